Source: an optimization exercise on an open RTL-to-GDS flow (aim: small area). Production flows keep margins and buffers that such runs may drop. Where RTL was checked, it was by simulation tests only, not by an equivalence proof against the original. Order is by start time. A run may have started before the one above it ended, and the first run may already hold edits. Not every run is shown, and edits may drop behaviour that the tests do not exercise. Only the layout flow was run in runs 1, 12 and 13; the RTL was not checked for function there. No activity file was given, so power comes from the tool's default toggle rates. The flow treats the clock pin as an ideal source, which a real chip does not have.

[design/flow/run.sh]
#!/bin/bash
# synth_recipe.tcl (not shown) runs the flow's synth.tcl, then flattens the netlist and writes it again
# the make line also repeats each setting of config.mk as NAME=value (left out here)
make -C /OpenROAD-flow-scripts/flow DESIGN_CONFIG=/design/flow/config.mk WORK_HOME=/design/flow/orfs CLKGATE_MAP_FILE= SYNTH_SCRIPT=/design/flow/synth_recipe.tcl finish
[design/flow/design.v]
package term_pkg;
   typedef logic [15:0] term_addr_t;
   typedef logic [31:0] reg_addr_t;
   typedef logic [15:0] reg_data_t;
   typedef logic [31:0] mem_word_t;
   typedef logic [29:0] mem_addr_t;
   typedef logic [5:0]  burst_len_t;
   typedef enum logic [2:0] {
      mem_write = 3'd0,
      mem_read  = 3'd1
   } mem_instr_t;
   localparam term_addr_t TERM_DRAM      = 16'h0010;
   localparam term_addr_t TERM_DRAM_CTRL = 16'h0011;
   localparam term_addr_t TERM_DUMMY     = 16'h0012;
   localparam reg_data_t DUMMY_VALUE = 16'h9988;
   localparam reg_addr_t CTRL_REG_STATUS    = 32'd0;
   localparam reg_addr_t CTRL_REG_SCRATCH   = 32'd1;
   localparam reg_addr_t CTRL_REG_CMD_COUNT = 32'd2;
endpackage
`timescale 1ns/1ns
module term_router (
   input  term_pkg::term_addr_t term_addr,
   input  logic                 read_mode,
   input  logic                 read_req,
   input  logic                 read,
   input  logic                 write_mode,
   input  logic                 write,
   input  term_pkg::reg_data_t  dram_datao,
   input  term_pkg::reg_data_t  ctrl_datao,
   input  logic                 dram_read_rdy,
   input  logic                 dram_write_rdy,
   output logic                 dram_read_mode,
   output logic                 dram_read_req,
   output logic                 dram_read,
   output logic                 dram_write_mode,
   output logic                 dram_write,
   output logic                 ctrl_write,
   output term_pkg::reg_data_t  reg_datao,
   output logic                 read_rdy,
   output logic                 write_rdy,
   output term_pkg::reg_data_t  transfer_status
);
   logic sel_dram;
   logic sel_ctrl;
   assign sel_dram = (term_addr == term_pkg::TERM_DRAM);
   assign sel_ctrl = (term_addr == term_pkg::TERM_DRAM_CTRL);
   assign dram_read_mode  = sel_dram & read_mode;
   assign dram_read_req   = sel_dram & read_req;
   assign dram_read       = sel_dram & read;
   assign dram_write_mode = sel_dram & write_mode;
   assign dram_write      = sel_dram & write;
   assign ctrl_write      = sel_ctrl & write_mode & write;
   assign transfer_status = '0;
   always_comb begin
      reg_datao = '0;
      read_rdy  = 1'b1;
      write_rdy = 1'b1;
      case (term_addr)
         term_pkg::TERM_DRAM: begin
            reg_datao = dram_datao;
            read_rdy  = dram_read_rdy;
            write_rdy = dram_write_rdy;
         end
         term_pkg::TERM_DRAM_CTRL: reg_datao = ctrl_datao;
         term_pkg::TERM_DUMMY:     reg_datao = term_pkg::DUMMY_VALUE;
         default:        reg_datao = '0;
      endcase
   end
endmodule
`timescale 1ns/1ns
module dram_bridge (
   input  logic                 ifclk,
   input  logic                 rst,
   input  logic                 read_mode,
   input  logic                 read_req,
   input  logic                 read,
   input  logic                 write_mode,
   input  logic                 write,
   input  term_pkg::reg_addr_t  reg_addr,
   input  term_pkg::reg_data_t  reg_datai,
   input  logic                 cmd_full,
   input  logic                 rd_empty,
   input  term_pkg::mem_word_t  rd_data,
   input  logic                 calib_done,
   output term_pkg::reg_data_t  reg_datao,
   output logic                 read_rdy,
   output logic                 write_rdy,
   output logic                 cmd_en,
   output term_pkg::mem_instr_t cmd_instr,
   output term_pkg::burst_len_t cmd_bl,
   output term_pkg::mem_addr_t  cmd_byte_addr,
   output logic                 wr_en,
   output term_pkg::mem_word_t  wr_data,
   output logic                 rd_en
);
   typedef enum logic [2:0] {
      st_idle,
      st_wr_low,
      st_wr_issue,
      st_rd_issue,
      st_rd_wait,
      st_rd_high
   } state_t;
   state_t    state;
   state_t    state_cur;
   logic      write_mode_q;
   logic      read_mode_q;
   logic      wr_start;
   logic      rd_start;
   logic      resume;
   logic      high_req;
   logic      addr_step;
   logic      rdy_set;
   logic      rdy_q;
   logic      half_q;
   term_pkg::mem_addr_t addr_q;
   term_pkg::mem_addr_t addr_base;
   term_pkg::mem_word_t wr_word;
   term_pkg::mem_word_t rd_word;
   assign wr_start = write_mode & ~write_mode_q;
   assign rd_start = read_mode & ~read_mode_q;
   assign resume   = reg_addr[1] &
                     ((wr_start & (state == st_wr_low)) | (rd_start & (state == st_rd_high)));
   always_comb begin
      state_cur = state;
      if ((wr_start || rd_start) && !resume &&
          (state == st_wr_low || state == st_rd_high))
         state_cur = st_idle;
   end
   assign high_req  = (state_cur == st_rd_high) & read_mode & read_req;
   assign addr_step = (state_cur == st_wr_issue) | high_req;
   assign addr_base = (wr_start || rd_start) ? {reg_addr[29:2], 2'b00} : addr_q;
   assign rdy_set   = rd_en | high_req;
   assign cmd_en        = (state == st_wr_issue) | ((state == st_rd_issue) & ~cmd_full);
   assign cmd_instr     = (state == st_rd_issue) ? term_pkg::mem_read : term_pkg::mem_write;
   assign cmd_bl        = '0;
   assign cmd_byte_addr = addr_q;
   assign wr_en         = (state == st_wr_issue);
   assign wr_data       = wr_word;
   assign rd_en         = (state == st_rd_wait) & ~rd_empty;
   assign write_rdy = calib_done & ~cmd_full & ((state == st_idle) | (state == st_wr_low));
   assign read_rdy  = rdy_q;
   assign reg_datao = half_q ? rd_word[31:16] : rd_word[15:0];
   always_ff @(posedge ifclk) begin
      if (rst) begin
         state        <= st_idle;
         write_mode_q <= 1'b0;
         read_mode_q  <= 1'b0;
         rdy_q        <= 1'b0;
      end else begin
         write_mode_q <= write_mode;
         read_mode_q  <= read_mode;
         if (!read_mode)
            rdy_q <= 1'b0;
         else if (rdy_set)
            rdy_q <= 1'b1;
         else if (read)
            rdy_q <= 1'b0;
         state <= state_cur;
         case (state_cur)
            st_idle: begin
               if (write)
                  state <= st_wr_low;
               else if (read_mode && read_req)
                  state <= st_rd_issue;
            end
            st_wr_low: begin
               if (write)
                  state <= st_wr_issue;
            end
            st_wr_issue: state <= st_idle;
            st_rd_issue: begin
               if (!cmd_full)
                  state <= st_rd_wait;
            end
            st_rd_wait: begin
               if (!rd_empty)
                  state <= st_rd_high;
            end
            st_rd_high: begin
               if (high_req)
                  state <= st_idle;
            end
            default: state <= st_idle;
         endcase
      end
   end
   always_ff @(posedge ifclk) begin
      addr_q <= addr_base + (addr_step ? term_pkg::mem_addr_t'(4) : term_pkg::mem_addr_t'(0));
      if (state_cur == st_idle && write)
         wr_word[15:0] <= reg_datai;
      if (state_cur == st_wr_low && write)
         wr_word[31:16] <= reg_datai;
      if (rd_en)
         rd_word <= rd_data;
      if (rdy_set)
         half_q <= high_req;
   end
endmodule
`timescale 1ns/1ns
module dram_ctrl_term (
   input  logic                ifclk,
   input  logic                rst,
   input  logic                write,
   input  term_pkg::reg_addr_t reg_addr,
   input  term_pkg::reg_data_t reg_datai,
   input  logic                calib_done,
   input  logic                cmd_en,
   output term_pkg::reg_data_t reg_datao
);
   term_pkg::reg_data_t scratch;
   term_pkg::reg_data_t cmd_count;
   always_ff @(posedge ifclk) begin
      if (rst) begin
         scratch   <= '0;
         cmd_count <= '0;
      end else begin
         if (write && reg_addr == term_pkg::CTRL_REG_SCRATCH)
            scratch <= reg_datai;
         if (write && reg_addr == term_pkg::CTRL_REG_CMD_COUNT)
            cmd_count <= '0;
         else if (cmd_en)
            cmd_count <= cmd_count + 1'b1;
      end
   end
   always_comb begin
      case (reg_addr)
         term_pkg::CTRL_REG_STATUS:    reg_datao = {15'd0, calib_done};
         term_pkg::CTRL_REG_SCRATCH:   reg_datao = scratch;
         term_pkg::CTRL_REG_CMD_COUNT: reg_datao = cmd_count;
         default:            reg_datao = '0;
      endcase
   end
endmodule
`timescale 1ns/1ns
module mem_port_model #(
   parameter int MEM_WORDS    = 64,
   parameter int CALIB_CYCLES = 16,
   parameter int QUEUE_DEPTH  = 4
) (
   input  logic                 ifclk,
   input  logic                 rst,
   input  logic                 cmd_en,
   input  term_pkg::mem_instr_t cmd_instr,
   input  term_pkg::burst_len_t cmd_bl,
   input  term_pkg::mem_addr_t  cmd_byte_addr,
   input  logic                 wr_en,
   input  term_pkg::mem_word_t  wr_data,
   input  logic                 rd_en,
   output logic                 cmd_full,
   output term_pkg::mem_word_t  rd_data,
   output logic                 rd_empty,
   output logic                 calib_done
);
   localparam int WORD_AW = $clog2(MEM_WORDS);
   localparam int PTR_W   = $clog2(QUEUE_DEPTH);
   localparam int CAL_W   = $clog2(CALIB_CYCLES + 1);
   localparam int WQ = 0;
   localparam int RQ = 1;
   logic [CAL_W-1:0]   calib_cnt;
   logic               cmd_valid;
   term_pkg::mem_instr_t         cmd_instr_q;
   term_pkg::mem_addr_t          cmd_addr_q;
   logic [WORD_AW-1:0] word_idx;
   logic               exec_write;
   logic               exec_read;
   term_pkg::mem_word_t          ram [MEM_WORDS];
   term_pkg::mem_word_t          q_mem [2][QUEUE_DEPTH];
   logic [PTR_W-1:0]   q_wptr [2];
   logic [PTR_W-1:0]   q_rptr [2];
   logic [PTR_W:0]     q_count [2];
   logic [1:0]         q_push;
   logic [1:0]         q_pop;
   term_pkg::mem_word_t          q_din [2];
   always_ff @(posedge ifclk) begin
      if (rst) begin
         calib_cnt  <= '0;
         calib_done <= 1'b0;
      end else if (!calib_done) begin
         if (calib_cnt == CAL_W'(CALIB_CYCLES - 1))
            calib_done <= 1'b1;
         calib_cnt <= calib_cnt + 1'b1;
      end
   end
   always_ff @(posedge ifclk) begin
      if (rst)
         cmd_valid <= 1'b0;
      else
         cmd_valid <= cmd_en;
   end
   always_ff @(posedge ifclk) begin
      if (cmd_en) begin
         cmd_instr_q <= cmd_instr;
         cmd_addr_q  <= cmd_byte_addr;
      end
   end
   assign cmd_full   = ~calib_done | cmd_valid;
   assign word_idx   = cmd_addr_q[WORD_AW+1:2];
   assign exec_write = cmd_valid & (cmd_instr_q == term_pkg::mem_write);
   assign exec_read  = cmd_valid & (cmd_instr_q == term_pkg::mem_read);
   assign q_push[WQ] = wr_en;
   assign q_din[WQ]  = wr_data;
   assign q_pop[WQ]  = exec_write;
   assign q_push[RQ] = exec_read;
   assign q_din[RQ]  = ram[word_idx];
   assign q_pop[RQ]  = rd_en;
   always_ff @(posedge ifclk) begin
      for (int i = 0; i < 2; i++) begin
         if (rst) begin
            q_wptr[i]  <= '0;
            q_rptr[i]  <= '0;
            q_count[i] <= '0;
         end else begin
            if (q_push[i])
               q_wptr[i] <= q_wptr[i] + 1'b1;
            if (q_pop[i])
               q_rptr[i] <= q_rptr[i] + 1'b1;
            if (q_push[i] && !q_pop[i])
               q_count[i] <= q_count[i] + 1'b1;
            else if (q_pop[i] && !q_push[i])
               q_count[i] <= q_count[i] - 1'b1;
         end
      end
   end
   always_ff @(posedge ifclk) begin
      for (int i = 0; i < 2; i++) begin
         if (q_push[i])
            q_mem[i][q_wptr[i]] <= q_din[i];
      end
      if (exec_write)
         ram[word_idx] <= q_mem[WQ][q_rptr[WQ]];
   end
   assign rd_data  = q_mem[RQ][q_rptr[RQ]];
   assign rd_empty = (q_count[RQ] == '0);
endmodule
`timescale 1ns/1ns
module host_terminal_top #(
   parameter int MEM_WORDS    = 64,
   parameter int CALIB_CYCLES = 16,
   parameter int QUEUE_DEPTH  = 4
) (
   input  logic                 ifclk,
   input  logic                 rst,
   input  term_pkg::term_addr_t term_addr,
   input  term_pkg::reg_addr_t  reg_addr,
   input  logic [31:0]          len,
   input  logic                 read_mode,
   input  logic                 read_req,
   input  logic                 read,
   input  logic                 write_mode,
   input  logic                 write,
   input  term_pkg::reg_data_t  reg_datai,
   output term_pkg::reg_data_t  reg_datao,
   output logic                 read_rdy,
   output logic                 write_rdy,
   output term_pkg::reg_data_t  transfer_status
);
   logic       dram_read_mode;
   logic       dram_read_req;
   logic       dram_read;
   logic       dram_write_mode;
   logic       dram_write;
   logic       ctrl_write;
   term_pkg::reg_data_t  dram_datao;
   term_pkg::reg_data_t  ctrl_datao;
   logic       dram_read_rdy;
   logic       dram_write_rdy;
   logic       cmd_en;
   term_pkg::mem_instr_t cmd_instr;
   term_pkg::burst_len_t cmd_bl;
   term_pkg::mem_addr_t  cmd_byte_addr;
   logic       wr_en;
   term_pkg::mem_word_t  wr_data;
   logic       rd_en;
   logic       cmd_full;
   term_pkg::mem_word_t  rd_data;
   logic       rd_empty;
   logic       calib_done;
   term_router term_router_i (
      .term_addr       (term_addr),
      .read_mode       (read_mode),
      .read_req        (read_req),
      .read            (read),
      .write_mode      (write_mode),
      .write           (write),
      .dram_datao      (dram_datao),
      .ctrl_datao      (ctrl_datao),
      .dram_read_rdy   (dram_read_rdy),
      .dram_write_rdy  (dram_write_rdy),
      .dram_read_mode  (dram_read_mode),
      .dram_read_req   (dram_read_req),
      .dram_read       (dram_read),
      .dram_write_mode (dram_write_mode),
      .dram_write      (dram_write),
      .ctrl_write      (ctrl_write),
      .reg_datao       (reg_datao),
      .read_rdy        (read_rdy),
      .write_rdy       (write_rdy),
      .transfer_status (transfer_status)
   );
   dram_bridge dram_bridge_i (
      .ifclk         (ifclk),
      .rst           (rst),
      .read_mode     (dram_read_mode),
      .read_req      (dram_read_req),
      .read          (dram_read),
      .write_mode    (dram_write_mode),
      .write         (dram_write),
      .reg_addr      (reg_addr),
      .reg_datai     (reg_datai),
      .cmd_full      (cmd_full),
      .rd_empty      (rd_empty),
      .rd_data       (rd_data),
      .calib_done    (calib_done),
      .reg_datao     (dram_datao),
      .read_rdy      (dram_read_rdy),
      .write_rdy     (dram_write_rdy),
      .cmd_en        (cmd_en),
      .cmd_instr     (cmd_instr),
      .cmd_bl        (cmd_bl),
      .cmd_byte_addr (cmd_byte_addr),
      .wr_en         (wr_en),
      .wr_data       (wr_data),
      .rd_en         (rd_en)
   );
   dram_ctrl_term dram_ctrl_term_i (
      .ifclk      (ifclk),
      .rst        (rst),
      .write      (ctrl_write),
      .reg_addr   (reg_addr),
      .reg_datai  (reg_datai),
      .calib_done (calib_done),
      .cmd_en     (cmd_en),
      .reg_datao  (ctrl_datao)
   );
   mem_port_model #(
      .MEM_WORDS    (MEM_WORDS),
      .CALIB_CYCLES (CALIB_CYCLES),
      .QUEUE_DEPTH  (QUEUE_DEPTH)
   ) mem_port_model_i (
      .ifclk         (ifclk),
      .rst           (rst),
      .cmd_en        (cmd_en),
      .cmd_instr     (cmd_instr),
      .cmd_bl        (cmd_bl),
      .cmd_byte_addr (cmd_byte_addr),
      .wr_en         (wr_en),
      .wr_data       (wr_data),
      .rd_en         (rd_en),
      .cmd_full      (cmd_full),
      .rd_data       (rd_data),
      .rd_empty      (rd_empty),
      .calib_done    (calib_done)
   );
endmodule
[design/flow/constraint.sdc]
create_clock -name core_clock -period 8.0 [get_ports {ifclk}]
set_input_delay 1.6000 -clock core_clock [delete_from_list [all_inputs] [get_ports {ifclk}]]
set_output_delay 1.6000 -clock core_clock [all_outputs]
set_load 0.01 [all_outputs]
[design/flow/config.mk]
export PLATFORM = sky130hd
export DESIGN_NAME = host_terminal_top
export DESIGN_NICKNAME = host_terminal_top
export VERILOG_FILES = /design/flow/design.v
export SDC_FILE = /design/flow/constraint.sdc
export NUM_CORES = 4
export LEC_CHECK = 0
export CAP_MARGIN = 20
export CORE_MARGIN = 2
export CORE_UTILIZATION = 40
export SLEW_MARGIN = 20
==> qor.csv, run 1 <==
metric,value,unit
status,no timing/DRC/antenna violations,
Avg WL per Cell,30.3,um
family with the most delay on the worst path,simple AND/OR/NAND/NOR gates,
Synth-to-Final Area Change,13.5,%
Critical Path RT,6.40,ns
Port Buffers,88,
critical path arrival,4.98,ns
Crit Path Category,in2out,
die area,237000,sq um
DRT antenna net count,0,
vias per cell,5.78,
Initial Utilization,0.401,
final worst-path cycle share,0.822,
CTS tree,done,
Crit. End Element,output port,
TNS Setup,0,ns
post-CTS setup repair buffer count,0,
grt total ovfl,0,
"Gates resized, CTS repair",0,
"Slew Viols, Final",0,
CP Max Fanout,31,
final WL,231,mm
drc violations,0,
CP startpoint kind,input port,
most frequent cells in the layout,"edfxtp_1 (2376), mux4_2 (576), clkbuf_16 (239)",
#FFs+latches synth,2446,
r2r worst-path depth,6,
first-pass GRT wire length,328,mm
Num Clock Sinks,2446,
min-delay worst type,reg2reg,
cells along the critical path,clkdlybuf4s50_1 -> nor4_1 -> and4_1 -> and3_1 -> a22oi_1 -> o22ai_1 -> clkdlybuf4s50_1,
DP Wirelength,126,mm
Syn Inst Count,4135,
"commonest non-fill, non-tap cell in the layout",edfxtp_1,
CP max stage delay,0.96,ns
post-synth cell types,57,
fraction of layout cells with a size suffix above 1,0.247,
Worst-path clk slew,0.06,ns
CTS buffer count,237,
Post-synth ARST share,0,
gr usage total,0.194,
mean post-synth cell area,22.5,sq um
final setup vio count,0,
instance count on the critical path,7,
register cell area after layout,72800,sq um
Root Driver,clkbuf_16,
antenna violations before repair,14,
worst path bufs/invs,2,
vias in the first global route,44400,
top_reg_cell synth,edfxtp_1,
H-tree levels,4,
TritonRoute pass-1 iters,7,
largest net degree at the start of global routing,111,
Die Y,487,um
most frequent CP cell,clkdlybuf4s50_1,
Ys Warns,8,
RSZ-0062 raised after global routing,no,
Die X,487,um
row cnt,177,
clock latency (worst-skew pair),0.89,ns
clk_skew,0.0328,ns
"Net count, final",4504,
post-layout minimum cycle time,6.58,ns
IO Pins,137,
hold_buf cts,0,
max cap viols,0,
DRT iter0 DRCs,5314,
worst-margin pin slew,1.21,ns
Crit-path slowest cell,and3_1,
relative slew slack,0.195,
Fin. Hold Viols,0,
filler instances,19100,
routed via count,44100,
gpl congestion,0.816,
Core Region,232000,sq um
WHS Path Cells,2,
clk buf depth,3,
number of synthesized flops with an enable pin,2376,
Highest Clock Rate,152,MHz
"Cell Area, Synth",93200,sq um
area of the multi-input gates,19700,sq um
register area share after synthesis,0.781,
## final timing paths
kind / to / startpoint / slack [ns]
setup / recovery: reg_datao[6] / reg_addr[3] / 1.42
setup reg to reg: mem_port_model_i.q_mem[5][14] / flip-flop / 3.83
hold reg to reg: dram_ctrl_term_i.scratch[3] / dram_ctrl_term_i.scratch[3] / 0.48
hold / removal: dram_ctrl_term_i.scratch[3] / dram_ctrl_term_i.scratch[3] / 0.48
## sequential cells by signal (all words and copies together) (netlist names), 5 cells and up, named ones only
signal                       count
mem_port_model_i.ram          2048
mem_port_model_i.calib_cnt       5
dram_bridge_i.wr_word           32
dram_bridge_i.rd_word           32
mem_port_model_i.cmd_addr_q      6
dram_ctrl_term_i.cmd_count      16
mem_port_model_i.q_mem         256
dram_ctrl_term_i.scratch        16
dram_bridge_i.addr_q             6
## through the flow
stage           util  hold WS (ns)  cell area (sq um)  worst slack (ns)  cells
5_1_grt        0.456         0.503             106000              1.15   7628
3_3_place_gp   0.424         0.468              98400              1.45   7190
3_5_place_dp   0.424         0.466              98400              1.43   7190
2_1_floorplan      -         0.421              93200              3.16   4150
6_report       0.456         0.477             106000              1.42   7634
4_1_cts        0.456         0.474             106000              1.42   7627
## layout make-up
type,instances,share of cell area
Sequential cell,2446,0.688
Antenna cell,7,0.000166
Multi-Input combinational cell,1453,0.186
Inverter,15,0.000532
Tap cell,3043,0.0360
Clock inverter,137,0.0109
Timing Repair Buffer,233,0.0197
Clock buffer,300,0.0589
## Yosys cell counts, types with 2 or more instances
| cell | number | area (sq um) |
|---|---|---|
| a211oi_1 | 2 | 15.0 |
| a21boi_0 | 2 | 15.0 |
| a21oi_1 | 67 | 335 |
| a22oi_1 | 79 | 593 |
| and2_1 | 4 | 25.0 |
| and3_1 | 10 | 62.6 |
| and4_1 | 6 | 52.6 |
| buf_1 | 33 | 124 |
| buf_2 | 51 | 255 |
| buf_4 | 22 | 165 |
| buf_6 | 30 | 338 |
| clkbuf_1 | 99 | 372 |
| dfxtp_1 | 70 | 1400 |
| edfxtp_1 | 2376 | 71300 |
| ha_1 | 14 | 175 |
| inv_1 | 15 | 56.3 |
| mux2_2 | 14 | 158 |
| mux2i_1 | 208 | 2080 |
| mux4_2 | 576 | 13000 |
| nand2_1 | 24 | 90.1 |
| nand2b_1 | 9 | 56.3 |
| nand3_1 | 36 | 180 |
| nand3b_1 | 10 | 75.1 |
| nand4_1 | 7 | 43.8 |
| nor2_1 | 114 | 428 |
| nor2b_1 | 11 | 68.8 |
| nor3b_1 | 4 | 30.0 |
| nor4_1 | 11 | 68.8 |
| o21ai_0 | 18 | 90.1 |
| o21ai_1 | 10 | 50.1 |
| o22ai_1 | 106 | 663 |
| o31a_1 | 2 | 17.5 |
| o31ai_1 | 2 | 15.0 |
| or3_1 | 6 | 37.5 |
| or3b_2 | 3 | 26.3 |
| or4_1 | 32 | 240 |
| xnor2_1 | 12 | 105 |
| xor2_1 | 21 | 184 |
## cell families (layout without fill, tap and decap cells)
| group | Yosys count | count (layout) | share of synthesized area |
|---|---|---|---|
| xor+xnor | 33 | 33 | 0.00310 |
| other cells | 1 | 23 | 0.0000402 |
| compound gates | 296 | 296 | 0.0200 |
| flops | 2446 | 2446 | 0.781 |
| buf+inv | 251 | 685 | 0.0141 |
| simple gates | 295 | 295 | 0.0166 |
| fa+ha+maj | 15 | 15 | 0.00209 |
| mux | 798 | 798 | 0.163 |
## routing by layer
layer  vias up  track usage  part of all wire
met1     24100        0.271              0.42
met4        10       0.0584             0.027
met3       324       0.0303             0.068
li1      18000            -                 -
met5         -            0           0.00035
met2      1627        0.316              0.49
## tightest hold or removal path, delay by kind of cell (launching register included)
family | cells | cell delay, ns
AO/OA/AOI/OAI | 2 | 0.13
flip-flops | 1 | 0.31
Power of run 1 is not shown: the default activity estimate is doubtful for this run.
==> run 2: changes to the inputs <==
--- a/design/flow/design.v
+++ b/design/flow/design.v
@@ -69,5 +69,7 @@
 endmodule
 `timescale 1ns/1ns
-module dram_bridge (
+module dram_bridge #(
+   parameter int WORD_AW = 6
+) (
    input  logic                 ifclk,
    input  logic                 rst,
@@ -81,5 +83,5 @@
    input  logic                 cmd_full,
    input  logic                 rd_empty,
-   input  term_pkg::mem_word_t  rd_data,
+   input  term_pkg::mem_word_t  rd_word,
    input  logic                 calib_done,
    output term_pkg::reg_data_t  reg_datao,
@@ -87,10 +89,12 @@
    output logic                 write_rdy,
    output logic                 cmd_en,
-   output term_pkg::mem_instr_t cmd_instr,
-   output term_pkg::burst_len_t cmd_bl,
-   output term_pkg::mem_addr_t  cmd_byte_addr,
+   output logic                 cmd_rd,
    output logic                 wr_en,
-   output term_pkg::mem_word_t  wr_data,
-   output logic                 rd_en
+   output logic                 rd_en,
+   output logic                 wq_load,
+   output logic [WORD_AW-1:0]   wq_addr,
+   output term_pkg::mem_word_t  wq_data,
+   output logic                 cap_win,
+   output logic [WORD_AW-1:0]   cap_addr
 );
    typedef enum logic [2:0] {
@@ -114,8 +118,7 @@
    logic      rdy_q;
    logic      half_q;
-   term_pkg::mem_addr_t addr_q;
-   term_pkg::mem_addr_t addr_base;
-   term_pkg::mem_word_t wr_word;
-   term_pkg::mem_word_t rd_word;
+   logic [WORD_AW-1:0] addr_q;
+   logic [WORD_AW-1:0] addr_base;
+   term_pkg::reg_data_t wr_lo;
    assign wr_start = write_mode & ~write_mode_q;
    assign rd_start = read_mode & ~read_mode_q;
@@ -130,13 +133,16 @@
    assign high_req  = (state_cur == st_rd_high) & read_mode & read_req;
    assign addr_step = (state_cur == st_wr_issue) | high_req;
-   assign addr_base = (wr_start || rd_start) ? {reg_addr[29:2], 2'b00} : addr_q;
+   assign addr_base = (wr_start || rd_start) ? reg_addr[WORD_AW+1:2] : addr_q;
    assign rdy_set   = rd_en | high_req;
-   assign cmd_en        = (state == st_wr_issue) | ((state == st_rd_issue) & ~cmd_full);
-   assign cmd_instr     = (state == st_rd_issue) ? term_pkg::mem_read : term_pkg::mem_write;
-   assign cmd_bl        = '0;
-   assign cmd_byte_addr = addr_q;
-   assign wr_en         = (state == st_wr_issue);
-   assign wr_data       = wr_word;
-   assign rd_en         = (state == st_rd_wait) & ~rd_empty;
+   assign cmd_en    = (state == st_wr_issue) | ((state == st_rd_issue) & ~cmd_full);
+   assign cmd_rd    = (state == st_rd_issue);
+   assign wr_en     = (state == st_wr_issue);
+   assign rd_en     = (state == st_rd_wait) & ~rd_empty;
+   assign wq_load   = (state_cur == st_wr_low) & write;
+   assign wq_addr   = addr_base;
+   assign wq_data   = {reg_datai, wr_lo};
+   assign cap_win   = ((state_cur == st_idle) & read_mode & read_req) |
+                      (state == st_rd_issue) | (state == st_rd_wait);
+   assign cap_addr  = addr_base;
    assign write_rdy = calib_done & ~cmd_full & ((state == st_idle) | (state == st_wr_low));
    assign read_rdy  = rdy_q;
@@ -187,11 +193,7 @@
    end
    always_ff @(posedge ifclk) begin
-      addr_q <= addr_base + (addr_step ? term_pkg::mem_addr_t'(4) : term_pkg::mem_addr_t'(0));
+      addr_q <= addr_base + WORD_AW'(addr_step);
       if (state_cur == st_idle && write)
-         wr_word[15:0] <= reg_datai;
-      if (state_cur == st_wr_low && write)
-         wr_word[31:16] <= reg_datai;
-      if (rd_en)
-         rd_word <= rd_data;
+         wr_lo <= reg_datai;
       if (rdy_set)
          half_q <= high_req;
@@ -237,40 +239,38 @@
    parameter int MEM_WORDS    = 64,
    parameter int CALIB_CYCLES = 16,
-   parameter int QUEUE_DEPTH  = 4
+   parameter int RING         = 4
 ) (
    input  logic                 ifclk,
    input  logic                 rst,
    input  logic                 cmd_en,
-   input  term_pkg::mem_instr_t cmd_instr,
-   input  term_pkg::burst_len_t cmd_bl,
-   input  term_pkg::mem_addr_t  cmd_byte_addr,
+   input  logic                 cmd_rd,
    input  logic                 wr_en,
-   input  term_pkg::mem_word_t  wr_data,
    input  logic                 rd_en,
+   input  logic                 wq_load,
+   input  logic [$clog2(MEM_WORDS)-1:0] wq_addr,
+   input  term_pkg::mem_word_t  wq_data,
+   input  logic                 cap_win,
+   input  logic [$clog2(MEM_WORDS)-1:0] cap_addr,
    output logic                 cmd_full,
-   output term_pkg::mem_word_t  rd_data,
+   output term_pkg::mem_word_t  rd_word,
    output logic                 rd_empty,
    output logic                 calib_done
 );
    localparam int WORD_AW = $clog2(MEM_WORDS);
-   localparam int PTR_W   = $clog2(QUEUE_DEPTH);
+   localparam int RING_W  = $clog2(RING);
+   localparam int RINGS   = MEM_WORDS / RING;
    localparam int CAL_W   = $clog2(CALIB_CYCLES + 1);
-   localparam int WQ = 0;
-   localparam int RQ = 1;
    logic [CAL_W-1:0]   calib_cnt;
    logic               cmd_valid;
-   term_pkg::mem_instr_t         cmd_instr_q;
-   term_pkg::mem_addr_t          cmd_addr_q;
-   logic [WORD_AW-1:0] word_idx;
-   logic               exec_write;
-   logic               exec_read;
-   term_pkg::mem_word_t          ram [MEM_WORDS];
-   term_pkg::mem_word_t          q_mem [2][QUEUE_DEPTH];
-   logic [PTR_W-1:0]   q_wptr [2];
-   logic [PTR_W-1:0]   q_rptr [2];
-   logic [PTR_W:0]     q_count [2];
-   logic [1:0]         q_push;
-   logic [1:0]         q_pop;
-   term_pkg::mem_word_t          q_din [2];
+   logic               cmd_rd_q;
+   logic               rd_pend;
+   logic [RING_W-1:0]  phase;
+   term_pkg::mem_word_t wq_word;
+   logic [WORD_AW-1:0] wq_waddr;
+   logic               wq_valid;
+   logic               wq_cancel;
+   logic               wq_fire;
+   logic               cap;
+   term_pkg::mem_word_t ring_in [RINGS];
    always_ff @(posedge ifclk) begin
       if (rst) begin
@@ -288,49 +288,46 @@
       else
          cmd_valid <= cmd_en;
+      if (cmd_en)
+         cmd_rd_q <= cmd_rd;
    end
    always_ff @(posedge ifclk) begin
-      if (cmd_en) begin
-         cmd_instr_q <= cmd_instr;
-         cmd_addr_q  <= cmd_byte_addr;
-      end
+      if (rst)
+         rd_pend <= 1'b0;
+      else if (cmd_valid && cmd_rd_q)
+         rd_pend <= 1'b1;
+      else if (rd_en)
+         rd_pend <= 1'b0;
    end
-   assign cmd_full   = ~calib_done | cmd_valid;
-   assign word_idx   = cmd_addr_q[WORD_AW+1:2];
-   assign exec_write = cmd_valid & (cmd_instr_q == term_pkg::mem_write);
-   assign exec_read  = cmd_valid & (cmd_instr_q == term_pkg::mem_read);
-   assign q_push[WQ] = wr_en;
-   assign q_din[WQ]  = wr_data;
-   assign q_pop[WQ]  = exec_write;
-   assign q_push[RQ] = exec_read;
-   assign q_din[RQ]  = ram[word_idx];
-   assign q_pop[RQ]  = rd_en;
+   assign cmd_full = ~calib_done | cmd_valid;
+   assign rd_empty = ~rd_pend;
+   always_ff @(posedge ifclk)
+      phase <= phase + 1'b1;
+   assign wq_cancel = rst & wr_en;
+   assign wq_fire   = wq_valid & ~wq_cancel &
+                      (RING_W'(wq_waddr[RING_W-1:0] + phase + 1'b1) == '0);
    always_ff @(posedge ifclk) begin
-      for (int i = 0; i < 2; i++) begin
-         if (rst) begin
-            q_wptr[i]  <= '0;
-            q_rptr[i]  <= '0;
-            q_count[i] <= '0;
-         end else begin
-            if (q_push[i])
-               q_wptr[i] <= q_wptr[i] + 1'b1;
-            if (q_pop[i])
-               q_rptr[i] <= q_rptr[i] + 1'b1;
-            if (q_push[i] && !q_pop[i])
-               q_count[i] <= q_count[i] + 1'b1;
-            else if (q_pop[i] && !q_push[i])
-               q_count[i] <= q_count[i] - 1'b1;
-         end
+      if (wq_load) begin
+         wq_word  <= wq_data;
+         wq_waddr <= wq_addr;
+         wq_valid <= 1'b1;
+      end else if (wq_fire || wq_cancel) begin
+         wq_valid <= 1'b0;
       end
    end
-   always_ff @(posedge ifclk) begin
-      for (int i = 0; i < 2; i++) begin
-         if (q_push[i])
-            q_mem[i][q_wptr[i]] <= q_din[i];
+   for (genvar g = 0; g < RINGS; g++) begin : ring
+      term_pkg::mem_word_t slot [RING];
+      assign ring_in[g] = (wq_fire && wq_waddr[WORD_AW-1:RING_W] == (WORD_AW-RING_W)'(g)) ?
+                          wq_word : slot[RING-1];
+      always_ff @(posedge ifclk) begin
+         slot[0] <= ring_in[g];
+         for (int k = 1; k < RING; k++)
+            slot[k] <= slot[k-1];
       end
-      if (exec_write)
-         ram[word_idx] <= q_mem[WQ][q_rptr[WQ]];
    end
-   assign rd_data  = q_mem[RQ][q_rptr[RQ]];
-   assign rd_empty = (q_count[RQ] == '0);
+   assign cap = cap_win & (RING_W'(cap_addr[RING_W-1:0] + phase + 1'b1) == '0);
+   always_ff @(posedge ifclk) begin
+      if (cap)
+         rd_word <= ring_in[cap_addr[WORD_AW-1:RING_W]];
+   end
 endmodule
 `timescale 1ns/1ns
@@ -338,5 +335,5 @@
    parameter int MEM_WORDS    = 64,
    parameter int CALIB_CYCLES = 16,
-   parameter int QUEUE_DEPTH  = 4
+   parameter int RING         = 4
 ) (
    input  logic                 ifclk,
@@ -356,4 +353,5 @@
    output term_pkg::reg_data_t  transfer_status
 );
+   localparam int WORD_AW = $clog2(MEM_WORDS);
    logic       dram_read_mode;
    logic       dram_read_req;
@@ -367,12 +365,14 @@
    logic       dram_write_rdy;
    logic       cmd_en;
-   term_pkg::mem_instr_t cmd_instr;
-   term_pkg::burst_len_t cmd_bl;
-   term_pkg::mem_addr_t  cmd_byte_addr;
+   logic       cmd_rd;
    logic       wr_en;
-   term_pkg::mem_word_t  wr_data;
    logic       rd_en;
+   logic       wq_load;
+   logic [WORD_AW-1:0]   wq_addr;
+   term_pkg::mem_word_t  wq_data;
+   logic       cap_win;
+   logic [WORD_AW-1:0]   cap_addr;
    logic       cmd_full;
-   term_pkg::mem_word_t  rd_data;
+   term_pkg::mem_word_t  rd_word;
    logic       rd_empty;
    logic       calib_done;
@@ -399,5 +399,7 @@
       .transfer_status (transfer_status)
    );
-   dram_bridge dram_bridge_i (
+   dram_bridge #(
+      .WORD_AW (WORD_AW)
+   ) dram_bridge_i (
       .ifclk         (ifclk),
       .rst           (rst),
@@ -411,5 +413,5 @@
       .cmd_full      (cmd_full),
       .rd_empty      (rd_empty),
-      .rd_data       (rd_data),
+      .rd_word       (rd_word),
       .calib_done    (calib_done),
       .reg_datao     (dram_datao),
@@ -417,10 +419,12 @@
       .write_rdy     (dram_write_rdy),
       .cmd_en        (cmd_en),
-      .cmd_instr     (cmd_instr),
-      .cmd_bl        (cmd_bl),
-      .cmd_byte_addr (cmd_byte_addr),
+      .cmd_rd        (cmd_rd),
       .wr_en         (wr_en),
-      .wr_data       (wr_data),
-      .rd_en         (rd_en)
+      .rd_en         (rd_en),
+      .wq_load       (wq_load),
+      .wq_addr       (wq_addr),
+      .wq_data       (wq_data),
+      .cap_win       (cap_win),
+      .cap_addr      (cap_addr)
    );
    dram_ctrl_term dram_ctrl_term_i (
@@ -437,17 +441,19 @@
       .MEM_WORDS    (MEM_WORDS),
       .CALIB_CYCLES (CALIB_CYCLES),
-      .QUEUE_DEPTH  (QUEUE_DEPTH)
+      .RING         (RING)
    ) mem_port_model_i (
       .ifclk         (ifclk),
       .rst           (rst),
       .cmd_en        (cmd_en),
-      .cmd_instr     (cmd_instr),
-      .cmd_bl        (cmd_bl),
-      .cmd_byte_addr (cmd_byte_addr),
+      .cmd_rd        (cmd_rd),
       .wr_en         (wr_en),
-      .wr_data       (wr_data),
       .rd_en         (rd_en),
+      .wq_load       (wq_load),
+      .wq_addr       (wq_addr),
+      .wq_data       (wq_data),
+      .cap_win       (cap_win),
+      .cap_addr      (cap_addr),
       .cmd_full      (cmd_full),
-      .rd_data       (rd_data),
+      .rd_word       (rd_word),
       .rd_empty      (rd_empty),
       .calib_done    (calib_done)
==> qor.csv, run 2 <==
metric,value,unit
"Gates resized, CTS repair",0,
area of the multi-input gates,13300,sq um
Highest Clock Rate,139,MHz
antenna violations before repair,8,
top_reg_cell synth,dfxtp_1,
DP Wirelength,83.0,mm
Crit Path Category,in2out,
max reg flops,2048,
synth cell count leaders,"dfxtp_1 (2103), o22ai_1 (217), mux2i_1 (207)",
DRT iter0 DRCs,2593,
Synth area leaders,"dfxtp_1 (71%), edfxtp_1 (4.4%), mux2i_1 (3.5%)",
CTS buffer count,197,
status,no timing/DRC/antenna violations,
placed insts,6246,
"Slew Viols, Final",0,
Fin. Hold Viols,0,
Worst-path clk slew,0.07,ns
min-delay worst type,reg2reg,
CP max stage delay,0.77,ns
DRT antenna net count,0,
post-synth cell types,67,
TNS Setup,0,ns
CP startpoint kind,input port,
final setup vio count,0,
clock latency (worst-skew pair),0.82,ns
worst path bufs/invs,2,
Crit-path slowest cell,nor4_1,
CTS tree,done,
register cell area after layout,44700,sq um
CP Max Fanout,16,
top-count cell post-synth,dfxtp_1,
H-tree levels,4,
IO Pins,137,
register area share after synthesis,0.752,
mean post-synth cell area,13.5,sq um
Die X,390,um
vias in the first global route,32700,
reg2reg end,mem_port_model_i.rd_word[19],
post-CTS setup repair buffer count,0,
Core Region,148000,sq um
Root Driver,clkbuf_16,
Reg with most FFs,mem_port_model_i.ring.slot,
die area,152000,sq um
fraction of layout cells with a size suffix above 1,0.162,
Num Clock Sinks,2191,
largest net degree at the start of global routing,166,
CP startpoint,reg_addr[6],
family with the most delay on the worst path,simple AND/OR/NAND/NOR gates,
#FFs+latches synth,2191,
number of synthesized flops with an enable pin,88,
"commonest non-fill, non-tap cell in the layout",dfxtp_1,
max cap viols,0,
clk buf depth,3,
"Net count, final",4623,
post-layout minimum cycle time,7.19,ns
"Cell Area, Synth",59500,sq um
filler instances,12900,
r2r worst-path depth,8,
Reg2Reg Launch Point,mem_port_model_i.wq_waddr[3],
Crit. End Element,output port,
Ys Warns,21,
routed via count,33100,
grt total ovfl,0,
Non-Filler Instances,6619,
gr usage total,0.193,
worst-margin pin slew,1.18,ns
vias per cell,5.00,
Critical Path RT,6.40,ns
capture point of the critical path,reg_datao[3],
first-pass GRT wire length,216,mm
Die Y,390,um
hold_buf cts,0,
r2r setup slk,3.29,ns
most frequent cells in the layout,"dfxtp_1 (2103), o22ai_1 (217), mux2i_1 (206)",
critical path arrival,5.59,ns
RSZ-0062 raised after global routing,no,
relative slew slack,0.194,
clk_skew,0.0362,ns
row cnt,141,
drc violations,0,
Post-synth ARST share,0,
most frequent CP cell,clkdlybuf4s50_1,
Initial Utilization,0.403,
Port Buffers,88,
Syn Inst Count,4410,
TritonRoute pass-1 iters,6,
Synth area leader,dfxtp_1,
Synth-to-Final Area Change,16.9,%
Synth top area share,0.707,
instance count on the critical path,8,
gpl congestion,0.815,
cells along the critical path,clkdlybuf4s50_1 -> nor4_1 -> nand4_1 -> nor3_1 -> and2_1 -> a22oi_1 -> o221ai_1 -> clkdlybuf4s50_1,
final worst-path cycle share,0.898,
Avg WL per Cell,22.3,um
final WL,148,mm
-- run 2: changes by cell type in the layout (fill, tap and decap cells not counted), moves of 74 or more --
cell and change:
dfxtp_1 +2038, o22ai_1 +111, edfxtp_1 -2288, nand2_1 +74, and3_1 +178, a21boi_0 +178
buf_4 -79, mux4_2 -576, mux2_2 +116, inv_1 +182, or2_2 +181
-- run 2: logic make-up (layout without fill, tap and decap cells) --
family | count (synthesis) | after routing | share of synthesized area
compound gates | 676 | 676 | 0.0814
xor+xnor | 27 | 27 | 0.00397
fa+ha+maj | 5 | 5 | 0.00105
buf+inv | 460 | 723 | 0.0315
flops | 2191 | 2191 | 0.752
mux | 348 | 348 | 0.0615
other cells | 1 | 17 | 0.0000630
simple gates | 702 | 702 | 0.0691
-- run 2: routing by layer --
layer / part of all wire / GRT usage / vias to the layer above
li1: - / - / 15400
met1: 0.48 / 0.282 / 16400
met2: 0.42 / 0.283 / 1045
met3: 0.066 / 0.0376 / 258
met4: 0.027 / 0.0678 / 0
met5: 0 / 0 / -
-- run 2: through the flow --
step / hold slack, ns / setup WS [ns] / area (sq um) / utilization
floorplan: 0.310 / 0.993 / 59600 / -
detailed placement: 0.312 / 0.826 / 62700 / 0.424
CTS: 0.309 / 0.799 / 69600 / 0.471
global placement: 0.310 / 0.934 / 62600 / 0.424
global route: 0.315 / 0.551 / 69600 / 0.471
finish: 0.308 / 0.814 / 69600 / 0.471
-- run 2: how the worst min path moves through the flow --
stage | startpoint | to | cells after the start
2_1_floorplan | mem_port_model_i.ring[0].slot[0][0] | mem_port_model_i.ring[0].slot[1][0] | 0
3_3_place_gp | mem_port_model_i.ring[6].slot[1][7] | mem_port_model_i.ring[6].slot[2][7] | 0
3_5_place_dp | mem_port_model_i.ring[0].slot[0][8] | mem_port_model_i.ring[0].slot[1][8] | 0
4_1_cts | mem_port_model_i.ring[1].slot[2][7] | mem_port_model_i.ring[1].slot[3][7] | 0
5_1_grt | mem_port_model_i.ring[5].slot[2][25] | mem_port_model_i.ring[5].slot[3][25] | 0
6_report | mem_port_model_i.ring[5].slot[2][25] | mem_port_model_i.ring[5].slot[3][25] | 0
-- run 2: area by class of cell --
| cell class | instances | area share |
|---|---|---|
| flip-flops and latches | 2191 | 0.643 |
| multi-input cells | 1774 | 0.191 |
| clock buffers | 304 | 0.0871 |
| well taps | 1930 | 0.0347 |
| repair buffers | 154 | 0.0215 |
| clock inverters | 68 | 0.0122 |
| inverters | 197 | 0.0106 |
| diodes | 1 | 0.0000360 |
-- run 2: worst register-to-register path: cells and delay by family (launching register included) --
kind	cells	cell delay, ns
AO/OA/AOI/OAI	2	0.34
multiplexers	1	0.31
flip-flops	1	0.52
AND/OR/NAND/NOR	3	2.24
buffers and inverters	2	1.05
Power of run 2 is not shown: the default activity estimate is doubtful for this run.
==> run 3: changes to the inputs <==
--- a/design/flow/design.v
+++ b/design/flow/design.v
@@ -273,4 +273,6 @@
    logic               cap;
    term_pkg::mem_word_t ring_in [RINGS];
+   term_pkg::mem_word_t ring_out [RINGS];
+   logic               cap_fwd;
    always_ff @(posedge ifclk) begin
       if (rst) begin
@@ -319,4 +321,5 @@
       assign ring_in[g] = (wq_fire && wq_waddr[WORD_AW-1:RING_W] == (WORD_AW-RING_W)'(g)) ?
                           wq_word : slot[RING-1];
+      assign ring_out[g] = slot[RING-1];
       always_ff @(posedge ifclk) begin
          slot[0] <= ring_in[g];
@@ -326,7 +329,8 @@
    end
    assign cap = cap_win & (RING_W'(cap_addr[RING_W-1:0] + phase + 1'b1) == '0);
+   assign cap_fwd = wq_valid & (wq_waddr == cap_addr);
    always_ff @(posedge ifclk) begin
       if (cap)
-         rd_word <= ring_in[cap_addr[WORD_AW-1:RING_W]];
+         rd_word <= cap_fwd ? wq_word : ring_out[cap_addr[WORD_AW-1:RING_W]];
    end
 endmodule
--- a/design/flow/config.mk
+++ b/design/flow/config.mk
@@ -6,6 +6,9 @@
 export NUM_CORES = 4
 export LEC_CHECK = 0
+export ABC_AREA = 1
 export CAP_MARGIN = 20
 export CORE_MARGIN = 2
 export CORE_UTILIZATION = 40
+export CTS_BUF_LIST = sky130_fd_sc_hd__clkbuf_4
+export CTS_CLUSTER_SIZE = 20
 export SLEW_MARGIN = 20
==> qor.csv, run 3 <==
metric,value,unit
post-CTS setup repair buffer count,0,
final setup vio count,0,
Reg with most FFs,mem_port_model_i.ring.slot,
row cnt,139,
Die Y,383,um
CTS buffer count,495,
DP Wirelength,73.2,mm
#FFs+latches synth,2191,
gr usage total,0.185,
"Net count, final",5614,
final WL,136,mm
number of synthesized flops with an enable pin,88,
Post-synth ARST share,0,
antenna violations before repair,4,
die area,147000,sq um
TritonRoute pass-1 iters,6,
register cell area after layout,44700,sq um
capture point of the critical path,reg_datao[14],
relative slew slack,0.210,
register area share after synthesis,0.778,
CP startpoint,reg_addr[19],
vias per cell,4.51,
Highest Clock Rate,146,MHz
max reg flops,2048,
clk buf depth,4,
Port Buffers,88,
Synth area leader,dfxtp_1,
area of the multi-input gates,11500,sq um
DRT iter0 DRCs,2576,
"Gates resized, CTS repair",0,
synth cell count leaders,"dfxtp_1 (2103), nand2_1 (1292), o21ai_0 (550)",
TNS Setup,0,ns
"Cell Area, Synth",57500,sq um
Core Region,143000,sq um
Die X,383,um
CTS tree,done,
Num Clock Sinks,2191,
min-delay worst type,reg2reg,
Avg WL per Cell,17.4,um
Layout Utilization,0.464,
post-layout minimum cycle time,6.85,ns
CP Max Fanout,12,
clock latency (worst-skew pair),1.31,ns
Synth area leaders,"dfxtp_1 (73%), nand2_1 (8.4%), o21ai_0 (4.8%)",
final worst-path cycle share,0.857,
max cap viols,0,
Synth top area share,0.732,
routed via count,35000,
Synth-to-Final Area Change,15.5,%
hold_buf cts,0,
Syn Inst Count,5111,
grt total ovfl,0,
top_reg_cell synth,dfxtp_1,
Worst-path clk slew,0.07,ns
Critical Path RT,6.40,ns
"Slew Viols, Final",0,
largest net degree at the start of global routing,65,
Root Driver,clkbuf_4,
filler instances,13300,
vias in the first global route,34900,
reg2reg end,mem_port_model_i.rd_word[25],
critical path arrival,5.25,ns
Initial Utilization,0.402,
gpl congestion,0.810,
Crit Path Category,in2out,
IO Pins,137,
Ys Warns,22,
most frequent cells in the layout,"dfxtp_1 (2103), nand2_1 (1276), clkbuf_4 (755)",
status,no timing/DRC/antenna violations,
mean post-synth cell area,11.2,sq um
Reg2Reg Launch Point,dram_bridge_i.write_mode_q,
post-synth cell types,38,
first-pass GRT wire length,206,mm
CP startpoint kind,input port,
clk_skew,0.136,ns
drc violations,0,
RSZ-0062 raised after global routing,no,
r2r setup slk,3.64,ns
"commonest non-fill, non-tap cell in the layout",dfxtp_1,
H-tree levels,5,
fraction of layout cells with a size suffix above 1,0.150,
worst-margin pin slew,1.17,ns
DRT antenna net count,0,
top-count cell post-synth,dfxtp_1,
Fin. Hold Viols,0,
Crit. End Element,output port,
r2r worst-path depth,14,
## run 3: changes by cell type after synthesis, moves of 64 or more
cell | before | now
inv_1 | 197 | 112
and3_1 | 190 | 3
nand2_1 | 97 | 1292
mux2i_1 | 207 | 10
a21boi_0 | 179 | 0
mux2_2 | 132 | 0
o21ai_0 | 8 | 550
or2_2 | 182 | 5
o2111ai_1 | 64 | 0
o22ai_1 | 217 | 11
nand3_1 | 19 | 236
nor2_1 | 71 | 292
## run 3: per-stage QoR
step           setup WS, ns  instance area, sq um  hold slack, ns  cells
2_1_floorplan          3.10                 57600           0.310   5126
3_3_place_gp           1.09                 60200           0.309   6910
3_5_place_dp           1.12                 60200           0.312   6912
4_1_cts                1.09                 66400           0.225   7766
5_1_grt                1.02                 66400           0.239   7771
6_report               1.15                 66400           0.244   7772
## run 3: area by class of cell
| type | count | share of cell area |
|---|---|---|
| Clock buffer | 755 | 0.0853 |
| Antenna cell | 6 | 0.000226 |
| Clock inverter | 99 | 0.00778 |
| Sequential cell | 2191 | 0.674 |
| Multi-Input combinational cell | 2576 | 0.172 |
| Timing Repair Buffer | 126 | 0.0182 |
| Tap cell | 1903 | 0.0358 |
| Inverter | 116 | 0.00657 |
## run 3: worst min path at each step
stage / startpoint / endpoint / slack, ns / depth (start not counted)
5_1_grt: mem_port_model_i.ring[15].slot[0][15] / mem_port_model_i.ring[15].slot[1][15] / 0.24 / 0
6_report: mem_port_model_i.ring[15].slot[0][15] / mem_port_model_i.ring[15].slot[1][15] / 0.24 / 0
3_3_place_gp: mem_port_model_i.ring[15].slot[0][24] / mem_port_model_i.ring[15].slot[1][24] / 0.31 / 0
3_5_place_dp: mem_port_model_i.ring[10].slot[2][21] / mem_port_model_i.ring[10].slot[3][21] / 0.31 / 0
4_1_cts: mem_port_model_i.ring[15].slot[0][15] / mem_port_model_i.ring[15].slot[1][15] / 0.22 / 0
2_1_floorplan: mem_port_model_i.ring[0].slot[0][0] / mem_port_model_i.ring[0].slot[1][0] / 0.31 / 0
## run 3: cells by family (layout without fill, tap and decap cells)
family	after synthesis	after routing	synth area share
mux	10	10	0.00174
fa+ha+maj	5	5	0.00109
xor+xnor	12	12	0.00183
simple gates	1912	1912	0.135
flops	2191	2191	0.778
buf+inv	359	1096	0.0274
compound gates	621	621	0.0548
other cells	1	22	0.0000652
## run 3: critical path, stage by stage
cell and delay, ns:
clkdlybuf4s50_1 0.40, nor2_1 0.10, nand2_1 0.06, nor4_1 0.68, inv_1 0.14, nor2_1 0.37
nand2_1 0.12, buf_4 0.21, o22ai_1 0.12, nand3_1 0.20, o21ai_0 0.53, clkdlybuf4s50_1 0.71
## run 3: metal layers
metal | vias to the layer above | track usage | share of wire
met3 | 175 | 0.0358 | 0.052
met2 | 908 | 0.277 | 0.44
met1 | 16600 | 0.262 | 0.49
li1 | 17400 | - | -
met4 | 0 | 0.0731 | 0.019
met5 | - | 0 | 0
Power of run 3 is not shown: the default activity estimate is doubtful for this run.
==> run 4: changes to the inputs <==
--- a/design/flow/config.mk
+++ b/design/flow/config.mk
@@ -9,6 +9,6 @@
 export CAP_MARGIN = 20
 export CORE_MARGIN = 2
-export CORE_UTILIZATION = 40
-export CTS_BUF_LIST = sky130_fd_sc_hd__clkbuf_4
-export CTS_CLUSTER_SIZE = 20
+export CORE_UTILIZATION = 60
+export CTS_BUF_LIST = sky130_fd_sc_hd__clkbuf_2 sky130_fd_sc_hd__clkbuf_4 sky130_fd_sc_hd__clkbuf_8
+export CTS_CLUSTER_SIZE = 30
 export SLEW_MARGIN = 20
==> qor.csv, run 4 <==
metric,value,unit
fraction of layout cells with a size suffix above 1,0.120,
Worst-path clk slew,0.06,ns
Avg WL per Cell,19.5,um
Crit Path Category,in2out,
Reg2Reg Launch Point,dram_bridge_i.write_mode_q,
post-CTS setup repair buffer count,0,
CP Max Fanout,16,
final WL,133,mm
"commonest non-fill, non-tap cell in the layout",dfxtp_1,
Reg with most FFs,mem_port_model_i.ring.slot,
r2r worst-path depth,14,
gr usage total,0.272,
row cnt,113,
Ys Warns,22,
cells along the critical path,clkdlybuf4s50_1 -> nor2_1 -> nand2_1 -> nor4_1 -> inv_1 -> nor2_1 -> nand2_1 -> o21ai_2 -> nand3_1 -> o21ai_0 -> clkdlybuf4s50_1,
Syn Inst Count,5111,
WHS Endpoint,mem_port_model_i.ring[7].slot[2][5],
first-pass GRT wire length,200,mm
min-delay src,mem_port_model_i.ring[7].slot[1][5],
grt total ovfl,0,
"Gates resized, CTS repair",0,
Fin. Hold Viols,0,
min-delay worst type,reg2reg,
Root Driver,clkbuf_8,
H-tree levels,5,
clk_skew,0.0722,ns
number of synthesized flops with an enable pin,88,
Die Y,314,um
CTS buffer count,329,
Initial Utilization,0.605,
max cap viols,0,
Synth area leaders,"dfxtp_1 (73%), nand2_1 (8.4%), o21ai_0 (4.8%)",
clk buf depth,4,
DRT antenna net count,0,
WHS Path Cells,0,
post-layout minimum cycle time,6.35,ns
top_reg_cell synth,dfxtp_1,
reg2reg end,mem_port_model_i.rd_word[23],
"Net count, final",5445,
CTS tree,done,
synth cell count leaders,"dfxtp_1 (2103), nand2_1 (1292), o21ai_0 (550)",
register area share after synthesis,0.778,
CP startpoint kind,input port,
filler instances,7284,
max reg flops,2048,
Core Region,95000,sq um
gpl congestion,0.810,
Die X,314,um
"Cell Area, Synth",57500,sq um
RSZ-0062 raised after global routing,no,
hold_buf cts,0,
status,no timing/DRC/antenna violations,
mean post-synth cell area,11.2,sq um
Critical Path RT,6.40,ns
r2r setup slk,3.99,ns
largest net degree at the start of global routing,65,
CP max stage delay,0.61,ns
critical path arrival,4.75,ns
vias in the first global route,33000,
vias per cell,4.98,
worst-margin pin slew,1.14,ns
relative slew slack,0.241,
IO Pins,137,
Post-synth ARST share,0,
#FFs+latches synth,2191,
Highest Clock Rate,157,MHz
Crit. End Element,output port,
antenna violations before repair,3,
TNS Setup,0,ns
TritonRoute pass-1 iters,7,
"Slew Viols, Final",0,
worst hold slack,0.277,ns
DP Wirelength,71.4,mm
routed via count,34100,
most frequent cells in the layout,"dfxtp_1 (2103), nand2_1 (1276), o21ai_0 (550)",
Crit-path slowest cell,clkdlybuf4s50_1,
Synth area leader,dfxtp_1,
Synth-to-Final Area Change,15.1,%
final worst-path cycle share,0.794,
final setup vio count,0,
post-synth cell types,38,
clock latency (worst-skew pair),0.96,ns
top-count cell post-synth,dfxtp_1,
Num Clock Sinks,2191,
DRT iter0 DRCs,2574,
Port Buffers,88,
die area,98300,sq um
drc violations,0,
Synth top area share,0.732,
run 4: cell types whose count changed in the layout (fill, tap and decap cells not counted), moves of 2 or more:
| cell | previous run | this run |
|---|---|---|
| inv_2 | 9 | 4 |
| diode_2 | 6 | 3 |
| clkbuf_8 | 0 | 406 |
| clkinvlp_4 | 0 | 6 |
| buf_4 | 35 | 31 |
| clkbuf_4 | 755 | 118 |
| clkinv_2 | 4 | 19 |
| clkinv_1 | 84 | 3 |
| buf_12 | 2 | 4 |
| inv_6 | 1 | 4 |
run 4: critical path: cells and delay by family:
kind | cells | cell delay [ns]
AND/OR/NAND/NOR | 6 | 1.42
buffers and inverters | 3 | 1.14
AO/OA/AOI/OAI | 2 | 0.59
run 4: through the flow:
step,worst slack (ns),cell area [sq um],cells,util
floorplan,3.10,57600,5126,-
global placement,1.46,59400,6269,0.625
detailed placement,1.42,59400,6270,0.625
CTS,1.40,66200,6831,0.696
global route,1.28,66200,6833,0.697
finish,1.65,66200,6835,0.697
run 4: final cells by class:
cell class / instances / area, sq um / share of cell area
well taps: 1265 / 1580 / 0.0239
clock inverters: 37 / 319 / 0.00482
diodes: 3 / 7.51 / 0.000113
repair buffers: 123 / 1190 / 0.0180
inverters: 116 / 437 / 0.00660
multi-input cells: 2576 / 11400 / 0.173
clock buffers: 524 / 6470 / 0.0978
flip-flops and latches: 2191 / 44700 / 0.676
run 4: logic make-up (layout without fill, tap and decap cells):
logic type / after synthesis / in the layout / share of synthesized area
other cells: 1 / 19 / 0.0000652
buf+inv: 359 / 800 / 0.0274
xor+xnor: 12 / 12 / 0.00183
compound gates: 621 / 621 / 0.0548
simple gates: 1912 / 1912 / 0.135
flops: 2191 / 2191 / 0.778
fa+ha+maj: 5 / 5 / 0.00109
mux: 10 / 10 / 0.00174
run 4: worst max-delay path by stage:
stage | startpoint | endpoint | cells past startpoint
after floorplan | term_addr[15] | mem_port_model_i.rd_word[0] | 12
after detailed placement | reg_addr[23] | reg_datao[9] | 11
after global placement | reg_addr[19] | reg_datao[9] | 11
final | reg_addr[23] | reg_datao[9] | 11
after CTS | reg_addr[23] | reg_datao[9] | 11
after global routing | reg_addr[23] | reg_datao[6] | 11
run 4: routing by layer:
layer	routed length (um)	track usage
met1	65800	0.405
met5	0	0
met3	7330	0.0530
met2	57000	0.402
met4	2980	0.0859
Power of run 4 is not shown: the default activity estimate is doubtful for this run.
==> run 5: changes to the inputs <==
==> design/flow/flow/run.sh (new file) <==
#!/bin/bash
# Standard layout with a leaner clock tree (no dummy loads, larger sink
# clusters) and single-size port buffers. Synthesis is the standard flow's own.
set -euo pipefail
export BUFFER_PORTS_ARGS="-buffer_cell sky130_fd_sc_hd__buf_1"
export CTS_ARGS="-sink_clustering_enable -repair_clock_nets -dont_use_dummy_load -buf_list {sky130_fd_sc_hd__clkbuf_8 sky130_fd_sc_hd__clkbuf_16} -sink_clustering_size 25 -sink_clustering_max_diameter 60"
bash standard.sh > flow_make.log 2>&1
==> design/flow/standard.sh (new file) <==
#!/bin/bash
# synth_recipe.tcl (not shown) runs the flow's synth.tcl, then flattens the netlist and writes it again
# the make line also repeats each setting of config.mk as NAME=value (left out here)
make -C /OpenROAD-flow-scripts/flow DESIGN_CONFIG=/design/flow/config.mk WORK_HOME=/design/flow/orfs CLKGATE_MAP_FILE= SYNTH_SCRIPT=/design/flow/synth_recipe.tcl "${@:-finish}"
--- a/design/flow/config.mk
+++ b/design/flow/config.mk
@@ -10,5 +10,3 @@
 export CORE_MARGIN = 2
 export CORE_UTILIZATION = 60
-export CTS_BUF_LIST = sky130_fd_sc_hd__clkbuf_2 sky130_fd_sc_hd__clkbuf_4 sky130_fd_sc_hd__clkbuf_8
-export CTS_CLUSTER_SIZE = 30
 export SLEW_MARGIN = 20
removed: design/flow/run.sh
==> qor.csv, run 5 <==
metric,value,unit
post-route setup slack,2.32,ns
first-pass GRT wire length,193,mm
IO Pins,137,
largest net degree at the start of global routing,65,
relative slew slack,0.238,
TNS Setup,0,ns
worst slack at placement,1.97,ns
RSZ-0062 raised after global routing,no,
min-delay src,mem_port_model_i.ring[14].slot[0][7],
post-CTS setup repair buffer count,0,
"Net count, final",5244,
family with the most delay on the worst path,simple AND/OR/NAND/NOR gates,
Avg WL per Cell,20.3,um
final WL,130,mm
die area,98300,sq um
#FFs+latches synth,2191,
post-synth cell types,38,
DRT antenna net count,0,
GRT busiest layer,met2,
CTS tree,done,
Port Buffers,88,
Worst-path clk slew,0.08,ns
met3 Track Usage GR,0.0406,
top-count cell post-synth,dfxtp_1,
register area share after synthesis,0.778,
drc violations,0,
antenna violations before repair,4,
CTS buffer count,131,
H-tree levels,4,
Critical Path RT,6.40,ns
CP startpoint,term_addr[1],
Reg2Reg Launch Point,dram_bridge_i.read_mode_q,
Reg with most FFs,mem_port_model_i.ring.slot,
Post-DP Area,58800,sq um
clock latency (worst-skew pair),0.76,ns
final worst-path cycle share,0.710,
Fin. Hold Viols,0,
Post-synth ARST share,0,
Ys Warns,22,
Highest Clock Rate,176,MHz
Die X,314,um
r2r worst-path depth,14,
Root Driver,clkbuf_16,
row cnt,113,
WHS Path Cells,0,
Final Cell Area,62100,sq um
critical path arrival,4.08,ns
Synth area leader,dfxtp_1,
mean post-synth cell area,11.2,sq um
worst-margin pin slew,1.14,ns
final setup vio count,0,
"Cell Area, Synth",57500,sq um
DP Wirelength,71.2,mm
"Gates resized, CTS repair",0,
Die Y,314,um
r2r setup slk,3.62,ns
CP startpoint kind,input port,
max reg flops,2048,
Crit Path Category,in2out,
reg2reg end,mem_port_model_i.rd_word[0],
met1 usage,0.389,
clk buf depth,3,
grt total ovfl,0,
Initial Utilization,0.605,
Synth area leaders,"dfxtp_1 (73%), nand2_1 (8.4%), o21ai_0 (4.8%)",
most frequent cells in the layout,"dfxtp_1 (2103), nand2_1 (1276), o21ai_0 (550)",
clk_skew,0.0709,ns
number of synthesized flops with an enable pin,88,
"Slew Viols, Final",0,
gr usage total,0.265,
met2 global-route usage,0.408,
vias in the first global route,31000,
Core Region,95000,sq um
TritonRoute pass-1 iters,7,
min-delay worst type,reg2reg,
status,no timing/DRC/antenna violations,
Synth top area share,0.732,
vias per cell,5.08,
synth cell count leaders,"dfxtp_1 (2103), nand2_1 (1292), o21ai_0 (550)",
Synth-to-Final Area Change,8.01,%
hold_buf cts,0,
WHS Endpoint,mem_port_model_i.ring[14].slot[1][7],
"commonest non-fill, non-tap cell in the layout",dfxtp_1,
DRT iter0 DRCs,2654,
routed via count,32500,
cells along the critical path,buf_1 -> nor2_1 -> nand2_1 -> nor2_2 -> nand2_1 -> inv_1 -> o211ai_1 -> nand3_1 -> buf_1,
Num Clock Sinks,2191,
fraction of layout cells with a size suffix above 1,0.0462,
worst path bufs/invs,3,
post-layout minimum cycle time,5.68,ns
gpl congestion,0.831,
Syn Inst Count,5111,
worst hold slack,0.294,ns
Crit-path slowest cell,inv_1,
CP Max Fanout,12,
max cap viols,0,
top_reg_cell synth,dfxtp_1,
CP max stage delay,0.70,ns
Crit. End Element,output port,
[run 5: worst max path at each step]
stage / end / slack (ns) / cells past startpoint
2_1_floorplan: mem_port_model_i.rd_word[0] / 3.10 / 12
3_3_place_gp: mem_port_model_i.rd_word[0] / 1.96 / 17
4_1_cts: reg_datao[9] / 2.12 / 11
3_5_place_dp: mem_port_model_i.rd_word[0] / 1.97 / 17
5_1_grt: reg_datao[9] / 2.14 / 11
6_report: reg_datao[12] / 2.32 / 9
[run 5: stage by stage]
step,util,cells
final,0.654,6404
after floorplan,-,5126
after global routing,0.654,6400
after CTS,0.653,6398
after global placement,0.619,6267
after detailed placement,0.619,6267
[run 5: worst register-to-register path, stage by stage, from the launching register on]
cell	delay, ns
dfxtp_1	0.33
inv_1	0.07
nand4_1	0.51
nand2_1	0.43
nand2_1	0.19
nand2_2	0.16
nor2_4	0.82
buf_4	0.50
buf_4	0.61
nand3_1	0.19
nand2_1	0.09
nor2_1	0.07
nand2_1	0.11
o21ai_1	0.09
nand2_1	0.10
[run 5: cell families after synthesis]
| group | share of synthesized area |
|---|---|
| AND/OR/NAND/NOR | 0.135 |
| other | 0.0000652 |
| flip-flops | 0.778 |
| buffers and inverters | 0.0274 |
| XOR/XNOR | 0.00183 |
| adder cells (fa/ha/maj) | 0.00109 |
| multiplexers | 0.00174 |
| AO/OA/AOI/OAI | 0.0548 |
[run 5: final cells by class]
cell class | instances | area, sq um
flip-flops and latches | 2191 | 44700
fillers | 7529 | 32900
multi-input cells | 2576 | 11400
clock buffers | 131 | 3280
well taps | 1265 | 1580
repair buffers | 120 | 603
inverters | 116 | 437
diodes | 5 | 12.5
[run 5: per-layer routing]
metal	vias up	share of wire
met5	-	0.000069
met4	2	0.028
met3	215	0.049
met2	684	0.44
met1	15500	0.49
li1	16200	-
Power of run 5 is not shown: the default activity estimate is doubtful for this run.
==> run 6: changes to the inputs <==
==> design/flow/flow/run.sh (replaced) <==
#!/bin/bash
# Standard layout with a leaner clock tree (no dummy loads, larger sink
# clusters) and single-size port buffers. Synthesis is the standard flow's own.
set -euo pipefail
export BUFFER_PORTS_ARGS="-buffer_cell sky130_fd_sc_hd__buf_1"
export CTS_ARGS="-sink_clustering_enable -repair_clock_nets -dont_use_dummy_load -buf_list {sky130_fd_sc_hd__clkbuf_16} -sink_clustering_size 36 -sink_clustering_max_diameter 70"
bash standard.sh > flow_make.log 2>&1
==> qor.csv, run 6 <==
metric,value,unit
gpl congestion,0.831,
"Cell Area, Synth",57500,sq um
post-synth cell types,38,
status,no timing/DRC/antenna violations,
Highest Clock Rate,175,MHz
top-count cell post-synth,dfxtp_1,
clk_skew,0.0695,ns
Post-DP Area,58800,sq um
most frequent cells in the layout,"dfxtp_1 (2103), nand2_1 (1276), o21ai_0 (550)",
Synth area leader,dfxtp_1,
hold_buf cts,0,
cells along the critical path,buf_1 -> nor2_1 -> nand2_1 -> nor2_2 -> nand2_1 -> inv_1 -> o211ai_1 -> nand3_1 -> buf_1,
grt total ovfl,0,
post-layout minimum cycle time,5.73,ns
CTS buffer count,81,
Final Cell Area,60800,sq um
Die X,314,um
"Net count, final",5194,
Core Region,95000,sq um
TritonRoute pass-1 iters,5,
#FFs+latches synth,2191,
CP max stage delay,0.73,ns
row cnt,113,
Crit. End Element,output port,
post-CTS setup repair buffer count,0,
Initial Utilization,0.605,
Port Buffers,88,
routed via count,32200,
largest net degree at the start of global routing,65,
register area share after synthesis,0.778,
placed insts,6267,
final worst-path cycle share,0.716,
top_reg_cell synth,dfxtp_1,
Root Driver,clkbuf_16,
Post-synth ARST share,0,
final WL,129,mm
fraction of layout cells with a size suffix above 1,0.0368,
Syn Inst Count,5111,
Reg with most FFs,mem_port_model_i.ring.slot,
antenna violations before repair,4,
Synth-to-Final Area Change,5.82,%
gr usage total,0.262,
drc violations,0,
critical path arrival,4.13,ns
CP startpoint kind,input port,
CP Max Fanout,12,
Crit Path Category,in2out,
worst-margin pin slew,1.14,ns
DRT iter0 DRCs,2789,
TNS Setup,0,ns
Ys Warns,22,
Fin. Hold Viols,0,
Synth area leaders,"dfxtp_1 (73%), nand2_1 (8.4%), o21ai_0 (4.8%)",
worst slack at placement,1.97,ns
max reg flops,2048,
Worst-path clk slew,0.12,ns
vias per cell,5.07,
Num Clock Sinks,2191,
post-route setup slack,2.27,ns
"Gates resized, CTS repair",0,
Critical Path RT,6.40,ns
mean post-synth cell area,11.2,sq um
clk buf depth,3,
synth cell count leaders,"dfxtp_1 (2103), nand2_1 (1292), o21ai_0 (550)",
first-pass GRT wire length,191,mm
DP Wirelength,71.2,mm
CTS tree,done,
IO Pins,137,
die area,98300,sq um
Die Y,314,um
number of synthesized flops with an enable pin,88,
vias in the first global route,30300,
clock latency (worst-skew pair),0.70,ns
DRT antenna net count,0,
H-tree levels,3,
final setup vio count,0,
min-delay worst type,reg2reg,
relative slew slack,0.238,
Synth top area share,0.732,
"commonest non-fill, non-tap cell in the layout",dfxtp_1,
Avg WL per Cell,20.2,um
RSZ-0062 raised after global routing,no,
Non-Filler Instances,6350,
"Slew Viols, Final",0,
Crit-path slowest cell,inv_1,
max cap viols,0,
==> run 6: cell counts after synthesis <==
Identical to the previous run, type by type.
==> run 6: critical path: cells and delay by family <==
| family | cells | cell delay, ns |
|---|---|---|
| simple gates | 5 | 1.10 |
| compound gates | 1 | 0.42 |
| buf+inv | 3 | 0.99 |
==> run 6: routing by layer <==
layer	GRT usage	share of wire	up-vias
met5	0	0.00015	-
met4	0.0737	0.028	4
met3	0.0336	0.045	188
met2	0.403	0.43	672
met1	0.391	0.49	15300
li1	-	-	16000
==> run 6: through the flow <==
stage,utilization,hold slack [ns]
after global routing,0.640,0.296
after CTS,0.640,0.294
after floorplan,-,0.310
after global placement,0.619,0.310
final,0.640,0.293
after detailed placement,0.619,0.312
==> run 6: area by class of cell <==
class | count | area (sq um)
Clock buffer | 81 | 2030
Timing Repair Buffer | 120 | 603
Multi-Input combinational cell | 2576 | 11400
Sequential cell | 2191 | 44700
Inverter | 116 | 437
Antenna cell | 1 | 2.50
Tap cell | 1265 | 1580
Fill cell | 7623 | 34200
==> run 6: cell families (layout without fill, tap and decap cells) <==
| kind of cell | Yosys count | after routing | share of synthesized area |
|---|---|---|---|
| muxes | 10 | 10 | 0.00174 |
| and+or+nand+nor | 1912 | 1912 | 0.135 |
| AOI/OAI and AO/OA | 621 | 621 | 0.0548 |
| xor gates and xnor gates | 12 | 12 | 0.00183 |
| adders and majority gates | 5 | 5 | 0.00109 |
| other | 1 | 17 | 0.0000652 |
| buffers and inverters | 359 | 317 | 0.0274 |
| DFF | 2191 | 2191 | 0.778 |
==> run 6: worst paths after layout <==
check	end	from	slack (ns)	cells after the start
setup / recovery	reg_datao[12]	term_addr[1]	2.27	9
hold / removal	mem_port_model_i.ring[2].slot[2][31]	mem_port_model_i.ring[2].slot[1][31]	0.29	0
setup reg to reg	mem_port_model_i.rd_word[0]	dram_bridge_i.write_mode_q	3.67	14
hold reg to reg	mem_port_model_i.ring[2].slot[2][31]	mem_port_model_i.ring[2].slot[1][31]	0.29	0
Power of run 6 is not shown: the default activity estimate is doubtful for this run.
==> run 7: changes to the inputs <==
==> design/flow/flow/run.sh (replaced) <==
#!/bin/bash
# Standard layout with a leaner clock tree (no dummy loads, larger sink
# clusters) and single-size port buffers. Synthesis is the standard flow's own.
set -euo pipefail
export BUFFER_PORTS_ARGS="-buffer_cell sky130_fd_sc_hd__buf_1"
export CTS_ARGS="-sink_clustering_enable -repair_clock_nets -dont_use_dummy_load -buf_list {sky130_fd_sc_hd__clkbuf_4 sky130_fd_sc_hd__clkbuf_8} -sink_clustering_size 16 -sink_clustering_max_diameter 50"
bash standard.sh > flow_make.log 2>&1
==> qor.csv, run 7 <==
metric,value,unit
Highest Clock Rate,175,MHz
Reg with most FFs,mem_port_model_i.ring.slot,
Syn Inst Count,5111,
"commonest non-fill, non-tap cell in the layout",dfxtp_1,
"Gates resized, CTS repair",0,
IO Pins,137,
Port Buffers,88,
Synth area leaders,"dfxtp_1 (73%), nand2_1 (8.4%), o21ai_0 (4.8%)",
max cap viols,0,
number of synthesized flops with an enable pin,88,
Critical Path RT,6.40,ns
"Cell Area, Synth",57500,sq um
Crit. End Element,output port,
relative slew slack,0.240,
grt total ovfl,0,
CP startpoint,term_addr[1],
clk buf depth,3,
Final Cell Area,61100,sq um
area of the multi-input gates,11400,sq um
met3 Track Usage GR,0.0406,
Initial Utilization,0.605,
min-delay src,mem_port_model_i.ring[10].slot[2][7],
Layout Utilization,0.643,
vias per cell,5.07,
post-synth cell types,38,
CTS buffer count,164,
filler instances,7667,
max reg flops,2048,
WHS Path Cells,0,
Die X,314,um
Core Region,95000,sq um
antenna violations before repair,5,
DRT iter0 DRCs,2658,
family with the most delay on the worst path,simple AND/OR/NAND/NOR gates,
clk_skew,0.0723,ns
Crit-path slowest cell,inv_1,
vias in the first global route,31100,
register area share after synthesis,0.778,
CP startpoint kind,input port,
gr usage total,0.266,
Synth-to-Final Area Change,6.22,%
Avg WL per Cell,20.2,um
worst-margin pin slew,1.14,ns
Num Clock Sinks,2191,
most frequent cells in the layout,"dfxtp_1 (2103), nand2_1 (1276), o21ai_0 (550)",
Reg2Reg Launch Point,dram_bridge_i.write_mode_q,
Synth top area share,0.732,
met1 usage,0.391,
Root Driver,clkbuf_8,
post-layout minimum cycle time,5.73,ns
final setup vio count,0,
status,no timing/DRC/antenna violations,
DP Wirelength,71.2,mm
Crit Path Category,in2out,
GRT busiest layer,met2,
Post-synth ARST share,0,
TritonRoute pass-1 iters,6,
CTS tree,done,
CP max stage delay,0.71,ns
row cnt,113,
gpl congestion,0.831,
Post-DP Area,58800,sq um
Ys Warns,22,
H-tree levels,4,
Worst-path clk slew,0.09,ns
largest net degree at the start of global routing,65,
fraction of layout cells with a size suffix above 1,0.0523,
RSZ-0062 raised after global routing,no,
"Slew Viols, Final",0,
first-pass GRT wire length,194,mm
r2r worst-path depth,14,
cells along the critical path,buf_1 -> nor2_1 -> nand2_1 -> nor2_2 -> nand2_1 -> inv_1 -> o211ai_1 -> nand3_1 -> buf_1,
Die Y,314,um
final WL,130,mm
CP Max Fanout,12,
Synth area leader,dfxtp_1,
mean post-synth cell area,11.2,sq um
top-count cell post-synth,dfxtp_1,
top_reg_cell synth,dfxtp_1,
synth cell count leaders,"dfxtp_1 (2103), nand2_1 (1292), o21ai_0 (550)",
TNS Setup,0,ns
#FFs+latches synth,2191,
drc violations,0,
die area,98300,sq um
clock latency (worst-skew pair),0.88,ns
"Net count, final",5277,
register cell area after layout,44700,sq um
worst hold slack,0.294,ns
worst path bufs/invs,3,
post-CTS setup repair buffer count,0,
final worst-path cycle share,0.716,
min-delay worst type,reg2reg,
met2 global-route usage,0.406,
DRT antenna net count,0,
hold_buf cts,0,
routed via count,32600,
critical path arrival,4.13,ns
Fin. Hold Viols,0,
instance count on the critical path,9,
[run 7: kinds of logic after synthesis]
| group | after synthesis | synth area share |
|---|---|---|
| multiplexers | 10 | 0.00174 |
| adder cells (fa/ha/maj) | 5 | 0.00109 |
| XOR/XNOR | 12 | 0.00183 |
| flip-flops | 2191 | 0.778 |
| buffers and inverters | 359 | 0.0274 |
| AND/OR/NAND/NOR | 1912 | 0.135 |
| other | 1 | 0.0000652 |
| AO/OA/AOI/OAI | 621 | 0.0548 |
[run 7: metrics by stage]
| stage | setup WS (ns) | std cells |
|---|---|---|
| floorplan | 3.10 | 5126 |
| global placement | 1.96 | 6267 |
| detailed placement | 1.97 | 6267 |
| CTS | 2.12 | 6431 |
| global route | 2.14 | 6434 |
| finish | 2.27 | 6434 |
[run 7: path summary, 6_finish.rpt]
| kind | end | slack (ns) |
|---|---|---|
| max | reg_datao[12] | 2.27 |
| min reg2reg | mem_port_model_i.ring[10].slot[3][7] | 0.29 |
| min | mem_port_model_i.ring[10].slot[3][7] | 0.29 |
| max reg2reg | mem_port_model_i.rd_word[0] | 3.66 |
[run 7: area by class of cell]
cell class | count | share of cell area
antenna | 2 | 0.0000819
timing repair buffer | 120 | 0.00987
clock buffer | 164 | 0.0370
sequential | 2191 | 0.733
multi-input combinational | 2576 | 0.187
inverter | 116 | 0.00715
tap | 1265 | 0.0259
[run 7: routing by layer]
layer	vias to the layer above	wire (um)
met5	-	19
met4	4	3770
met3	227	6110
met2	711	56000
met1	15500	63800
li1	16200	-
Power of run 7 is not shown: the default activity estimate is doubtful for this run.
==> run 8: changes to the inputs <==
==> design/flow/flow/run.sh (replaced) <==
#!/bin/bash
# Standard layout with a leaner clock tree (no dummy loads, larger sink
# clusters) and single-size port buffers. Synthesis is the standard flow's own.
set -euo pipefail
export BUFFER_PORTS_ARGS="-buffer_cell sky130_fd_sc_hd__buf_1"
export CTS_ARGS="-sink_clustering_enable -repair_clock_nets -dont_use_dummy_load -buf_list {sky130_fd_sc_hd__clkbuf_16} -sink_clustering_size 36 -sink_clustering_max_diameter 50"
bash standard.sh > flow_make.log 2>&1
--- a/design/flow/config.mk
+++ b/design/flow/config.mk
@@ -9,4 +9,4 @@
 export CAP_MARGIN = 20
 export CORE_MARGIN = 2
-export CORE_UTILIZATION = 60
+export CORE_UTILIZATION = 75
 export SLEW_MARGIN = 20
==> qor.csv, run 8 <==
metric,value,unit
met1 usage,0.472,
final worst-path cycle share,0.750,
top-count cell post-synth,dfxtp_1,
"Slew Viols, Final",0,
routed via count,34200,
DRT antenna net count,0,
Crit Path Category,in2out,
mean post-synth cell area,11.2,sq um
vias per cell,5.54,
"Gates resized, CTS repair",0,
post-synth cell types,38,
row cnt,101,
IO Pins,137,
"Net count, final",5252,
cells along the critical path,buf_1 -> nor2_1 -> nand2_1 -> nor2_4 -> nand2_1 -> inv_1 -> o211ai_1 -> nand3_1 -> buf_1,
family with the most delay on the worst path,simple AND/OR/NAND/NOR gates,
Highest Clock Rate,167,MHz
TritonRoute pass-1 iters,8,
Num Clock Sinks,2191,
Synth area leader,dfxtp_1,
grt total ovfl,0,
DP Wirelength,71.2,mm
synth cell count leaders,"dfxtp_1 (2103), nand2_1 (1292), o21ai_0 (550)",
#FFs+latches synth,2191,
most frequent cells in the layout,"dfxtp_1 (2103), nand2_1 (1276), o21ai_0 (550)",
hold_buf cts,0,
CP Max Fanout,12,
clk_skew,0.0653,ns
Synth-to-Final Area Change,7.57,%
"Cell Area, Synth",57500,sq um
CTS tree,done,
die area,78900,sq um
min-delay worst type,reg2reg,
Port Buffers,88,
top_reg_cell synth,dfxtp_1,
gpl congestion,0.836,
Core Region,75900,sq um
clk buf depth,3,
Crit. End Element,output port,
register area share after synthesis,0.778,
H-tree levels,4,
Initial Utilization,0.757,
TNS Setup,0,ns
Ys Warns,22,
gr usage total,0.334,
Root Driver,clkbuf_16,
relative slew slack,0.207,
drc violations,0,
Crit-path slowest cell,inv_1,
Die Y,281,um
critical path arrival,4.40,ns
max cap viols,0,
number of synthesized flops with an enable pin,88,
Synth area leaders,"dfxtp_1 (73%), nand2_1 (8.4%), o21ai_0 (4.8%)",
antenna violations before repair,5,
GRT busiest layer,met2,
final setup vio count,0,
Reg with most FFs,mem_port_model_i.ring.slot,
post-layout minimum cycle time,6.00,ns
worst path bufs/invs,3,
"commonest non-fill, non-tap cell in the layout",dfxtp_1,
Synth top area share,0.732,
clock latency (worst-skew pair),0.74,ns
Avg WL per Cell,21.1,um
Post-synth ARST share,0,
RSZ-0062 raised after global routing,no,
CP max stage delay,0.85,ns
DRT iter0 DRCs,3178,
Critical Path RT,6.40,ns
Syn Inst Count,5111,
Fin. Hold Viols,0,
CTS buffer count,135,
first-pass GRT wire length,195,mm
vias in the first global route,33000,
status,no timing/DRC/antenna violations,
max reg flops,2048,
post-CTS setup repair buffer count,0,
Worst-path clk slew,0.09,ns
met3 Track Usage GR,0.0591,
CP startpoint kind,input port,
met2 global-route usage,0.507,
Die X,281,um
worst-margin pin slew,1.19,ns
final WL,131,mm
fraction of layout cells with a size suffix above 1,0.0476,
filler instances,4397,
largest net degree at the start of global routing,68,
[run 8: cells by family after synthesis]
kind of cell	Yosys count	synth area share
flip-flops	2191	0.778
AND/OR/NAND/NOR	1912	0.135
AO/OA/AOI/OAI	621	0.0548
buffers and inverters	359	0.0274
XOR/XNOR	12	0.00183
multiplexers	10	0.00174
adder cells (fa/ha/maj)	5	0.00109
other	1	0.0000652
[run 8: path summary, 6_finish.rpt]
kind | startpoint | endpoint | slack, ns | cells after the start
hold / removal | mem_port_model_i.ring[5].slot[2][11] | mem_port_model_i.ring[5].slot[3][11] | 0.28 | 0
setup reg to reg | dram_bridge_i.write_mode_q | mem_port_model_i.rd_word[28] | 3.86 | 13
hold reg to reg | mem_port_model_i.ring[5].slot[2][11] | mem_port_model_i.ring[5].slot[3][11] | 0.28 | 0
setup / recovery | term_addr[15] | reg_datao[11] | 2.00 | 9
[run 8: layout make-up]
cell class / instances / area [sq um] / area share
Multi-Input combinational cell: 2576 / 11400 / 0.184
Antenna cell: 2 / 5.00 / 0.0000809
Tap cell: 1030 / 1290 / 0.0208
Clock buffer: 135 / 3380 / 0.0546
Inverter: 116 / 435 / 0.00704
Sequential cell: 2191 / 44700 / 0.723
Timing Repair Buffer: 124 / 613 / 0.00991
[run 8: through the flow]
step,std cells,worst slack (ns),hold slack [ns],utilization,instance area [sq um]
floorplan,5126,3.10,0.310,-,57600
global placement,6037,2.01,0.309,0.770,58500
detailed placement,6037,1.97,0.312,0.770,58500
CTS,6172,1.95,0.275,0.814,61800
global route,6172,1.88,0.281,0.814,61800
finish,6174,2.00,0.281,0.814,61900
[run 8: layer usage]
layer | vias up | routed length (um)
met3 | 380 | 11500
met1 | 16300 | 56200
li1 | 16200 | -
met5 | - | 63
met4 | 8 | 5990
met2 | 1404 | 56800
Power of run 8 is not shown: the default activity estimate is doubtful for this run.
==> run 9: changes to the inputs <==
==> design/flow/flow/run.sh (replaced) <==
#!/bin/bash
# Standard layout with a leaner clock tree (no dummy loads, larger sink
# clusters) and single-size port buffers. Synthesis is the standard flow's own.
set -euo pipefail
export BUFFER_PORTS_ARGS="-buffer_cell sky130_fd_sc_hd__buf_1"
export CTS_ARGS="-sink_clustering_enable -repair_clock_nets -dont_use_dummy_load -buf_list {sky130_fd_sc_hd__clkbuf_16} -sink_clustering_size 36 -sink_clustering_max_diameter 40"
bash standard.sh > flow_make.log 2>&1
--- a/design/flow/config.mk
+++ b/design/flow/config.mk
@@ -9,4 +9,5 @@
 export CAP_MARGIN = 20
 export CORE_MARGIN = 2
-export CORE_UTILIZATION = 75
+export CORE_UTILIZATION = 60
+export PLACE_DENSITY = 0.8
 export SLEW_MARGIN = 20
==> qor.csv, run 9 <==
metric,value,unit
status,no timing/DRC/antenna violations,
first-pass GRT wire length,194,mm
mean post-synth cell area,11.2,sq um
Die X,314,um
simple logic cell fraction of the synthesized area,0.135,
DP Wirelength,71.3,mm
top-count cell post-synth,dfxtp_1,
clk buf depth,3,
Avg WL per Cell,20.2,um
final WL,130,mm
clk_skew,0.0656,ns
TNS Setup,0,ns
"Gates resized, CTS repair",0,
IO Pins,137,
gpl congestion,0.891,
Die Y,314,um
final worst-path cycle share,0.803,
mux cell area share after synthesis,0.00174,
max reg flops,2048,
vias in the first global route,33300,
critical path arrival,4.82,ns
row cnt,113,
RSZ-0062 raised after global routing,no,
main combinational cell family by area after synthesis,simple AND/OR/NAND/NOR gates,
DRT iter0 DRCs,3836,
Adder-Cell Fraction of Synth Area,0.00109,
min-delay worst type,reg2reg,
H-tree levels,4,
Synth top area share,0.732,
Initial Utilization,0.605,
Root Driver,clkbuf_16,
compound-gate portion of the synthesized area,0.0548,
family with the most delay on the worst path,simple AND/OR/NAND/NOR gates,
grt total ovfl,0,
final setup vio count,0,
hold_buf cts,0,
"commonest non-fill, non-tap cell in the layout",dfxtp_1,
Port Buffers,88,
gr usage total,0.261,
Reg2Reg Launch Point,dram_bridge_i.write_mode_q,
routed via count,34400,
max cap viols,0,
Synth-to-Final Area Change,8.53,%
Worst-path clk slew,0.09,ns
largest net degree at the start of global routing,65,
"Slew Viols, Final",0,
Core Region,95000,sq um
post-CTS setup repair buffer count,0,
DRT antenna net count,0,
#FFs+latches synth,2191,
post-layout minimum cycle time,6.42,ns
clock latency (worst-skew pair),0.76,ns
post-synthesis xor/xnor area fraction,0.00183,
CP Max Fanout,16,
"Cell Area, Synth",57500,sq um
Post-synth ARST share,0,
register area share after synthesis,0.778,
relative slew slack,0.208,
Crit-path slowest cell,nor4_1,
Synth area leaders,"dfxtp_1 (73%), nand2_1 (8.4%), o21ai_0 (4.8%)",
Critical Path RT,6.40,ns
Syn Inst Count,5111,
"Net count, final",5264,
min-delay src,mem_port_model_i.ring[5].slot[0][21],
drc violations,0,
top_reg_cell synth,dfxtp_1,
CP startpoint kind,input port,
worst path bufs/invs,3,
antenna violations before repair,8,
synth cell count leaders,"dfxtp_1 (2103), nand2_1 (1292), o21ai_0 (550)",
CTS tree,done,
Ys Warns,22,
CP startpoint,reg_addr[23],
Crit. End Element,output port,
Reg with most FFs,mem_port_model_i.ring.slot,
Synth area leader,dfxtp_1,
vias per cell,5.36,
TritonRoute pass-1 iters,6,
worst hold slack,0.276,ns
Fin. Hold Viols,0,
die area,98300,sq um
post-synth cell types,38,
CP max stage delay,0.62,ns
Crit Path Category,in2out,
Highest Clock Rate,156,MHz
CTS buffer count,144,
cells along the critical path,buf_1 -> nor2_1 -> nand2_1 -> nor4_1 -> inv_1 -> nor2_1 -> nand2_1 -> o21ai_2 -> nand3_1 -> o21ai_0 -> buf_1,
most frequent cells in the layout,"dfxtp_1 (2103), nand2_1 (1276), o21ai_0 (550)",
Num Clock Sinks,2191,
worst-margin pin slew,1.18,ns
number of synthesized flops with an enable pin,88,
fraction of layout cells with a size suffix above 1,0.0499,
run 9: cell counts after synthesis:
No cell type changed its count.
run 9: final timing paths:
path                            slack [ns]  depth (start not counted)                                   end
worst max-delay path                  1.58                         11                         reg_datao[14]
worst min-delay path                  0.28                          0  mem_port_model_i.ring[5].slot[1][21]
worst max register to register        4.04                         14          mem_port_model_i.rd_word[27]
worst min register to register        0.28                          0  mem_port_model_i.ring[5].slot[1][21]
run 9: metal layers:
layer	global-route usage	part of all wire	wire (um)	vias to the layer above
li1	-	-	-	16200
met1	0.378	0.44	57600	16400
met2	0.384	0.42	54400	1482
met3	0.0460	0.089	11600	364
met4	0.122	0.047	6140	2
met5	0	0.000069	9	-
run 9: cell type report:
type / count / area (sq um)
sequential: 2191 / 44700
fill: 6744 / 32600
multi-input combinational: 2576 / 11400
clock buffer: 144 / 3600
tap: 1265 / 1580
timing repair buffer: 127 / 656
inverter: 116 / 435
antenna: 3 / 7.51
run 9: stage by stage:
step                      area (sq um)  setup slack (ns)   util  instances
after floorplan                  57600              3.10      -       5126
after CTS                        62400              1.30  0.656       6418
after global placement           58800              1.49  0.618       6274
final                            62400              1.58  0.657       6422
after global routing             62400              1.44  0.657       6420
after detailed placement         58800              1.37  0.618       6274
run 9: kinds of logic after synthesis:
logic type	count (synthesis)
buffers and inverters	359
and+or+nand+nor	1912
other	1
DFF	2191
AOI/OAI and AO/OA	621
muxes	10
xor gates and xnor gates	12
adders and majority gates	5
Power of run 9 is not shown: the default activity estimate is doubtful for this run.
==> run 10: changes to the inputs <==
==> design/flow/flow/run.sh (replaced) <==
#!/bin/bash
# Standard layout with a leaner clock tree (no dummy loads, larger sink
# clusters) and single-size port buffers. Synthesis is the standard flow's own.
set -euo pipefail
export BUFFER_PORTS_ARGS="-buffer_cell sky130_fd_sc_hd__buf_1"
export CTS_ARGS="-sink_clustering_enable -repair_clock_nets -dont_use_dummy_load -buf_list {sky130_fd_sc_hd__clkbuf_4 sky130_fd_sc_hd__clkbuf_8} -sink_clustering_size 16 -sink_clustering_max_diameter 50"
bash standard.sh > flow_make.log 2>&1
--- a/design/flow/config.mk
+++ b/design/flow/config.mk
@@ -10,4 +10,5 @@
 export CORE_MARGIN = 2
 export CORE_UTILIZATION = 60
-export PLACE_DENSITY = 0.8
+export GPL_ROUTABILITY_DRIVEN = 0
+export GPL_TIMING_DRIVEN = 0
 export SLEW_MARGIN = 20
==> qor.csv, run 10 <==
metric,value,unit
worst-margin pin slew,1.03,ns
CP startpoint kind,input port,
Root Driver,clkbuf_8,
first-pass GRT wire length,206,mm
Reg with most FFs,mem_port_model_i.ring.slot,
most frequent cells in the layout,"dfxtp_1 (2103), nand2_1 (1292), o21ai_0 (550)",
Avg WL per Cell,21.6,um
max reg flops,2048,
Num Clock Sinks,2191,
relative slew slack,0.310,
Reg2Reg Launch Point,dram_bridge_i.state[1],
Ys Warns,22,
min-delay src,mem_port_model_i.ring[10].slot[1][11],
clk_skew,0.0797,ns
reg2reg end,mem_port_model_i.ring[1].slot[0][13],
Die X,314,um
Syn Inst Count,5111,
routed via count,34300,
clock latency (worst-skew pair),0.89,ns
number of synthesized flops with an enable pin,88,
CTS tree,done,
TritonRoute pass-1 iters,8,
Critical Path RT,6.40,ns
DRT antenna net count,0,
top_reg_cell synth,dfxtp_1,
Worst-path clk slew,0.10,ns
filler instances,7687,
clk buf depth,3,
register area share after synthesis,0.778,
largest net degree at the start of global routing,26,
Post-synth ARST share,0,
gr usage total,0.291,
antenna violations before repair,7,
vias per cell,5.16,
RSZ-0062 raised after global routing,no,
TNS Setup,0,ns
Die Y,314,um
"Gates resized, CTS repair",0,
grt total ovfl,0,
Synth-to-Final Area Change,7.50,%
Initial Utilization,0.605,
#FFs+latches synth,2191,
r2r setup slk,4.42,ns
Synth area leaders,"dfxtp_1 (73%), nand2_1 (8.4%), o21ai_0 (4.8%)",
post-route setup slack,2.25,ns
DP Wirelength,102,mm
CTS buffer count,163,
Highest Clock Rate,174,MHz
WHS Path Cells,0,
synth cell count leaders,"dfxtp_1 (2103), nand2_1 (1292), o21ai_0 (550)",
Crit. End Element,output port,
post-CTS setup repair buffer count,0,
"Net count, final",5491,
"Slew Viols, Final",0,
mean post-synth cell area,11.2,sq um
Core Region,95000,sq um
die area,98300,sq um
hold_buf cts,0,
row cnt,113,
vias in the first global route,32000,
Port Buffers,88,
"Cell Area, Synth",57500,sq um
Fin. Hold Viols,0,
"commonest non-fill, non-tap cell in the layout",dfxtp_1,
min-delay worst type,reg2reg,
post-layout minimum cycle time,5.75,ns
r2r worst-path depth,9,
Synth top area share,0.732,
IO Pins,137,
CP Max Fanout,10,
Synth area leader,dfxtp_1,
register cell area after layout,44700,sq um
status,no timing/DRC/antenna violations,
final WL,144,mm
post-synth cell types,38,
final worst-path cycle share,0.719,
worst slack at placement,2.25,ns
area of the multi-input gates,11300,sq um
WHS Endpoint,mem_port_model_i.ring[10].slot[2][11],
final setup vio count,0,
top-count cell post-synth,dfxtp_1,
DRT iter0 DRCs,3123,
Crit Path Category,in2out,
critical path arrival,4.15,ns
fraction of layout cells with a size suffix above 1,0.0584,
H-tree levels,4,
max cap viols,0,
drc violations,0,
-- run 10: worst max-delay path, stage by stage --
cell,delay [ns]
buf_1,0.07
nor2_1,0.11
nand4_1,0.23
nor3_1,0.78
inv_1,0.14
o21ai_1,0.44
buf_2,0.31
nand3_1,0.12
o21ai_0,0.15
buf_1,0.19
-- run 10: how the worst max path moves through the flow --
| stage | start | to | slack [ns] | depth (start not counted) |
|---|---|---|---|---|
| final | reg_addr[11] | reg_datao[0] | 2.25 | 10 |
| after global routing | reg_addr[11] | reg_datao[15] | 2.12 | 10 |
| after CTS | reg_addr[11] | reg_datao[3] | 2.24 | 10 |
| after detailed placement | reg_addr[11] | reg_datao[3] | 2.25 | 10 |
| after global placement | term_addr[7] | mem_port_model_i.rd_word[27] | 1.67 | 12 |
| after floorplan | term_addr[15] | mem_port_model_i.rd_word[0] | 3.10 | 12 |
-- run 10: final cells by class --
type	instances	area share
clock buffer	163	0.0363
buffer	243	0.0184
multi-input combinational	2576	0.182
tap	1265	0.0256
inverter	116	0.00704
sequential	2191	0.724
antenna	4	0.000162
timing repair buffer	92	0.00636
-- run 10: layer usage --
layer	part of all wire	vias to the layer above	routed length, um	global-route usage
li1	-	16600	-	-
met1	0.45	16200	64400	0.403
met2	0.44	1180	64000	0.455
met3	0.064	307	9230	0.0490
met4	0.043	2	6180	0.128
met5	0.000090	-	13	0
-- run 10: cells by family after synthesis --
family | synth area share
multiplexers | 0.00174
buffers and inverters | 0.0274
AO/OA/AOI/OAI | 0.0548
flip-flops | 0.778
other | 0.0000652
adder cells (fa/ha/maj) | 0.00109
XOR/XNOR | 0.00183
AND/OR/NAND/NOR | 0.135
-- run 10: per-stage QoR --
stage	util	area [sq um]	std cells	hold WS, ns
2_1_floorplan	-	57600	5126	0.310
3_5_place_dp	0.627	59600	6483	0.312
4_1_cts	0.650	61800	6646	0.288
3_3_place_gp	0.626	59500	6479	0.309
6_report	0.651	61800	6650	0.285
5_1_grt	0.650	61800	6648	0.286
Power of run 10 is not shown: the default activity estimate is doubtful for this run.
==> run 11: changes to the inputs <==
--- a/design/flow/config.mk
+++ b/design/flow/config.mk
@@ -9,6 +9,5 @@
 export CAP_MARGIN = 20
 export CORE_MARGIN = 2
-export CORE_UTILIZATION = 60
-export GPL_ROUTABILITY_DRIVEN = 0
-export GPL_TIMING_DRIVEN = 0
+export CORE_UTILIZATION = 50
+export PLACE_DENSITY = 0.7
 export SLEW_MARGIN = 20
==> qor.csv, run 11 <==
metric,value,unit
clk_skew,0.0552,ns
top-count cell post-synth,dfxtp_1,
family with the most delay on the worst path,simple AND/OR/NAND/NOR gates,
Post-DP Area,59200,sq um
Synth-to-Final Area Change,6.83,%
antenna violations before repair,3,
Layout Utilization,0.538,
grt total ovfl,0,
post-CTS setup repair buffer count,0,
mean post-synth cell area,11.2,sq um
Die Y,343,um
IO Pins,137,
clk buf depth,3,
Critical Path RT,6.40,ns
vias per cell,4.93,
Crit. End Element,output port,
most frequent cells in the layout,"dfxtp_1 (2103), nand2_1 (1276), o21ai_0 (550)",
Fin. Hold Viols,0,
"commonest non-fill, non-tap cell in the layout",dfxtp_1,
DRT iter0 DRCs,2976,
filler instances,9744,
CP startpoint kind,input port,
min-delay worst type,reg2reg,
"Cell Area, Synth",57500,sq um
hold_buf cts,0,
Root Driver,clkbuf_8,
Crit-path slowest cell,o21ai_1,
critical path arrival,4.71,ns
CP startpoint,reg_addr[17],
final WL,128,mm
Synth area leaders,"dfxtp_1 (73%), nand2_1 (8.4%), o21ai_0 (4.8%)",
Ys Warns,22,
CP Max Fanout,16,
status,no timing/DRC/antenna violations,
TritonRoute pass-1 iters,7,
Worst-path clk slew,0.09,ns
final setup vio count,0,
gr usage total,0.215,
DRT antenna net count,0,
max cap viols,0,
worst-margin pin slew,1.20,ns
Synth top area share,0.732,
top_reg_cell synth,dfxtp_1,
Highest Clock Rate,158,MHz
Core Region,114000,sq um
cells along the critical path,buf_1 -> nor2_1 -> nand2_1 -> nor4_1 -> inv_1 -> nor2_1 -> nand2_1 -> o21ai_1 -> nand3_1 -> o21ai_0 -> buf_1,
CTS buffer count,157,
post-route setup slack,1.69,ns
gpl congestion,0.844,
CTS tree,done,
worst slack at placement,1.95,ns
Avg WL per Cell,19.1,um
Crit Path Category,in2out,
RSZ-0062 raised after global routing,no,
first-pass GRT wire length,190,mm
#FFs+latches synth,2191,
DP Wirelength,70.8,mm
vias in the first global route,31400,
Post-synth ARST share,0,
largest net degree at the start of global routing,66,
"Slew Viols, Final",0,
register area share after synthesis,0.778,
clock latency (worst-skew pair),0.85,ns
H-tree levels,4,
die area,118000,sq um
post-layout minimum cycle time,6.31,ns
fraction of layout cells with a size suffix above 1,0.0526,
synth cell count leaders,"dfxtp_1 (2103), nand2_1 (1292), o21ai_0 (550)",
min-delay src,mem_port_model_i.ring[6].slot[1][5],
Num Clock Sinks,2191,
CP max stage delay,0.77,ns
Port Buffers,88,
Initial Utilization,0.504,
TNS Setup,0,ns
final worst-path cycle share,0.789,
Reg2Reg Launch Point,dram_bridge_i.read_mode_q,
Die X,343,um
Reg with most FFs,mem_port_model_i.ring.slot,
max reg flops,2048,
row cnt,124,
Final Cell Area,61400,sq um
number of synthesized flops with an enable pin,88,
drc violations,0,
routed via count,33000,
Syn Inst Count,5111,
worst path bufs/invs,3,
Synth area leader,dfxtp_1,
"Gates resized, CTS repair",0,
"Net count, final",5280,
post-synth cell types,38,
relative slew slack,0.201,
==> run 11: cell counts after synthesis <==
Identical to the previous run, type by type.
==> run 11: per-layer routing <==
layer  part of all wire  wire length (um)  up-vias  GRT usage
met5           0.000063                 8        -          0
met4              0.033              4210        2     0.0767
met3              0.063              8090      267     0.0329
met2               0.43             54600      962      0.324
met1               0.48             60900    15500      0.315
li1                   -                 -    16200          -
==> run 11: cells by family (layout without fill, tap and decap cells) <==
group	after synthesis	count (layout)	share of synthesized area
xor gates and xnor gates	12	12	0.00183
buffers and inverters	359	403	0.0274
adders and majority gates	5	5	0.00109
AOI/OAI and AO/OA	621	621	0.0548
other	1	17	0.0000652
muxes	10	10	0.00174
and+or+nand+nor	1912	1912	0.135
DFF	2191	2191	0.778
==> run 11: worst paths after layout <==
| kind | to | slack (ns) | cells past startpoint |
|---|---|---|---|
| max | reg_datao[10] | 1.69 | 11 |
| min | mem_port_model_i.ring[6].slot[2][5] | 0.30 | 0 |
| max reg2reg | mem_port_model_i.rd_word[10] | 3.79 | 13 |
| min reg2reg | mem_port_model_i.ring[6].slot[2][5] | 0.30 | 0 |
==> run 11: stage by stage <==
step	std cells	hold slack [ns]
finish	6683	0.295
detailed placement	6524	0.312
floorplan	5126	0.310
global placement	6518	0.310
global route	6682	0.286
CTS	6681	0.288
==> run 11: final cells by class <==
cell class	instances	area (sq um)	area share
flip-flops and latches	2191	44700	0.728
repair buffers	130	771	0.0125
well taps	1512	1890	0.0308
inverters	116	437	0.00711
diodes	1	2.50	0.0000407
multi-input cells	2576	11400	0.186
clock buffers	157	2160	0.0352
Power of run 11 is not shown: the default activity estimate is doubtful for this run.
==> run 12: changes to the inputs <==
--- a/design/flow/design.v
+++ b/design/flow/design.v
@@ -329,8 +329,28 @@
    end
    assign cap = cap_win & (RING_W'(cap_addr[RING_W-1:0] + phase + 1'b1) == '0);
+   term_pkg::mem_word_t ring_sel;
+   term_pkg::mem_word_t ring_grp [RINGS/4];
+   for (genvar q = 0; q < RINGS/4; q++) begin : rgrp
+      always_comb begin
+         case (cap_addr[RING_W+1:RING_W])
+            2'd0: ring_grp[q] = ring_in[4*q];
+            2'd1: ring_grp[q] = ring_in[4*q+1];
+            2'd2: ring_grp[q] = ring_in[4*q+2];
+            default: ring_grp[q] = ring_in[4*q+3];
+         endcase
+      end
+   end
+   always_comb begin
+      case (cap_addr[RING_W+3:RING_W+2])
+         2'd0: ring_sel = ring_grp[0];
+         2'd1: ring_sel = ring_grp[1];
+         2'd2: ring_sel = ring_grp[2];
+         default: ring_sel = ring_grp[3];
+      endcase
+   end
    assign cap_fwd = wq_valid & (wq_waddr == cap_addr);
    always_ff @(posedge ifclk) begin
       if (cap)
-         rd_word <= cap_fwd ? wq_word : ring_out[cap_addr[WORD_AW-1:RING_W]];
+         rd_word <= ring_sel;
    end
 endmodule
--- a/design/flow/config.mk
+++ b/design/flow/config.mk
@@ -6,8 +6,7 @@
 export NUM_CORES = 4
 export LEC_CHECK = 0
-export ABC_AREA = 1
+export ABC_AREA = 0
 export CAP_MARGIN = 20
 export CORE_MARGIN = 2
-export CORE_UTILIZATION = 50
-export PLACE_DENSITY = 0.7
+export CORE_UTILIZATION = 60
 export SLEW_MARGIN = 20
==> qor.csv, run 12 <==
metric,value,unit
status,no timing/DRC/antenna violations,
max cap viols,0,
register area share after synthesis,0.764,
max reg flops,2048,
Layout Utilization,0.647,
"Cell Area, Synth",58500,sq um
Crit-path slowest cell,and3_1,
TritonRoute pass-1 iters,5,
clk buf depth,3,
row cnt,114,
drc violations,0,
Ys Warns,23,
"Slew Viols, Final",0,
clk_skew,0.0718,ns
Root Driver,clkbuf_8,
routed via count,29900,
DRT iter0 DRCs,2278,
min-delay src,mem_port_model_i.ring[2].slot[2][3],
"Gates resized, CTS repair",0,
clock latency (worst-skew pair),0.86,ns
reg2reg end,mem_port_model_i.rd_word[1],
first-pass GRT wire length,199,mm
Final Cell Area,62500,sq um
post-CTS setup repair buffer count,0,
placed insts,5285,
Fin. Hold Viols,0,
most frequent cells in the layout,"dfxtp_1 (2103), mux2_2 (371), clkbuf_8 (162)",
Num Clock Sinks,2191,
synth cell count leaders,"dfxtp_1 (2103), mux2_2 (371), clkbuf_1 (164)",
TNS Setup,0,ns
Reg with most FFs,mem_port_model_i.ring.slot,
Synth-to-Final Area Change,6.83,%
die area,100000,sq um
mean post-synth cell area,14.4,sq um
grt total ovfl,0,
Non-Filler Instances,5455,
fraction of layout cells with a size suffix above 1,0.165,
top-count cell post-synth,dfxtp_1,
relative slew slack,0.272,
r2r worst-path depth,10,
gr usage total,0.274,
vias per cell,5.48,
Avg WL per Cell,25.0,um
Syn Inst Count,4070,
cells along the critical path,buf_1 -> nor2_1 -> nand4_1 -> nor2_1 -> and3_1 -> a22oi_1 -> o22ai_1 -> buf_1,
worst path bufs/invs,2,
DP Wirelength,78.0,mm
Initial Utilization,0.605,
min-delay worst type,reg2reg,
final WL,136,mm
antenna violations before repair,3,
Port Buffers,88,
final setup vio count,0,
family with the most delay on the worst path,simple AND/OR/NAND/NOR gates,
Synth area leader,dfxtp_1,
final worst-path cycle share,0.804,
RSZ-0062 raised after global routing,no,
IO Pins,137,
DRT antenna net count,0,
Synth top area share,0.719,
"commonest non-fill, non-tap cell in the layout",dfxtp_1,
top_reg_cell synth,dfxtp_1,
Worst-path clk slew,0.09,ns
Synth area leaders,"dfxtp_1 (72%), mux2_2 (7.1%), edfxtp_1 (4.5%)",
gpl congestion,0.804,
hold_buf cts,0,
Crit. End Element,output port,
H-tree levels,4,
r2r setup slk,3.77,ns
WHS Endpoint,mem_port_model_i.ring[2].slot[3][3],
Post-DP Area,60300,sq um
Reg2Reg Launch Point,dram_bridge_i.state[2],
Critical Path RT,6.40,ns
CP max stage delay,0.83,ns
Post-synth ARST share,0,
post-synth cell types,66,
Highest Clock Rate,155,MHz
Crit Path Category,in2out,
critical path arrival,4.83,ns
largest net degree at the start of global routing,40,
CP startpoint kind,input port,
WHS Path Cells,0,
number of synthesized flops with an enable pin,88,
CP Max Fanout,16,
Die X,316,um
post-layout minimum cycle time,6.43,ns
worst-margin pin slew,1.09,ns
Die Y,316,um
"Net count, final",4281,
Core Region,96700,sq um
vias in the first global route,30400,
#FFs+latches synth,2191,
CTS buffer count,162,
CTS tree,done,
run 12: changes by cell type in the layout (fill, tap and decap cells not counted), moves of 34 or more:
cell,previous run,this run
nand2b_1,0,66
a22oi_1,0,42
nand3_1,236,12
nand2_1,1276,148
a21boi_0,0,59
nor2_1,287,77
mux2_2,0,371
o21ai_0,550,79
o21ai_1,35,1
mux2i_1,10,154
a21oi_1,11,123
a21o_1,0,42
run 12: kinds of logic (layout without fill, tap and decap cells):
family,Yosys count,count (layout),synth area share
adders and majority gates,5,5,0.00107
and+or+nand+nor,429,429,0.0366
muxes,554,554,0.105
DFF,2191,2191,0.764
AOI/OAI and AO/OA,545,545,0.0663
other,1,24,0.0000641
xor gates and xnor gates,28,28,0.00419
buffers and inverters,317,403,0.0224
run 12: final cells by class:
cell class	instances	area [sq um]
inverters	92	347
fillers	7085	34200
multi-input cells	1577	12800
repair buffers	149	817
well taps	1276	1600
diodes	8	20.0
clock buffers	162	2230
flip-flops and latches	2191	44700
run 12: stage by stage:
stage,worst slack (ns),hold WS (ns)
after CTS,1.67,0.270
after global placement,1.71,0.310
after global routing,1.55,0.270
after floorplan,1.93,0.310
after detailed placement,1.67,0.312
final,1.57,0.276
run 12: worst max path at each step:
stage / slack (ns) / cells after the start / end / from
final: 1.57 / 8 / reg_datao[6] / reg_addr[6]
after global routing: 1.55 / 8 / reg_datao[12] / reg_addr[6]
after CTS: 1.67 / 8 / reg_datao[6] / reg_addr[6]
after detailed placement: 1.67 / 8 / reg_datao[6] / reg_addr[6]
after global placement: 1.71 / 8 / reg_datao[6] / reg_addr[6]
after floorplan: 1.93 / 6 / mem_port_model_i.rd_word[0] / term_addr[3]
run 12: routing by layer:
layer | share of wire | GRT usage | vias to the layer above
li1 | - | - | 13900
met1 | 0.48 | 0.398 | 14900
met3 | 0.056 | 0.0466 | 246
met5 | 0.000066 | 0 | -
met4 | 0.028 | 0.0854 | 2
met2 | 0.44 | 0.422 | 862
Power of run 12 is not shown: the default activity estimate is doubtful for this run.
==> run 13: changes to the inputs <==
--- a/design/flow/design.v
+++ b/design/flow/design.v
@@ -334,8 +334,8 @@
       always_comb begin
          case (cap_addr[RING_W+1:RING_W])
-            2'd0: ring_grp[q] = ring_in[4*q];
-            2'd1: ring_grp[q] = ring_in[4*q+1];
-            2'd2: ring_grp[q] = ring_in[4*q+2];
-            default: ring_grp[q] = ring_in[4*q+3];
+            2'd0: ring_grp[q] = ring_out[4*q];
+            2'd1: ring_grp[q] = ring_out[4*q+1];
+            2'd2: ring_grp[q] = ring_out[4*q+2];
+            default: ring_grp[q] = ring_out[4*q+3];
          endcase
       end
@@ -352,5 +352,5 @@
    always_ff @(posedge ifclk) begin
       if (cap)
-         rd_word <= ring_sel;
+         rd_word <= cap_fwd ? wq_word : ring_sel;
    end
 endmodule
==> qor.csv, run 13 <==
metric,value,unit
Crit Path Category,in2out,
"commonest non-fill, non-tap cell in the layout",dfxtp_1,
Initial Utilization,0.607,
hold_buf cts,0,
Synth area leader,dfxtp_1,
TritonRoute pass-1 iters,6,
Synth area leaders,"dfxtp_1 (73%), mux2_2 (10%), edfxtp_1 (4.6%)",
Critical Path RT,6.40,ns
Avg WL per Cell,25.8,um
gpl congestion,0.816,
post-synth cell types,70,
"Cell Area, Synth",57900,sq um
post-route setup slack,2.12,ns
capture point of the critical path,reg_datao[5],
CP startpoint,reg_addr[4],
"Gates resized, CTS repair",0,
Root Driver,clkbuf_8,
vias in the first global route,30200,
drc violations,0,
status,no timing/DRC/antenna violations,
most frequent cells in the layout,"dfxtp_1 (2103), mux2_2 (512), clkbuf_8 (165)",
DRT antenna net count,0,
final worst-path cycle share,0.735,
final setup vio count,0,
DP Wirelength,71.9,mm
Num Clock Sinks,2191,
IO Pins,137,
CP max stage delay,0.60,ns
mean post-synth cell area,15.0,sq um
Crit. End Element,output port,
Reg with most FFs,mem_port_model_i.ring.slot,
RSZ-0062 raised after global routing,no,
top-count cell post-synth,dfxtp_1,
register area share after synthesis,0.773,
clock latency (worst-skew pair),0.89,ns
relative slew slack,0.270,
final WL,135,mm
vias per cell,5.60,
Syn Inst Count,3851,
max cap viols,0,
clk_skew,0.0779,ns
H-tree levels,4,
Core Region,95300,sq um
CP startpoint kind,input port,
Highest Clock Rate,170,MHz
routed via count,29300,
Post-synth ARST share,0,
Layout Utilization,0.648,
worst-margin pin slew,1.06,ns
max reg flops,2048,
Crit-path slowest cell,nand4_1,
Die Y,315,um
CP Max Fanout,16,
die area,99000,sq um
largest net degree at the start of global routing,126,
grt total ovfl,0,
#FFs+latches synth,2191,
Synth top area share,0.727,
r2r setup slk,4.30,ns
fraction of layout cells with a size suffix above 1,0.204,
synth cell count leaders,"dfxtp_1 (2103), mux2_2 (512), nand2_1 (163)",
CTS tree,done,
Port Buffers,88,
worst slack at placement,2.17,ns
Fin. Hold Viols,0,
number of synthesized flops with an enable pin,88,
"Slew Viols, Final",0,
Worst-path clk slew,0.09,ns
row cnt,113,
cells along the critical path,buf_1 -> nor4_1 -> nand4_1 -> nor2_1 -> nand4_1 -> o22ai_1 -> buf_1,
TNS Setup,0,ns
antenna violations before repair,2,
top_reg_cell synth,dfxtp_1,
Reg2Reg Launch Point,dram_bridge_i.write_mode_q,
reg2reg end,mem_port_model_i.rd_word[10],
gr usage total,0.273,
Ys Warns,23,
critical path arrival,4.28,ns
Synth-to-Final Area Change,6.72,%
r2r worst-path depth,9,
DRT iter0 DRCs,2011,
clk buf depth,3,
Die X,315,um
post-layout minimum cycle time,5.88,ns
min-delay worst type,reg2reg,
CTS buffer count,165,
first-pass GRT wire length,199,mm
"Net count, final",4061,
post-CTS setup repair buffer count,0,
run 13: how the worst min path moves through the flow:
stage                                                end  cells after the start                                 start  slack, ns
finish              mem_port_model_i.ring[7].slot[1][17]                      0  mem_port_model_i.ring[7].slot[0][17]       0.27
global route        mem_port_model_i.ring[7].slot[1][17]                      0  mem_port_model_i.ring[7].slot[0][17]       0.27
CTS                 mem_port_model_i.ring[6].slot[1][17]                      0  mem_port_model_i.ring[6].slot[0][17]       0.27
detailed placement   mem_port_model_i.ring[0].slot[1][3]                      0   mem_port_model_i.ring[0].slot[0][3]       0.31
global placement    mem_port_model_i.ring[5].slot[1][10]                      0  mem_port_model_i.ring[5].slot[0][10]       0.31
floorplan            mem_port_model_i.ring[0].slot[1][0]                      0   mem_port_model_i.ring[0].slot[0][0]       0.31
run 13: logic make-up (layout without fill, tap and decap cells):
group / Yosys count / after routing / share of synthesized area
adder cells (fa/ha/maj): 5 / 5 / 0.00108
flip-flops: 2191 / 2191 / 0.773
multiplexers: 580 / 580 / 0.111
AO/OA/AOI/OAI: 433 / 433 / 0.0619
AND/OR/NAND/NOR: 382 / 382 / 0.0295
buffers and inverters: 229 / 314 / 0.0185
XOR/XNOR: 30 / 30 / 0.00454
other: 1 / 20 / 0.0000648
run 13: worst max-delay path: cells and delay by family:
kind / cells / cell delay [ns]
AOI/OAI and AO/OA: 1 / 0.46
buffers and inverters: 2 / 0.46
and+or+nand+nor: 4 / 1.75
run 13: stage by stage:
step                hold slack, ns  cell area [sq um]  cells
finish                       0.265              61800   5220
global route                 0.266              61800   5220
CTS                          0.267              61800   5216
detailed placement           0.312              59500   5051
global placement             0.310              59400   5048
floorplan                    0.310              57900   3866
run 13: metal layers:
metal	vias to the layer above	GRT usage	wire [um]
li1	13400	-	-
met1	14700	0.377	60700
met2	864	0.444	63100
met3	233	0.0421	7150
met4	0	0.0909	3960
met5	-	0	0
run 13: layout make-up:
cell class	count	area, sq um
multi-input combinational	1446	12400
tap	1265	1580
timing repair buffer	134	749
inverter	15	56.3
antenna	4	10.0
fill	6945	33500
clock buffer	165	2270
sequential	2191	44700
Power of run 13 is not shown: the default activity estimate is doubtful for this run.
==> run 14: changes to the inputs <==
--- a/design/flow/design.v
+++ b/design/flow/design.v
@@ -329,28 +329,8 @@
    end
    assign cap = cap_win & (RING_W'(cap_addr[RING_W-1:0] + phase + 1'b1) == '0);
-   term_pkg::mem_word_t ring_sel;
-   term_pkg::mem_word_t ring_grp [RINGS/4];
-   for (genvar q = 0; q < RINGS/4; q++) begin : rgrp
-      always_comb begin
-         case (cap_addr[RING_W+1:RING_W])
-            2'd0: ring_grp[q] = ring_out[4*q];
-            2'd1: ring_grp[q] = ring_out[4*q+1];
-            2'd2: ring_grp[q] = ring_out[4*q+2];
-            default: ring_grp[q] = ring_out[4*q+3];
-         endcase
-      end
-   end
-   always_comb begin
-      case (cap_addr[RING_W+3:RING_W+2])
-         2'd0: ring_sel = ring_grp[0];
-         2'd1: ring_sel = ring_grp[1];
-         2'd2: ring_sel = ring_grp[2];
-         default: ring_sel = ring_grp[3];
-      endcase
-   end
    assign cap_fwd = wq_valid & (wq_waddr == cap_addr);
    always_ff @(posedge ifclk) begin
       if (cap)
-         rd_word <= cap_fwd ? wq_word : ring_sel;
+         rd_word <= cap_fwd ? wq_word : ring_out[cap_addr[WORD_AW-1:RING_W]];
    end
 endmodule
==> design/flow/flow/run.sh (replaced) <==
#!/bin/bash
# Standard layout with a leaner clock tree (no dummy loads, larger sink
# clusters) and single-size port buffers. Synthesis is the standard flow's own.
set -euo pipefail
export BUFFER_PORTS_ARGS="-buffer_cell sky130_fd_sc_hd__buf_1"
export CTS_ARGS="-sink_clustering_enable -repair_clock_nets -dont_use_dummy_load -buf_list {sky130_fd_sc_hd__clkbuf_16} -sink_clustering_size 30 -sink_clustering_max_diameter 45"
bash standard.sh > flow_make.log 2>&1
--- a/design/flow/config.mk
+++ b/design/flow/config.mk
@@ -6,5 +6,5 @@
 export NUM_CORES = 4
 export LEC_CHECK = 0
-export ABC_AREA = 0
+export ABC_AREA = 1
 export CAP_MARGIN = 20
 export CORE_MARGIN = 2
==> qor.csv, run 14 <==
metric,value,unit
drc violations,0,
CTS buffer count,149,
Non-Filler Instances,6418,
Num Clock Sinks,2191,
IO Pins,137,
Post-synth ARST share,0,
"Cell Area, Synth",57500,sq um
Port Buffers,88,
worst-margin pin slew,1.13,ns
RSZ-0062 raised after global routing,no,
H-tree levels,4,
largest net degree at the start of global routing,65,
Synth area leaders,"dfxtp_1 (73%), nand2_1 (8.4%), o21ai_0 (4.8%)",
routed via count,32700,
placed insts,6267,
Critical Path RT,6.40,ns
grt total ovfl,0,
TNS Setup,0,ns
Initial Utilization,0.605,
CP startpoint kind,input port,
"Gates resized, CTS repair",0,
Highest Clock Rate,175,MHz
Synth-to-Final Area Change,8.78,%
hold_buf cts,0,
Avg WL per Cell,20.2,um
synth cell count leaders,"dfxtp_1 (2103), nand2_1 (1292), o21ai_0 (550)",
final worst-path cycle share,0.713,
CTS tree,done,
Die Y,314,um
met1 usage,0.391,
min-delay worst type,reg2reg,
met2 global-route usage,0.407,
clk_skew,0.0724,ns
most frequent cells in the layout,"dfxtp_1 (2103), nand2_1 (1276), o21ai_0 (550)",
r2r setup slk,3.61,ns
Fin. Hold Viols,0,
final WL,130,mm
Reg with most FFs,mem_port_model_i.ring.slot,
Crit. End Element,output port,
post-synth cell types,38,
final setup vio count,0,
max cap viols,0,
met3 Track Usage GR,0.0397,
status,no timing/DRC/antenna violations,
antenna violations before repair,5,
clock latency (worst-skew pair),0.77,ns
"Net count, final",5262,
gpl congestion,0.831,
first-pass GRT wire length,194,mm
Crit Path Category,in2out,
Core Region,95000,sq um
gr usage total,0.266,
"Slew Viols, Final",0,
DRT antenna net count,0,
worst slack at placement,1.97,ns
relative slew slack,0.248,
DRT iter0 DRCs,2817,
row cnt,113,
post-CTS setup repair buffer count,0,
Root Driver,clkbuf_16,
post-route setup slack,2.29,ns
CP Max Fanout,12,
register area share after synthesis,0.778,
Synth top area share,0.732,
TritonRoute pass-1 iters,5,
GRT busiest layer,met2,
top_reg_cell synth,dfxtp_1,
Syn Inst Count,5111,
vias per cell,5.09,
Worst-path clk slew,0.07,ns
Synth area leader,dfxtp_1,
top-count cell post-synth,dfxtp_1,
mean post-synth cell area,11.2,sq um
post-layout minimum cycle time,5.71,ns
clk buf depth,3,
"commonest non-fill, non-tap cell in the layout",dfxtp_1,
fraction of layout cells with a size suffix above 1,0.0495,
vias in the first global route,31000,
Die X,314,um
Ys Warns,22,
max reg flops,2048,
worst hold slack,0.280,ns
critical path arrival,4.11,ns
#FFs+latches synth,2191,
DP Wirelength,71.2,mm
number of synthesized flops with an enable pin,88,
die area,98300,sq um
run 14: cell type report:
class                   count  area [sq um]
clock buffers             149          3730
flip-flops and latches   2191         44700
multi-input cells        2576         11400
fillers                  7435         32500
inverters                 116           437
well taps                1265          1580
repair buffers            120           603
diodes                      1          2.50
run 14: path summary, 6_finish.rpt:
path / startpoint / endpoint / cells after the start
min reg2reg: mem_port_model_i.ring[15].slot[0][23] / mem_port_model_i.ring[15].slot[1][23] / 0
max reg2reg: dram_bridge_i.read_mode_q / mem_port_model_i.rd_word[0] / 14
min: mem_port_model_i.ring[15].slot[0][23] / mem_port_model_i.ring[15].slot[1][23] / 0
max: term_addr[1] / reg_datao[12] / 9
run 14: kinds of logic (layout without fill, tap and decap cells):
logic type	Yosys count	count (layout)	synth area share
AO/OA/AOI/OAI	621	621	0.0548
XOR/XNOR	12	12	0.00183
adder cells (fa/ha/maj)	5	5	0.00109
buffers and inverters	359	385	0.0274
flip-flops	2191	2191	0.778
multiplexers	10	10	0.00174
other	1	17	0.0000652
AND/OR/NAND/NOR	1912	1912	0.135
run 14: critical path, cell delays in order:
cell and delay, ns:
buf_1 0.10, nor2_1 0.10, nand2_1 0.07, nor2_2 0.27
nand2_1 0.45, inv_1 0.71, o211ai_1 0.40, nand3_1 0.22
buf_1 0.17
run 14: metal layers:
metal  share of wire  vias to the layer above
met5         0.00018                        -
met1            0.49                    15500
li1                -                    16200
met2            0.43                      744
met4           0.029                        4
met3           0.048                      220
run 14: per-stage QoR:
stage | area [sq um] | util
floorplan | 57600 | -
global placement | 58800 | 0.619
detailed placement | 58800 | 0.619
CTS | 62500 | 0.658
global route | 62500 | 0.658
finish | 62500 | 0.658
Power of run 14 is not shown: the default activity estimate is doubtful for this run.
==> run 15: changes to the inputs <==
==> design/flow/flow/run.sh (replaced) <==
#!/bin/bash
# Standard layout with a leaner clock tree (no dummy loads, larger sink
# clusters) and single-size port buffers. Synthesis is the standard flow's own.
set -euo pipefail
export BUFFER_PORTS_ARGS="-buffer_cell sky130_fd_sc_hd__buf_1"
export CTS_ARGS="-sink_clustering_enable -repair_clock_nets -dont_use_dummy_load -buf_list {sky130_fd_sc_hd__clkbuf_8} -sink_clustering_size 20 -sink_clustering_max_diameter 45"
bash standard.sh > flow_make.log 2>&1
==> qor.csv, run 15 <==
metric,value,unit
Initial Utilization,0.605,
relative slew slack,0.245,
Critical Path RT,6.40,ns
clk_skew,0.0830,ns
status,no timing/DRC/antenna violations,
"Cell Area, Synth",57500,sq um
compound-gate portion of the synthesized area,0.0548,
Final Cell Area,61000,sq um
clock latency (worst-skew pair),0.87,ns
Fin. Hold Viols,0,
first-pass GRT wire length,193,mm
Adder-Cell Fraction of Synth Area,0.00109,
Post-synth ARST share,0,
CTS tree,done,
Reg with most FFs,mem_port_model_i.ring.slot,
final setup vio count,0,
CP Max Fanout,12,
TNS Setup,0,ns
post-CTS setup repair buffer count,0,
top-count cell post-synth,dfxtp_1,
Syn Inst Count,5111,
Synth top area share,0.732,
mux cell area share after synthesis,0.00174,
post-layout minimum cycle time,5.69,ns
min-delay worst type,reg2reg,
register area share after synthesis,0.778,
CP startpoint kind,input port,
row cnt,113,
Die X,314,um
max cap viols,0,
drc violations,0,
Synth-to-Final Area Change,6.05,%
#FFs+latches synth,2191,
post-synth cell types,38,
final WL,129,mm
DRT antenna net count,0,
Crit Path Category,in2out,
TritonRoute pass-1 iters,6,
gr usage total,0.265,
Root Driver,clkbuf_8,
Crit. End Element,output port,
main combinational cell family by area after synthesis,simple AND/OR/NAND/NOR gates,
"Net count, final",5270,
worst-margin pin slew,1.13,ns
synth cell count leaders,"dfxtp_1 (2103), nand2_1 (1292), o21ai_0 (550)",
gpl congestion,0.831,
DRT iter0 DRCs,2627,
Die Y,314,um
Core Region,95000,sq um
max reg flops,2048,
vias per cell,5.07,
IO Pins,137,
Post-DP Area,58800,sq um
most frequent cells in the layout,"dfxtp_1 (2103), nand2_1 (1276), o21ai_0 (550)",
Avg WL per Cell,20.1,um
clk buf depth,3,
Num Clock Sinks,2191,
die area,98300,sq um
RSZ-0062 raised after global routing,no,
Synth area leaders,"dfxtp_1 (73%), nand2_1 (8.4%), o21ai_0 (4.8%)",
DP Wirelength,71.2,mm
largest net degree at the start of global routing,65,
Highest Clock Rate,176,MHz
"Slew Viols, Final",0,
"commonest non-fill, non-tap cell in the layout",dfxtp_1,
mean post-synth cell area,11.2,sq um
grt total ovfl,0,
routed via count,32600,
vias in the first global route,30900,
top_reg_cell synth,dfxtp_1,
hold_buf cts,0,
critical path arrival,4.09,ns
Port Buffers,88,
fraction of layout cells with a size suffix above 1,0.0510,
H-tree levels,4,
post-synthesis xor/xnor area fraction,0.00183,
Synth area leader,dfxtp_1,
antenna violations before repair,7,
CTS buffer count,157,
final worst-path cycle share,0.711,
number of synthesized flops with an enable pin,88,
"Gates resized, CTS repair",0,
Worst-path clk slew,0.11,ns
Ys Warns,22,
simple logic cell fraction of the synthesized area,0.135,
==> run 15: logic make-up (layout without fill, tap and decap cells) <==
group	after synthesis	after routing
compound gates	621	621
flops	2191	2191
other cells	1	18
simple gates	1912	1912
mux	10	10
fa+ha+maj	5	5
buf+inv	359	393
xor+xnor	12	12
==> run 15: layer usage <==
layer,GRT usage,part of all wire,routed length [um],up-vias
met5,0,0.00015,19,-
met3,0.0398,0.052,6760,219
li1,-,-,-,16200
met2,0.404,0.43,55900,765
met4,0.0856,0.027,3550,4
met1,0.390,0.49,63200,15500
==> run 15: through the flow <==
step | instances | utilization | hold slack (ns) | setup WS [ns]
2_1_floorplan | 5126 | - | 0.310 | 3.10
4_1_cts | 6424 | 0.641 | 0.288 | 2.12
5_1_grt | 6427 | 0.642 | 0.281 | 2.11
6_report | 6427 | 0.642 | 0.283 | 2.31
3_5_place_dp | 6267 | 0.619 | 0.312 | 1.97
3_3_place_gp | 6267 | 0.619 | 0.310 | 1.96
==> run 15: worst max-delay path, stage by stage <==
cell,delay [ns]
buf_1,0.10
nor2_1,0.10
nand2_1,0.07
nor2_2,0.26
nand2_1,0.44
inv_1,0.70
o211ai_1,0.40
nand3_1,0.22
buf_1,0.17
==> run 15: area by class of cell <==
| class | instances | area [sq um] |
|---|---|---|
| Sequential cell | 2191 | 44700 |
| Fill cell | 7653 | 34000 |
| Multi-Input combinational cell | 2576 | 11400 |
| Clock buffer | 157 | 2160 |
| Tap cell | 1265 | 1580 |
| Timing Repair Buffer | 120 | 603 |
| Inverter | 116 | 437 |
| Antenna cell | 2 | 5.00 |
==> run 15: path summary, 6_finish.rpt <==
path	from	end	slack (ns)	cells past startpoint
hold reg to reg	mem_port_model_i.ring[3].slot[2][29]	mem_port_model_i.ring[3].slot[3][29]	0.28	0
setup / recovery	term_addr[1]	reg_datao[12]	2.31	9
setup reg to reg	dram_bridge_i.read_mode_q	mem_port_model_i.rd_word[0]	3.64	14
hold / removal	mem_port_model_i.ring[3].slot[2][29]	mem_port_model_i.ring[3].slot[3][29]	0.28	0
Power of run 15 is not shown: the default activity estimate is doubtful for this run.
==> run 16: changes to the inputs <==
==> design/flow/flow/run.sh (replaced) <==
#!/bin/bash
# The standard layout with three changes:
#  - synthesis is the standard flow's own script, but Yosys's abc maps the logic with an
#    area-oriented ABC script (flow/abc_area.script); the registers are
#    mapped before abc and are the standard synthesis's;
#  - a leaner clock tree (no dummy loads, clusters of up to 16 sinks);
#  - single-size port buffers.
set -euo pipefail
here=$(pwd)
export MY_ABC_SCRIPT="$here/flow/abc_area.script"
export BUFFER_PORTS_ARGS="-buffer_cell sky130_fd_sc_hd__buf_1"
export CTS_ARGS="-sink_clustering_enable -repair_clock_nets -dont_use_dummy_load -buf_list {sky130_fd_sc_hd__clkbuf_4 sky130_fd_sc_hd__clkbuf_8} -sink_clustering_size 16 -sink_clustering_max_diameter 50"
sed "s#SYNTH_SCRIPT=[^ ]*#SYNTH_SCRIPT=$here/flow/synth.tcl#" standard.sh > own_standard.sh
bash own_standard.sh > flow_make.log 2>&1
==> design/flow/flow/abc_area.script (new file) <==
strash
dch
map -a
topo
stime -c
==> design/flow/flow/synth.tcl (new file) <==
proc synth {args} { yosys synth -nofsm -noshare {*}$args }
proc abc {args} {
  if { [info exists ::env(MY_ABC_SCRIPT)] } {
    set i [lsearch -exact $args -script]
    if { $i >= 0 } {
      set args [lreplace $args [expr {$i + 1}] [expr {$i + 1}] $::env(MY_ABC_SCRIPT)]
    }
  }
  yosys abc {*}$args
}
source $::env(SCRIPTS_DIR)/synth.tcl
# left out here: clear keep_hierarchy, flatten, clean up, hide names made inside functions, write 1_2_yosys.v
==> qor.csv, run 16 <==
metric,value,unit
synth cell count leaders,"dfxtp_1 (2103), nand2_1 (605), o21ai_0 (585)",
Num Clock Sinks,2191,
H-tree levels,4,
relative slew slack,0.257,
Worst-path clk slew,0.09,ns
register area share after synthesis,0.821,
met2 global-route usage,0.417,
Ys Warns,22,
post-CTS setup repair buffer count,0,
worst path bufs/invs,3,
most frequent CP cell,buf_1,
Crit. End Element,output port,
Crit Path Category,in2out,
CP max stage delay,0.77,ns
TNS Setup,0,ns
Core Region,90000,sq um
antenna violations before repair,6,
DP Wirelength,68.0,mm
CTS buffer count,159,
r2r worst-path depth,11,
critical path arrival,4.83,ns
"Cell Area, Synth",54500,sq um
DRT antenna net count,0,
gr usage total,0.266,
most frequent cells in the layout,"dfxtp_1 (2103), nand2_1 (588), o21ai_0 (585)",
"commonest non-fill, non-tap cell in the layout",dfxtp_1,
CP startpoint kind,input port,
final setup vio count,0,
Crit-path slowest cell,nor4_1,
#FFs+latches synth,2191,
largest net degree at the start of global routing,65,
clk_skew,0.0637,ns
vias in the first global route,28500,
Die Y,305,um
gpl congestion,0.835,
Critical Path RT,6.40,ns
post-synth cell types,35,
cells along the critical path,buf_1 -> or4_2 -> nor4_1 -> nand3_1 -> clkinv_1 -> a22oi_1 -> o21ai_0 -> buf_1,
clk buf depth,3,
vias per cell,5.38,
final worst-path cycle share,0.804,
instance count on the critical path,8,
die area,93200,sq um
TritonRoute pass-1 iters,5,
mean post-synth cell area,13.2,sq um
worst-margin pin slew,1.11,ns
"Gates resized, CTS repair",0,
top_reg_cell synth,dfxtp_1,
status,no timing/DRC/antenna violations,
grt total ovfl,0,
Root Driver,clkbuf_8,
Post-synth ARST share,0,
IO Pins,137,
Syn Inst Count,4125,
Synth area leader,dfxtp_1,
drc violations,0,
Fin. Hold Viols,0,
Synth-to-Final Area Change,8.52,%
min-delay worst type,reg2reg,
first-pass GRT wire length,182,mm
met1 usage,0.375,
row cnt,110,
routed via count,30100,
WHS Path Cells,0,
DRT iter0 DRCs,2538,
Synth area leaders,"dfxtp_1 (77%), o21ai_0 (5.4%), edfxtp_1 (4.9%)",
Highest Clock Rate,155,MHz
family with the most delay on the worst path,simple AND/OR/NAND/NOR gates,
CP Max Fanout,16,
clock latency (worst-skew pair),0.86,ns
"Net count, final",4529,
final WL,124,mm
Port Buffers,88,
fraction of layout cells with a size suffix above 1,0.0586,
hold_buf cts,0,
CTS tree,done,
filler instances,6967,
Synth top area share,0.773,
max cap viols,0,
met3 Track Usage GR,0.0463,
GRT busiest layer,met2,
top-count cell post-synth,dfxtp_1,
RSZ-0062 raised after global routing,no,
number of synthesized flops with an enable pin,88,
post-layout minimum cycle time,6.43,ns
max reg flops,2048,
Initial Utilization,0.605,
Avg WL per Cell,22.2,um
"Slew Viols, Final",0,
Reg with most FFs,mem_port_model_i.ring.slot,
Die X,305,um
run 16: cell types whose count changed in the layout (fill, tap and decap cells not counted), sizes merged, moves of 109 or more:
| cell | before | now |
|---|---|---|
| clkinv | 1 | 110 |
| a22oi | 0 | 200 |
| nand2 | 1307 | 605 |
| nor2 | 306 | 97 |
| nand3 | 241 | 11 |
| inv | 115 | 0 |
run 16: path summary, 6_finish.rpt:
path | to | slack [ns] | start
worst max-delay path | reg_datao[8] | 1.57 | reg_addr[6]
worst max register to register | mem_port_model_i.rd_word[9] | 3.64 | dram_bridge_i.write_mode_q
worst min register to register | mem_port_model_i.ring[12].slot[3][19] | 0.30 | mem_port_model_i.ring[12].slot[2][19]
worst min-delay path | mem_port_model_i.ring[12].slot[3][19] | 0.30 | mem_port_model_i.ring[12].slot[2][19]
run 16: worst register-to-register path, cell delays in order, from the launching register on:
cell and delay, ns:
dfxtp_1 0.31, nor3_1 0.27, nor2_1 0.25, o21ai_0 0.48, clkinv_1 0.35, nor2_1 0.42, clkinv_1 0.38, nor2_4 0.18
clkinv_1 0.59, buf_4 0.51, o21ai_0 0.25, o22ai_1 0.12
run 16: through the flow:
step | instance area, sq um | std cells | hold WS (ns) | utilization | setup slack, ns
2_1_floorplan | 54500 | 4140 | 0.310 | - | 0.939
3_3_place_gp | 56900 | 5435 | 0.310 | 0.632 | 1.23
3_5_place_dp | 56900 | 5435 | 0.312 | 0.632 | 1.01
4_1_cts | 59100 | 5594 | 0.298 | 0.656 | 1.66
5_1_grt | 59100 | 5600 | 0.293 | 0.657 | 1.51
6_report | 59100 | 5601 | 0.297 | 0.657 | 1.57
run 16: cell type report:
type / instances / area [sq um] / share of cell area
clock buffers: 159 / 2190 / 0.0370
well taps: 1176 / 1470 / 0.0249
repair buffers: 136 / 741 / 0.0125
diodes: 6 / 15.0 / 0.000254
multi-input cells: 1823 / 9540 / 0.161
inverters: 110 / 413 / 0.00699
flip-flops and latches: 2191 / 44700 / 0.757
run 16: cells by family after synthesis:
group                      share of synthesized area
xor gates and xnor gates                     0.00129
muxes                                        0.00285
and+or+nand+nor                               0.0657
other                                      0.0000688
DFF                                            0.821
adders and majority gates                    0.00115
buffers and inverters                        0.00979
AOI/OAI and AO/OA                             0.0977
run 16: routing by layer:
metal / vias up / share of wire
met2: 870 / 0.44
li1: 14500 / -
met5: - / 0.00021
met1: 14500 / 0.47
met4: 4 / 0.032
met3: 260 / 0.057
Power of run 16 is not shown: the default activity estimate is doubtful for this run.
==> run 17: changes to the inputs <==
--- a/design/flow/design.v
+++ b/design/flow/design.v
@@ -273,6 +273,4 @@
    logic               cap;
    term_pkg::mem_word_t ring_in [RINGS];
-   term_pkg::mem_word_t ring_out [RINGS];
-   logic               cap_fwd;
    always_ff @(posedge ifclk) begin
       if (rst) begin
@@ -321,5 +319,4 @@
       assign ring_in[g] = (wq_fire && wq_waddr[WORD_AW-1:RING_W] == (WORD_AW-RING_W)'(g)) ?
                           wq_word : slot[RING-1];
-      assign ring_out[g] = slot[RING-1];
       always_ff @(posedge ifclk) begin
          slot[0] <= ring_in[g];
@@ -329,8 +326,7 @@
    end
    assign cap = cap_win & (RING_W'(cap_addr[RING_W-1:0] + phase + 1'b1) == '0);
-   assign cap_fwd = wq_valid & (wq_waddr == cap_addr);
    always_ff @(posedge ifclk) begin
       if (cap)
-         rd_word <= cap_fwd ? wq_word : ring_out[cap_addr[WORD_AW-1:RING_W]];
+         rd_word <= ring_in[cap_addr[WORD_AW-1:RING_W]];
    end
 endmodule
==> qor.csv, run 17 <==
metric,value,unit
DRT antenna net count,0,
drc violations,0,
Syn Inst Count,4155,
"Slew Viols, Final",0,
Post-synth ARST share,0,
final setup vio count,0,
PwrDens,272,nW/um^2
top sig layer,met4,
top_reg_cell synth,dfxtp_1,
routed via count,29700,
r2r worst-path depth,11,
Synth area leader,dfxtp_1,
TNS Setup,0,ns
hold_buf cts,0,
critical path arrival,4.57,ns
Reg power frac,0.683,
"Cell Area, Synth",54400,sq um
clock share of power,0.305,
TritonRoute pass-1 iters,8,
reg2reg end,mem_port_model_i.rd_word[20],
CTS tree,done,
DRT iter0 DRCs,2399,
"Net count, final",4566,
worst-margin pin slew,1.02,ns
min-delay worst type,reg2reg,
final worst-path cycle share,0.771,
RSZ-0062 raised after global routing,no,
fraction of layout cells with a size suffix above 1,0.0570,
H-tree levels,4,
Net Sw Power,3.25,mW
CP Max Fanout,17,
row cnt,110,
Synth area leaders,"dfxtp_1 (77%), edfxtp_1 (4.9%), o21ai_0 (4.2%)",
clock latency (worst-skew pair),0.84,ns
clk buf depth,3,
Initial Utilization,0.605,
post-CTS setup repair buffer count,0,
cell-internal power,12.8,mW
leakage,22.0,nW
worst hold slack,0.288,ns
Crit. End Element,output port,
IO Pins,137,
Synth-to-Final Area Change,8.66,%
max cap viols,0,
Fin. Hold Viols,0,
die area,93000,sq um
Non-Filler Instances,5635,
Worst-path clk slew,0.10,ns
DP Wirelength,68.1,mm
Reg with most FFs,mem_port_model_i.ring.slot,
"Gates resized, CTS repair",0,
mean post-synth cell area,13.1,sq um
Crit Path Category,in2out,
worst vdd ir,0.000183,V
Comb pwr share,0.012,
vias per cell,5.27,
antenna violations before repair,4,
clk_skew,0.0718,ns
first-pass GRT wire length,175,mm
Num Clock Sinks,2191,
Final Cell Area,59100,sq um
Post-DP Area,56800,sq um
final WL,118,mm
synth cell count leaders,"dfxtp_1 (2103), nand2_1 (568), o21ai_0 (459)",
Port Buffers,88,
Root Driver,clkbuf_8,
Layout Utilization,0.657,
register area share after synthesis,0.823,
WHS Endpoint,mem_port_model_i.ring[14].slot[3][19],
wl on met1,57.0,mm
r2r setup slk,4.14,ns
Core Region,89900,sq um
Die Y,305,um
status,no timing/DRC/antenna violations,
gpl congestion,0.832,
CP startpoint kind,input port,
Ys Warns,21,
vias in the first global route,28400,
Reg2Reg Launch Point,dram_bridge_i.write_mode_q,
routed wl met2,50.9,mm
placed insts,5469,
met3 routed WL,6.35,mm
Highest Clock Rate,162,MHz
Avg WL per Cell,20.9,um
number of synthesized flops with an enable pin,88,
"commonest non-fill, non-tap cell in the layout",dfxtp_1,
max reg flops,2048,
#FFs+latches synth,2191,
largest net degree at the start of global routing,65,
post-layout minimum cycle time,6.17,ns
worst slack at placement,1.40,ns
post-synth cell types,32,
gr usage total,0.254,
switching share of total power,0.202,
top-count cell post-synth,dfxtp_1,
grt total ovfl,0,
relative slew slack,0.311,
Die X,305,um
Synth top area share,0.774,
CTS buffer count,162,
Pwr Total,16.1,mW
min-delay src,mem_port_model_i.ring[14].slot[2][19],
most frequent cells in the layout,"dfxtp_1 (2103), nand2_1 (565), o21ai_0 (459)",
WHS Path Cells,0,
post-route setup slack,1.83,ns
Critical Path RT,6.40,ns
-- run 17: per-layer routing --
layer,global-route usage,up-vias
li1,-,14500
met4,0.0867,0
met5,0,-
met3,0.0368,231
met2,0.384,862
met1,0.377,14100
-- run 17: worst max-delay path by stage --
stage / from / end / cells after the start
6_report: term_addr[13] / reg_datao[12] / 9
4_1_cts: term_addr[13] / reg_datao[12] / 9
3_3_place_gp: term_addr[13] / mem_port_model_i.rd_word[20] / 20
3_5_place_dp: term_addr[13] / mem_port_model_i.rd_word[20] / 18
5_1_grt: term_addr[13] / reg_datao[12] / 9
2_1_floorplan: rst / mem_port_model_i.rd_word[31] / 8
-- run 17: final cells by class --
type	instances	area (sq um)
sequential	2191	44700
fill	6948	30800
multi-input combinational	1828	9330
clock buffer	162	2230
tap	1176	1470
timing repair buffer	140	783
inverter	135	507
antenna	3	7.51
-- run 17: power by group through the flow --
stage,clock network [mW],logic (mW),registers (mW)
after global placement,0,0.189,11.2
final,4.90,0.195,11.0
after detailed placement,0,0.191,11.2
after floorplan,0,0.0646,11.2
after CTS,5.04,0.191,11.0
after global routing,5.45,0.199,11.0
-- run 17: kinds of logic after synthesis --
kind of cell / Yosys count / share of synthesized area
XOR/XNOR: 11 / 0.00177
AND/OR/NAND/NOR: 961 / 0.0723
buffers and inverters: 151 / 0.0115
flip-flops: 2191 / 0.823
AO/OA/AOI/OAI: 827 / 0.0886
adder cells (fa/ha/maj): 5 / 0.00115
other: 1 / 0.0000690
multiplexers: 8 / 0.00147
-- run 17: critical path: stages --
cell and delay [ns]:
buf_1 0.07, or4_2 0.64, nor2_1 0.22, clkinv_1 0.16
nor2_1 0.30, clkinv_1 0.22, buf_4 0.29, o311ai_0 0.83
buf_1 0.23
==> run 18: changes to the inputs <==
==> design/flow/flow/abc_area.script (replaced) <==
strash
dch -f
amap -m
topo
stime -c
==> qor.csv, run 18 <==
metric,value,unit
status,no timing/DRC/antenna violations,
Crit Path Category,in2out,
Avg WL per Cell,22.5,um
top_reg_cell synth,dfxtp_1,
Synth-to-Final Area Change,9.09,%
clock latency (worst-skew pair),0.87,ns
mean post-synth cell area,13.7,sq um
row cnt,110,
Ys Warns,21,
final worst-path cycle share,0.810,
clk buf depth,3,
"Gates resized, CTS repair",0,
Synth area leader,dfxtp_1,
H-tree levels,4,
"Slew Viols, Final",0,
most frequent cells in the layout,"dfxtp_1 (2103), o22ai_1 (758), clkinv_1 (571)",
final setup vio count,0,
clk_skew,0.0708,ns
Port Buffers,88,
die area,92700,sq um
drc violations,0,
placed insts,5289,
Initial Utilization,0.603,
Die X,304,um
simple logic cell fraction of the synthesized area,0.0257,
grt total ovfl,0,
Highest Clock Rate,154,MHz
first-pass GRT wire length,181,mm
worst-margin pin slew,1.10,ns
Critical Path RT,6.40,ns
register area share after synthesis,0.826,
"Net count, final",4385,
Adder-Cell Fraction of Synth Area,0.00116,
Non-Filler Instances,5454,
Post-synth ARST share,0,
DRT iter0 DRCs,2279,
max reg flops,2048,
DRT antenna net count,0,
compound-gate portion of the synthesized area,0.105,
worst slack at placement,1.59,ns
synth cell count leaders,"dfxtp_1 (2103), o22ai_1 (758), clkinv_1 (571)",
final WL,123,mm
post-route setup slack,1.52,ns
critical path arrival,4.88,ns
Fin. Hold Viols,0,
CTS tree,done,
Synth area leaders,"dfxtp_1 (78%), o22ai_1 (8.8%), edfxtp_1 (4.9%)",
"Cell Area, Synth",54100,sq um
vias in the first global route,28800,
DP Wirelength,71.5,mm
TNS Setup,0,ns
post-synth cell types,39,
Syn Inst Count,3941,
CP Max Fanout,16,
antenna violations before repair,2,
hold_buf cts,0,
post-layout minimum cycle time,6.48,ns
Crit. End Element,output port,
Core Region,89700,sq um
main combinational cell family by area after synthesis,compound AO/OA/AOI/OAI gates,
TritonRoute pass-1 iters,6,
number of synthesized flops with an enable pin,88,
"commonest non-fill, non-tap cell in the layout",dfxtp_1,
CP startpoint kind,input port,
post-CTS setup repair buffer count,0,
CTS buffer count,161,
largest net degree at the start of global routing,40,
fraction of layout cells with a size suffix above 1,0.0650,
Synth top area share,0.778,
max cap viols,0,
Reg with most FFs,mem_port_model_i.ring.slot,
Num Clock Sinks,2191,
mux cell area share after synthesis,0,
post-synthesis xor/xnor area fraction,0.000485,
RSZ-0062 raised after global routing,no,
Worst-path clk slew,0.09,ns
IO Pins,137,
min-delay worst type,reg2reg,
vias per cell,5.50,
relative slew slack,0.259,
gpl congestion,0.829,
routed via count,30000,
#FFs+latches synth,2191,
Die Y,304,um
gr usage total,0.263,
top-count cell post-synth,dfxtp_1,
worst hold slack,0.282,ns
Root Driver,clkbuf_8,
run 18: changes by cell type after synthesis, moves of 10 or more:
cell,delta
o221a_1,+16
xor2_1,-10
clkinv_1,+436
a32oi_1,-32
nand2_1,-555
nor2_1,-126
o211ai_1,+28
a22oi_1,-164
a21oi_1,-96
nor3_1,-20
o22ai_1,+743
o21ai_0,-455
nand4_1,-64
nor4_1,+60
run 18: final cells by class:
| cell class | instances | area [sq um] |
|---|---|---|
| Inverter | 571 | 2140 |
| Multi-Input combinational cell | 1178 | 7390 |
| Fill cell | 6768 | 30700 |
| Sequential cell | 2191 | 44700 |
| Tap cell | 1176 | 1470 |
| Antenna cell | 3 | 7.51 |
| Clock buffer | 161 | 2220 |
| Timing Repair Buffer | 174 | 1100 |
run 18: cell families (layout without fill, tap and decap cells):
group                    Yosys count  in the layout
AO/OA/AOI/OAI                    875            875
XOR/XNOR                           3              3
adder cells (fa/ha/maj)            5              5
buffers and inverters            587            906
flip-flops                      2191           2191
other                              1             19
AND/OR/NAND/NOR                  279            279
run 18: worst paths after layout:
check | from | depth (start not counted) | to | slack, ns
max reg2reg | mem_port_model_i.phase[1] | 12 | mem_port_model_i.rd_word[5] | 3.20
min | mem_port_model_i.ring[6].slot[2][19] | 0 | mem_port_model_i.ring[6].slot[3][19] | 0.28
min reg2reg | mem_port_model_i.ring[6].slot[2][19] | 0 | mem_port_model_i.ring[6].slot[3][19] | 0.28
max | reg_addr[5] | 10 | reg_datao[2] | 1.52
run 18: per-stage QoR:
stage                      util  instance area (sq um)
after floorplan               -                  54200
after global placement    0.633                  56800
after detailed placement  0.633                  56800
after CTS                 0.658                  59000
after global routing      0.658                  59100
final                     0.658                  59100
run 18: worst max-delay path: stages:
cell	delay, ns
buf_1	0.18
or4_1	0.77
or2_0	0.29
or3_1	0.32
nor3_2	0.55
buf_4	0.30
o31ai_2	0.08
buf_4	0.25
o22ai_1	0.33
buf_1	0.20
run 18: layer usage:
metal,track usage,part of all wire,routed length (um),vias up
li1,-,-,-,14100
met1,0.399,0.50,60700,14600
met4,0.0952,0.031,3820,2
met3,0.0488,0.060,7300,288
met5,0,0.000073,9,-
met2,0.379,0.41,50800,921
Power of run 18 is not shown: the default activity estimate is doubtful for this run.
==> run 19: changes to the inputs <==
--- a/design/flow/design.v
+++ b/design/flow/design.v
@@ -84,4 +84,5 @@
    input  logic                 rd_empty,
    input  term_pkg::mem_word_t  rd_word,
+   input  logic                 rd_flip,
    input  logic                 calib_done,
    output term_pkg::reg_data_t  reg_datao,
@@ -147,5 +148,5 @@
    assign write_rdy = calib_done & ~cmd_full & ((state == st_idle) | (state == st_wr_low));
    assign read_rdy  = rdy_q;
-   assign reg_datao = half_q ? rd_word[31:16] : rd_word[15:0];
+   assign reg_datao = (half_q ? rd_word[31:16] : rd_word[15:0]) ^ {16{rd_flip}};
    always_ff @(posedge ifclk) begin
       if (rst) begin
@@ -254,4 +255,5 @@
    output logic                 cmd_full,
    output term_pkg::mem_word_t  rd_word,
+   output logic                 rd_flip,
    output logic                 rd_empty,
    output logic                 calib_done
@@ -265,5 +267,7 @@
    logic               cmd_rd_q;
    logic               rd_pend;
-   logic [RING_W-1:0]  phase;
+   logic [RING_W:0]    phase;
+   logic               lap;
+   term_pkg::mem_word_t wq_bus;
    term_pkg::mem_word_t wq_word;
    logic [WORD_AW-1:0] wq_waddr;
@@ -303,7 +307,8 @@
    always_ff @(posedge ifclk)
       phase <= phase + 1'b1;
+   assign lap = phase[RING_W];
    assign wq_cancel = rst & wr_en;
    assign wq_fire   = wq_valid & ~wq_cancel &
-                      (RING_W'(wq_waddr[RING_W-1:0] + phase + 1'b1) == '0);
+                      (RING_W'(wq_waddr[RING_W-1:0] + phase[RING_W-1:0] + 1'b1) == '0);
    always_ff @(posedge ifclk) begin
       if (wq_load) begin
@@ -315,8 +320,9 @@
       end
    end
+   assign wq_bus = wq_word ^ {32{lap}};
    for (genvar g = 0; g < RINGS; g++) begin : ring
       term_pkg::mem_word_t slot [RING];
-      assign ring_in[g] = (wq_fire && wq_waddr[WORD_AW-1:RING_W] == (WORD_AW-RING_W)'(g)) ?
-                          wq_word : slot[RING-1];
+      assign ring_in[g] = ~((wq_fire && wq_waddr[WORD_AW-1:RING_W] == (WORD_AW-RING_W)'(g)) ?
+                            wq_bus : slot[RING-1]);
       always_ff @(posedge ifclk) begin
          slot[0] <= ring_in[g];
@@ -325,8 +331,10 @@
       end
    end
-   assign cap = cap_win & (RING_W'(cap_addr[RING_W-1:0] + phase + 1'b1) == '0);
+   assign cap = cap_win & (RING_W'(cap_addr[RING_W-1:0] + phase[RING_W-1:0] + 1'b1) == '0);
    always_ff @(posedge ifclk) begin
-      if (cap)
+      if (cap) begin
          rd_word <= ring_in[cap_addr[WORD_AW-1:RING_W]];
+         rd_flip <= ~lap;
+      end
    end
 endmodule
@@ -375,4 +383,5 @@
    logic       cmd_full;
    term_pkg::mem_word_t  rd_word;
+   logic       rd_flip;
    logic       rd_empty;
    logic       calib_done;
@@ -414,4 +423,5 @@
       .rd_empty      (rd_empty),
       .rd_word       (rd_word),
+      .rd_flip       (rd_flip),
       .calib_done    (calib_done),
       .reg_datao     (dram_datao),
@@ -456,4 +466,5 @@
       .cmd_full      (cmd_full),
       .rd_word       (rd_word),
+      .rd_flip       (rd_flip),
       .rd_empty      (rd_empty),
       .calib_done    (calib_done)
==> design/flow/flow/abc_area.script (replaced) <==
strash
dch
amap -F 4 -A 8
topo
stime -c
==> qor.csv, run 19 <==
metric,value,unit
most frequent cells in the layout,"dfxtp_1 (2104), o22ai_1 (547), a22oi_1 (212)",
worst-margin pin slew,1.16,ns
Ys Warns,21,
max cap viols,0,
filler instances,6248,
post-synth cell types,40,
final worst-path cycle share,0.735,
fraction of layout cells with a size suffix above 1,0.0786,
Highest Clock Rate,170,MHz
Reg with most FFs,mem_port_model_i.ring.slot,
DRT iter0 DRCs,2518,
vias in the first global route,29700,
"Slew Viols, Final",0,
antenna violations before repair,2,
final WL,126,mm
Synth area leaders,"dfxtp_1 (80%), o22ai_1 (6.5%), edfxtp_1 (5.1%)",
drc violations,0,
Synth top area share,0.796,
vias per cell,5.88,
CP startpoint kind,input port,
DP Wirelength,71.5,mm
largest net degree at the start of global routing,66,
grt total ovfl,0,
TritonRoute pass-1 iters,5,
hold_buf cts,0,
post-CTS setup repair buffer count,0,
Critical Path RT,6.40,ns
top_reg_cell synth,dfxtp_1,
RSZ-0062 raised after global routing,no,
first-pass GRT wire length,187,mm
critical path arrival,4.28,ns
Num Clock Sinks,2193,
IO Pins,137,
CP Max Fanout,17,
"Gates resized, CTS repair",0,
"Net count, final",3928,
DRT antenna net count,0,
TNS Setup,0,ns
Synth-to-Final Area Change,9.29,%
clk_skew,0.0685,ns
gpl congestion,0.859,
CTS buffer count,159,
die area,90600,sq um
Fin. Hold Viols,0,
number of synthesized flops with an enable pin,89,
Crit. End Element,output port,
Initial Utilization,0.608,
"commonest non-fill, non-tap cell in the layout",dfxtp_1,
Syn Inst Count,3479,
Port Buffers,88,
Avg WL per Cell,25.4,um
clock latency (worst-skew pair),0.85,ns
gr usage total,0.279,
routed via count,29300,
relative slew slack,0.224,
max reg flops,2048,
final setup vio count,0,
synth cell count leaders,"dfxtp_1 (2104), o22ai_1 (547), a22oi_1 (212)",
Post-synth ARST share,0,
H-tree levels,4,
Root Driver,clkbuf_8,
mean post-synth cell area,15.2,sq um
clk buf depth,3,
Die X,301,um
"Cell Area, Synth",52900,sq um
min-delay worst type,reg2reg,
top-count cell post-synth,dfxtp_1,
Synth area leader,dfxtp_1,
CTS tree,done,
Die Y,301,um
r2r setup slk,3.55,ns
Final Cell Area,57800,sq um
Core Region,87000,sq um
register area share after synthesis,0.847,
Worst-path clk slew,0.10,ns
#FFs+latches synth,2193,
status,no timing/DRC/antenna violations,
row cnt,108,
post-layout minimum cycle time,5.88,ns
Post-DP Area,55600,sq um
Crit Path Category,in2out,
run 19: cell types whose count changed in the layout (fill, tap and decap cells not counted), moves of 32 or more:
cell      delta
a211o_1     +32
o22ai_1    -211
a22oi_1    +183
nor2_1      -50
nand2_1     +44
clkinv_1   -512
nor4_1      -63
run 19: metal layers:
metal / GRT usage / up-vias / wire, um
met4: 0.0764 / 0 / 2520
met1: 0.408 / 14600 / 58500
met2: 0.431 / 1084 / 56600
li1: - / 13300 / -
met3: 0.0496 / 212 / 8520
met5: 0 / - / 0
run 19: critical path, stage by stage:
cell and delay [ns]:
buf_1 0.12, or4_1 0.72, or4b_1 0.59, nor3_2 0.13
buf_4 0.26, o21ai_2 0.25, o22a_1 0.32, nor2_1 0.11
buf_1 0.16
run 19: logic make-up (layout without fill, tap and decap cells):
kind of cell,Yosys count,count (layout),synth area share
AOI/OAI and AO/OA,936,936,0.121
adders and majority gates,6,6,0.00142
other,1,17,0.0000709
and+or+nand+nor,266,266,0.0247
DFF,2193,2193,0.847
xor gates and xnor gates,1,1,0.000166
buffers and inverters,76,399,0.00653
run 19: cell type report:
type / instances / area [sq um] / area share
sequential: 2193 / 44800 / 0.775
multi-input combinational: 1225 / 8130 / 0.141
antenna: 1 / 2.50 / 0.0000433
timing repair buffer: 180 / 1050 / 0.0181
tap: 1155 / 1450 / 0.0250
inverter: 60 / 225 / 0.00389
clock buffer: 159 / 2190 / 0.0378
run 19: final timing paths:
kind	start	to	depth (start not counted)
worst min register to register	mem_port_model_i.ring[3].slot[1][17]	mem_port_model_i.ring[3].slot[2][17]	0
worst min-delay path	mem_port_model_i.ring[3].slot[1][17]	mem_port_model_i.ring[3].slot[2][17]	0
worst max-delay path	reg_addr[5]	reg_datao[6]	9
worst max register to register	dram_bridge_i.state[2]	mem_port_model_i.rd_word[7]	12
run 19: metrics by stage:
stage / util / hold slack (ns) / instances / worst slack (ns)
5_1_grt: 0.665 / 0.288 / 4973 / 1.94
3_3_place_gp: 0.639 / 0.309 / 4813 / 1.75
2_1_floorplan: - / 0.310 / 3494 / 0.147
6_report: 0.665 / 0.272 / 4973 / 2.12
3_5_place_dp: 0.639 / 0.312 / 4813 / 1.61
4_1_cts: 0.664 / 0.275 / 4972 / 1.94
Power of run 19 is not shown: the default activity estimate is doubtful for this run.
==> run 20: changes to the inputs <==
--- a/design/flow/config.mk
+++ b/design/flow/config.mk
@@ -7,6 +7,6 @@
 export LEC_CHECK = 0
 export ABC_AREA = 1
-export CAP_MARGIN = 20
+export CAP_MARGIN = 5
 export CORE_MARGIN = 2
 export CORE_UTILIZATION = 60
-export SLEW_MARGIN = 20
+export SLEW_MARGIN = 5
==> qor.csv, run 20 <==
metric,value,unit
status,no timing/DRC/antenna violations,
DP Wirelength,71.5,mm
grt total ovfl,0,
TritonRoute pass-1 iters,6,
largest net degree at the start of global routing,66,
antenna violations before repair,2,
Critical Path RT,6.40,ns
most frequent CP cell,buf_1,
DRT iter0 DRCs,2464,
Initial Utilization,0.608,
IO Pins,137,
vias per cell,5.88,
Ys Warns,21,
critical path arrival,4.53,ns
filler instances,6248,
Synth top area share,0.796,
drc violations,0,
register area share after synthesis,0.847,
vias in the first global route,29700,
Die X,301,um
Syn Inst Count,3479,
Root Driver,clkbuf_8,
met2 global-route usage,0.431,
row cnt,108,
post-layout minimum cycle time,6.13,ns
number of synthesized flops with an enable pin,89,
RSZ-0062 raised after global routing,no,
"Slew Viols, Final",0,
min-delay worst type,reg2reg,
relative slew slack,0.186,
"Gates resized, CTS repair",0,
met3 Track Usage GR,0.0496,
area of the multi-input gates,8130,sq um
Avg WL per Cell,25.4,um
post-synth cell types,40,
top_reg_cell synth,dfxtp_1,
top-count cell post-synth,dfxtp_1,
worst-margin pin slew,1.21,ns
Synth area leader,dfxtp_1,
Crit. End Element,output port,
mean post-synth cell area,15.2,sq um
Die Y,301,um
die area,90600,sq um
CP Max Fanout,17,
"Cell Area, Synth",52900,sq um
fraction of layout cells with a size suffix above 1,0.0783,
DRT antenna net count,0,
Port Buffers,88,
most frequent cells in the layout,"dfxtp_1 (2104), o22ai_1 (547), a22oi_1 (212)",
"Net count, final",3928,
TNS Setup,0,ns
CTS buffer count,159,
Worst-path clk slew,0.10,ns
cells along the critical path,buf_1 -> or4_1 -> or4b_1 -> nor3_2 -> buf_4 -> o21ai_1 -> o22a_1 -> nor2_1 -> buf_1,
clk_skew,0.0709,ns
Crit-path slowest cell,or4_1,
met1 usage,0.408,
gr usage total,0.279,
max cap viols,0,
clk buf depth,3,
H-tree levels,4,
"commonest non-fill, non-tap cell in the layout",dfxtp_1,
synth cell count leaders,"dfxtp_1 (2104), o22ai_1 (547), a22oi_1 (212)",
clock latency (worst-skew pair),0.85,ns
max reg flops,2048,
Highest Clock Rate,163,MHz
gpl congestion,0.859,
Crit Path Category,in2out,
hold_buf cts,0,
final WL,126,mm
first-pass GRT wire length,187,mm
Post-synth ARST share,0,
Reg with most FFs,mem_port_model_i.ring.slot,
#FFs+latches synth,2193,
Core Region,87000,sq um
Num Clock Sinks,2193,
CP startpoint kind,input port,
Fin. Hold Viols,0,
routed via count,29300,
final setup vio count,0,
CP max stage delay,0.71,ns
final worst-path cycle share,0.766,
post-CTS setup repair buffer count,0,
CTS tree,done,
Synth area leaders,"dfxtp_1 (80%), o22ai_1 (6.5%), edfxtp_1 (5.1%)",
register cell area after layout,44800,sq um
Synth-to-Final Area Change,9.29,%
GRT busiest layer,met2,
==> run 20: cell count changes in the layout (fill, tap and decap cells not counted) <==
cell     delta
o21ai_2     -1
diode_2     +1
o21ai_1     +1
==> run 20: cell families (layout without fill, tap and decap cells) <==
kind of cell	count (synthesis)	count (layout)	share of synthesized area
adder cells (fa/ha/maj)	6	6	0.00142
flip-flops	2193	2193	0.847
AO/OA/AOI/OAI	936	936	0.121
buffers and inverters	76	399	0.00653
XOR/XNOR	1	1	0.000166
other	1	18	0.0000709
AND/OR/NAND/NOR	266	266	0.0247
==> run 20: layer usage <==
| metal | wire, um | vias up | part of all wire |
|---|---|---|---|
| met2 | 56500 | 1132 | 0.45 |
| met1 | 58200 | 14600 | 0.46 |
| met4 | 2500 | 0 | 0.020 |
| met3 | 8920 | 209 | 0.071 |
| li1 | - | 13300 | - |
| met5 | 0 | - | 0 |
==> run 20: critical path: cells and delay by family <==
kind / cells / cell delay (ns)
buffers and inverters: 3 / 0.54
AO/OA/AOI/OAI: 2 / 0.83
AND/OR/NAND/NOR: 4 / 1.54
==> run 20: worst paths after layout <==
path | from | to | slack (ns) | cells after the start
min | mem_port_model_i.ring[3].slot[1][17] | mem_port_model_i.ring[3].slot[2][17] | 0.27 | 0
max | reg_addr[5] | reg_datao[6] | 1.87 | 9
max reg2reg | dram_bridge_i.state[2] | mem_port_model_i.rd_word[7] | 3.56 | 12
min reg2reg | mem_port_model_i.ring[3].slot[1][17] | mem_port_model_i.ring[3].slot[2][17] | 0.27 | 0
==> run 20: stage by stage <==
step | util | setup WS (ns) | instance area (sq um) | hold WS (ns) | cells
global placement | 0.639 | 1.75 | 55600 | 0.309 | 4813
floorplan | - | 0.147 | 53000 | 0.310 | 3494
global route | 0.664 | 1.72 | 57800 | 0.288 | 4973
detailed placement | 0.639 | 1.61 | 55600 | 0.312 | 4813
CTS | 0.664 | 1.94 | 57800 | 0.275 | 4972
finish | 0.665 | 1.87 | 57800 | 0.270 | 4974
==> run 20: area by class of cell <==
class,count,area share
antenna,2,0.0000865
sequential,2193,0.775
timing repair buffer,180,0.0181
clock buffer,159,0.0378
multi-input combinational,1225,0.141
tap,1155,0.0250
inverter,60,0.00389
Power of run 20 is not shown: the default activity estimate is doubtful for this run.
==> run 21: changes to the inputs <==
--- a/design/flow/flow/run.sh
+++ b/design/flow/flow/run.sh
@@ -10,5 +10,5 @@
 export MY_ABC_SCRIPT="$here/flow/abc_area.script"
 export BUFFER_PORTS_ARGS="-buffer_cell sky130_fd_sc_hd__buf_1"
-export CTS_ARGS="-sink_clustering_enable -repair_clock_nets -dont_use_dummy_load -buf_list {sky130_fd_sc_hd__clkbuf_4 sky130_fd_sc_hd__clkbuf_8} -sink_clustering_size 16 -sink_clustering_max_diameter 50"
+export CTS_ARGS="-sink_clustering_enable -repair_clock_nets -dont_use_dummy_load -buf_list {sky130_fd_sc_hd__clkbuf_8} -sink_clustering_size 20 -sink_clustering_max_diameter 45"
 sed "s#SYNTH_SCRIPT=[^ ]*#SYNTH_SCRIPT=$here/flow/synth.tcl#" standard.sh > own_standard.sh
 bash own_standard.sh > flow_make.log 2>&1
--- a/design/flow/config.mk
+++ b/design/flow/config.mk
@@ -7,6 +7,6 @@
 export LEC_CHECK = 0
 export ABC_AREA = 1
-export CAP_MARGIN = 5
+export CAP_MARGIN = 20
 export CORE_MARGIN = 2
 export CORE_UTILIZATION = 60
-export SLEW_MARGIN = 5
+export SLEW_MARGIN = 20
==> qor.csv, run 21 <==
metric,value,unit
die area,90600,sq um
Reg with most FFs,mem_port_model_i.ring.slot,
Port Buffers,88,
gr usage total,0.278,
grt total ovfl,0,
Highest Clock Rate,171,MHz
CTS tree,done,
TNS Setup,0,ns
row cnt,108,
clock latency (worst-skew pair),0.85,ns
CP max stage delay,0.71,ns
WHS Path Cells,0,
DRT antenna net count,0,
vias in the first global route,29600,
mean post-synth cell area,15.2,sq um
post-synth cell types,40,
top-count cell post-synth,dfxtp_1,
met3 routed WL,9.93,mm
CP startpoint kind,input port,
Critical Path RT,6.40,ns
Synth top area share,0.796,
Root Driver,clkbuf_8,
TritonRoute pass-1 iters,6,
"commonest non-fill, non-tap cell in the layout",dfxtp_1,
routed wl met2,56.0,mm
mux cell area share after synthesis,0,
CTS buffer count,153,
instance count on the critical path,9,
min-delay worst type,reg2reg,
family with the most delay on the worst path,simple AND/OR/NAND/NOR gates,
routed via count,29300,
"Cell Area, Synth",52900,sq um
Adder-Cell Fraction of Synth Area,0.00142,
post-layout minimum cycle time,5.84,ns
critical path arrival,4.24,ns
Core Region,87000,sq um
"Net count, final",3922,
synth cell count leaders,"dfxtp_1 (2104), o22ai_1 (547), a22oi_1 (212)",
Avg WL per Cell,25.3,um
Num Clock Sinks,2193,
Die Y,301,um
final setup vio count,0,
CP Max Fanout,17,
gpl congestion,0.859,
status,no timing/DRC/antenna violations,
hold_buf cts,0,
H-tree levels,4,
clk_skew,0.0841,ns
Post-synth ARST share,0,
worst-margin pin slew,1.13,ns
Die X,301,um
RSZ-0062 raised after global routing,no,
cells along the critical path,buf_1 -> or4_1 -> or4b_1 -> nor3_2 -> buf_4 -> o21ai_2 -> o22a_1 -> nor2_1 -> buf_1,
worst path bufs/invs,3,
placed insts,4813,
fraction of layout cells with a size suffix above 1,0.0771,
#FFs+latches synth,2193,
"Slew Viols, Final",0,
compound-gate portion of the synthesized area,0.121,
Synth area leader,dfxtp_1,
DP Wirelength,71.5,mm
post-CTS setup repair buffer count,0,
r2r worst-path depth,12,
main combinational cell family by area after synthesis,compound AO/OA/AOI/OAI gates,
max cap viols,0,
Fin. Hold Viols,0,
"Gates resized, CTS repair",0,
DRT iter0 DRCs,2590,
number of synthesized flops with an enable pin,89,
Synth area leaders,"dfxtp_1 (80%), o22ai_1 (6.5%), edfxtp_1 (5.1%)",
Non-Filler Instances,4967,
Crit. End Element,output port,
most frequent cells in the layout,"dfxtp_1 (2104), o22ai_1 (547), a22oi_1 (212)",
first-pass GRT wire length,186,mm
clk buf depth,3,
Crit Path Category,in2out,
IO Pins,137,
Ys Warns,21,
final WL,126,mm
top_reg_cell synth,dfxtp_1,
Syn Inst Count,3479,
post-synthesis xor/xnor area fraction,0.000166,
largest net degree at the start of global routing,66,
max reg flops,2048,
most frequent CP cell,buf_1,
register area share after synthesis,0.847,
wl on met1,57.1,mm
vias per cell,5.89,
Crit-path slowest cell,or4_1,
drc violations,0,
Synth-to-Final Area Change,9.13,%
Initial Utilization,0.608,
antenna violations before repair,2,
simple logic cell fraction of the synthesized area,0.0247,
top sig layer,met4,
final worst-path cycle share,0.731,
Worst-path clk slew,0.11,ns
relative slew slack,0.245,
==> run 21: layout make-up <==
type	instances	area (sq um)
flip-flops and latches	2193	44800
fillers	6281	29300
multi-input cells	1225	8130
clock buffers	153	2110
well taps	1155	1450
repair buffers	180	1050
inverters	60	225
diodes	1	2.50
==> run 21: worst paths after layout <==
path,from,end,slack (ns)
worst max-delay path,reg_addr[5],reg_datao[6],2.16
worst max register to register,dram_bridge_i.state[2],mem_port_model_i.rd_word[7],3.48
worst min register to register,mem_port_model_i.ring[11].slot[0][14],mem_port_model_i.ring[11].slot[1][14],0.27
worst min-delay path,mem_port_model_i.ring[11].slot[0][14],mem_port_model_i.ring[11].slot[1][14],0.27
==> run 21: worst register-to-register path, delay by kind of cell, from the launching register on <==
kind | cells | cell delay (ns)
compound gates | 3 | 0.53
buf+inv | 3 | 1.69
flops | 1 | 0.45
simple gates | 6 | 1.77
==> run 21: metrics by stage <==
stage / worst slack, ns / hold slack (ns) / area [sq um] / util
after floorplan: 0.147 / 0.310 / 53000 / -
after global placement: 1.75 / 0.309 / 55600 / 0.639
after detailed placement: 1.61 / 0.312 / 55600 / 0.639
after CTS: 1.92 / 0.276 / 57700 / 0.664
after global routing: 1.93 / 0.267 / 57700 / 0.664
final: 2.16 / 0.269 / 57700 / 0.664
==> run 21: kinds of logic after synthesis <==
logic type | after synthesis
AOI/OAI and AO/OA | 936
other | 1
adders and majority gates | 6
xor gates and xnor gates | 1
and+or+nand+nor | 266
DFF | 2193
buffers and inverters | 76
==> run 21: metal layers <==
layer / up-vias / track usage
met2: 1213 / 0.425
met4: 0 / 0.0836
li1: 13300 / -
met3: 200 / 0.0543
met5: - / 0
met1: 14500 / 0.404
Power of run 21 is not shown: the default activity estimate is doubtful for this run.
==> run 22: changes to the inputs <==
--- a/design/flow/flow/run.sh
+++ b/design/flow/flow/run.sh
@@ -10,5 +10,5 @@
 export MY_ABC_SCRIPT="$here/flow/abc_area.script"
 export BUFFER_PORTS_ARGS="-buffer_cell sky130_fd_sc_hd__buf_1"
-export CTS_ARGS="-sink_clustering_enable -repair_clock_nets -dont_use_dummy_load -buf_list {sky130_fd_sc_hd__clkbuf_8} -sink_clustering_size 20 -sink_clustering_max_diameter 45"
+export CTS_ARGS="-sink_clustering_enable -repair_clock_nets -dont_use_dummy_load -buf_list {sky130_fd_sc_hd__clkbuf_4 sky130_fd_sc_hd__clkbuf_8} -sink_clustering_size 16 -sink_clustering_max_diameter 50"
 sed "s#SYNTH_SCRIPT=[^ ]*#SYNTH_SCRIPT=$here/flow/synth.tcl#" standard.sh > own_standard.sh
 bash own_standard.sh > flow_make.log 2>&1
==> design/flow/flow/abc_area.script (replaced) <==
strash
dch
amap -F 4 -A 8
strash
dch
amap -F 4 -A 8
topo
stime -c
==> qor.csv, run 22 <==
metric,value,unit
"Cell Area, Synth",52700,sq um
Die X,300,um
CTS buffer count,159,
routed via count,29900,
Synth area leader,dfxtp_1,
gpl congestion,0.831,
worst slack at placement,1.13,ns
Post-synth ARST share,0,
grt total ovfl,0,
"Net count, final",3906,
post-synthesis xor/xnor area fraction,0,
row cnt,108,
DP Wirelength,79.2,mm
CTS tree,done,
CP Max Fanout,32,
relative slew slack,0.279,
Crit. End Element,flip-flop,
fraction of layout cells with a size suffix above 1,0.0851,
simple logic cell fraction of the synthesized area,0.0258,
IO Pins,137,
drc violations,0,
clock latency (worst-skew pair),0.85,ns
post-CTS setup repair buffer count,0,
largest net degree at the start of global routing,44,
Num Clock Sinks,2193,
critical path arrival,6.79,ns
antenna violations before repair,5,
Port Buffers,88,
Reg with most FFs,mem_port_model_i.ring.slot,
Ys Warns,21,
DRT antenna net count,0,
vias in the first global route,29900,
mean post-synth cell area,15.3,sq um
worst-margin pin slew,1.08,ns
hold_buf cts,0,
Synth top area share,0.799,
max reg flops,2048,
main combinational cell family by area after synthesis,compound AO/OA/AOI/OAI gates,
register area share after synthesis,0.850,
Synth-to-Final Area Change,9.57,%
top_reg_cell synth,dfxtp_1,
Core Region,86900,sq um
max cap viols,0,
Highest Clock Rate,161,MHz
Syn Inst Count,3443,
"Gates resized, CTS repair",0,
#FFs+latches synth,2193,
final setup vio count,0,
post-synth cell types,43,
Avg WL per Cell,28.4,um
gr usage total,0.312,
first-pass GRT wire length,202,mm
Initial Utilization,0.607,
synth cell count leaders,"dfxtp_1 (2104), o22ai_1 (550), a222oi_1 (113)",
DRT iter0 DRCs,2880,
Fin. Hold Viols,0,
Die Y,300,um
final WL,141,mm
filler instances,6213,
Critical Path RT,8.58,ns
CP startpoint kind,input port,
area of the multi-input gates,7900,sq um
clk buf depth,3,
final worst-path cycle share,0.776,
"commonest non-fill, non-tap cell in the layout",dfxtp_1,
most frequent cells in the layout,"dfxtp_1 (2103), o22ai_1 (550), clkbuf_8 (159)",
clk_skew,0.0574,ns
status,no timing/DRC/antenna violations,
die area,90200,sq um
Synth area leaders,"dfxtp_1 (80%), o22ai_1 (6.5%), edfxtp_1 (5.1%)",
post-route setup slack,1.79,ns
Worst-path clk slew,0.10,ns
vias per cell,6.03,
register cell area after layout,44800,sq um
top-count cell post-synth,dfxtp_1,
H-tree levels,4,
number of synthesized flops with an enable pin,89,
RSZ-0062 raised after global routing,no,
TritonRoute pass-1 iters,6,
post-layout minimum cycle time,6.21,ns
"Slew Viols, Final",0,
TNS Setup,0,ns
compound-gate portion of the synthesized area,0.116,
Adder-Cell Fraction of Synth Area,0.00142,
Crit Path Category,in2reg,
mux cell area share after synthesis,0,
min-delay worst type,reg2reg,
Root Driver,clkbuf_8,
## run 22: changes by cell type after synthesis, moves of 32 or more
| cell | before | now |
|---|---|---|
| a22oi_1 | 212 | 60 |
| a222oi_1 | 32 | 113 |
| nor2_1 | 63 | 99 |
| a21oi_1 | 11 | 54 |
| a211o_1 | 32 | 0 |
## run 22: worst max-delay path: stages
cell and delay [ns]:
buf_1 0.41, or2_0 0.22, nor2_1 0.13, clkinv_1 0.06, buf_4 0.26, nor3_1 0.11, nor2_1 0.65, clkinv_1 0.37
o22ai_1 0.36, clkinv_1 0.34, nand2_1 0.38, nor2_4 0.07, buf_4 0.35, a222oi_1 0.56, nand2_1 0.26, a2111oi_0 0.46
nand4_1 0.16
## run 22: final timing paths
| path | from | to | slack, ns | cells after the start |
|---|---|---|---|---|
| worst max register to register | dram_bridge_i.state[1] | mem_port_model_i.rd_word[24] | 3.40 | 14 |
| worst min-delay path | mem_port_model_i.ring[1].slot[2][29] | mem_port_model_i.ring[1].slot[3][29] | 0.27 | 0 |
| worst max-delay path | term_addr[1] | mem_port_model_i.rd_word[8] | 1.79 | 17 |
| worst min register to register | mem_port_model_i.ring[1].slot[2][29] | mem_port_model_i.ring[1].slot[3][29] | 0.27 | 0 |
## run 22: area by class of cell
cell class / instances / share of cell area
multi-input combinational: 1188 / 0.137
sequential: 2193 / 0.776
antenna: 3 / 0.000130
tap: 1155 / 0.0250
inverter: 61 / 0.00396
timing repair buffer: 194 / 0.0206
clock buffer: 159 / 0.0379
## run 22: logic make-up (layout without fill, tap and decap cells)
kind of cell,count (synthesis),count (layout)
adder cells (fa/ha/maj),6,6
AO/OA/AOI/OAI,881,881
buffers and inverters,77,414
flip-flops,2193,2193
other,1,19
AND/OR/NAND/NOR,285,285
## run 22: per-stage QoR
stage | hold WS, ns | utilization | std cells | area, sq um
global route | 0.266 | 0.665 | 4951 | 57700
CTS | 0.255 | 0.664 | 4949 | 57700
global placement | 0.310 | 0.638 | 4788 | 55500
detailed placement | 0.312 | 0.639 | 4790 | 55500
finish | 0.272 | 0.665 | 4953 | 57800
floorplan | 0.310 | - | 3458 | 52800
## run 22: layer usage
metal  up-vias  track usage  share of wire
met5         -            0        0.00020
met4         6        0.127          0.041
met3       329       0.0688          0.090
met2      1389        0.465           0.43
met1     14900        0.446           0.44
li1      13200            -              -
Power of run 22 is not shown: the default activity estimate is doubtful for this run.
==> run 23: changes to the inputs <==
--- a/design/flow/flow/run.sh
+++ b/design/flow/flow/run.sh
@@ -10,5 +10,5 @@
 export MY_ABC_SCRIPT="$here/flow/abc_area.script"
 export BUFFER_PORTS_ARGS="-buffer_cell sky130_fd_sc_hd__buf_1"
-export CTS_ARGS="-sink_clustering_enable -repair_clock_nets -dont_use_dummy_load -buf_list {sky130_fd_sc_hd__clkbuf_4 sky130_fd_sc_hd__clkbuf_8} -sink_clustering_size 16 -sink_clustering_max_diameter 50"
+export CTS_ARGS="-sink_clustering_enable -repair_clock_nets -dont_use_dummy_load -buf_list {sky130_fd_sc_hd__clkbuf_4} -sink_clustering_size 8 -sink_clustering_max_diameter 25"
 sed "s#SYNTH_SCRIPT=[^ ]*#SYNTH_SCRIPT=$here/flow/synth.tcl#" standard.sh > own_standard.sh
 bash own_standard.sh > flow_make.log 2>&1
==> qor.csv, run 23 <==
metric,value,unit
status,no timing/DRC/antenna violations,
max cap viols,0,
DRT antenna net count,0,
number of synthesized flops with an enable pin,89,
Critical Path RT,6.40,ns
max reg flops,2048,
"Gates resized, CTS repair",0,
Port Buffers,88,
r2r worst-path depth,14,
most frequent cells in the layout,"dfxtp_1 (2103), o22ai_1 (550), clkbuf_4 (432)",
IO Pins,137,
WHS Endpoint,mem_port_model_i.ring[5].slot[3][2],
reg2reg end,mem_port_model_i.rd_word[24],
TNS Setup,0,ns
Core Region,86900,sq um
worst slack at placement,1.13,ns
simple logic cell fraction of the synthesized area,0.0258,
hold_buf cts,0,
grt total ovfl,0,
gpl congestion,0.831,
Ys Warns,21,
"Cell Area, Synth",52700,sq um
vias in the first global route,32100,
CP Max Fanout,18,
Reg2Reg Launch Point,dram_bridge_i.state[1],
CTS buffer count,432,
first-pass GRT wire length,208,mm
"commonest non-fill, non-tap cell in the layout",dfxtp_1,
vias per cell,6.03,
DRT iter0 DRCs,3012,
H-tree levels,5,
antenna violations before repair,5,
worst-margin pin slew,1.08,ns
Crit Path Category,in2out,
area of the multi-input gates,7900,sq um
Fin. Hold Viols,0,
compound-gate portion of the synthesized area,0.116,
clk buf depth,4,
Die Y,300,um
drc violations,0,
final WL,143,mm
Crit-path slowest cell,o22ai_1,
Post-synth ARST share,0,
Initial Utilization,0.607,
Avg WL per Cell,27.3,um
Synth top area share,0.799,
clock latency (worst-skew pair),1.23,ns
critical path arrival,4.48,ns
top_reg_cell synth,dfxtp_1,
worst path bufs/invs,4,
Worst-path clk slew,0.07,ns
clk_skew,0.119,ns
register area share after synthesis,0.850,
top-count cell post-synth,dfxtp_1,
main combinational cell family by area after synthesis,compound AO/OA/AOI/OAI gates,
synth cell count leaders,"dfxtp_1 (2104), o22ai_1 (550), a222oi_1 (113)",
post-CTS setup repair buffer count,0,
Synth area leader,dfxtp_1,
Num Clock Sinks,2193,
routed via count,31500,
min-delay worst type,reg2reg,
cells along the critical path,buf_1 -> nor4_1 -> nand4_1 -> or2_0 -> nor2_1 -> buf_4 -> o21ai_1 -> buf_4 -> o22ai_1 -> buf_1,
Crit. End Element,output port,
row cnt,108,
post-route setup slack,1.92,ns
post-synthesis xor/xnor area fraction,0,
relative slew slack,0.280,
filler instances,6223,
WHS Path Cells,0,
#FFs+latches synth,2193,
family with the most delay on the worst path,simple AND/OR/NAND/NOR gates,
Adder-Cell Fraction of Synth Area,0.00142,
Reg with most FFs,mem_port_model_i.ring.slot,
mux cell area share after synthesis,0,
post-layout minimum cycle time,6.08,ns
CP max stage delay,0.56,ns
die area,90200,sq um
Syn Inst Count,3443,
post-synth cell types,43,
CTS tree,done,
Highest Clock Rate,164,MHz
CP startpoint,reg_addr[6],
CP startpoint kind,input port,
Synth area leaders,"dfxtp_1 (80%), o22ai_1 (6.5%), edfxtp_1 (5.1%)",
r2r setup slk,3.43,ns
fraction of layout cells with a size suffix above 1,0.147,
TritonRoute pass-1 iters,6,
final worst-path cycle share,0.761,
register cell area after layout,44800,sq um
final setup vio count,0,
largest net degree at the start of global routing,44,
"Net count, final",4179,
Root Driver,clkbuf_4,
Die X,300,um
mean post-synth cell area,15.3,sq um
Layout Utilization,0.677,
"Slew Viols, Final",0,
DP Wirelength,79.2,mm
Synth-to-Final Area Change,11.6,%
gr usage total,0.318,
min-delay src,mem_port_model_i.ring[5].slot[2][2],
RSZ-0062 raised after global routing,no,
-- run 23: cell count changes in the layout (fill, tap and decap cells not counted) --
cell / change
clkbuf_8: -159
clkbuf_4: +432
diode_2: +6
-- run 23: how the worst max path moves through the flow --
stage,to,slack (ns),cells after the start
2_1_floorplan,mem_port_model_i.rd_word[30],1.07,13
3_3_place_gp,mem_port_model_i.rd_word[14],1.32,18
3_5_place_dp,mem_port_model_i.rd_word[8],1.13,17
4_1_cts,reg_datao[13],1.95,10
5_1_grt,reg_datao[0],1.78,10
6_report,reg_datao[0],1.92,10
-- run 23: cell families after synthesis --
| group | Yosys count |
|---|---|
| adders and majority gates | 6 |
| other | 1 |
| and+or+nand+nor | 285 |
| buffers and inverters | 77 |
| AOI/OAI and AO/OA | 881 |
| DFF | 2193 |
-- run 23: final cells by class --
type                    count  area share
flip-flops and latches   2193       0.762
multi-input cells        1188       0.134
clock buffers             432      0.0551
well taps                1155      0.0246
repair buffers            194      0.0203
inverters                  61     0.00389
diodes                      9    0.000383
-- run 23: metal layers --
| metal | track usage | vias up | wire length [um] |
|---|---|---|---|
| met5 | 0 | - | 26 |
| met4 | 0.147 | 4 | 5330 |
| met3 | 0.0775 | 327 | 13100 |
| met2 | 0.473 | 1621 | 62800 |
| met1 | 0.444 | 15600 | 61700 |
| li1 | - | 13900 | - |
-- run 23: through the flow --
step	area [sq um]	cells	hold slack (ns)
2_1_floorplan	52800	3458	0.310
3_3_place_gp	55500	4788	0.310
3_5_place_dp	55500	4790	0.312
4_1_cts	58800	5222	0.238
5_1_grt	58800	5228	0.245
6_report	58800	5232	0.240
Power of run 23 is not shown: the default activity estimate is doubtful for this run.
==> run 24: changes to the inputs <==
--- a/design/flow/flow/run.sh
+++ b/design/flow/flow/run.sh
@@ -10,5 +10,5 @@
 export MY_ABC_SCRIPT="$here/flow/abc_area.script"
 export BUFFER_PORTS_ARGS="-buffer_cell sky130_fd_sc_hd__buf_1"
-export CTS_ARGS="-sink_clustering_enable -repair_clock_nets -dont_use_dummy_load -buf_list {sky130_fd_sc_hd__clkbuf_4} -sink_clustering_size 8 -sink_clustering_max_diameter 25"
+export CTS_ARGS="-sink_clustering_enable -repair_clock_nets -dont_use_dummy_load -buf_list {sky130_fd_sc_hd__clkbuf_16} -sink_clustering_size 30 -sink_clustering_max_diameter 35"
 sed "s#SYNTH_SCRIPT=[^ ]*#SYNTH_SCRIPT=$here/flow/synth.tcl#" standard.sh > own_standard.sh
 bash own_standard.sh > flow_make.log 2>&1
==> qor.csv, run 24 <==
metric,value,unit
status,no timing/DRC/antenna violations,
Synth-to-Final Area Change,14.8,%
Syn Inst Count,3443,
Worst-path clk slew,0.09,ns
H-tree levels,4,
min-delay worst type,reg2reg,
max cap viols,0,
Crit. End Element,flip-flop,
worst-margin pin slew,1.08,ns
Synth area leader,dfxtp_1,
Core Region,86900,sq um
Reg with most FFs,mem_port_model_i.ring.slot,
row cnt,108,
number of synthesized flops with an enable pin,89,
Root Driver,clkbuf_16,
TritonRoute pass-1 iters,6,
grt total ovfl,0,
"Gates resized, CTS repair",0,
gr usage total,0.316,
clk buf depth,3,
hold_buf cts,0,
final setup vio count,0,
Critical Path RT,8.48,ns
post-CTS setup repair buffer count,0,
DRT iter0 DRCs,3165,
RSZ-0062 raised after global routing,no,
CTS tree,done,
mean post-synth cell area,15.3,sq um
post-synth cell types,43,
ant diodes,0,
DP Wirelength,79.2,mm
DRT antenna net count,0,
final WL,142,mm
synth cell count leaders,"dfxtp_1 (2104), o22ai_1 (550), a222oi_1 (113)",
CP Max Fanout,32,
r2r setup slk,3.37,ns
Post-synth ARST share,0,
#FFs+latches synth,2193,
top_reg_cell synth,dfxtp_1,
Die X,300,um
Highest Clock Rate,158,MHz
top-count cell post-synth,dfxtp_1,
CP startpoint,term_addr[1],
TNS Setup,0,ns
Num Clock Sinks,2193,
post-layout minimum cycle time,6.31,ns
critical path arrival,6.79,ns
max reg flops,2048,
most frequent cells in the layout,"dfxtp_1 (2103), o22ai_1 (550), clkbuf_16 (197)",
CP startpoint kind,input port,
IO Pins,137,
"Cell Area, Synth",52700,sq um
antenna violations before repair,3,
gpl congestion,0.831,
routed via count,30300,
vias in the first global route,30400,
"Net count, final",3944,
register area share after synthesis,0.850,
reg2reg end,mem_port_model_i.rd_word[8],
register cell area after layout,44800,sq um
fraction of layout cells with a size suffix above 1,0.0942,
"Slew Viols, Final",0,
clock latency (worst-skew pair),0.78,ns
Die Y,300,um
Fin. Hold Viols,0,
WHS Path Cells,0,
Port Buffers,88,
capture point of the critical path,mem_port_model_i.rd_word[8],
die area,90200,sq um
largest net degree at the start of global routing,44,
Reg2Reg Launch Point,dram_bridge_i.write_mode_q,
"commonest non-fill, non-tap cell in the layout",dfxtp_1,
CTS buffer count,197,
vias per cell,6.08,
Ys Warns,21,
drc violations,0,
clk_skew,0.0532,ns
r2r worst-path depth,12,
relative slew slack,0.281,
Synth area leaders,"dfxtp_1 (80%), o22ai_1 (6.5%), edfxtp_1 (5.1%)",
Avg WL per Cell,28.5,um
Synth top area share,0.799,
Crit Path Category,in2reg,
first-pass GRT wire length,205,mm
final worst-path cycle share,0.789,
Initial Utilization,0.607,
area of the multi-input gates,7900,sq um
filler instances,5855,
[run 24: how the worst min path moves through the flow]
stage	from	slack (ns)	endpoint
2_1_floorplan	mem_port_model_i.ring[0].slot[0][0]	0.31	mem_port_model_i.ring[0].slot[1][0]
3_3_place_gp	mem_port_model_i.ring[12].slot[2][10]	0.31	mem_port_model_i.ring[12].slot[3][10]
3_5_place_dp	mem_port_model_i.ring[10].slot[0][24]	0.31	mem_port_model_i.ring[10].slot[1][24]
4_1_cts	mem_port_model_i.ring[0].slot[0][20]	0.28	mem_port_model_i.ring[0].slot[1][20]
5_1_grt	mem_port_model_i.ring[5].slot[2][2]	0.29	mem_port_model_i.ring[5].slot[3][2]
6_report	mem_port_model_i.ring[0].slot[0][20]	0.28	mem_port_model_i.ring[0].slot[1][20]
[run 24: metrics by stage]
step	hold WS, ns	cell area (sq um)	setup WS (ns)	std cells	util
floorplan	0.310	52800	1.07	3458	-
global placement	0.310	55500	1.32	4788	0.638
detailed placement	0.312	55500	1.13	4790	0.639
CTS	0.284	60500	1.91	4987	0.696
global route	0.286	60500	1.39	4988	0.696
finish	0.276	60500	1.69	4988	0.696
[run 24: cell type report]
type / instances / share of cell area
clock buffer: 197 / 0.0815
inverter: 61 / 0.00379
multi-input combinational: 1188 / 0.131
sequential: 2193 / 0.741
tap: 1155 / 0.0239
timing repair buffer: 194 / 0.0197
[run 24: cells by family after synthesis]
kind of cell             count (synthesis)  share of synthesized area
buffers and inverters                   77                    0.00662
AND/OR/NAND/NOR                        285                     0.0258
adder cells (fa/ha/maj)                  6                    0.00142
other                                    1                  0.0000712
AO/OA/AOI/OAI                          881                      0.116
flip-flops                            2193                      0.850
[run 24: critical path, stage by stage]
cell       delay (ns)
buf_1            0.37
or2_0            0.21
nor2_1           0.13
clkinv_1         0.06
buf_4            0.26
nor3_1           0.11
nor2_1           0.68
clkinv_1         0.38
o22ai_1          0.37
clkinv_1         0.35
nand2_1          0.38
nor2_4           0.07
buf_4            0.35
a222oi_1         0.55
nand2_1          0.27
a2111oi_0        0.46
nand4_1          0.15
[run 24: layer usage]
metal	routed length [um]	track usage	up-vias
met5	26	0	-
met4	5620	0.127	4
met3	13600	0.0699	338
met2	61900	0.474	1556
met1	61300	0.449	15100
li1	-	-	13400
Power of run 24 is not shown: the default activity estimate is doubtful for this run.
==> run 25: changes to the inputs <==
--- a/design/flow/design.v
+++ b/design/flow/design.v
@@ -90,5 +90,5 @@
    output logic                 write_rdy,
    output logic                 cmd_en,
-   output logic                 cmd_rd,
+   output logic                 rd_wait,
    output logic                 wr_en,
    output logic                 rd_en,
@@ -137,5 +137,5 @@
    assign rdy_set   = rd_en | high_req;
    assign cmd_en    = (state == st_wr_issue) | ((state == st_rd_issue) & ~cmd_full);
-   assign cmd_rd    = (state == st_rd_issue);
+   assign rd_wait   = (state == st_rd_wait);
    assign wr_en     = (state == st_wr_issue);
    assign rd_en     = (state == st_rd_wait) & ~rd_empty;
@@ -245,5 +245,5 @@
    input  logic                 rst,
    input  logic                 cmd_en,
-   input  logic                 cmd_rd,
+   input  logic                 rd_wait,
    input  logic                 wr_en,
    input  logic                 rd_en,
@@ -262,8 +262,7 @@
    localparam int RING_W  = $clog2(RING);
    localparam int RINGS   = MEM_WORDS / RING;
-   localparam int CAL_W   = $clog2(CALIB_CYCLES + 1);
+   localparam int CAL_W   = $clog2(CALIB_CYCLES);
    logic [CAL_W-1:0]   calib_cnt;
    logic               cmd_valid;
-   logic               cmd_rd_q;
    logic               rd_pend;
    logic [RING_W:0]    phase;
@@ -292,11 +291,9 @@
       else
          cmd_valid <= cmd_en;
-      if (cmd_en)
-         cmd_rd_q <= cmd_rd;
    end
    always_ff @(posedge ifclk) begin
       if (rst)
          rd_pend <= 1'b0;
-      else if (cmd_valid && cmd_rd_q)
+      else if (cmd_valid && rd_wait)
          rd_pend <= 1'b1;
       else if (rd_en)
@@ -373,5 +370,5 @@
    logic       dram_write_rdy;
    logic       cmd_en;
-   logic       cmd_rd;
+   logic       rd_wait;
    logic       wr_en;
    logic       rd_en;
@@ -429,5 +426,5 @@
       .write_rdy     (dram_write_rdy),
       .cmd_en        (cmd_en),
-      .cmd_rd        (cmd_rd),
+      .rd_wait       (rd_wait),
       .wr_en         (wr_en),
       .rd_en         (rd_en),
@@ -456,5 +453,5 @@
       .rst           (rst),
       .cmd_en        (cmd_en),
-      .cmd_rd        (cmd_rd),
+      .rd_wait       (rd_wait),
       .wr_en         (wr_en),
       .rd_en         (rd_en),
--- a/design/flow/flow/run.sh
+++ b/design/flow/flow/run.sh
@@ -10,5 +10,5 @@
 export MY_ABC_SCRIPT="$here/flow/abc_area.script"
 export BUFFER_PORTS_ARGS="-buffer_cell sky130_fd_sc_hd__buf_1"
-export CTS_ARGS="-sink_clustering_enable -repair_clock_nets -dont_use_dummy_load -buf_list {sky130_fd_sc_hd__clkbuf_16} -sink_clustering_size 30 -sink_clustering_max_diameter 35"
+export CTS_ARGS="-sink_clustering_enable -repair_clock_nets -dont_use_dummy_load -buf_list {sky130_fd_sc_hd__clkbuf_4 sky130_fd_sc_hd__clkbuf_8} -sink_clustering_size 16 -sink_clustering_max_diameter 50"
 sed "s#SYNTH_SCRIPT=[^ ]*#SYNTH_SCRIPT=$here/flow/synth.tcl#" standard.sh > own_standard.sh
 bash own_standard.sh > flow_make.log 2>&1
==> qor.csv, run 25 <==
metric,value,unit
antenna violations before repair,5,
Fin. Hold Viols,0,
CP Max Fanout,11,
H-tree levels,4,
first-pass GRT wire length,204,mm
post-synth cell types,44,
CTS buffer count,160,
post-layout minimum cycle time,6.47,ns
"Net count, final",3953,
post-CTS setup repair buffer count,0,
Ys Warns,21,
Post-synth ARST share,0,
Synth area leaders,"dfxtp_1 (80%), o22ai_1 (6.6%), edfxtp_1 (5.0%)",
Core Region,86900,sq um
IO Pins,137,
"Cell Area, Synth",52700,sq um
TritonRoute pass-1 iters,8,
final worst-path cycle share,0.809,
DRT iter0 DRCs,2905,
worst-margin pin slew,1.12,ns
"commonest non-fill, non-tap cell in the layout",dfxtp_1,
max reg flops,2048,
drc violations,0,
Num Clock Sinks,2191,
Post-DP Area,56000,sq um
clk buf depth,3,
TNS Setup,0,ns
final setup vio count,0,
critical path arrival,7.08,ns
vias in the first global route,29800,
RSZ-0062 raised after global routing,no,
Avg WL per Cell,28.4,um
top_reg_cell synth,dfxtp_1,
Die Y,300,um
top-count cell post-synth,dfxtp_1,
"Slew Viols, Final",0,
vias per cell,6.01,
placed insts,4836,
gpl congestion,0.876,
routed via count,30100,
max cap viols,0,
Die X,300,um
row cnt,108,
#FFs+latches synth,2191,
Syn Inst Count,3451,
Synth-to-Final Area Change,10.5,%
CTS tree,done,
CP startpoint kind,input port,
clk_skew,0.0757,ns
Worst-path clk slew,0.09,ns
Initial Utilization,0.607,
number of synthesized flops with an enable pin,88,
Root Driver,clkbuf_8,
DP Wirelength,84.1,mm
gr usage total,0.315,
DRT antenna net count,0,
status,no timing/DRC/antenna violations,
Critical Path RT,8.61,ns
mean post-synth cell area,15.3,sq um
fraction of layout cells with a size suffix above 1,0.0963,
final WL,142,mm
most frequent cells in the layout,"dfxtp_1 (2102), o22ai_1 (552), clkbuf_8 (160)",
grt total ovfl,0,
min-delay worst type,reg2reg,
Port Buffers,88,
Highest Clock Rate,155,MHz
"Gates resized, CTS repair",0,
register area share after synthesis,0.849,
Reg with most FFs,mem_port_model_i.ring.slot,
relative slew slack,0.253,
Crit. End Element,flip-flop,
clock latency (worst-skew pair),0.87,ns
die area,90200,sq um
Crit Path Category,in2reg,
Non-Filler Instances,5000,
synth cell count leaders,"dfxtp_1 (2103), o22ai_1 (552), nor2_1 (94)",
hold_buf cts,0,
largest net degree at the start of global routing,44,
Final Cell Area,58300,sq um
Synth area leader,dfxtp_1,
Synth top area share,0.799,
run 25: cell types whose count changed in the layout (fill, tap and decap cells not counted), sizes merged, moves of 5 or more:
cell    change
nor3        +7
a222oi     -25
nor2        -5
nand4b      +9
clkbuf     -37
nor4        +5
nand4       +6
a22oi      +33
buf        +39
nand3       -9
a211oi      -6
run 25: logic make-up after synthesis:
group                    share of synthesized area
other                                    0.0000712
AND/OR/NAND/NOR                             0.0274
AO/OA/AOI/OAI                                0.116
buffers and inverters                      0.00662
adder cells (fa/ha/maj)                    0.00119
flip-flops                                   0.849
run 25: stage by stage:
step / hold WS (ns) / setup slack, ns / util
after floorplan: 0.310 / 0.329 / -
after global placement: 0.310 / 0.920 / 0.644
after detailed placement: 0.312 / 0.796 / 0.644
after CTS: 0.262 / 1.74 / 0.670
after global routing: 0.259 / 1.22 / 0.670
final: 0.266 / 1.53 / 0.670
run 25: worst paths after layout:
| check | start | end | slack, ns | cells after the start |
|---|---|---|---|---|
| worst min register to register | mem_port_model_i.ring[6].slot[0][2] | mem_port_model_i.ring[6].slot[1][2] | 0.27 | 0 |
| worst min-delay path | mem_port_model_i.ring[6].slot[0][2] | mem_port_model_i.ring[6].slot[1][2] | 0.27 | 0 |
| worst max register to register | dram_bridge_i.write_mode_q | mem_port_model_i.rd_word[1] | 3.18 | 15 |
| worst max-delay path | term_addr[3] | mem_port_model_i.rd_word[2] | 1.53 | 22 |
run 25: cell type report:
| cell class | instances | area [sq um] |
|---|---|---|
| clock buffers | 160 | 2200 |
| multi-input cells | 1198 | 7960 |
| fillers | 6204 | 28600 |
| inverters | 61 | 229 |
| flip-flops and latches | 2191 | 44700 |
| diodes | 2 | 5.00 |
| well taps | 1155 | 1450 |
| repair buffers | 233 | 1660 |
run 25: critical path, cell delays in order:
cell	delay (ns)
buf_1	0.07
or4_1	0.52
nor3_1	0.20
buf_4	0.25
clkinv_1	0.11
nor3_1	0.29
nor2_1	0.25
nor4_1	0.34
nor2_1	0.18
nor3_1	0.35
nand2_1	0.13
o2111ai_1	0.33
nand2b_1	0.21
or2_0	0.12
buf_4	0.18
nor2_4	0.06
inv_2	0.44
buf_4	0.32
o22ai_1	0.11
a222oi_1	0.47
nand4_1	0.26
nand4b_1	0.23
run 25: layer usage:
layer | wire length (um) | track usage | up-vias
met5 | 7 | 0 | -
met4 | 4930 | 0.118 | 2
met3 | 12300 | 0.0595 | 290
met2 | 61800 | 0.471 | 1401
met1 | 62800 | 0.458 | 15000
li1 | - | - | 13400
Power of run 25 is not shown: the default activity estimate is doubtful for this run.
==> run 26: changes to the inputs <==
--- a/design/flow/design.v
+++ b/design/flow/design.v
@@ -90,5 +90,5 @@
    output logic                 write_rdy,
    output logic                 cmd_en,
-   output logic                 rd_wait,
+   output logic                 cmd_rd,
    output logic                 wr_en,
    output logic                 rd_en,
@@ -137,5 +137,5 @@
    assign rdy_set   = rd_en | high_req;
    assign cmd_en    = (state == st_wr_issue) | ((state == st_rd_issue) & ~cmd_full);
-   assign rd_wait   = (state == st_rd_wait);
+   assign cmd_rd    = (state == st_rd_issue);
    assign wr_en     = (state == st_wr_issue);
    assign rd_en     = (state == st_rd_wait) & ~rd_empty;
@@ -245,5 +245,5 @@
    input  logic                 rst,
    input  logic                 cmd_en,
-   input  logic                 rd_wait,
+   input  logic                 cmd_rd,
    input  logic                 wr_en,
    input  logic                 rd_en,
@@ -262,7 +262,8 @@
    localparam int RING_W  = $clog2(RING);
    localparam int RINGS   = MEM_WORDS / RING;
-   localparam int CAL_W   = $clog2(CALIB_CYCLES);
+   localparam int CAL_W   = $clog2(CALIB_CYCLES + 1);
    logic [CAL_W-1:0]   calib_cnt;
    logic               cmd_valid;
+   logic               cmd_rd_q;
    logic               rd_pend;
    logic [RING_W:0]    phase;
@@ -291,9 +292,11 @@
       else
          cmd_valid <= cmd_en;
+      if (cmd_en)
+         cmd_rd_q <= cmd_rd;
    end
    always_ff @(posedge ifclk) begin
       if (rst)
          rd_pend <= 1'b0;
-      else if (cmd_valid && rd_wait)
+      else if (cmd_valid && cmd_rd_q)
          rd_pend <= 1'b1;
       else if (rd_en)
@@ -370,5 +373,5 @@
    logic       dram_write_rdy;
    logic       cmd_en;
-   logic       rd_wait;
+   logic       cmd_rd;
    logic       wr_en;
    logic       rd_en;
@@ -426,5 +429,5 @@
       .write_rdy     (dram_write_rdy),
       .cmd_en        (cmd_en),
-      .rd_wait       (rd_wait),
+      .cmd_rd        (cmd_rd),
       .wr_en         (wr_en),
       .rd_en         (rd_en),
@@ -453,5 +456,5 @@
       .rst           (rst),
       .cmd_en        (cmd_en),
-      .rd_wait       (rd_wait),
+      .cmd_rd        (cmd_rd),
       .wr_en         (wr_en),
       .rd_en         (rd_en),
==> design/flow/flow/abc_area.script (replaced) <==
strash
dch
amap -F 4 -A 8
topo
stime -c
--- a/design/flow/config.mk
+++ b/design/flow/config.mk
@@ -9,4 +9,4 @@
 export CAP_MARGIN = 20
 export CORE_MARGIN = 2
-export CORE_UTILIZATION = 60
+export CORE_UTILIZATION = 50
 export SLEW_MARGIN = 20
==> qor.csv, run 26 <==
metric,value,unit
number of synthesized flops with an enable pin,89,
H-tree levels,4,
wl on met1,58.5,mm
synth cell count leaders,"dfxtp_1 (2104), o22ai_1 (547), a22oi_1 (212)",
Critical Path RT,6.40,ns
CTS buffer count,161,
Layout Utilization,0.554,
largest net degree at the start of global routing,56,
routed via count,28700,
top-count cell post-synth,dfxtp_1,
post-synth cell types,40,
DRT antenna net count,0,
most frequent cells in the layout,"dfxtp_1 (2104), o22ai_1 (547), a22oi_1 (212)",
Port Buffers,88,
filler instances,8652,
gpl congestion,0.793,
drc violations,0,
hold_buf cts,0,
met3 routed WL,6.08,mm
max cap viols,0,
worst path bufs/invs,3,
clock latency (worst-skew pair),0.85,ns
gr usage total,0.221,
vias per cell,5.50,
r2r setup slk,3.73,ns
CP Max Fanout,16,
TNS Setup,0,ns
register area share after synthesis,0.847,
#FFs+latches synth,2193,
"Gates resized, CTS repair",0,
mean post-synth cell area,15.2,sq um
"Net count, final",3932,
top_reg_cell synth,dfxtp_1,
top sig layer,met4,
Syn Inst Count,3479,
Crit. End Element,output port,
Initial Utilization,0.503,
grt total ovfl,0,
reg2reg end,mem_port_model_i.rd_word[4],
Fin. Hold Viols,0,
Worst-path clk slew,0.10,ns
RSZ-0062 raised after global routing,no,
min-delay worst type,reg2reg,
antenna violations before repair,1,
Synth area leaders,"dfxtp_1 (80%), o22ai_1 (6.5%), edfxtp_1 (5.1%)",
most frequent CP cell,buf_1,
"Cell Area, Synth",52900,sq um
Num Clock Sinks,2193,
Synth-to-Final Area Change,9.98,%
area of the multi-input gates,8140,sq um
relative slew slack,0.270,
Root Driver,clkbuf_8,
Synth area leader,dfxtp_1,
Ys Warns,21,
worst-margin pin slew,1.09,ns
Synth top area share,0.796,
die area,108000,sq um
IO Pins,137,
Post-synth ARST share,0,
TritonRoute pass-1 iters,5,
Reg2Reg Launch Point,dram_bridge_i.state[2],
critical path arrival,4.32,ns
CP startpoint kind,input port,
"commonest non-fill, non-tap cell in the layout",dfxtp_1,
family with the most delay on the worst path,simple AND/OR/NAND/NOR gates,
clk_skew,0.0846,ns
Avg WL per Cell,23.1,um
Core Region,105000,sq um
Die X,329,um
Crit-path slowest cell,nor4b_1,
final WL,120,mm
final worst-path cycle share,0.740,
Die Y,329,um
row cnt,119,
vias in the first global route,28000,
post-layout minimum cycle time,5.92,ns
first-pass GRT wire length,177,mm
post-CTS setup repair buffer count,0,
final setup vio count,0,
DP Wirelength,71.6,mm
CP startpoint,term_addr[5],
fraction of layout cells with a size suffix above 1,0.0801,
Highest Clock Rate,169,MHz
"Slew Viols, Final",0,
status,no timing/DRC/antenna violations,
routed wl met2,51.4,mm
clk buf depth,3,
CTS tree,done,
capture point of the critical path,reg_datao[3],
CP max stage delay,0.63,ns
Crit Path Category,in2out,
r2r worst-path depth,12,
instance count on the critical path,8,
cells along the critical path,buf_1 -> or4b_1 -> or3_1 -> nor4b_1 -> o21ai_1 -> buf_4 -> o22ai_1 -> buf_1,
Reg with most FFs,mem_port_model_i.ring.slot,
DRT iter0 DRCs,2086,
max reg flops,2048,
register cell area after layout,44800,sq um
-- run 26: logic make-up after synthesis --
logic type,share of synthesized area
flip-flops,0.847
XOR/XNOR,0.000166
AO/OA/AOI/OAI,0.121
AND/OR/NAND/NOR,0.0247
other,0.0000709
adder cells (fa/ha/maj),0.00142
buffers and inverters,0.00653
-- run 26: metrics by stage --
| step | cell area (sq um) | instances | setup WS (ns) | hold WS, ns |
|---|---|---|---|---|
| CTS | 58200 | 5212 | 2.02 | 0.264 |
| detailed placement | 56000 | 5051 | 1.75 | 0.312 |
| finish | 58200 | 5213 | 2.08 | 0.251 |
| global placement | 55900 | 5050 | 1.79 | 0.309 |
| global route | 58200 | 5213 | 1.95 | 0.282 |
| floorplan | 53000 | 3494 | 0.147 | 0.310 |
-- run 26: final cells by class --
| cell class | instances | share of cell area |
|---|---|---|
| diodes | 1 | 0.0000430 |
| clock buffers | 161 | 0.0381 |
| inverters | 60 | 0.00387 |
| multi-input cells | 1225 | 0.140 |
| flip-flops and latches | 2193 | 0.770 |
| well taps | 1391 | 0.0299 |
| repair buffers | 182 | 0.0186 |
-- run 26: layer usage --
layer  up-vias  global-route usage
li1      13300                   -
met1     14200               0.322
met2       846               0.326
met3       275              0.0375
met4         0              0.0944
met5         -                   0
-- run 26: worst min-delay path by stage --
| stage | end | depth (start not counted) | start | slack [ns] |
|---|---|---|---|---|
| finish | mem_port_model_i.ring[7].slot[3][22] | 0 | mem_port_model_i.ring[7].slot[2][22] | 0.25 |
| global route | mem_port_model_i.ring[3].slot[2][22] | 0 | mem_port_model_i.ring[3].slot[1][22] | 0.28 |
| CTS | mem_port_model_i.ring[6].slot[2][22] | 0 | mem_port_model_i.ring[6].slot[1][22] | 0.26 |
| detailed placement | mem_port_model_i.ring[7].slot[1][20] | 0 | mem_port_model_i.ring[7].slot[0][20] | 0.31 |
| global placement | mem_port_model_i.ring[9].slot[2][14] | 0 | mem_port_model_i.ring[9].slot[1][14] | 0.31 |
| floorplan | mem_port_model_i.ring[0].slot[1][0] | 0 | mem_port_model_i.ring[0].slot[0][0] | 0.31 |
-- run 26: worst reg2reg max path, stage by stage (launching register included) --
cell and delay (ns):
dfxtp_1 0.45, clkinv_1 0.19, nand3_1 0.17, or2_0 0.17
nand3_1 0.25, or3_1 0.60, nor2_4 0.22, clkinv_1 0.78
buf_4 0.56, o22ai_1 0.22, a22oi_1 0.12, nand4_1 0.35
a211o_1 0.15
Power of run 26 is not shown: the default activity estimate is doubtful for this run.
==> run 27: changes to the inputs <==
--- a/design/flow/config.mk
+++ b/design/flow/config.mk
@@ -9,4 +9,5 @@
 export CAP_MARGIN = 20
 export CORE_MARGIN = 2
-export CORE_UTILIZATION = 50
+export CORE_UTILIZATION = 60
+export GPL_TIMING_DRIVEN = 0
 export SLEW_MARGIN = 20
==> qor.csv, run 27 <==
metric,value,unit
status,no timing/DRC/antenna violations,
"Net count, final",4043,
Syn Inst Count,3479,
max cap viols,0,
register area share after synthesis,0.847,
worst hold slack,0.283,ns
grt total ovfl,0,
CP max stage delay,0.94,ns
Post-DP Area,57200,sq um
clk_skew,0.0622,ns
critical path arrival,7.87,ns
CP Max Fanout,13,
family with the most delay on the worst path,simple AND/OR/NAND/NOR gates,
"commonest non-fill, non-tap cell in the layout",dfxtp_1,
DRT iter0 DRCs,2928,
CP startpoint kind,input port,
IO Pins,137,
Synth-to-Final Area Change,12.3,%
Num Clock Sinks,2193,
TNS Setup,0,ns
row cnt,108,
top-count cell post-synth,dfxtp_1,
final WL,129,mm
drc violations,0,
clk buf depth,3,
TritonRoute pass-1 iters,6,
Worst-path clk slew,0.09,ns
gpl congestion,0.852,
CTS buffer count,160,
Port Buffers,88,
Highest Clock Rate,139,MHz
mean post-synth cell area,15.2,sq um
fraction of layout cells with a size suffix above 1,0.117,
Die X,301,um
Fin. Hold Viols,0,
largest net degree at the start of global routing,66,
H-tree levels,4,
final worst-path cycle share,0.902,
clock latency (worst-skew pair),0.84,ns
Final Cell Area,59400,sq um
min-delay worst type,reg2reg,
Ys Warns,21,
Layout Utilization,0.683,
relative slew slack,0.260,
Crit-path slowest cell,nor4_2,
vias in the first global route,30400,
Synth top area share,0.796,
post-layout minimum cycle time,7.21,ns
synth cell count leaders,"dfxtp_1 (2104), o22ai_1 (547), a22oi_1 (212)",
Avg WL per Cell,25.4,um
cells along the critical path,buf_1 -> or4b_1 -> nor3_2 -> clkinv_1 -> nor3_1 -> nor2_1 -> o22ai_2 -> clkinv_1 -> nor4_2 -> buf_2 -> buf_2 -> buf_2 -> a22oi_1 -> nand4_1 -> a211o_1,
number of synthesized flops with an enable pin,89,
post-CTS setup repair buffer count,0,
CTS tree,done,
die area,90600,sq um
"Cell Area, Synth",52900,sq um
Die Y,301,um
post-synth cell types,40,
worst-margin pin slew,1.11,ns
"Slew Viols, Final",0,
top_reg_cell synth,dfxtp_1,
most frequent CP cell,buf_2,
routed via count,29900,
Synth area leader,dfxtp_1,
Crit Path Category,in2reg,
Critical Path RT,8.66,ns
hold_buf cts,0,
DRT antenna net count,0,
antenna violations before repair,3,
Initial Utilization,0.608,
gr usage total,0.286,
first-pass GRT wire length,191,mm
worst path bufs/invs,6,
final setup vio count,0,
Synth area leaders,"dfxtp_1 (80%), o22ai_1 (6.5%), edfxtp_1 (5.1%)",
Core Region,87000,sq um
DP Wirelength,84.9,mm
most frequent cells in the layout,"dfxtp_1 (2104), o22ai_1 (543), a22oi_1 (212)",
RSZ-0062 raised after global routing,no,
Root Driver,clkbuf_8,
Reg with most FFs,mem_port_model_i.ring.slot,
"Gates resized, CTS repair",0,
Post-synth ARST share,0,
Crit. End Element,flip-flop,
#FFs+latches synth,2193,
vias per cell,5.88,
filler instances,5994,
max reg flops,2048,
run 27: worst register-to-register path, stage by stage (launching register included):
cell and delay, ns:
dfxtp_1 0.31, nor3_1 0.05, nor2_1 0.85, clkinv_1 0.57
o22ai_2 0.65, clkinv_1 0.63, nor4_2 0.94, buf_2 0.36
buf_2 0.25, buf_2 0.25, a22oi_1 0.11, nand4_1 0.27
a211o_1 0.23
run 27: final timing paths:
kind / depth (start not counted) / startpoint / endpoint / slack (ns)
worst max-delay path: 15 / term_addr[5] / mem_port_model_i.rd_word[10] / 0.79
worst min-delay path: 0 / mem_port_model_i.ring[12].slot[1][14] / mem_port_model_i.ring[12].slot[2][14] / 0.28
worst max register to register: 12 / dram_bridge_i.write_mode_q / mem_port_model_i.rd_word[10] / 2.40
worst min register to register: 0 / mem_port_model_i.ring[12].slot[1][14] / mem_port_model_i.ring[12].slot[2][14] / 0.28
run 27: area by class of cell:
type,instances,area [sq um],share of cell area
timing repair buffer,278,2350,0.0396
clock buffer,160,2200,0.0371
tap,1155,1450,0.0243
antenna,6,15.0,0.000253
sequential,2193,44800,0.754
multi-input combinational,1225,8250,0.139
buffer,16,120,0.00202
inverter,60,250,0.00421
run 27: metal layers:
metal | routed length (um) | global-route usage | share of wire
met1 | 58700 | 0.418 | 0.45
met4 | 3070 | 0.0853 | 0.024
met3 | 9870 | 0.0527 | 0.076
met2 | 57600 | 0.436 | 0.45
met5 | 0 | 0 | 0
run 27: through the flow:
step           cells  setup slack [ns]
6_report        5093             0.785
5_1_grt         5092             0.534
2_1_floorplan   3494             0.147
4_1_cts         5087             0.565
3_3_place_gp    4737             -6.80
3_5_place_dp    4927            -0.353
run 27: logic make-up (layout without fill, tap and decap cells):
| logic type | Yosys count | count (layout) | synth area share |
|---|---|---|---|
| xor gates and xnor gates | 1 | 1 | 0.000166 |
| AOI/OAI and AO/OA | 936 | 936 | 0.121 |
| DFF | 2193 | 2193 | 0.847 |
| other | 1 | 22 | 0.0000709 |
| adders and majority gates | 6 | 6 | 0.00142 |
| and+or+nand+nor | 266 | 266 | 0.0247 |
| buffers and inverters | 76 | 514 | 0.00653 |
Power of run 27 is not shown: the default activity estimate is doubtful for this run.
==> run 28: changes to the inputs <==
--- a/design/flow/flow/run.sh
+++ b/design/flow/flow/run.sh
@@ -10,5 +10,5 @@
 export MY_ABC_SCRIPT="$here/flow/abc_area.script"
 export BUFFER_PORTS_ARGS="-buffer_cell sky130_fd_sc_hd__buf_1"
-export CTS_ARGS="-sink_clustering_enable -repair_clock_nets -dont_use_dummy_load -buf_list {sky130_fd_sc_hd__clkbuf_4 sky130_fd_sc_hd__clkbuf_8} -sink_clustering_size 16 -sink_clustering_max_diameter 50"
+export CTS_ARGS="-sink_clustering_enable -repair_clock_nets -dont_use_dummy_load -buf_list {sky130_fd_sc_hd__clkbuf_4 sky130_fd_sc_hd__clkbuf_16} -sink_clustering_size 12 -sink_clustering_max_diameter 40"
 sed "s#SYNTH_SCRIPT=[^ ]*#SYNTH_SCRIPT=$here/flow/synth.tcl#" standard.sh > own_standard.sh
 bash own_standard.sh > flow_make.log 2>&1
--- a/design/flow/config.mk
+++ b/design/flow/config.mk
@@ -10,4 +10,3 @@
 export CORE_MARGIN = 2
 export CORE_UTILIZATION = 60
-export GPL_TIMING_DRIVEN = 0
 export SLEW_MARGIN = 20
==> qor.csv, run 28 <==
metric,value,unit
status,no timing/DRC/antenna violations,
drc violations,0,
die area,90600,sq um
routed via count,29900,
max cap viols,0,
Ys Warns,21,
vias in the first global route,30800,
critical path arrival,4.23,ns
DRT antenna net count,0,
CTS buffer count,211,
most frequent CP cell,buf_1,
cells along the critical path,buf_1 -> or4_1 -> or4b_1 -> nor3_2 -> buf_4 -> o21ai_2 -> o22a_1 -> nor2_1 -> buf_1,
min-delay src,mem_port_model_i.ring[14].slot[2][0],
IO Pins,137,
H-tree levels,4,
Num Clock Sinks,2193,
worst-margin pin slew,1.13,ns
Port Buffers,88,
Worst-path clk slew,0.06,ns
Root Driver,clkbuf_16,
post-route setup slack,2.17,ns
placed insts,4813,
gpl congestion,0.859,
reg2reg end,mem_port_model_i.rd_word[7],
mean post-synth cell area,15.2,sq um
Die Y,301,um
Final Cell Area,60900,sq um
Highest Clock Rate,171,MHz
Synth top area share,0.796,
"Cell Area, Synth",52900,sq um
top-count cell post-synth,dfxtp_1,
hold_buf cts,0,
TritonRoute pass-1 iters,6,
number of synthesized flops with an enable pin,89,
Post-synth ARST share,0,
fraction of layout cells with a size suffix above 1,0.0910,
top_reg_cell synth,dfxtp_1,
r2r worst-path depth,12,
"Net count, final",3980,
"Gates resized, CTS repair",0,
Critical Path RT,6.40,ns
Synth area leader,dfxtp_1,
Synth area leaders,"dfxtp_1 (80%), o22ai_1 (6.5%), edfxtp_1 (5.1%)",
final WL,128,mm
vias per cell,5.94,
Syn Inst Count,3479,
filler instances,5903,
"Slew Viols, Final",0,
clock latency (worst-skew pair),0.78,ns
relative slew slack,0.241,
CTS tree,done,
worst slack at placement,1.61,ns
final setup vio count,0,
Crit Path Category,in2out,
Initial Utilization,0.608,
WHS Path Cells,0,
grt total ovfl,0,
CP startpoint kind,input port,
max reg flops,2048,
RSZ-0062 raised after global routing,no,
Synth-to-Final Area Change,15.1,%
CP max stage delay,0.72,ns
Non-Filler Instances,5025,
post-CTS setup repair buffer count,0,
post-layout minimum cycle time,5.83,ns
Avg WL per Cell,25.5,um
Fin. Hold Viols,0,
Core Region,87000,sq um
Crit-path slowest cell,or4_1,
row cnt,108,
min-delay worst type,reg2reg,
r2r setup slk,3.48,ns
register cell area after layout,44800,sq um
Crit. End Element,output port,
register area share after synthesis,0.847,
Post-DP Area,55600,sq um
Reg with most FFs,mem_port_model_i.ring.slot,
most frequent cells in the layout,"dfxtp_1 (2104), o22ai_1 (547), a22oi_1 (212)",
DP Wirelength,71.5,mm
Reg2Reg Launch Point,dram_bridge_i.state[2],
first-pass GRT wire length,191,mm
post-synth cell types,40,
#FFs+latches synth,2193,
clk_skew,0.0496,ns
final worst-path cycle share,0.729,
synth cell count leaders,"dfxtp_1 (2104), o22ai_1 (547), a22oi_1 (212)",
WHS Endpoint,mem_port_model_i.ring[14].slot[3][0],
area of the multi-input gates,8130,sq um
CP Max Fanout,17,
"commonest non-fill, non-tap cell in the layout",dfxtp_1,
antenna violations before repair,1,
largest net degree at the start of global routing,66,
TNS Setup,0,ns
clk buf depth,3,
DRT iter0 DRCs,2524,
gr usage total,0.285,
Die X,301,um
==> run 28: cell counts after synthesis <==
Identical to the previous run, type by type.
==> run 28: layout make-up <==
| cell class | instances | share of cell area |
|---|---|---|
| Sequential cell | 2193 | 0.735 |
| Multi-Input combinational cell | 1225 | 0.133 |
| Clock buffer | 211 | 0.0867 |
| Tap cell | 1155 | 0.0237 |
| Timing Repair Buffer | 180 | 0.0172 |
| Inverter | 60 | 0.00370 |
| Antenna cell | 1 | 0.0000411 |
==> run 28: critical path, delay by kind of cell <==
kind	cells	cell delay, ns
AO/OA/AOI/OAI	2	0.56
buffers and inverters	3	0.53
AND/OR/NAND/NOR	4	1.53
==> run 28: how the worst max path moves through the flow <==
stage | end | startpoint | slack [ns]
6_report | reg_datao[6] | reg_addr[5] | 2.17
5_1_grt | reg_datao[2] | term_addr[5] | 1.94
4_1_cts | reg_datao[6] | reg_addr[5] | 1.95
3_5_place_dp | mem_port_model_i.rd_word[20] | rst | 1.61
3_3_place_gp | mem_port_model_i.rd_word[31] | rst | 1.75
2_1_floorplan | mem_port_model_i.rd_word[31] | term_addr[5] | 0.15
==> run 28: layer usage <==
metal / global-route usage / vias up / wire (um)
met5: 0 / - / 0
met4: 0.0952 / 0 / 2860
met3: 0.0553 / 230 / 9940
li1: - / 13500 / -
met2: 0.438 / 1273 / 57700
met1: 0.408 / 14900 / 57700
==> run 28: kinds of logic after synthesis <==
kind of cell,Yosys count,share of synthesized area
simple gates,266,0.0247
compound gates,936,0.121
other cells,1,0.0000709
flops,2193,0.847
fa+ha+maj,6,0.00142
buf+inv,76,0.00653
xor+xnor,1,0.000166
==> run 28: through the flow <==
stage               hold WS [ns]  utilization
floorplan                  0.310            -
global placement           0.309        0.639
detailed placement         0.312        0.639
CTS                        0.291        0.700
global route               0.293        0.700
finish                     0.292        0.700
Power of run 28 is not shown: the default activity estimate is doubtful for this run.
==> run 29: changes to the inputs <==
--- a/design/flow/flow/run.sh
+++ b/design/flow/flow/run.sh
@@ -10,5 +10,5 @@
 export MY_ABC_SCRIPT="$here/flow/abc_area.script"
 export BUFFER_PORTS_ARGS="-buffer_cell sky130_fd_sc_hd__buf_1"
-export CTS_ARGS="-sink_clustering_enable -repair_clock_nets -dont_use_dummy_load -buf_list {sky130_fd_sc_hd__clkbuf_4 sky130_fd_sc_hd__clkbuf_16} -sink_clustering_size 12 -sink_clustering_max_diameter 40"
+export CTS_ARGS="-sink_clustering_enable -repair_clock_nets -dont_use_dummy_load -buf_list {sky130_fd_sc_hd__clkbuf_4} -sink_clustering_size 12 -sink_clustering_max_diameter 40"
 sed "s#SYNTH_SCRIPT=[^ ]*#SYNTH_SCRIPT=$here/flow/synth.tcl#" standard.sh > own_standard.sh
 bash own_standard.sh > flow_make.log 2>&1
==> qor.csv, run 29 <==
metric,value,unit
status,no timing/DRC/antenna violations,
vias per cell,5.90,
gpl congestion,0.859,
clock latency (worst-skew pair),1.11,ns
met3 Track Usage GR,0.0566,
relative slew slack,0.227,
mean post-synth cell area,15.2,sq um
Synth area leader,dfxtp_1,
Critical Path RT,6.40,ns
top_reg_cell synth,dfxtp_1,
clk buf depth,3,
hold_buf cts,0,
TNS Setup,0,ns
worst-margin pin slew,1.16,ns
most frequent cells in the layout,"dfxtp_1 (2104), o22ai_1 (547), a22oi_1 (212)",
Synth area leaders,"dfxtp_1 (80%), o22ai_1 (6.5%), edfxtp_1 (5.1%)",
post-synth cell types,40,
number of synthesized flops with an enable pin,89,
Synth-to-Final Area Change,8.18,%
Syn Inst Count,3479,
top-count cell post-synth,dfxtp_1,
"commonest non-fill, non-tap cell in the layout",dfxtp_1,
min-delay worst type,reg2reg,
IO Pins,137,
routed via count,29700,
row cnt,108,
CTS buffer count,211,
max reg flops,2048,
Avg WL per Cell,25.1,um
Post-DP Area,55600,sq um
TritonRoute pass-1 iters,6,
gr usage total,0.280,
CP startpoint kind,input port,
H-tree levels,4,
Synth top area share,0.796,
RSZ-0062 raised after global routing,no,
vias in the first global route,30300,
GRT busiest layer,met2,
Die X,301,um
filler instances,6379,
final setup vio count,0,
Core Region,87000,sq um
final worst-path cycle share,0.730,
register cell area after layout,44800,sq um
fraction of layout cells with a size suffix above 1,0.0910,
area of the multi-input gates,8130,sq um
max cap viols,0,
DP Wirelength,71.5,mm
Die Y,301,um
met2 global-route usage,0.426,
Ys Warns,21,
drc violations,0,
Post-synth ARST share,0,
"Cell Area, Synth",52900,sq um
Reg with most FFs,mem_port_model_i.ring.slot,
Port Buffers,88,
met1 usage,0.407,
antenna violations before repair,3,
clk_skew,0.0916,ns
grt total ovfl,0,
Num Clock Sinks,2193,
Fin. Hold Viols,0,
Final Cell Area,57200,sq um
largest net degree at the start of global routing,66,
Worst-path clk slew,0.12,ns
post-CTS setup repair buffer count,0,
Crit Path Category,in2out,
CP Max Fanout,17,
DRT antenna net count,0,
DRT iter0 DRCs,2329,
#FFs+latches synth,2193,
first-pass GRT wire length,188,mm
final WL,126,mm
post-layout minimum cycle time,5.84,ns
synth cell count leaders,"dfxtp_1 (2104), o22ai_1 (547), a22oi_1 (212)",
"Slew Viols, Final",0,
critical path arrival,4.24,ns
Crit. End Element,output port,
Highest Clock Rate,171,MHz
"Net count, final",3980,
die area,90600,sq um
Root Driver,clkbuf_4,
register area share after synthesis,0.847,
Initial Utilization,0.608,
"Gates resized, CTS repair",0,
CTS tree,done,
==> run 29: cell count changes in the layout (fill, tap and decap cells not counted) <==
cell / before / now
clkbuf_16: 211 / 0
clkbuf_4: 0 / 211
diode_2: 1 / 7
==> run 29: cell type report <==
type                            instances  share of cell area
Clock buffer                          211              0.0277
Sequential cell                      2193               0.783
Multi-Input combinational cell       1225               0.142
Inverter                               60             0.00393
Antenna cell                            7            0.000306
Tap cell                             1155              0.0252
Timing Repair Buffer                  180              0.0183
==> run 29: final timing paths <==
check / from / to / slack [ns] / depth (start not counted)
setup / recovery: reg_addr[5] / reg_datao[6] / 2.16 / 9
hold / removal: mem_port_model_i.ring[10].slot[0][18] / mem_port_model_i.ring[10].slot[1][18] / 0.25 / 0
setup reg to reg: dram_bridge_i.state[2] / mem_port_model_i.rd_word[13] / 3.49 / 12
hold reg to reg: mem_port_model_i.ring[10].slot[0][18] / mem_port_model_i.ring[10].slot[1][18] / 0.25 / 0
==> run 29: cells by family (layout without fill, tap and decap cells) <==
| group | after synthesis | after routing | synth area share |
|---|---|---|---|
| fa+ha+maj | 6 | 6 | 0.00142 |
| xor+xnor | 1 | 1 | 0.000166 |
| other cells | 1 | 23 | 0.0000709 |
| flops | 2193 | 2193 | 0.847 |
| compound gates | 936 | 936 | 0.121 |
| simple gates | 266 | 266 | 0.0247 |
| buf+inv | 76 | 451 | 0.00653 |
==> run 29: through the flow <==
step           setup slack (ns)   util  hold WS [ns]  cells
6_report                   2.16  0.658         0.251   5031
2_1_floorplan             0.147      -         0.310   3494
3_3_place_gp               1.75  0.639         0.309   4813
3_5_place_dp               1.61  0.639         0.312   4813
4_1_cts                    1.95  0.658         0.250   5024
5_1_grt                    1.94  0.658         0.265   5030
==> run 29: routing by layer <==
| layer | share of wire | routed length (um) |
|---|---|---|
| met1 | 0.46 | 57500 |
| met2 | 0.44 | 55800 |
| met3 | 0.078 | 9820 |
| met4 | 0.023 | 2930 |
| met5 | 0 | 0 |
==> run 29: critical path: stages <==
cell and delay (ns):
buf_1 0.12, or4_1 0.71, or4b_1 0.59, nor3_2 0.12, buf_4 0.25, o21ai_2 0.25
o22a_1 0.31, nor2_1 0.11, buf_1 0.16
Power of run 29 is not shown: the default activity estimate is doubtful for this run.
==> run 30: changes to the inputs <==
--- a/design/flow/design.v
+++ b/design/flow/design.v
@@ -90,7 +90,8 @@
    output logic                 write_rdy,
    output logic                 cmd_en,
-   output logic                 cmd_rd,
+   output logic                 rd_wait,
    output logic                 wr_en,
    output logic                 rd_en,
+   output logic                 lo_load,
    output logic                 wq_load,
    output logic [WORD_AW-1:0]   wq_addr,
@@ -121,5 +122,4 @@
    logic [WORD_AW-1:0] addr_q;
    logic [WORD_AW-1:0] addr_base;
-   term_pkg::reg_data_t wr_lo;
    assign wr_start = write_mode & ~write_mode_q;
    assign rd_start = read_mode & ~read_mode_q;
@@ -137,10 +137,11 @@
    assign rdy_set   = rd_en | high_req;
    assign cmd_en    = (state == st_wr_issue) | ((state == st_rd_issue) & ~cmd_full);
-   assign cmd_rd    = (state == st_rd_issue);
+   assign rd_wait   = (state == st_rd_wait);
    assign wr_en     = (state == st_wr_issue);
    assign rd_en     = (state == st_rd_wait) & ~rd_empty;
+   assign lo_load   = (state_cur == st_idle) & write;
    assign wq_load   = (state_cur == st_wr_low) & write;
    assign wq_addr   = addr_base;
-   assign wq_data   = {reg_datai, wr_lo};
+   assign wq_data   = {reg_datai, rd_word[15:0]};
    assign cap_win   = ((state_cur == st_idle) & read_mode & read_req) |
                       (state == st_rd_issue) | (state == st_rd_wait);
@@ -195,6 +196,4 @@
    always_ff @(posedge ifclk) begin
       addr_q <= addr_base + WORD_AW'(addr_step);
-      if (state_cur == st_idle && write)
-         wr_lo <= reg_datai;
       if (rdy_set)
          half_q <= high_req;
@@ -245,7 +244,9 @@
    input  logic                 rst,
    input  logic                 cmd_en,
-   input  logic                 cmd_rd,
+   input  logic                 rd_wait,
    input  logic                 wr_en,
    input  logic                 rd_en,
+   input  logic                 lo_load,
+   input  term_pkg::reg_data_t  lo_data,
    input  logic                 wq_load,
    input  logic [$clog2(MEM_WORDS)-1:0] wq_addr,
@@ -262,8 +263,7 @@
    localparam int RING_W  = $clog2(RING);
    localparam int RINGS   = MEM_WORDS / RING;
-   localparam int CAL_W   = $clog2(CALIB_CYCLES + 1);
+   localparam int CAL_W   = $clog2(CALIB_CYCLES);
    logic [CAL_W-1:0]   calib_cnt;
    logic               cmd_valid;
-   logic               cmd_rd_q;
    logic               rd_pend;
    logic [RING_W:0]    phase;
@@ -292,11 +292,9 @@
       else
          cmd_valid <= cmd_en;
-      if (cmd_en)
-         cmd_rd_q <= cmd_rd;
    end
    always_ff @(posedge ifclk) begin
       if (rst)
          rd_pend <= 1'b0;
-      else if (cmd_valid && cmd_rd_q)
+      else if (cmd_valid && rd_wait)
          rd_pend <= 1'b1;
       else if (rd_en)
@@ -336,4 +334,6 @@
          rd_word <= ring_in[cap_addr[WORD_AW-1:RING_W]];
          rd_flip <= ~lap;
+      end else if (lo_load) begin
+         rd_word[15:0] <= lo_data;
       end
    end
@@ -373,7 +373,8 @@
    logic       dram_write_rdy;
    logic       cmd_en;
-   logic       cmd_rd;
+   logic       rd_wait;
    logic       wr_en;
    logic       rd_en;
+   logic       lo_load;
    logic       wq_load;
    logic [WORD_AW-1:0]   wq_addr;
@@ -429,7 +430,8 @@
       .write_rdy     (dram_write_rdy),
       .cmd_en        (cmd_en),
-      .cmd_rd        (cmd_rd),
+      .rd_wait       (rd_wait),
       .wr_en         (wr_en),
       .rd_en         (rd_en),
+      .lo_load       (lo_load),
       .wq_load       (wq_load),
       .wq_addr       (wq_addr),
@@ -456,7 +458,9 @@
       .rst           (rst),
       .cmd_en        (cmd_en),
-      .cmd_rd        (cmd_rd),
+      .rd_wait       (rd_wait),
       .wr_en         (wr_en),
       .rd_en         (rd_en),
+      .lo_load       (lo_load),
+      .lo_data       (reg_datai),
       .wq_load       (wq_load),
       .wq_addr       (wq_addr),
--- a/design/flow/flow/run.sh
+++ b/design/flow/flow/run.sh
@@ -10,5 +10,5 @@
 export MY_ABC_SCRIPT="$here/flow/abc_area.script"
 export BUFFER_PORTS_ARGS="-buffer_cell sky130_fd_sc_hd__buf_1"
-export CTS_ARGS="-sink_clustering_enable -repair_clock_nets -dont_use_dummy_load -buf_list {sky130_fd_sc_hd__clkbuf_4} -sink_clustering_size 12 -sink_clustering_max_diameter 40"
+export CTS_ARGS="-sink_clustering_enable -repair_clock_nets -dont_use_dummy_load -buf_list {sky130_fd_sc_hd__clkbuf_4 sky130_fd_sc_hd__clkbuf_8} -sink_clustering_size 16 -sink_clustering_max_diameter 50"
 sed "s#SYNTH_SCRIPT=[^ ]*#SYNTH_SCRIPT=$here/flow/synth.tcl#" standard.sh > own_standard.sh
 bash own_standard.sh > flow_make.log 2>&1
==> design/flow/flow/abc_area.script (replaced) <==
strash
dch
amap -F 4 -A 8
strash
dch
amap -F 4 -A 8
topo
stime -c
==> qor.csv, run 30 <==
metric,value,unit
Layout Utilization,0.668,
Synth top area share,0.804,
"Net count, final",3963,
worst-margin pin slew,1.11,ns
antenna violations before repair,7,
final worst-path cycle share,0.817,
r2r worst-path depth,17,
register area share after synthesis,0.845,
Post-synth ARST share,0,
GRT busiest layer,met2,
Worst-path clk slew,0.09,ns
Crit Path Category,in2reg,
Ys Warns,21,
CP Max Fanout,15,
mean post-synth cell area,15.1,sq um
Port Buffers,88,
TritonRoute pass-1 iters,9,
Core Region,86600,sq um
final setup vio count,0,
final WL,145,mm
status,no timing/DRC/antenna violations,
Synth area leaders,"dfxtp_1 (80%), o22ai_1 (6.6%), edfxtp_1 (4.1%)",
Critical Path RT,8.58,ns
gpl congestion,0.873,
vias in the first global route,30200,
"Gates resized, CTS repair",0,
clk buf depth,3,
post-synth cell types,47,
max reg flops,2048,
Synth-to-Final Area Change,10.5,%
TNS Setup,0,ns
row cnt,108,
top_reg_cell synth,dfxtp_1,
post-layout minimum cycle time,6.54,ns
first-pass GRT wire length,209,mm
hold_buf cts,0,
CP startpoint kind,input port,
number of synthesized flops with an enable pin,72,
Fin. Hold Viols,0,
worst hold slack,0.298,ns
DRT antenna net count,0,
Num Clock Sinks,2175,
WHS Path Cells,0,
Die X,299,um
die area,89600,sq um
relative slew slack,0.261,
critical path arrival,7.11,ns
largest net degree at the start of global routing,42,
#FFs+latches synth,2175,
CTS buffer count,158,
Syn Inst Count,3463,
Initial Utilization,0.604,
post-CTS setup repair buffer count,0,
gr usage total,0.324,
max cap viols,0,
clk_skew,0.0592,ns
"Slew Viols, Final",0,
DP Wirelength,85.0,mm
vias per cell,6.05,
Synth area leader,dfxtp_1,
IO Pins,137,
CTS tree,done,
min-delay worst type,reg2reg,
Highest Clock Rate,153,MHz
Reg with most FFs,mem_port_model_i.ring.slot,
synth cell count leaders,"dfxtp_1 (2103), o22ai_1 (553), a22oi_1 (102)",
fraction of layout cells with a size suffix above 1,0.0937,
Root Driver,clkbuf_8,
grt total ovfl,0,
routed via count,30300,
DRT iter0 DRCs,3075,
top-count cell post-synth,dfxtp_1,
most frequent cells in the layout,"dfxtp_1 (2102), o22ai_1 (553), clkbuf_8 (158)",
drc violations,0,
Avg WL per Cell,28.9,um
clock latency (worst-skew pair),0.84,ns
RSZ-0062 raised after global routing,no,
met3 Track Usage GR,0.0648,
filler instances,6265,
Crit. End Element,flip-flop,
H-tree levels,4,
"Cell Area, Synth",52400,sq um
met1 usage,0.460,
"commonest non-fill, non-tap cell in the layout",dfxtp_1,
met2 global-route usage,0.494,
Die Y,299,um
[run 30: path summary, 6_finish.rpt]
| kind | slack [ns] | from | end |
|---|---|---|---|
| setup / recovery | 1.46 | term_addr[3] | mem_port_model_i.rd_word[0] |
| hold reg to reg | 0.30 | mem_port_model_i.ring[9].slot[2][20] | mem_port_model_i.ring[9].slot[3][20] |
| setup reg to reg | 3.03 | dram_bridge_i.read_mode_q | mem_port_model_i.rd_word[24] |
| hold / removal | 0.30 | mem_port_model_i.ring[9].slot[2][20] | mem_port_model_i.ring[9].slot[3][20] |
[run 30: logic make-up after synthesis]
kind of cell    synth area share
compound gates             0.120
xor+xnor                0.000167
fa+ha+maj                0.00119
buf+inv                  0.00703
flops                      0.845
other cells            0.0000716
simple gates              0.0263
[run 30: per-stage QoR]
stage	worst slack (ns)	cells	instance area [sq um]
after global placement	0.866	4850	55700
after floorplan	0.194	3478	52400
after global routing	1.21	5010	57800
after CTS	1.66	5008	57800
final	1.46	5011	57800
after detailed placement	0.743	4850	55700
[run 30: area by class of cell]
class                      instances  area, sq um  area share
multi-input combinational       1221         8060       0.139
inverter                          66          248     0.00428
antenna                            3         7.51    0.000130
clock buffer                     158         2170      0.0376
timing repair buffer             233         1640      0.0284
sequential                      2175        44300       0.765
tap                             1155         1450      0.0250
[run 30: layer usage]
metal / wire length, um / part of all wire
met1: 63000 / 0.43
met2: 64200 / 0.44
met3: 12300 / 0.085
met4: 5520 / 0.038
met5: 0 / 0
[run 30: critical path, stage by stage]
cell and delay [ns]:
buf_1 0.08, or4_1 0.52, nor3_1 0.22, buf_4 0.25, clkinv_1 0.11, nor3_1 0.25
nor2_1 0.17, clkinv_1 0.17, o2111ai_1 0.14, nand2_1 0.15, clkinv_1 0.15, nor3_1 0.36
nand2_1 0.13, o2111ai_1 0.34, or3_1 0.46, nor2_4 0.11, inv_2 0.37, buf_4 0.46
o22ai_1 0.15, a222oi_1 0.36, nand3_1 0.15, o32a_1 0.37
Power of run 30 is not shown: the default activity estimate is doubtful for this run.
==> run 31: changes to the inputs <==
--- a/design/flow/flow/run.sh
+++ b/design/flow/flow/run.sh
@@ -10,5 +10,5 @@
 export MY_ABC_SCRIPT="$here/flow/abc_area.script"
 export BUFFER_PORTS_ARGS="-buffer_cell sky130_fd_sc_hd__buf_1"
-export CTS_ARGS="-sink_clustering_enable -repair_clock_nets -dont_use_dummy_load -buf_list {sky130_fd_sc_hd__clkbuf_4 sky130_fd_sc_hd__clkbuf_8} -sink_clustering_size 16 -sink_clustering_max_diameter 50"
+export CTS_ARGS="-sink_clustering_enable -repair_clock_nets -dont_use_dummy_load -buf_list {sky130_fd_sc_hd__clkbuf_4} -sink_clustering_size 10 -sink_clustering_max_diameter 35"
 sed "s#SYNTH_SCRIPT=[^ ]*#SYNTH_SCRIPT=$here/flow/synth.tcl#" standard.sh > own_standard.sh
 bash own_standard.sh > flow_make.log 2>&1
==> qor.csv, run 31 <==
metric,value,unit
vias in the first global route,31600,
min-delay src,mem_port_model_i.ring[2].slot[0][15],
CTS buffer count,276,
row cnt,108,
"Slew Viols, Final",0,
Crit-path slowest cell,or4_1,
clk buf depth,4,
post-layout minimum cycle time,6.22,ns
Synth area leaders,"dfxtp_1 (80%), o22ai_1 (6.6%), edfxtp_1 (4.1%)",
Crit Path Category,in2reg,
#FFs+latches synth,2175,
cells along the critical path,buf_1 -> or4_1 -> nor3_1 -> buf_4 -> clkinv_1 -> nor3_1 -> nor2_1 -> clkinv_1 -> o2111ai_1 -> nand2_1 -> clkinv_1 -> nor3_1 -> nand2_1 -> o2111ai_1 -> or3_1 -> nor2_4 -> inv_2 -> buf_4 -> o22ai_1 -> a222oi_1 -> nand3_1 -> o32a_1,
grt total ovfl,0,
family with the most delay on the worst path,simple AND/OR/NAND/NOR gates,
number of synthesized flops with an enable pin,72,
"Gates resized, CTS repair",0,
die area,89600,sq um
CTS tree,done,
CP max stage delay,0.52,ns
status,no timing/DRC/antenna violations,
DP Wirelength,85.0,mm
CP Max Fanout,15,
first-pass GRT wire length,212,mm
r2r worst-path depth,17,
worst path bufs/invs,7,
Die X,299,um
routed via count,31100,
Post-synth ARST share,0,
Die Y,299,um
Non-Filler Instances,5129,
gpl congestion,0.873,
DRT iter0 DRCs,2677,
synth cell count leaders,"dfxtp_1 (2103), o22ai_1 (553), a22oi_1 (102)",
largest net degree at the start of global routing,42,
Reg with most FFs,mem_port_model_i.ring.slot,
r2r setup slk,3.00,ns
Synth top area share,0.804,
Synth area leader,dfxtp_1,
Ys Warns,21,
min-delay worst type,reg2reg,
clock latency (worst-skew pair),1.18,ns
Reg2Reg Launch Point,dram_bridge_i.read_mode_q,
relative slew slack,0.237,
Num Clock Sinks,2175,
Core Region,86600,sq um
H-tree levels,5,
gr usage total,0.328,
final setup vio count,0,
fraction of layout cells with a size suffix above 1,0.121,
register area share after synthesis,0.845,
"Net count, final",4081,
"commonest non-fill, non-tap cell in the layout",dfxtp_1,
mean post-synth cell area,15.1,sq um
Synth-to-Final Area Change,10.3,%
post-synth cell types,47,
final worst-path cycle share,0.778,
most frequent cells in the layout,"dfxtp_1 (2102), o22ai_1 (553), clkbuf_4 (276)",
max reg flops,2048,
worst hold slack,0.257,ns
hold_buf cts,0,
post-CTS setup repair buffer count,0,
Critical Path RT,8.85,ns
top_reg_cell synth,dfxtp_1,
worst-margin pin slew,1.14,ns
TNS Setup,0,ns
IO Pins,137,
WHS Endpoint,mem_port_model_i.ring[2].slot[1][15],
Port Buffers,88,
Fin. Hold Viols,0,
Avg WL per Cell,28.6,um
top-count cell post-synth,dfxtp_1,
Crit. End Element,flip-flop,
"Cell Area, Synth",52400,sq um
reg2reg end,mem_port_model_i.rd_word[24],
Syn Inst Count,3463,
final WL,147,mm
RSZ-0062 raised after global routing,no,
register cell area after layout,44300,sq um
filler instances,6352,
max cap viols,0,
TritonRoute pass-1 iters,6,
WHS Path Cells,0,
Initial Utilization,0.604,
clk_skew,0.0993,ns
area of the multi-input gates,8060,sq um
CP startpoint kind,input port,
DRT antenna net count,0,
vias per cell,6.06,
critical path arrival,7.08,ns
drc violations,0,
Root Driver,clkbuf_4,
Worst-path clk slew,0.10,ns
antenna violations before repair,6,
placed insts,4850,
Highest Clock Rate,161,MHz
[run 31: changes by cell type in the layout (fill, tap and decap cells not counted), sizes merged]
cell and delta:
clkbuf +118
[run 31: how the worst max path moves through the flow]
stage | from | endpoint | slack, ns | cells past startpoint
6_report | term_addr[3] | mem_port_model_i.rd_word[0] | 1.78 | 22
5_1_grt | term_addr[3] | mem_port_model_i.rd_word[24] | 1.52 | 22
4_1_cts | term_addr[3] | mem_port_model_i.rd_word[0] | 1.99 | 22
3_5_place_dp | term_addr[3] | mem_port_model_i.rd_word[0] | 0.74 | 22
3_3_place_gp | term_addr[3] | mem_port_model_i.rd_word[24] | 0.87 | 23
2_1_floorplan | term_addr[3] | mem_port_model_i.rd_word[0] | 0.19 | 14
[run 31: cell families after synthesis]
family | synth area share
other | 0.0000716
buffers and inverters | 0.00703
xor gates and xnor gates | 0.000167
AOI/OAI and AO/OA | 0.120
and+or+nand+nor | 0.0263
DFF | 0.845
adders and majority gates | 0.00119
[run 31: cell type report]
class | instances | share of cell area
antenna | 3 | 0.000130
clock buffer | 276 | 0.0359
inverter | 66 | 0.00429
multi-input combinational | 1221 | 0.140
sequential | 2175 | 0.767
tap | 1155 | 0.0250
timing repair buffer | 233 | 0.0285
[run 31: stage by stage]
stage	worst slack [ns]	utilization	area, sq um
after floorplan	0.194	-	52400
final	1.78	0.667	57700
after detailed placement	0.743	0.643	55700
after CTS	1.99	0.667	57700
after global routing	1.52	0.667	57700
after global placement	0.866	0.643	55700
[run 31: per-layer routing]
layer | share of wire | GRT usage | up-vias
li1 | - | - | 13700
met1 | 0.43 | 0.457 | 15500
met2 | 0.45 | 0.499 | 1566
met3 | 0.089 | 0.0759 | 318
met4 | 0.037 | 0.133 | 0
met5 | 0 | 0 | -
[run 31: worst reg2reg max path, delay by kind of cell (launching register included)]
family                 cells  cell delay (ns)
AO/OA/AOI/OAI              5             1.84
flip-flops                 1             0.32
AND/OR/NAND/NOR            8             1.70
buffers and inverters      4             0.92
Power of run 31 is not shown: the default activity estimate is doubtful for this run.
==> run 32: changes to the inputs <==
==> design/flow/flow/abc_area.script (replaced) <==
strash
dch
amap -F 4 -A 8
topo
stime -c
==> qor.csv, run 32 <==
metric,value,unit
status,no timing/DRC/antenna violations,
Synth-to-Final Area Change,9.71,%
post-layout minimum cycle time,6.15,ns
gpl congestion,0.849,
critical path arrival,4.55,ns
most frequent cells in the layout,"dfxtp_1 (2103), o22ai_1 (555), clkbuf_4 (276)",
top_reg_cell synth,dfxtp_1,
Crit. End Element,output port,
vias in the first global route,31100,
grt total ovfl,0,
CTS buffer count,276,
post-CTS setup repair buffer count,0,
DRT antenna net count,0,
Port Buffers,88,
IO Pins,137,
synth cell count leaders,"dfxtp_1 (2103), o22ai_1 (555), a22oi_1 (178)",
final setup vio count,0,
clock latency (worst-skew pair),1.15,ns
DRT iter0 DRCs,2551,
Post-DP Area,55500,sq um
Initial Utilization,0.605,
final WL,140,mm
placed insts,4862,
gr usage total,0.313,
Crit-path slowest cell,nor3b_4,
relative slew slack,0.262,
Critical Path RT,6.40,ns
Die Y,300,um
drc violations,0,
Reg with most FFs,mem_port_model_i.ring.slot,
H-tree levels,5,
cells along the critical path,buf_1 -> or4_1 -> or4_1 -> nor3b_4 -> a22oi_1 -> o22ai_1 -> buf_1,
Core Region,86800,sq um
max reg flops,2048,
vias per cell,5.95,
CP max stage delay,0.71,ns
largest net degree at the start of global routing,38,
Avg WL per Cell,27.2,um
CP Max Fanout,17,
"Net count, final",4093,
clk buf depth,4,
Synth top area share,0.802,
family with the most delay on the worst path,simple AND/OR/NAND/NOR gates,
RSZ-0062 raised after global routing,no,
Ys Warns,21,
Synth area leaders,"dfxtp_1 (80%), o22ai_1 (6.6%), edfxtp_1 (4.1%)",
Fin. Hold Viols,0,
Syn Inst Count,3495,
mean post-synth cell area,15.0,sq um
antenna violations before repair,7,
Worst-path clk slew,0.10,ns
post-synth cell types,46,
register cell area after layout,44300,sq um
fraction of layout cells with a size suffix above 1,0.115,
DP Wirelength,80.8,mm
worst path bufs/invs,2,
register area share after synthesis,0.844,
"commonest non-fill, non-tap cell in the layout",dfxtp_1,
TNS Setup,0,ns
first-pass GRT wire length,203,mm
Non-Filler Instances,5143,
row cnt,108,
area of the multi-input gates,8170,sq um
Layout Utilization,0.664,
Crit Path Category,in2out,
number of synthesized flops with an enable pin,72,
"Slew Viols, Final",0,
Final Cell Area,57600,sq um
#FFs+latches synth,2175,
Die X,300,um
hold_buf cts,0,
top-count cell post-synth,dfxtp_1,
"Gates resized, CTS repair",0,
max cap viols,0,
CTS tree,done,
Highest Clock Rate,163,MHz
routed via count,30600,
Post-synth ARST share,0,
Num Clock Sinks,2175,
die area,89800,sq um
worst-margin pin slew,1.11,ns
Synth area leader,dfxtp_1,
min-delay worst type,reg2reg,
filler instances,6387,
"Cell Area, Synth",52500,sq um
Root Driver,clkbuf_4,
CP startpoint kind,input port,
TritonRoute pass-1 iters,6,
clk_skew,0.0887,ns
final worst-path cycle share,0.769,
-- run 32: worst paths after layout --
check	from	endpoint	slack, ns	cells after the start
min	mem_port_model_i.ring[0].slot[2][17]	mem_port_model_i.ring[0].slot[3][17]	0.26	0
max	reg_addr[5]	reg_datao[10]	1.85	7
min reg2reg	mem_port_model_i.ring[0].slot[2][17]	mem_port_model_i.ring[0].slot[3][17]	0.26	0
max reg2reg	dram_bridge_i.state[2]	mem_port_model_i.rd_word[7]	3.15	16
-- run 32: kinds of logic after synthesis --
logic type               count (synthesis)  synth area share
flip-flops                            2175             0.844
AO/OA/AOI/OAI                          951             0.123
AND/OR/NAND/NOR                        280            0.0251
buffers and inverters                   82           0.00701
adder cells (fa/ha/maj)                  5           0.00119
XOR/XNOR                                 1          0.000167
other                                    1         0.0000715
-- run 32: through the flow --
| step | hold slack, ns | worst slack, ns |
|---|---|---|
| 6_report | 0.257 | 1.85 |
| 4_1_cts | 0.252 | 1.74 |
| 3_3_place_gp | 0.310 | 0.933 |
| 3_5_place_dp | 0.312 | 0.833 |
| 5_1_grt | 0.267 | 1.55 |
| 2_1_floorplan | 0.310 | 0.444 |
-- run 32: area by class of cell --
cell class                 instances  area share
sequential                      2175       0.769
multi-input combinational       1253       0.142
clock buffer                     276      0.0360
tap                             1155      0.0251
timing repair buffer             213      0.0236
inverter                          66     0.00430
antenna                            5    0.000217
-- run 32: metal layers --
metal / wire (um) / global-route usage
met5: 51 / 0
met3: 12200 / 0.0723
met1: 61400 / 0.442
met4: 5440 / 0.141
met2: 61000 / 0.463
Power of run 32 is not shown: the default activity estimate is doubtful for this run.
==> run 33: changes to the inputs <==
--- a/design/flow/flow/run.sh
+++ b/design/flow/flow/run.sh
@@ -10,5 +10,5 @@
 export MY_ABC_SCRIPT="$here/flow/abc_area.script"
 export BUFFER_PORTS_ARGS="-buffer_cell sky130_fd_sc_hd__buf_1"
-export CTS_ARGS="-sink_clustering_enable -repair_clock_nets -dont_use_dummy_load -buf_list {sky130_fd_sc_hd__clkbuf_4} -sink_clustering_size 10 -sink_clustering_max_diameter 35"
+export CTS_ARGS="-sink_clustering_enable -repair_clock_nets -dont_use_dummy_load -buf_list {sky130_fd_sc_hd__clkbuf_4 sky130_fd_sc_hd__clkbuf_8} -sink_clustering_size 16 -sink_clustering_max_diameter 50"
 sed "s#SYNTH_SCRIPT=[^ ]*#SYNTH_SCRIPT=$here/flow/synth.tcl#" standard.sh > own_standard.sh
 bash own_standard.sh > flow_make.log 2>&1
==> qor.csv, run 33 <==
metric,value,unit
gpl congestion,0.849,
filler instances,6267,
Post-synth ARST share,0,
placed insts,4862,
"Cell Area, Synth",52500,sq um
final setup vio count,0,
Fin. Hold Viols,0,
post-layout minimum cycle time,6.45,ns
largest net degree at the start of global routing,38,
Die Y,300,um
Crit. End Element,flip-flop,
hold_buf cts,0,
register cell area after layout,44300,sq um
drc violations,0,
top_reg_cell synth,dfxtp_1,
synth cell count leaders,"dfxtp_1 (2103), o22ai_1 (555), a22oi_1 (178)",
Num Clock Sinks,2175,
"commonest non-fill, non-tap cell in the layout",dfxtp_1,
worst path bufs/invs,5,
TNS Setup,0,ns
CTS tree,done,
"Slew Viols, Final",0,
CP max stage delay,0.63,ns
worst hold slack,0.282,ns
Ys Warns,21,
vias in the first global route,29900,
grt total ovfl,0,
min-delay worst type,reg2reg,
vias per cell,5.98,
Initial Utilization,0.605,
cells along the critical path,buf_1 -> or4b_1 -> nor3_1 -> buf_4 -> clkinv_1 -> nor3_1 -> nor2_1 -> nor4_1 -> nor2_1 -> nor3_1 -> nand2_1 -> nand3_1 -> or3_1 -> nor2_4 -> inv_2 -> buf_4 -> o22ai_1 -> a222oi_1 -> nand3_1 -> a211oi_1 -> o22ai_1,
mean post-synth cell area,15.0,sq um
Synth area leader,dfxtp_1,
top-count cell post-synth,dfxtp_1,
max reg flops,2048,
TritonRoute pass-1 iters,7,
"Gates resized, CTS repair",0,
final worst-path cycle share,0.806,
post-synth cell types,46,
first-pass GRT wire length,200,mm
CP Max Fanout,23,
Avg WL per Cell,27.6,um
clock latency (worst-skew pair),0.86,ns
CP startpoint kind,input port,
post-CTS setup repair buffer count,0,
CTS buffer count,161,
Root Driver,clkbuf_8,
max cap viols,0,
post-route setup slack,1.55,ns
Crit Path Category,in2reg,
final WL,139,mm
Synth top area share,0.802,
DRT iter0 DRCs,2656,
RSZ-0062 raised after global routing,no,
worst slack at placement,0.833,ns
family with the most delay on the worst path,simple AND/OR/NAND/NOR gates,
IO Pins,137,
worst-margin pin slew,1.10,ns
Reg with most FFs,mem_port_model_i.ring.slot,
most frequent CP cell,nor3_1,
H-tree levels,4,
Synth-to-Final Area Change,9.97,%
area of the multi-input gates,8170,sq um
Highest Clock Rate,155,MHz
relative slew slack,0.266,
Port Buffers,88,
routed via count,30000,
Critical Path RT,8.55,ns
status,no timing/DRC/antenna violations,
r2r setup slk,3.13,ns
number of synthesized flops with an enable pin,72,
register area share after synthesis,0.844,
Core Region,86800,sq um
#FFs+latches synth,2175,
clk_skew,0.0816,ns
Syn Inst Count,3495,
row cnt,108,
gr usage total,0.309,
Synth area leaders,"dfxtp_1 (80%), o22ai_1 (6.6%), edfxtp_1 (4.1%)",
critical path arrival,6.99,ns
die area,89800,sq um
"Net count, final",3978,
DP Wirelength,80.8,mm
most frequent cells in the layout,"dfxtp_1 (2103), o22ai_1 (555), a22oi_1 (178)",
Worst-path clk slew,0.09,ns
clk buf depth,3,
DRT antenna net count,0,
Die X,300,um
Non-Filler Instances,5026,
antenna violations before repair,7,
Crit-path slowest cell,inv_2,
fraction of layout cells with a size suffix above 1,0.0884,
## run 33: cell counts after synthesis
No cell type changed its count.
## run 33: cell type report
type	count	share of cell area
clock buffer	161	0.0384
timing repair buffer	213	0.0235
inverter	66	0.00429
tap	1155	0.0250
sequential	2175	0.767
multi-input combinational	1253	0.142
antenna	3	0.000130
## run 33: metrics by stage
| step | utilization | area, sq um |
|---|---|---|
| after floorplan | - | 52500 |
| after global placement | 0.639 | 55500 |
| after detailed placement | 0.639 | 55500 |
| after CTS | 0.665 | 57700 |
| after global routing | 0.665 | 57700 |
| final | 0.665 | 57700 |
## run 33: path summary, 6_finish.rpt
kind,start,to,cells after the start
setup / recovery,term_addr[5],mem_port_model_i.rd_word[7],21
hold / removal,mem_port_model_i.ring[11].slot[1][9],mem_port_model_i.ring[11].slot[2][9],0
setup reg to reg,dram_bridge_i.state[2],mem_port_model_i.rd_word[7],16
hold reg to reg,mem_port_model_i.ring[11].slot[1][9],mem_port_model_i.ring[11].slot[2][9],0
## run 33: cell families after synthesis
logic type	share of synthesized area
AOI/OAI and AO/OA	0.123
xor gates and xnor gates	0.000167
adders and majority gates	0.00119
buffers and inverters	0.00701
DFF	0.844
other	0.0000715
and+or+nand+nor	0.0251
## run 33: routing by layer
| layer | vias up | global-route usage | wire [um] |
|---|---|---|---|
| met5 | - | 0 | 49 |
| met4 | 8 | 0.125 | 5460 |
| met3 | 319 | 0.0691 | 12000 |
| met2 | 1335 | 0.459 | 60100 |
| met1 | 15000 | 0.442 | 61100 |
| li1 | 13400 | - | - |
Power of run 33 is not shown: the default activity estimate is doubtful for this run.
==> run 34: changes to the inputs <==
==> design/flow/flow/run.sh (replaced) <==
#!/bin/bash
# The standard layout with three changes:
#  - synthesis is the standard flow's own script, but Yosys's abc maps the logic with an
#    area-oriented ABC script (flow/abc_area.script); the registers are
#    mapped before abc and are the standard synthesis's;
#  - a leaner clock tree (no dummy loads, small clkbuf_4 sink clusters);
#  - single-size port buffers.
set -euo pipefail
here=$(pwd)
export MY_ABC_SCRIPT="$here/flow/abc_area.script"
export BUFFER_PORTS_ARGS="-buffer_cell sky130_fd_sc_hd__buf_1"
export CTS_ARGS="-sink_clustering_enable -repair_clock_nets -dont_use_dummy_load -buf_list {sky130_fd_sc_hd__clkbuf_4} -sink_clustering_size 10 -sink_clustering_max_diameter 35"
sed "s#SYNTH_SCRIPT=[^ ]*#SYNTH_SCRIPT=$here/flow/synth.tcl#" standard.sh > own_standard.sh
bash own_standard.sh > flow_make.log 2>&1
==> qor.csv, run 34 <==
metric,value,unit
Initial Utilization,0.605,
post-layout minimum cycle time,6.15,ns
Crit. End Element,output port,
CP Max Fanout,17,
"Slew Viols, Final",0,
most frequent cells in the layout,"dfxtp_1 (2103), o22ai_1 (555), clkbuf_4 (276)",
register area share after synthesis,0.844,
Syn Inst Count,3495,
Root Driver,clkbuf_4,
CTS tree,done,
DRT antenna net count,0,
final setup vio count,0,
status,no timing/DRC/antenna violations,
#FFs+latches synth,2175,
row cnt,108,
Highest Clock Rate,163,MHz
max cap viols,0,
Num Clock Sinks,2175,
Crit Path Category,in2out,
r2r worst-path depth,16,
CP max stage delay,0.71,ns
min-delay src,mem_port_model_i.ring[0].slot[2][17],
Fin. Hold Viols,0,
CTS buffer count,276,
vias per cell,5.95,
clk_skew,0.0887,ns
Port Buffers,88,
drc violations,0,
Synth top area share,0.802,
post-CTS setup repair buffer count,0,
gpl congestion,0.849,
r2r setup slk,3.15,ns
TritonRoute pass-1 iters,6,
critical path arrival,4.55,ns
Worst-path clk slew,0.10,ns
IO Pins,137,
number of synthesized flops with an enable pin,72,
WHS Endpoint,mem_port_model_i.ring[0].slot[3][17],
antenna violations before repair,7,
Reg with most FFs,mem_port_model_i.ring.slot,
hold_buf cts,0,
cells along the critical path,buf_1 -> or4_1 -> or4_1 -> nor3b_4 -> a22oi_1 -> o22ai_1 -> buf_1,
clock latency (worst-skew pair),1.15,ns
TNS Setup,0,ns
worst-margin pin slew,1.11,ns
CP startpoint kind,input port,
max reg flops,2048,
top-count cell post-synth,dfxtp_1,
vias in the first global route,31100,
largest net degree at the start of global routing,38,
Critical Path RT,6.40,ns
Die Y,300,um
min-delay worst type,reg2reg,
Core Region,86800,sq um
"Net count, final",4093,
top_reg_cell synth,dfxtp_1,
grt total ovfl,0,
Synth area leader,dfxtp_1,
mean post-synth cell area,15.0,sq um
Synth-to-Final Area Change,9.71,%
H-tree levels,5,
DRT iter0 DRCs,2551,
clk buf depth,4,
routed via count,30600,
Ys Warns,21,
final WL,140,mm
WHS Path Cells,0,
"commonest non-fill, non-tap cell in the layout",dfxtp_1,
DP Wirelength,80.8,mm
relative slew slack,0.262,
fraction of layout cells with a size suffix above 1,0.115,
"Cell Area, Synth",52500,sq um
gr usage total,0.313,
Reg2Reg Launch Point,dram_bridge_i.state[2],
Avg WL per Cell,27.2,um
Synth area leaders,"dfxtp_1 (80%), o22ai_1 (6.6%), edfxtp_1 (4.1%)",
final worst-path cycle share,0.769,
Crit-path slowest cell,nor3b_4,
post-synth cell types,46,
"Gates resized, CTS repair",0,
first-pass GRT wire length,203,mm
RSZ-0062 raised after global routing,no,
synth cell count leaders,"dfxtp_1 (2103), o22ai_1 (555), a22oi_1 (178)",
Die X,300,um
reg2reg end,mem_port_model_i.rd_word[7],
filler instances,6387,
die area,89800,sq um
Post-synth ARST share,0,
run 34: cell types whose count changed in the layout (fill, tap and decap cells not counted), sizes merged:
cell    previous run  this run
clkbuf           161       276
diode              3         5
run 34: area by class of cell:
cell class	instances	area [sq um]	share of cell area
Timing Repair Buffer	213	1360	0.0236
Multi-Input combinational cell	1253	8170	0.142
Inverter	66	248	0.00430
Sequential cell	2175	44300	0.769
Tap cell	1155	1450	0.0251
Antenna cell	5	12.5	0.000217
Clock buffer	276	2070	0.0360
run 34: kinds of logic after synthesis:
| family | synth area share |
|---|---|
| and+or+nand+nor | 0.0251 |
| DFF | 0.844 |
| adders and majority gates | 0.00119 |
| buffers and inverters | 0.00701 |
| other | 0.0000715 |
| xor gates and xnor gates | 0.000167 |
| AOI/OAI and AO/OA | 0.123 |
run 34: how the worst max path moves through the flow:
stage / from / to / slack [ns]
after floorplan: term_addr[5] / mem_port_model_i.rd_word[10] / 0.44
after global placement: term_addr[5] / mem_port_model_i.rd_word[7] / 0.93
after detailed placement: term_addr[5] / mem_port_model_i.rd_word[7] / 0.83
after CTS: reg_addr[5] / reg_datao[14] / 1.74
after global routing: term_addr[5] / mem_port_model_i.rd_word[14] / 1.55
final: reg_addr[5] / reg_datao[10] / 1.85
run 34: worst max-delay path, delay by kind of cell:
| kind | cells | cell delay [ns] |
|---|---|---|
| AND/OR/NAND/NOR | 3 | 1.87 |
| buffers and inverters | 2 | 0.42 |
| AO/OA/AOI/OAI | 2 | 0.65 |
run 34: routing by layer:
layer | share of wire | GRT usage | up-vias
li1 | - | - | 13700
met1 | 0.44 | 0.442 | 15100
met2 | 0.44 | 0.463 | 1421
met3 | 0.087 | 0.0723 | 326
met4 | 0.039 | 0.141 | 8
met5 | 0.00036 | 0 | -
run 34: stage by stage:
step / std cells / utilization / hold WS [ns] / cell area [sq um] / setup WS (ns)
6_report: 5143 / 0.664 / 0.257 / 57600 / 1.85
5_1_grt: 5143 / 0.664 / 0.267 / 57600 / 1.55
3_5_place_dp: 4862 / 0.639 / 0.312 / 55500 / 0.833
4_1_cts: 5138 / 0.663 / 0.252 / 57500 / 1.74
2_1_floorplan: 3510 / - / 0.310 / 52500 / 0.444
3_3_place_gp: 4862 / 0.639 / 0.310 / 55500 / 0.933
Power of run 34 is not shown: the default activity estimate is doubtful for this run.

afterwards: timing with drivers on the ports:
How much do the figures lean on ideal ports? The routed layouts below were timed once more, with nothing changed but the port constraints.
Step 1, drivers: a clkbuf_16 drives ifclk and a buf_2 each remaining input, both assumed.
Step 2 also shifts input and output timing later by t, the mid clock arrival at the registers, as if the neighbouring blocks saw the same clock.
Slacks: ideal / step 1 / step 2; pairs: ideal / step 1.
run | t, ns | slack for setup (ns) | worst data-port slew with drivers (ns)
run 1 | 0.952 | 1.424 / 1.401 / 1.401 | 0.04
run 2 | 0.883 | 0.814 / 0.783 / 0.783 | 0.07
run 3 | 1.304 | 1.145 / 1.121 / 1.121 | 0.05
run 4 | 0.992 | 1.649 / 1.627 / 1.627 | 0.06
run 5 | 0.787 | 2.318 / 2.294 / 1.913 | 0.17
run 6 | 0.746 | 2.270 / 2.245 / 1.946 | 0.15
run 7 | 0.907 | 2.271 / 2.247 / 1.906 | 0.15
run 8 | 0.780 | 1.998 / 1.977 / 1.977 | 0.11
run 9 | 0.796 | 1.577 / 1.555 / 1.555 | 0.13
run 10 | 0.908 | 2.245 / 2.225 / 2.225 | 0.11
run 11 | 0.881 | 1.686 / 1.666 / 1.666 | 0.11
run 12 | 0.898 | 1.567 / 1.517 / 1.517 | 0.17
run 13 | 0.909 | 2.122 / 2.097 / 2.097 | 0.10
run 14 | 0.804 | 2.293 / 2.268 / 1.872 | 0.16
run 15 | 0.889 | 2.314 / 2.289 / 1.911 | 0.15
run 16 | 0.892 | 1.568 / 1.544 / 0.961 | 0.11
run 17 | 0.879 | 1.830 / 1.809 / 1.337 | 0.15
run 18 | 0.905 | 1.518 / 1.494 / 1.494 | 0.05
run 19 | 0.891 | 2.121 / 2.098 / 1.528 | 0.09
run 20 | 0.889 | 1.872 / 1.849 / 1.512 | 0.09
run 21 | 0.875 | 2.155 / 2.133 / 1.545 | 0.09
run 22 | 0.889 | 1.792 / 1.747 / 0.857 | 0.11
run 23 | 1.243 | 1.915 / 1.894 / 0.793 | 0.12
run 24 | 0.836 | 1.690 / 1.643 / 0.808 | 0.12
run 25 | 0.903 | 1.529 / 1.570 / 0.667 | 0.08
run 26 | 0.879 | 2.077 / 2.057 / 1.656 | 0.06
run 27 | 0.881 | 0.785 / 0.835 / -0.046 | 0.08
run 28 | 0.825 | 2.167 / 2.145 / 1.502 | 0.09
run 29 | 1.143 | 2.157 / 2.135 / 1.501 | 0.09
run 30 | 0.888 | 1.462 / 1.502 / 0.614 | 0.09
run 31 | 1.194 | 1.777 / 1.817 / 0.622 | 0.10
run 32 | 1.185 | 1.850 / 1.822 / 0.738 | 0.13
run 33 | 0.886 | 1.555 / 1.600 / 0.714 | 0.13
run 34 | 1.185 | 1.850 / 1.822 / 0.738 | 0.13
Met with ideal ports but missed after step 2: setup timing in run 27. The setup slack of run 31, which loses most, moves by +0.040 ns with the drivers and by -1.155 ns with both steps.
